What follows belongs to an exercise in optimizing a design on an open flow for small area and few clock cycles per item; a production flow would make more cautious choices.
At most, simulation tests tie the RTL to the original design; equivalence was not proved.
Order is by start time. A run may have started before the one above it ended, and the first run may already hold edits.
Some runs may be left out. An edit can pass the tests and still lose a function that they never use.
No functional check of the RTL was part of run 4.

### run.sh
#!/bin/bash
# synth_recipe.tcl (not shown) runs the flow's synth.tcl, then flattens the netlist and writes it again
# the make line also repeats each setting of config.mk as NAME=value (left out here)
make -C /OpenROAD-flow-scripts/flow DESIGN_CONFIG=/design/flow/config.mk WORK_HOME=/design/flow/orfs CLKGATE_MAP_FILE= SYNTH_SCRIPT=/design/flow/synth_recipe.tcl finish
### config.mk
export PLATFORM = sky130hd
export DESIGN_NAME = positional_list_engine
export DESIGN_NICKNAME = positional_list_engine
export VERILOG_FILES = /design/flow/design.v
export SDC_FILE = /design/flow/constraint.sdc
export NUM_CORES = 4
export LEC_CHECK = 0
export CAP_MARGIN = 20
export CORE_MARGIN = 2
export CORE_UTILIZATION = 40
export SLEW_MARGIN = 20
### constraint.sdc
create_clock -name core_clock -period 3.8 [get_ports {clk}]
set_input_delay 0.7600 -clock core_clock [delete_from_list [all_inputs] [get_ports {clk}]]
set_output_delay 0.7600 -clock core_clock [all_outputs]
set_load 0.01 [all_outputs]
### design.v
package ple_pkg;
  localparam int OP_W     = 3;
  localparam int KEY_W    = 32;
  localparam int POS_W    = 8;
  localparam int STATUS_W = 3;
  localparam int FOUND_W  = 4;
  localparam int LEN_W    = 5;
  localparam int IN_DATA_W  = 48;
  localparam int OUT_DATA_W = 16;
  typedef enum logic [OP_W-1:0] {
    OP_INS_FIRST = 3'd0,
    OP_INS_LAST  = 3'd1,
    OP_INS_AT    = 3'd2,
    OP_DEL_FIRST = 3'd3,
    OP_DEL_LAST  = 3'd4,
    OP_DEL_AT    = 3'd5,
    OP_SEARCH    = 3'd6
  } op_t;
  typedef enum logic [STATUS_W-1:0] {
    ST_OK       = 3'd0,
    ST_BADPOS   = 3'd1,
    ST_BEYOND   = 3'd2,
    ST_EMPTY    = 3'd3,
    ST_FULL     = 3'd4,
    ST_NOTFOUND = 3'd5
  } status_t;
  typedef struct packed {
    logic             ins;    
    logic             del;    
    logic [POS_W-1:0] pos;    
  } ple_ctl_t;
endpackage
module ple_cell #(
  parameter int IDX        = 0,
  parameter int DATA_WIDTH = 32
) (
  input  logic                  clk,
  input  ple_pkg::ple_ctl_t     ctl,
  input  logic [ple_pkg::POS_W-1:0] count,
  input  logic [DATA_WIDTH-1:0] key_word,
  input  logic [DATA_WIDTH-1:0] left_data,
  input  logic [DATA_WIDTH-1:0] right_data,
  output logic [DATA_WIDTH-1:0] data,
  output logic                  match
);
  localparam logic [ple_pkg::POS_W-1:0] MY_IDX = ple_pkg::POS_W'(IDX);
  logic [DATA_WIDTH-1:0] data_r;
  logic [DATA_WIDTH-1:0] data_nxt;
  always_comb begin
    data_nxt = data_r;
    if (ctl.ins) begin
      if (MY_IDX == ctl.pos) begin
        data_nxt = key_word;
      end else if (MY_IDX > ctl.pos) begin
        data_nxt = left_data;
      end
    end else if (ctl.del) begin
      if (MY_IDX >= ctl.pos) begin
        data_nxt = right_data;
      end
    end
  end
  always_ff @(posedge clk) begin
    data_r <= data_nxt;
  end
  assign match = (MY_IDX < count) && (data_r == key_word);
  assign data  = data_r;
endmodule
module positional_list_engine #(
  parameter int CAPACITY   = 16,
  parameter int DATA_WIDTH = 32
) (
  input  logic                            clk,
  input  logic                            rst_n,
  input  logic                            in_tvalid,
  output logic                            in_tready,
  input  logic [ple_pkg::IN_DATA_W-1:0]   in_tdata,
  output logic                            out_tvalid,
  input  logic                            out_tready,
  output logic [ple_pkg::OUT_DATA_W-1:0]  out_tdata
);
  localparam int CW = $clog2(CAPACITY + 1);
  localparam int IW = $clog2(CAPACITY);
  localparam logic [ple_pkg::POS_W-1:0] CAP_POS = ple_pkg::POS_W'(CAPACITY);
  logic [ple_pkg::OP_W-1:0]         in_op;
  logic signed [ple_pkg::KEY_W-1:0] in_key;
  logic [ple_pkg::POS_W-1:0]        in_pos;
  logic [DATA_WIDTH-1:0]   key_word;
  assign in_op    = in_tdata[ple_pkg::OP_W-1:0];
  assign in_key   = in_tdata[ple_pkg::OP_W+ple_pkg::KEY_W-1:ple_pkg::OP_W];
  assign in_pos   = in_tdata[ple_pkg::OP_W+ple_pkg::KEY_W+ple_pkg::POS_W-1:ple_pkg::OP_W+ple_pkg::KEY_W];
  assign key_word = DATA_WIDTH'(in_key);
  logic in_acc;
  logic s1_adv;
  assign in_acc = in_tvalid && in_tready;
  logic [CW-1:0]    count_r;
  logic [CW-1:0]    count_nxt;
  logic [ple_pkg::POS_W-1:0] cnt_pos;
  assign cnt_pos = ple_pkg::POS_W'(count_r);
  ple_pkg::ple_ctl_t ctl;
  ple_pkg::status_t  dec_status;
  logic     dec_inc;
  logic     dec_dec;
  logic     dec_search;
  always_comb begin
    ctl        = '0;
    dec_status = ple_pkg::ST_OK;
    dec_inc    = 1'b0;
    dec_dec    = 1'b0;
    dec_search = 1'b0;
    unique case (in_op)
      ple_pkg::OP_INS_FIRST: begin
        if (cnt_pos >= CAP_POS) begin
          dec_status = ple_pkg::ST_FULL;
        end else begin
          ctl.ins = 1'b1;
          dec_inc = 1'b1;
        end
      end
      ple_pkg::OP_INS_LAST: begin
        ctl.pos = cnt_pos;
        if (cnt_pos >= CAP_POS) begin
          dec_status = ple_pkg::ST_FULL;
        end else begin
          ctl.ins = 1'b1;
          dec_inc = 1'b1;
        end
      end
      ple_pkg::OP_INS_AT: begin
        ctl.pos = in_pos;
        if (in_pos[ple_pkg::POS_W-1]) begin
          dec_status = ple_pkg::ST_BADPOS;
        end else if (in_pos > cnt_pos) begin
          dec_status = ple_pkg::ST_BEYOND;
        end else if (cnt_pos >= CAP_POS) begin
          dec_status = ple_pkg::ST_FULL;
        end else begin
          ctl.ins = 1'b1;
          dec_inc = 1'b1;
        end
      end
      ple_pkg::OP_DEL_FIRST: begin
        if (cnt_pos == '0) begin
          dec_status = ple_pkg::ST_EMPTY;
        end else begin
          ctl.del = 1'b1;
          dec_dec = 1'b1;
        end
      end
      ple_pkg::OP_DEL_LAST: begin
        if (cnt_pos == '0) begin
          dec_status = ple_pkg::ST_EMPTY;
        end else begin
          dec_dec = 1'b1;
        end
      end
      ple_pkg::OP_DEL_AT: begin
        ctl.pos = in_pos;
        if (in_pos[ple_pkg::POS_W-1]) begin
          dec_status = ple_pkg::ST_BADPOS;
        end else if (in_pos == '0 && cnt_pos == '0) begin
          dec_status = ple_pkg::ST_EMPTY;
        end else if (in_pos >= cnt_pos) begin
          dec_status = ple_pkg::ST_BEYOND;
        end else begin
          ctl.del = 1'b1;
          dec_dec = 1'b1;
        end
      end
      ple_pkg::OP_SEARCH: begin
        dec_search = 1'b1;
      end
      default: begin
      end
    endcase
    ctl.ins = ctl.ins && in_acc;
    ctl.del = ctl.del && in_acc;
  end
  always_comb begin
    count_nxt = count_r;
    if (in_acc && dec_inc) begin
      count_nxt = count_r + CW'(1);
    end else if (in_acc && dec_dec) begin
      count_nxt = count_r - CW'(1);
    end
  end
  always_ff @(posedge clk) begin
    if (!rst_n) begin
      count_r <= '0;
    end else begin
      count_r <= count_nxt;
    end
  end
  logic [DATA_WIDTH-1:0] cell_data [CAPACITY];
  logic [CAPACITY-1:0]   cell_match;
  for (genvar g = 0; g < CAPACITY; g++) begin : g_cell
    logic [DATA_WIDTH-1:0] left_w;
    logic [DATA_WIDTH-1:0] right_w;
    if (g == 0) begin : g_head
      assign left_w = key_word;
    end else begin : g_mid
      assign left_w = cell_data[g-1];
    end
    if (g == CAPACITY - 1) begin : g_tail
      assign right_w = '0;
    end else begin : g_body
      assign right_w = cell_data[g+1];
    end
    ple_cell #(
      .IDX        (g),
      .DATA_WIDTH (DATA_WIDTH)
    ) u_cell (
      .clk        (clk),
      .ctl        (ctl),
      .count      (cnt_pos),
      .key_word   (key_word),
      .left_data  (left_w),
      .right_data (right_w),
      .data       (cell_data[g]),
      .match      (cell_match[g])
    );
  end
  logic                s1_valid_r;
  ple_pkg::status_t             s1_status_r;
  logic                s1_search_r;
  logic [CAPACITY-1:0] s1_match_r;
  logic [CW-1:0]       s1_len_r;
  logic                out_valid_r;
  assign s1_adv    = !out_valid_r || out_tready;
  assign in_tready = !s1_valid_r || s1_adv;
  always_ff @(posedge clk) begin
    if (!rst_n) begin
      s1_valid_r <= 1'b0;
    end else if (in_tready) begin
      s1_valid_r <= in_tvalid;
    end
  end
  always_ff @(posedge clk) begin
    if (in_acc) begin
      s1_status_r <= dec_status;
      s1_search_r <= dec_search;
      s1_match_r  <= cell_match;
      s1_len_r    <= count_nxt;
    end
  end
  logic          hit;
  logic [IW-1:0] hit_idx;
  always_comb begin
    hit     = 1'b0;
    hit_idx = '0;
    for (int i = CAPACITY - 1; i >= 0; i--) begin
      if (s1_match_r[i]) begin
        hit     = 1'b1;
        hit_idx = IW'(i);
      end
    end
  end
  logic [ple_pkg::STATUS_W-1:0]   out_status_r;
  logic [ple_pkg::FOUND_W-1:0]    out_found_r;
  logic [ple_pkg::LEN_W-1:0]      out_len_r;
  always_ff @(posedge clk) begin
    if (!rst_n) begin
      out_valid_r <= 1'b0;
    end else if (s1_adv) begin
      out_valid_r <= s1_valid_r;
    end
  end
  always_ff @(posedge clk) begin
    if (s1_adv && s1_valid_r) begin
      if (s1_search_r) begin
        out_status_r <= hit ? ple_pkg::ST_OK : ple_pkg::ST_NOTFOUND;
        out_found_r  <= hit ? ple_pkg::FOUND_W'(hit_idx) : '0;
      end else begin
        out_status_r <= s1_status_r;
        out_found_r  <= '0;
      end
      out_len_r <= ple_pkg::LEN_W'(s1_len_r);
    end
  end
  assign out_tvalid = out_valid_r;
  assign out_tdata  = {{(ple_pkg::OUT_DATA_W - ple_pkg::STATUS_W - ple_pkg::FOUND_W - ple_pkg::LEN_W){1'b0}},
                       out_len_r, out_found_r, out_status_r};
endmodule
==> results.json, run 1 <==
{
  "status": "finished clean",
  "cpLargestDelayFamily": "simple AND/OR/NAND/NOR gates",
  "clock-skew-final_ps": 28.7,
  "fmaxAchievable_mhz": 305,
  "synth_enable_flop_cells": 549,
  "cts.hold.buffers_added": 0,
  "critical_path.cell_chain": "clkdlybuf4s50_1 > xnor2_1 > buf_4 > nand4_1 > or4_1 > nor4_1 > buf_4 > nand4_1 > nor4_1 > buf_4",
  "final_net_count": 3425,
  "unrepaired_setup_endpoints_after_global_routing": "false",
  "worstSetupStartpointType": "input pin",
  "vias_in_the_first_global_route": 24600,
  "core_um2": 81800,
  "report.final.hold_viol_count": 0,
  "syn-mean-instance-area_um2": 9.97,
  "port-buffer-count": 60,
  "worst_min_delay_path_class": "register to register",
  "layout-area-overhead-vs-synth_pct": 15.9,
  "synth_cells": 3310,
  "yosys_most_used_dff": "edfxtp_1",
  "fin_area_um2": 38200,
  "clock_tree.root_cell": "clkbuf_16",
  "grt_first_pass_wirelength_um": 169000,
  "maxSlewHeadroom": 0.348,
  "route.detailed.drc": 0,
  "cap_viol_max_count": 0,
  "seq_area_frac_synth": 0.504,
  "cts.repair.resized": 0,
  "timing.reg2reg.setup_slack_ps": 670,
  "die_h_um": 291,
  "overflow": 0,
  "min_delay_worst_endpoint": "out_len_r[1]",
  "critPathRequiredTime_ps": 4300,
  "finalWirelength_um": 117000,
  "crit_fanout": 4,
  "critical_path.n_buffers_inverters": 4,
  "synthTopCellsByArea": "edfxtp_1, o211ai_1, xnor2_1",
  "cts_inserted_buffers": 61,
  "timing.critical_path.mode_cell": "buf_4",
  "worstHoldStart": "s1_len_r[1]",
  "drt.antenna.violating_nets": 0,
  "reg2reg_to": "g_cell[2].u_cell.data_r[6]",
  "number_of_antenna_violations_at_the_first_check_in_global_routing": 4,
  "cts_max_level": 2,
  "detail_route.vias_per_cell": 5.93,
  "final_number_of_max_transition_violations": 0,
  "detailroute.via_count": 26600,
  "yosysWarnings": 18,
  "cts_max_path_buffers": 3,
  "timing_worst_slew_pin_value_ps": 968,
  "total_die_area_um2": 84800,
  "crit_path_top_delay_cell": "clkdlybuf4s50_1",
  "grt.total_usage": 0.268,
  "rr_startpoint": "count_r[1]",
  "layout_worst_path_cycle_share": 0.863,
  "final_cells": 4484,
  "clock_insertion_delay_worst_skew_ps": 640,
  "post_dp_cell_area_um2": 36400,
  "n_antenna_cell": 0,
  "initial_utilization": 0.403,
  "horizontal_die_dimension_um": 291,
  "synth_top_area_frac": 0.499,
  "post-cts-setup-buffers": 0,
  "synth_area_um2": 33000,
  "drive_gt1_frac": 0.111,
  "report.final.setup_viol": 0,
  "fp-row-count": 105,
  "clk_pin_slew_worst_paths_ps": 60,
  "critPathCaptureType": "register",
  "average_detailed_routed_wire_length_per_instance_um": 26.1,
  "drt_first_iter_violations": 3098,
  "biggest_area_consumer_among_synthesized_cells": "edfxtp_1",
  "cp.arrival_ps": 3780,
  "boundaryPins": 70,
  "start_to_end_type_of_the_worst_setup_path": "input pin to register",
  "clock-sinks": 556,
  "place_congestion": 0.984,
  "grt_start_max_net_pins": 76,
  "placed_cells": 4372,
  "async_flop_share": 0,
  "synth_seq_cells": 556,
  "cts_tree": "done",
  "first_pass_iters": 6,
  "detailedPlacementHpwl_um": 88800,
  "whs_path_depth": 0,
  "fin_crit_ps": 3280,
  "synth.lib_cells_used.distinct": 65,
  "worstRegToRegCells": 11,
  "critical_path.max_stage_delay_ps": 760
}
[layer usage]
layer | vias up | GRT usage | part of all wire
li1 | 12300 | - | -
met1 | 12700 | 0.383 | 0.43
met2 | 1395 | 0.394 | 0.43
met3 | 225 | 0.0292 | 0.079
met4 | 0 | 0.152 | 0.063
met5 | - | 0 | 0
[cells in the final DEF, fill, tap and decap left out, types with 18 or more instances in the layout]
cell             instances
clkinv_1                18
nor4_1                  76
clkbuf_1                18
nor2_1                  18
xnor2_1                276
nand4_1                 77
clkbuf_16               63
buf_4                  182
clkdlybuf4s50_1         60
nand2_1                617
a21oi_1                 44
nand3_1                467
edfxtp_1               549
buf_12                  60
xor2_1                 238
o211ai_1               448
nand2_2                 20
[cells by family (layout without fill, tap and decap cells)]
family	count (synthesis)	count (layout)	share of synthesized area
adders and majority gates	8	8	0.00303
other	1	4	0.000114
xor gates and xnor gates	514	514	0.136
AOI/OAI and AO/OA	555	555	0.124
buffers and inverters	327	428	0.0406
muxes	6	6	0.00182
and+or+nand+nor	1343	1343	0.190
DFF	556	556	0.504
[cell type report]
class / instances / area (um2)
Inverter: 14 / 52.6
Timing Repair Buffer: 302 / 3170
Fill cell: 7694 / 43600
Tap cell: 1070 / 1340
Clock inverter: 29 / 155
Clock buffer: 83 / 1670
Multi-Input combinational cell: 2430 / 15200
Sequential cell: 556 / 16600
[how the worst max path moves through the flow]
stage	startpoint	endpoint	slack [ps]	cells after the start
after floorplan	out_tready	g_cell[6].u_cell.data_r[0]	-650	7
after global placement	in_tdata[16]	s1_match_r[2]	-140	7
after detailed placement	in_tdata[16]	s1_match_r[3]	-120	10
after CTS	in_tdata[16]	s1_match_r[3]	540	10
after global routing	in_tdata[16]	s1_match_r[3]	440	10
final	in_tdata[16]	s1_match_r[3]	520	10
[per-stage QoR]
step	hold slack (ps)	util	setup TNS [ps]	worst slack, ps
final	419	0.467	0	520
after global routing	429	0.467	0	435
after CTS	421	0.467	0	541
after detailed placement	406	0.445	-133	-118
after global placement	402	0.445	-265	-141
after floorplan	400	-	-131770	-651
[cells in the mapped netlist (3+ instances only)]
library cell and number:
nor3b_1 4, o211ai_1 448, ha_1 8, a2111oi_0 5, o21a_1 4, buf_4 9, a2bb2oi_1 3, nand2_2 13
nor4_1 76, and2_1 3, nand2b_1 5, a31oi_1 3, buf_2 63, buf_1 40, or4_1 7, clkbuf_1 201
nand3_1 469, mux2i_1 6, nand2_1 624, nor2_1 22, or3_1 3, o21ai_0 10, nor3_2 3, dfxtp_1 7
nand4_1 77, inv_1 14, a21oi_1 53, o21bai_1 3, o2bb2ai_1 3, xor2_1 238, or2_2 3, xnor2_1 276
nor3_1 16, nand3b_1 3, edfxtp_1 549
[registers in the layout (all words and copies together) (netlist names), 3 cells and up]
register and cells:
out_len_r 5, s1_match_r 16, g_cell.u_cell.data_r 512, out_found_r 4
count_r 5, out_status_r 3, s1_len_r 5, s1_status_r 3
Testbench counts, summed over its fixed seeds: cycles 12,016, items 12,000.
Power of run 1 is not shown: the default activity estimate is doubtful for this run.
==> inputs of run 2 (changes only) <==
==> design.v (replaced) <==
package ple_pkg;
  localparam int OP_W     = 3;
  localparam int KEY_W    = 32;
  localparam int POS_W    = 8;
  localparam int STATUS_W = 3;
  localparam int FOUND_W  = 4;
  localparam int LEN_W    = 5;
  localparam int IN_DATA_W  = 48;
  localparam int OUT_DATA_W = 16;
  localparam logic [OP_W-1:0] OP_INS_FIRST = 3'd0;
  localparam logic [OP_W-1:0] OP_INS_LAST  = 3'd1;
  localparam logic [OP_W-1:0] OP_INS_AT    = 3'd2;
  localparam logic [OP_W-1:0] OP_DEL_FIRST = 3'd3;
  localparam logic [OP_W-1:0] OP_DEL_LAST  = 3'd4;
  localparam logic [OP_W-1:0] OP_DEL_AT    = 3'd5;
  localparam logic [OP_W-1:0] OP_SEARCH    = 3'd6;
  localparam logic [STATUS_W-1:0] ST_OK       = 3'd0;
  localparam logic [STATUS_W-1:0] ST_BADPOS   = 3'd1;
  localparam logic [STATUS_W-1:0] ST_BEYOND   = 3'd2;
  localparam logic [STATUS_W-1:0] ST_EMPTY    = 3'd3;
  localparam logic [STATUS_W-1:0] ST_FULL     = 3'd4;
  localparam logic [STATUS_W-1:0] ST_NOTFOUND = 3'd5;
endpackage
module ple_cell #(
  parameter int DATA_WIDTH = 32
) (
  input  logic                  clk,
  input  logic                  shift,
  input  logic                  load,
  input  logic [DATA_WIDTH-1:0] key_word,
  input  logic [DATA_WIDTH-1:0] up_data,
  output logic [DATA_WIDTH-1:0] data,
  output logic                  match
);
  logic [DATA_WIDTH-1:0] data_r;
  logic                  hold;
  assign hold = !(shift || load);
  always_ff @(posedge clk) begin
    data_r <= ({DATA_WIDTH{hold}}  & data_r)
            | ({DATA_WIDTH{load}}  & key_word)
            | ({DATA_WIDTH{shift}} & up_data);
  end
  assign match = (data_r == key_word);
  assign data  = data_r;
endmodule
module positional_list_engine #(
  parameter int CAPACITY   = 16,
  parameter int DATA_WIDTH = 32
) (
  input  logic                            clk,
  input  logic                            rst_n,
  input  logic                            in_tvalid,
  output logic                            in_tready,
  input  logic [ple_pkg::IN_DATA_W-1:0]   in_tdata,
  output logic                            out_tvalid,
  input  logic                            out_tready,
  output logic [ple_pkg::OUT_DATA_W-1:0]  out_tdata
);
  logic [2:0]            in_op;
  logic [DATA_WIDTH-1:0] key_word;
  logic [7:0]            in_pos;
  assign in_op    = in_tdata[2:0];
  assign key_word = in_tdata[34:3];
  assign in_pos   = in_tdata[42:35];
  logic out_valid_r;
  logic in_acc;
  assign in_tready = !out_valid_r || out_tready;
  assign in_acc    = in_tvalid && in_tready;
  logic [4:0] count_r;
  logic [3:0] head_r;
  logic       full;
  logic       empty;
  assign full  = count_r[4];
  assign empty = (count_r == 5'd0);
  logic [2:0] dec_status;
  logic       dec_ins;
  logic       dec_del;
  logic       dec_search;
  logic [3:0] ins_idx;    
  logic [3:0] del_idx;    
  always_comb begin
    dec_status = ple_pkg::ST_OK;
    dec_ins    = 1'b0;
    dec_del    = 1'b0;
    dec_search = 1'b0;
    ins_idx    = 4'd0;
    del_idx    = 4'd0;
    case (in_op)
      ple_pkg::OP_INS_FIRST: begin
        if (full) dec_status = ple_pkg::ST_FULL;
        else      dec_ins    = 1'b1;
      end
      ple_pkg::OP_INS_LAST: begin
        ins_idx = count_r[3:0];
        if (full) dec_status = ple_pkg::ST_FULL;
        else      dec_ins    = 1'b1;
      end
      ple_pkg::OP_INS_AT: begin
        ins_idx = in_pos[3:0];
        if (in_pos[7])                    dec_status = ple_pkg::ST_BADPOS;
        else if (in_pos > {3'd0, count_r}) dec_status = ple_pkg::ST_BEYOND;
        else if (full)                    dec_status = ple_pkg::ST_FULL;
        else                              dec_ins    = 1'b1;
      end
      ple_pkg::OP_DEL_FIRST: begin
        if (empty) dec_status = ple_pkg::ST_EMPTY;
        else       dec_del    = 1'b1;
      end
      ple_pkg::OP_DEL_LAST: begin
        del_idx = count_r[3:0] - 4'd1;
        if (empty) dec_status = ple_pkg::ST_EMPTY;
        else       dec_del    = 1'b1;
      end
      ple_pkg::OP_DEL_AT: begin
        del_idx = in_pos[3:0];
        if (in_pos[7])                         dec_status = ple_pkg::ST_BADPOS;
        else if (in_pos == 8'd0 && empty)      dec_status = ple_pkg::ST_EMPTY;
        else if (in_pos >= {3'd0, count_r})    dec_status = ple_pkg::ST_BEYOND;
        else                                   dec_del    = 1'b1;
      end
      ple_pkg::OP_SEARCH: begin
        dec_search = 1'b1;
      end
      default: begin
      end
    endcase
  end
  logic [3:0] head_m1;
  logic [3:0] sh_start;
  logic [3:0] sh_end;
  logic       sh_wrap;
  assign head_m1  = head_r - 4'd1;
  assign sh_start = dec_ins ? head_m1 : head_r + del_idx;
  assign sh_end   = dec_ins ? head_m1 + ins_idx : head_r + count_r[3:0] - 4'd1;
  assign sh_wrap  = sh_end < sh_start;
  logic [CAPACITY-1:0] cell_shift;
  logic [CAPACITY-1:0] cell_load;
  always_comb begin
    for (int a = 0; a < CAPACITY; a++) begin
      logic ge_start;
      logic lt_end;
      ge_start = (4'(a) >= sh_start);
      lt_end   = (4'(a) < sh_end);
      cell_shift[a] = in_acc && (dec_ins || dec_del)
                      && (sh_wrap ? (ge_start || lt_end) : (ge_start && lt_end));
      cell_load[a]  = in_acc && dec_ins && (4'(a) == sh_end);
    end
  end
  logic [DATA_WIDTH-1:0] cell_data [CAPACITY];
  logic [CAPACITY-1:0]   cell_match;
  for (genvar g = 0; g < CAPACITY; g++) begin : g_cell
    ple_cell #(
      .DATA_WIDTH (DATA_WIDTH)
    ) u_cell (
      .clk      (clk),
      .shift    (cell_shift[g]),
      .load     (cell_load[g]),
      .key_word (key_word),
      .up_data  (cell_data[(g + 1) % CAPACITY]),
      .data     (cell_data[g]),
      .match    (cell_match[g])
    );
  end
  logic [4:0] count_nxt;
  always_comb begin
    count_nxt = count_r;
    if (in_acc && dec_ins)      count_nxt = count_r + 5'd1;
    else if (in_acc && dec_del) count_nxt = count_r - 5'd1;
  end
  always_ff @(posedge clk) begin
    if (!rst_n) begin
      count_r <= 5'd0;
      head_r  <= 4'd0;
    end else begin
      count_r <= count_nxt;
      if (in_acc && dec_ins) head_r <= head_m1;
    end
  end
  logic [CAPACITY-1:0] match_hi;
  logic                any_hi;
  logic                any_m;
  logic [3:0]          first_hi;
  logic [3:0]          first_all;
  logic [3:0]          hit_cell;
  logic [3:0]          hit_idx;
  logic                hit;
  always_comb begin
    for (int a = 0; a < CAPACITY; a++) begin
      match_hi[a] = cell_match[a] && (4'(a) >= head_r);
    end
    first_hi  = 4'd0;
    first_all = 4'd0;
    for (int a = CAPACITY - 1; a >= 0; a--) begin
      if (match_hi[a])   first_hi  = 4'(a);
      if (cell_match[a]) first_all = 4'(a);
    end
    any_hi   = |match_hi;
    any_m    = |cell_match;
    hit_cell = any_hi ? first_hi : first_all;
    hit_idx  = hit_cell - head_r;
    hit      = any_m && ({1'b0, hit_idx} < count_r);
  end
  logic [2:0] out_status_r;
  logic [3:0] out_found_r;
  logic [4:0] out_len_r;
  always_ff @(posedge clk) begin
    if (!rst_n) begin
      out_valid_r <= 1'b0;
    end else if (in_tready) begin
      out_valid_r <= in_tvalid;
    end
  end
  always_ff @(posedge clk) begin
    if (in_acc) begin
      if (dec_search) begin
        out_status_r <= hit ? ple_pkg::ST_OK : ple_pkg::ST_NOTFOUND;
        out_found_r  <= hit ? hit_idx : 4'd0;
      end else begin
        out_status_r <= dec_status;
        out_found_r  <= 4'd0;
      end
      out_len_r <= count_nxt;
    end
  end
  assign out_tvalid = out_valid_r;
  assign out_tdata  = {4'd0, out_len_r, out_found_r, out_status_r};
endmodule
==> run 2 against run 1 <==
Now fails the layout checks on setup timing. Cell count rose by 17%. Utilization increased by 15 points. Synthesized area shrank 9.7%. Global-route usage up 7.2 points. Cell area rose by 19%. Critical path type unchanged. Critical endpoint is now out_found_r[3].
==> results.json, run 2 <==
{
  "horizontal_die_dimension_um": 277,
  "mostFrequentLayoutCells": "buf_4, dfxtp_1, a221o_1, xnor2_1, nand2_1",
  "layout-area-overhead-vs-synth_pct": 52.9,
  "yosysWarnings": 3,
  "cts_inserted_buffers": 61,
  "port-buffer-count": 60,
  "number_of_antenna_violations_at_the_first_check_in_global_routing": 1,
  "count_leader_synth": "dfxtp_1",
  "check-failures": "setup timing",
  "drt.antenna.violating_nets": 0,
  "detailroute.via_count": 31500,
  "start_to_end_type_of_the_worst_setup_path": "input pin to register",
  "place_congestion": 0.961,
  "synth_top_area_frac": 0.350,
  "average_detailed_routed_wire_length_per_instance_um": 26.9,
  "layout_worst_path_cycle_share": 1.21,
  "drt_first_iter_violations": 3417,
  "syn-mean-instance-area_um2": 9.28,
  "final_core_utilization": 0.615,
  "maxSlewHeadroom": 0.405,
  "fin_hold_ws_ps": 453,
  "fp-row-count": 100,
  "fin_area_um2": 45600,
  "die_h_um": 277,
  "synth_cells": 3214,
  "grt_start_max_net_pins": 65,
  "cts_max_path_buffers": 3,
  "total_die_area_um2": 76700,
  "largest_register": "g_cell.u_cell.data_r",
  "final_net_count": 4307,
  "biggest_area_consumer_among_synthesized_cells": "dfxtp_1",
  "timing_worst_slew_pin_value_ps": 889,
  "clock-skew-final_ps": 21.2,
  "detail_route.vias_per_cell": 6.02,
  "synth_seq_cells": 534,
  "crit_fanout": 5,
  "cp.arrival_ps": 5100,
  "largestRegisters": "g_cell.u_cell.data_r (512), count_r (5), out_len_r (5)",
  "clock-sinks": 534,
  "clk_pin_slew_worst_paths_ps": 70,
  "mostFrequentLayoutCell": "buf_4",
  "seq_area_frac_synth": 0.363,
  "finalWirelength_um": 141000,
  "cts_max_level": 2,
  "worstSetupStartpointType": "input pin",
  "largest_register_ffs": 512,
  "synth_area_um2": 29800,
  "fin_crit_ps": 4600,
  "drive_gt1_frac": 0.392,
  "vias_in_the_first_global_route": 30600,
  "first_pass_iters": 9,
  "synth.lib_cells_used.distinct": 92,
  "fmaxAchievable_mhz": 218,
  "final_critical_path_setup_slack_ps": -796,
  "report.final.hold_viol_count": 0,
  "overflow": 0,
  "initial_utilization": 0.403,
  "clock_insertion_delay_worst_skew_ps": 650,
  "detailedPlacementHpwl_um": 98700,
  "yosys_most_used_dff": "dfxtp_1",
  "route.detailed.drc": 0,
  "cts_tree": "done",
  "core_um2": 74100,
  "boundaryPins": 70,
  "async_flop_share": 0,
  "report.final.setup_viol": 518,
  "worst_min_delay_path_class": "input pin to register",
  "status": "failed layout checks",
  "cap_viol_max_count": 0,
  "clock_tree.root_cell": "clkbuf_16",
  "pre_cts_slack_ps": -2000,
  "critPathRequiredTime_ps": 4300,
  "yosys-top-cells-count": "dfxtp_1, xnor2_1, a221o_1",
  "post_dp_cell_area_um2": 39900,
  "unrepaired_setup_endpoints_after_global_routing": "true",
  "synth_enable_flop_cells": 12,
  "critPathCaptureType": "register",
  "final_number_of_max_transition_violations": 0,
  "synthTopCellsByArea": "dfxtp_1, xnor2_1, a221o_1",
  "grt.total_usage": 0.340,
  "grt_first_pass_wirelength_um": 199000
}
run 2: cell count changes in the layout (fill, tap and decap cells not counted), sizes merged, moves of 192 or more:
cell / previous run / this run
a221o: 0 / 288
nand2: 637 / 227
a22o: 0 / 192
and2: 3 / 209
o211ai: 448 / 7
dfxtp: 7 / 522
nand3: 470 / 53
edfxtp: 549 / 12
buf: 242 / 1221
run 2: routing by layer:
metal	vias up	wire (um)	global-route usage
li1	13900	-	-
met1	15600	56900	0.453
met2	1632	62600	0.532
met3	402	12300	0.0555
met4	0	9080	0.171
met5	-	0	0
run 2: final cells by class:
cell class,instances,area [um2]
Multi-Input combinational cell,2329,19600
Fill cell,6139,28500
Timing Repair Buffer,1261,11800
Clock buffer,84,1730
Tap cell,969,1210
Sequential cell,534,10800
Clock inverter,26,288
Antenna cell,1,2.50
Inverter,33,126
run 2: logic make-up (layout without fill, tap and decap cells):
| kind of cell | after synthesis | after routing | synth area share |
|---|---|---|---|
| buffers and inverters | 361 | 1404 | 0.0508 |
| and+or+nand+nor | 856 | 861 | 0.159 |
| other | 1 | 5 | 0.000126 |
| AOI/OAI and AO/OA | 882 | 884 | 0.251 |
| xor gates and xnor gates | 538 | 538 | 0.159 |
| DFF | 534 | 534 | 0.363 |
| muxes | 2 | 2 | 0.000755 |
| adders and majority gates | 40 | 40 | 0.0174 |
run 2: worst max-delay path, cell delays in order:
cell,delay (ps)
buf_6,120
buf_6,130
buf_6,130
xor2_2,170
nor4_2,380
nand4_1,200
nor2_4,240
buf_12,150
nand2_2,70
a21oi_4,200
nor3_4,50
and4_4,220
a32oi_2,200
ha_2,220
fa_1,430
inv_1,80
ha_1,210
a21boi_2,150
o21ai_1,140
nand2b_1,80
a21oi_2,130
o22ai_2,90
or3_4,350
nor3b_2,180
run 2: worst paths after layout:
path | from | endpoint | slack (ps) | depth (start not counted)
worst min-delay path | in_tdata[31] | g_cell[2].u_cell.data_r[28] | 450 | 3
worst min register to register | g_cell[7].u_cell.data_r[16] | g_cell[7].u_cell.data_r[16] | 520 | 2
worst max register to register | g_cell[10].u_cell.data_r[6] | out_found_r[3] | -730 | 22
worst max-delay path | in_tdata[9] | out_found_r[3] | -800 | 24
run 2: per-stage QoR:
stage | cells | setup TNS [ps]
3_5_place_dp | 4999 | -771470
6_report | 5237 | -179650
3_3_place_gp | 4999 | -754400
2_1_floorplan | 3217 | -333430
5_1_grt | 5236 | -257190
4_1_cts | 5164 | -118750
run 2: repair_timing:
action                                 4_1_cts  5_1_grt
pin swaps                                  132      149
setup endpoints to repair                  518      518
cloned                                      14       24
setup buffers                               47       59
endpoints found under the hold margin        0        0
resized for setup                          242      215
hold buffers                                 0        0
Testbench counts for the RTL of run 2, summed over its fixed seeds: cycles 12,008, items 12,000.
Power of run 2 is not shown: the default activity estimate is doubtful for this run.
==> inputs of run 3 (changes only) <==
--- a/config.mk
+++ b/config.mk
@@ -9,3 +9,5 @@
 export CORE_MARGIN = 2
-export CORE_UTILIZATION = 40
+export CORE_UTILIZATION = 55
+export CTS_BUF_LIST = sky130_fd_sc_hd__clkbuf_8
+export CTS_CLUSTER_SIZE = 30
 export SLEW_MARGIN = 20
==> run 3 against run 2 <==
The layout still fails its checks (setup timing). Global-route usage is 11 points higher. Flip-flop and latch count stayed put. Via count is 0.72% higher. Fmax is 0.46% higher. Clock-buffer cell count is 29 higher. Cell area is 6.4% lower. Non-clock buffer count is 79 lower.
==> results.json, run 3 <==
{
  "final_cells": 4931,
  "cts_max_path_buffers": 3,
  "synth_seq_cells": 534,
  "cap_viol_max_count": 0,
  "grt_start_max_net_pins": 49,
  "timing.critical_path.mode_cell": "buf_12",
  "worstSetupStartpointType": "input pin",
  "fmaxAchievable_mhz": 219,
  "synth_cells": 3214,
  "critPathRequiredTime_ps": 4360,
  "initial_utilization": 0.555,
  "grt_first_pass_wirelength_um": 193000,
  "yosys_most_used_dff": "dfxtp_1",
  "port-buffer-count": 60,
  "cpLargestDelayFamily": "simple AND/OR/NAND/NOR gates",
  "synth_top_area_frac": 0.350,
  "route.detailed.drc": 0,
  "critical_path.max_stage_delay_ps": 440,
  "clock-skew-final_ps": 32.1,
  "cts_max_level": 3,
  "post_dp_cell_area_um2": 39700,
  "largest_register": "g_cell.u_cell.data_r",
  "boundaryPins": 70,
  "critical_path.cell_chain": "buf_2 > buf_12 > buf_12 > xnor2_1 > nand4_1 > nor4_2 > nand2_2 > buf_4 > a21oi_1 > a221oi_2 > o21ai_0 > o2111ai_1 > a32oi_2 > ha_2 > fa_1 > inv_1 > ha_1 > a21boi_1 > o21ai_1 > nand2b_1 > a21oi_2 > o22ai_2 > or3_4 > nor3b_2",
  "async_flop_share": 0,
  "critical_path.n_buffers_inverters": 5,
  "final_net_count": 4256,
  "layout_worst_path_cycle_share": 1.20,
  "grt.total_usage": 0.453,
  "finalWirelength_um": 131000,
  "vias_in_the_first_global_route": 31300,
  "seq_area_frac_synth": 0.363,
  "detailroute.via_count": 31800,
  "average_detailed_routed_wire_length_per_instance_um": 26.6,
  "synthTopCellsByArea": "dfxtp_1, xnor2_1, a221o_1",
  "cp.arrival_ps": 5140,
  "number_of_antenna_violations_at_the_first_check_in_global_routing": 2,
  "final_number_of_max_transition_violations": 0,
  "place_congestion": 0.997,
  "yosys-top-cells-count": "dfxtp_1, xnor2_1, a221o_1",
  "clock_insertion_delay_worst_skew_ps": 720,
  "clock-sinks": 534,
  "synth_enable_flop_cells": 12,
  "status": "failed layout checks",
  "fin_area_um2": 42700,
  "fin_crit_ps": 4580,
  "largestRegisters": "g_cell.u_cell.data_r (512), count_r (5), out_len_r (5)",
  "start_to_end_type_of_the_worst_setup_path": "input pin to register",
  "final_critical_path_setup_slack_ps": -775,
  "synth.lib_cells_used.distinct": 92,
  "maxSlewHeadroom": 0.625,
  "clk_pin_slew_worst_paths_ps": 60,
  "drt.antenna.violating_nets": 0,
  "cts.hold.buffers_added": 0,
  "mostFrequentLayoutCell": "buf_4",
  "syn-mean-instance-area_um2": 9.28,
  "drt_first_iter_violations": 3738,
  "crit_path_top_delay_cell": "fa_1",
  "count_leader_synth": "dfxtp_1",
  "crit_fanout": 7,
  "timing_worst_slew_pin_value_ps": 554,
  "fp-row-count": 85,
  "drive_gt1_frac": 0.350,
  "placed_cells": 4737,
  "first_pass_iters": 8,
  "yosysWarnings": 3,
  "cts_inserted_buffers": 92,
  "report.final.hold_viol_count": 0,
  "cts_tree": "done",
  "horizontal_die_dimension_um": 237,
  "biggest_area_consumer_among_synthesized_cells": "dfxtp_1",
  "clock_tree.root_cell": "clkbuf_8",
  "largest_register_ffs": 512,
  "critPathCaptureType": "register",
  "timing.reg2reg.setup_slack_ps": -730,
  "check-failures": "setup timing",
  "synth_area_um2": 29800,
  "detail_route.vias_per_cell": 6.44,
  "mostFrequentLayoutCells": "buf_4, dfxtp_1, xnor2_1, a221o_1, nand2_1",
  "total_die_area_um2": 56100,
  "overflow": 0,
  "worst_min_delay_path_class": "input pin to register",
  "unrepaired_setup_endpoints_after_global_routing": "true",
  "core_um2": 53700,
  "detailedPlacementHpwl_um": 95100,
  "report.final.setup_viol": 518,
  "layout-area-overhead-vs-synth_pct": 43.2,
  "die_h_um": 237
}
-- run 3: final timing paths --
path | startpoint | to | cells past startpoint
min | in_tdata[32] | g_cell[2].u_cell.data_r[29] | 3
max | in_tdata[6] | out_found_r[3] | 24
min reg2reg | g_cell[7].u_cell.data_r[17] | g_cell[7].u_cell.data_r[17] | 2
max reg2reg | g_cell[14].u_cell.data_r[30] | out_found_r[3] | 21
-- run 3: metrics by stage --
stage          hold slack [ps]  TNS [ps]  setup WS, ps  utilization
2_1_floorplan              438   -333430          -786            -
3_3_place_gp               463   -734000         -2070        0.739
3_5_place_dp               477   -739830         -2060        0.739
4_1_cts                    283   -173990          -779        0.787
5_1_grt                    326   -268950          -945        0.795
6_report                   322   -187130          -775        0.795
-- run 3: worst register-to-register path: cells and delay by family, from the launching register on --
family | cells | cell delay (ps)
AOI/OAI and AO/OA | 9 | 1270
xor gates and xnor gates | 1 | 190
adders and majority gates | 3 | 880
buffers and inverters | 2 | 270
DFF | 1 | 330
and+or+nand+nor | 6 | 1420
-- run 3: timing repair --
item | in CTS | in global routing
pin swaps | 42 | 61
setup endpoints to repair | 518 | 518
setup buffers | 23 | 5
resized for setup | 112 | 67
hold endpoints to repair | 0 | 0
cloned | 7 | 2
-- run 3: routing by layer --
layer	track usage	routed length, um	vias to the layer above
met5	0	12	-
met4	0.292	10200	2
met3	0.0994	14300	578
met2	0.708	57400	2021
met1	0.565	49100	15400
li1	-	-	13800
-- run 3: cells by family after synthesis --
| family | synth area share |
|---|---|
| AO/OA/AOI/OAI | 0.251 |
| flip-flops | 0.363 |
| AND/OR/NAND/NOR | 0.159 |
| other | 0.000126 |
| XOR/XNOR | 0.159 |
| adder cells (fa/ha/maj) | 0.0174 |
| multiplexers | 0.000755 |
| buffers and inverters | 0.0508 |
-- run 3: cell type report --
cell class | instances | area (um2)
antenna | 1 | 2.50
clock buffer | 113 | 1560
clock inverter | 46 | 234
fill | 3569 | 11000
inverter | 33 | 124
multi-input combinational | 2326 | 18700
sequential | 534 | 10800
tap | 696 | 871
timing repair buffer | 1182 | 10400
Power of run 3 is not shown: the default activity estimate is doubtful for this run.
==> inputs of run 4 (changes only) <==
--- a/design.v
+++ b/design.v
@@ -64,4 +64,4 @@
   assign in_pos   = in_tdata[42:35];
+  logic in_acc;
   logic out_valid_r;
-  logic in_acc;
   assign in_tready = !out_valid_r || out_tready;
@@ -78,4 +78,2 @@
   logic       dec_search;
-  logic [3:0] ins_idx;    
-  logic [3:0] del_idx;    
   always_comb begin
@@ -85,4 +83,2 @@
     dec_search = 1'b0;
-    ins_idx    = 4'd0;
-    del_idx    = 4'd0;
     case (in_op)
@@ -93,3 +89,2 @@
       ple_pkg::OP_INS_LAST: begin
-        ins_idx = count_r[3:0];
         if (full) dec_status = ple_pkg::ST_FULL;
@@ -98,3 +93,2 @@
       ple_pkg::OP_INS_AT: begin
-        ins_idx = in_pos[3:0];
         if (in_pos[7])                    dec_status = ple_pkg::ST_BADPOS;
@@ -109,3 +103,2 @@
       ple_pkg::OP_DEL_LAST: begin
-        del_idx = count_r[3:0] - 4'd1;
         if (empty) dec_status = ple_pkg::ST_EMPTY;
@@ -114,3 +107,2 @@
       ple_pkg::OP_DEL_AT: begin
-        del_idx = in_pos[3:0];
         if (in_pos[7])                         dec_status = ple_pkg::ST_BADPOS;
@@ -128,20 +120,44 @@
   logic [3:0] head_m1;
-  logic [3:0] sh_start;
-  logic [3:0] sh_end;
-  logic       sh_wrap;
-  assign head_m1  = head_r - 4'd1;
-  assign sh_start = dec_ins ? head_m1 : head_r + del_idx;
-  assign sh_end   = dec_ins ? head_m1 + ins_idx : head_r + count_r[3:0] - 4'd1;
-  assign sh_wrap  = sh_end < sh_start;
+  logic [4:0] ins_last_e;    
+  logic [4:0] del_last_s;    
+  logic [4:0] ins_at_e;      
+  logic [4:0] del_at_s;      
+  assign head_m1    = head_r - 4'd1;
+  assign ins_last_e = {1'b0, head_m1} + {1'b0, count_r[3:0]};
+  assign del_last_s = {1'b0, head_r} + count_r - 5'd1;
+  assign ins_at_e   = {1'b0, head_m1} + {1'b0, in_pos[3:0]};
+  assign del_at_s   = {1'b0, head_r} + {1'b0, in_pos[3:0]};
+  logic [4:0] ins_e;         
+  logic [4:0] del_s;         
+  logic       del_wrap;
+  always_comb begin
+    case (in_op)
+      ple_pkg::OP_INS_LAST: ins_e = ins_last_e;
+      ple_pkg::OP_INS_AT:   ins_e = ins_at_e;
+      default:              ins_e = {1'b0, head_m1};
+    endcase
+    case (in_op)
+      ple_pkg::OP_DEL_LAST: del_s = del_last_s;
+      ple_pkg::OP_DEL_AT:   del_s = del_at_s;
+      default:              del_s = {1'b0, head_r};
+    endcase
+    del_wrap = del_last_s[4] && !del_s[4];
+  end
   logic [CAPACITY-1:0] cell_shift;
   logic [CAPACITY-1:0] cell_load;
+  logic                do_ins;
+  logic                do_del;
+  assign do_ins = in_acc && dec_ins;
+  assign do_del = in_acc && dec_del;
   always_comb begin
     for (int a = 0; a < CAPACITY; a++) begin
-      logic ge_start;
-      logic lt_end;
-      ge_start = (4'(a) >= sh_start);
-      lt_end   = (4'(a) < sh_end);
-      cell_shift[a] = in_acc && (dec_ins || dec_del)
-                      && (sh_wrap ? (ge_start || lt_end) : (ge_start && lt_end));
-      cell_load[a]  = in_acc && dec_ins && (4'(a) == sh_end);
+      logic ge_is, lt_ie, ge_ds, lt_de, in_i, in_d;
+      ge_is = (4'(a) >= head_m1);
+      lt_ie = (4'(a) < ins_e[3:0]);
+      ge_ds = (4'(a) >= del_s[3:0]);
+      lt_de = (4'(a) < del_last_s[3:0]);
+      in_i  = ins_e[4] ? (ge_is || lt_ie) : (ge_is && lt_ie);
+      in_d  = del_wrap ? (ge_ds || lt_de) : (ge_ds && lt_de);
+      cell_shift[a] = (do_ins && in_i) || (do_del && in_d);
+      cell_load[a]  = do_ins && (4'(a) == ins_e[3:0]);
     end
@@ -178,29 +194,14 @@
   end
-  logic [CAPACITY-1:0] match_hi;
-  logic                any_hi;
-  logic                any_m;
-  logic [3:0]          first_hi;
-  logic [3:0]          first_all;
-  logic [3:0]          hit_cell;
-  logic [3:0]          hit_idx;
-  logic                hit;
+  logic [CAPACITY-1:0] cell_live;
+  logic [CAPACITY-1:0] match_live;
+  logic [CAPACITY-1:0] match_rot;
   always_comb begin
     for (int a = 0; a < CAPACITY; a++) begin
-      match_hi[a] = cell_match[a] && (4'(a) >= head_r);
-    end
-    first_hi  = 4'd0;
-    first_all = 4'd0;
-    for (int a = CAPACITY - 1; a >= 0; a--) begin
-      if (match_hi[a])   first_hi  = 4'(a);
-      if (cell_match[a]) first_all = 4'(a);
-    end
-    any_hi   = |match_hi;
-    any_m    = |cell_match;
-    hit_cell = any_hi ? first_hi : first_all;
-    hit_idx  = hit_cell - head_r;
-    hit      = any_m && ({1'b0, hit_idx} < count_r);
-  end
-  logic [2:0] out_status_r;
-  logic [3:0] out_found_r;
-  logic [4:0] out_len_r;
+      cell_live[a] = ({1'b0, 4'(a) - head_r} < count_r);
+    end
+    match_live = cell_match & cell_live;
+    match_rot  = {match_live, match_live} >> head_r;
+  end
+  logic [2:0]          res_status_r;
+  logic [CAPACITY-1:0] res_match_r;
   always_ff @(posedge clk) begin
@@ -214,14 +215,21 @@
     if (in_acc) begin
-      if (dec_search) begin
-        out_status_r <= hit ? ple_pkg::ST_OK : ple_pkg::ST_NOTFOUND;
-        out_found_r  <= hit ? hit_idx : 4'd0;
-      end else begin
-        out_status_r <= dec_status;
-        out_found_r  <= 4'd0;
-      end
-      out_len_r <= count_nxt;
-    end
+      res_status_r <= dec_search ? ple_pkg::ST_NOTFOUND : dec_status;
+      res_match_r  <= match_rot;
+    end
+  end
+  logic       hit;
+  logic [3:0] hit_idx;
+  logic [2:0] out_status;
+  logic [3:0] out_found;
+  always_comb begin
+    hit_idx = 4'd0;
+    for (int j = CAPACITY - 1; j >= 0; j--) begin
+      if (res_match_r[j]) hit_idx = 4'(j);
+    end
+    hit        = (res_status_r == ple_pkg::ST_NOTFOUND) && (|res_match_r);
+    out_status = hit ? ple_pkg::ST_OK : res_status_r;
+    out_found  = hit ? hit_idx : 4'd0;
   end
   assign out_tvalid = out_valid_r;
-  assign out_tdata  = {4'd0, out_len_r, out_found_r, out_status_r};
+  assign out_tdata  = {4'd0, count_r, out_found, out_status};
 endmodule
--- a/config.mk
+++ b/config.mk
@@ -9,5 +9,3 @@
 export CORE_MARGIN = 2
-export CORE_UTILIZATION = 55
-export CTS_BUF_LIST = sky130_fd_sc_hd__clkbuf_8
-export CTS_CLUSTER_SIZE = 30
+export CORE_UTILIZATION = 40
 export SLEW_MARGIN = 20
==> run 4 against run 3 <==
Now clean on timing, DRC and antenna. Utilization down 30 points. Clock-buffer cell count down 21. Setup slack better by 840 ps. Highest routed layer unchanged. Hold slack better by 130 ps. Via count down 14%. Die area up 40%. Synthesized cell count up 0.19%. Largest cell class unchanged.
==> results.json, run 4 <==
{
  "status": "finished clean",
  "cts_max_path_buffers": 3,
  "post_dp_cell_area_um2": 34800,
  "clock_tree.root_cell": "clkbuf_16",
  "final_net_count": 3563,
  "fmaxAchievable_mhz": 268,
  "grt_start_max_net_pins": 35,
  "port-buffer-count": 60,
  "critPathRequiredTime_ps": 4350,
  "worst_min_delay_path_class": "input pin to register",
  "count_leader_synth": "dfxtp_1",
  "synth_cells": 3220,
  "start_to_end_type_of_the_worst_setup_path": "register to register",
  "synth_top_area_frac": 0.342,
  "cts_inserted_buffers": 61,
  "n_antenna_cell": 0,
  "cap_viol_max_count": 0,
  "crit_fanout": 26,
  "initial_utilization": 0.403,
  "cts.hold.buffers_added": 0,
  "drt.antenna.violating_nets": 0,
  "synth_enable_flop_cells": 19,
  "detail_route.vias_per_cell": 6.13,
  "drt_first_iter_violations": 2690,
  "horizontal_die_dimension_um": 280,
  "synth_seq_cells": 541,
  "biggest_area_consumer_among_synthesized_cells": "dfxtp_1",
  "yosys-top-cells-count": "dfxtp_1, a21o_1, a22o_1",
  "cts_tree": "done",
  "first_pass_iters": 8,
  "cts_max_level": 2,
  "timing_worst_slew_pin_value_ps": 771,
  "largest_register": "g_cell.u_cell.data_r",
  "clock-sinks": 541,
  "report.final.hold_viol_count": 0,
  "layout_worst_path_cycle_share": 0.983,
  "seq_area_frac_synth": 0.361,
  "synthTopCellsByArea": "dfxtp_1, a22o_1, xor2_1",
  "route.detailed.drc": 0,
  "average_detailed_routed_wire_length_per_instance_um": 26.7,
  "clock_insertion_delay_worst_skew_ps": 690,
  "detailroute.via_count": 27400,
  "report.final.setup_viol": 0,
  "fp-row-count": 101,
  "async_flop_share": 0,
  "grt.total_usage": 0.296,
  "total_die_area_um2": 78500,
  "yosys_most_used_dff": "dfxtp_1",
  "final_number_of_max_transition_violations": 0,
  "vias_in_the_first_global_route": 26600,
  "die_h_um": 280,
  "finalWirelength_um": 119000,
  "largest_register_ffs": 512,
  "largestRegisters": "g_cell.u_cell.data_r (512), res_match_r (16), count_r (5)",
  "mostFrequentLayoutCell": "dfxtp_1",
  "synth_area_um2": 30500,
  "fin_crit_ps": 3730,
  "synth.lib_cells_used.distinct": 78,
  "pre_cts_slack_ps": -1110,
  "number_of_antenna_violations_at_the_first_check_in_global_routing": 2,
  "boundaryPins": 70,
  "place_congestion": 0.960,
  "cp.arrival_ps": 4280,
  "fin_area_um2": 37700,
  "core_um2": 75700,
  "clk_pin_slew_worst_paths_ps": 70,
  "worstSetupStartpointType": "register",
  "grt_first_pass_wirelength_um": 175000,
  "maxSlewHeadroom": 0.486,
  "syn-mean-instance-area_um2": 9.48,
  "drive_gt1_frac": 0.197,
  "yosysWarnings": 3,
  "clock-skew-final_ps": 62.9,
  "layout-area-overhead-vs-synth_pct": 23.5,
  "overflow": 0,
  "mostFrequentLayoutCells": "dfxtp_1, a21o_1, a22o_1, xor2_1, buf_4",
  "final_critical_path_setup_slack_ps": 65.9,
  "critPathCaptureType": "register",
  "detailedPlacementHpwl_um": 86900
}
==> run 4: changes by cell type in the layout (fill, tap and decap cells not counted), sizes merged, moves of 30 or more <==
cell	delta
or4b	-31
xnor2	-220
nor4	+38
a21o	+322
a22o	+258
nand2	-115
a221o	-256
nand3	-32
xor2	+210
nand4	-48
o31ai	-30
buf	-714
and2	-169
mux2i	+33
==> run 4: kinds of logic after synthesis <==
kind of cell             after synthesis  share of synthesized area
AO/OA/AOI/OAI                       1168                      0.308
XOR/XNOR                             527                      0.151
adder cells (fa/ha/maj)               73                     0.0308
buffers and inverters                363                     0.0463
flip-flops                           541                      0.361
multiplexers                          50                     0.0171
other                                  1                   0.000123
AND/OR/NAND/NOR                      497                     0.0850
==> run 4: worst paths after layout <==
check	startpoint	end	slack, ps	cells past startpoint
worst max-delay path	head_r[1]	g_cell[8].u_cell.data_r[26]	70	18
worst min-delay path	in_tdata[23]	g_cell[12].u_cell.data_r[20]	450	3
worst max register to register	head_r[1]	g_cell[8].u_cell.data_r[26]	70	18
worst min register to register	g_cell[15].u_cell.data_r[8]	g_cell[15].u_cell.data_r[8]	480	2
==> run 4: layout make-up <==
type / count / area (um2)
Clock buffer: 92 / 1840
Clock inverter: 20 / 294
Fill cell: 6934 / 38000
Inverter: 52 / 206
Multi-Input combinational cell: 2325 / 18800
Sequential cell: 541 / 11000
Tap cell: 978 / 1220
Timing Repair Buffer: 464 / 4350
==> run 4: what timing repair did <==
| action | in CTS | in global routing |
|---|---|---|
| endpoints found under the hold margin | 0 | 0 |
| gates cloned | 6 | 3 |
| resized for setup | 34 | 57 |
| setup endpoints to repair | 373 | 502 |
| pin swaps | 11 | 23 |
| setup buffers | 10 | 18 |
==> run 4: worst max-delay path, cell delays in order, from the launching register on <==
cell        delay [ps]
dfxtp_2            350
clkinvlp_4         100
buf_12             150
ha_4               260
inv_2               40
ha_4               150
fa_2               550
nand2b_1            80
o311ai_2            90
buf_4              180
o21ai_2             70
buf_4              160
a311oi_2           300
maj3_2             300
o22ai_2            120
buf_12             170
buf_12             160
a22o_1             230
a21o_1             160
==> run 4: per-stage QoR <==
stage | utilization | cells | hold WS [ps] | TNS, ps
global placement | 0.459 | 4324 | 462 | -433800
global route | 0.498 | 4472 | 467 | -21.5
detailed placement | 0.459 | 4324 | 464 | -369750
CTS | 0.492 | 4452 | 431 | -1380
finish | 0.498 | 4472 | 453 | 0
floorplan | - | 3223 | 447 | -12180
==> run 4: per-layer routing <==
metal	wire, um	vias up	GRT usage
li1	-	12300	-
met1	50700	13700	0.396
met5	30	-	0
met3	9250	234	0.0437
met4	4750	4	0.110
met2	54500	1205	0.482
Power of run 4 is not shown: the default activity estimate is doubtful for this run.
==> inputs of run 5 (changes only) <==
--- a/design.v
+++ b/design.v
@@ -119,27 +119,40 @@
   end
-  logic [3:0] head_m1;
-  logic [4:0] ins_last_e;    
-  logic [4:0] del_last_s;    
-  logic [4:0] ins_at_e;      
-  logic [4:0] del_at_s;      
-  assign head_m1    = head_r - 4'd1;
-  assign ins_last_e = {1'b0, head_m1} + {1'b0, count_r[3:0]};
-  assign del_last_s = {1'b0, head_r} + count_r - 5'd1;
-  assign ins_at_e   = {1'b0, head_m1} + {1'b0, in_pos[3:0]};
-  assign del_at_s   = {1'b0, head_r} + {1'b0, in_pos[3:0]};
-  logic [4:0] ins_e;         
-  logic [4:0] del_s;         
-  logic       del_wrap;
+  logic [3:0] p_eff;
+  logic [3:0] cnt_m1;
+  assign cnt_m1 = count_r[3:0] - 4'd1;    
   always_comb begin
     case (in_op)
-      ple_pkg::OP_INS_LAST: ins_e = ins_last_e;
-      ple_pkg::OP_INS_AT:   ins_e = ins_at_e;
-      default:              ins_e = {1'b0, head_m1};
+      ple_pkg::OP_INS_LAST: p_eff = count_r[3:0];
+      ple_pkg::OP_DEL_LAST: p_eff = cnt_m1;
+      ple_pkg::OP_INS_AT,
+      ple_pkg::OP_DEL_AT:   p_eff = in_pos[3:0];
+      default:              p_eff = 4'd0;
     endcase
-    case (in_op)
-      ple_pkg::OP_DEL_LAST: del_s = del_last_s;
-      ple_pkg::OP_DEL_AT:   del_s = del_at_s;
-      default:              del_s = {1'b0, head_r};
-    endcase
-    del_wrap = del_last_s[4] && !del_s[4];
+  end
+  function automatic logic gt4(input logic [3:0] a, input logic [3:0] b);
+    logic g;
+    g = 1'b0;
+    for (int i = 0; i < 4; i++) begin
+      g = (a[i] && !b[i]) || ((a[i] || !b[i]) && g);
+    end
+    gt4 = g;
+  endfunction
+  logic [CAPACITY-1:0] gt;         
+  logic [CAPACITY-1:0] below;      
+  logic [CAPACITY-1:0] cell_live;  
+  logic [CAPACITY-1:0] at_hm1;     
+  always_comb begin
+    for (int a = 0; a < CAPACITY; a++) begin
+      logic [3:0] rel;
+      rel = 4'd0;
+      for (int h = 0; h < CAPACITY; h++) begin
+        if (head_r == 4'(h)) rel = 4'((a - h) & 15);
+      end
+      gt[a]        = gt4(p_eff, rel);
+      cell_live[a] = count_r[4] || gt4(count_r[3:0], rel);
+      at_hm1[a]    = (rel == 4'd15);
+    end
+    for (int a = 0; a < CAPACITY; a++) begin
+      below[a] = cell_live[(a + 1) % CAPACITY] && !at_hm1[a];
+    end
   end
@@ -153,11 +166,6 @@
     for (int a = 0; a < CAPACITY; a++) begin
-      logic ge_is, lt_ie, ge_ds, lt_de, in_i, in_d;
-      ge_is = (4'(a) >= head_m1);
-      lt_ie = (4'(a) < ins_e[3:0]);
-      ge_ds = (4'(a) >= del_s[3:0]);
-      lt_de = (4'(a) < del_last_s[3:0]);
-      in_i  = ins_e[4] ? (ge_is || lt_ie) : (ge_is && lt_ie);
-      in_d  = del_wrap ? (ge_ds || lt_de) : (ge_ds && lt_de);
-      cell_shift[a] = (do_ins && in_i) || (do_del && in_d);
-      cell_load[a]  = do_ins && (4'(a) == ins_e[3:0]);
+      logic gt_up;
+      gt_up         = gt[(a + 1) % CAPACITY];
+      cell_shift[a] = (do_ins && gt_up) || (do_del && !gt[a] && below[a]);
+      cell_load[a]  = do_ins && !gt_up && (gt[a] || at_hm1[a]);
     end
@@ -191,6 +199,5 @@
       count_r <= count_nxt;
-      if (in_acc && dec_ins) head_r <= head_m1;
-    end
-  end
-  logic [CAPACITY-1:0] cell_live;
+      if (do_ins) head_r <= head_r - 4'd1;
+    end
+  end
   logic [CAPACITY-1:0] match_live;
@@ -198,5 +205,2 @@
   always_comb begin
-    for (int a = 0; a < CAPACITY; a++) begin
-      cell_live[a] = ({1'b0, 4'(a) - head_r} < count_r);
-    end
     match_live = cell_match & cell_live;
--- a/config.mk
+++ b/config.mk
@@ -10,2 +10,6 @@
 export CORE_UTILIZATION = 40
+export CTS_BUF_LIST = sky130_fd_sc_hd__clkbuf_16
+export CTS_CLUSTER_DIAMETER = 60
+export CTS_CLUSTER_SIZE = 30
 export SLEW_MARGIN = 20
+export SYNTH_HIERARCHICAL = 1
==> run 5 against run 4 <==
Cell count increased by 9.4%. Sequential share of layout area increased by 1.4 points. Global-route usage decreased by 3.3 points. Critical path type is now input pin to register. Clock skew decreased by 26 ps. Cell area decreased by 4.7%. Flip-flop and latch count unchanged. Hold slack improved by 14 ps. Via count increased by 1.7%. Critical path depth decreased by 2.
==> results.json, run 5 <==
{
  "grt.total_usage": 0.263,
  "fin_crit_ps": 3680,
  "maxSlewHeadroom": 0.361,
  "cts_max_path_buffers": 3,
  "drt_first_iter_violations": 2306,
  "cp.arrival_ps": 4210,
  "rr_startpoint": "head_r[1]",
  "detailroute.wirelength.met3_um": 5950,
  "detail_route.vias_per_cell": 5.70,
  "start_to_end_type_of_the_worst_setup_path": "input pin to register",
  "layout-area-overhead-vs-synth_pct": 20.5,
  "critical_path.cell_chain": "clkdlybuf4s50_1 > buf_4 > o211ai_1 > a21oi_2 > o211ai_1 > buf_4 > maj3_1 > maj3_2 > maj3_2 > buf_12 > a211oi_4 > buf_4 > nor2_4 > buf_12 > a22oi_1 > nand2_1",
  "timing.setup.tns_ps": 0,
  "vias_in_the_first_global_route": 27200,
  "drive_gt1_frac": 0.142,
  "count_leader_synth": "nand2_1",
  "final_net_count": 3951,
  "cts_inserted_buffers": 48,
  "synth_enable_flop_cells": 19,
  "placed_cells": 4789,
  "port-buffer-count": 60,
  "clock_insertion_delay_worst_skew_ps": 640,
  "cts_tree": "done",
  "clock-skew-final_ps": 37.0,
  "topRoutingLayerUsed": "met4",
  "detailroute.via_count": 27900,
  "min_delay_worst_endpoint": "g_cell[5].u_cell.data_r[23]",
  "mostFrequentLayoutCells": "nand2_1, a22oi_1, dfxtp_1, xor2_1, buf_4",
  "critical_path.max_stage_delay_ps": 460,
  "biggest_area_consumer_among_synthesized_cells": "dfxtp_1",
  "yosys_most_used_dff": "dfxtp_1",
  "largestRegisters": "g_cell.u_cell.data_r (512), res_match_r (16), count_r (5)",
  "crit_fanout": 16,
  "clock-sinks": 541,
  "final_number_of_max_transition_violations": 0,
  "number_of_antenna_violations_at_the_first_check_in_global_routing": 1,
  "finalWirelength_um": 104000,
  "worstHoldStart": "g_cell[6].u_cell.data_r[23]",
  "initial_utilization": 0.403,
  "whs_path_depth": 2,
  "route.detailed.drc": 0,
  "boundaryPins": 70,
  "fp-row-count": 100,
  "met2_length_um": 50200,
  "async_flop_share": 0,
  "layout_worst_path_cycle_share": 0.968,
  "die_h_um": 277,
  "fin_hold_ws_ps": 467,
  "syn-mean-instance-area_um2": 8.15,
  "routedLengthMet1_um": 43600,
  "report.final.setup_viol": 0,
  "critical_path.n_buffers_inverters": 6,
  "core_um2": 74100,
  "crit_path_top_delay_cell": "clkdlybuf4s50_1",
  "first_pass_iters": 6,
  "yosysWarnings": 9,
  "overflow": 0,
  "synth_seq_cells": 541,
  "reg2reg_to": "g_cell[6].u_cell.data_r[24]",
  "critPathRequiredTime_ps": 4330,
  "clock_tree.root_cell": "clkbuf_16",
  "timing_worst_slew_pin_value_ps": 959,
  "unrepaired_setup_endpoints_after_global_routing": "false",
  "largest_register": "g_cell.u_cell.data_r",
  "horizontal_die_dimension_um": 277,
  "synthTopCellsByArea": "dfxtp_1, xor2_1, nand2_1",
  "clk_pin_slew_worst_paths_ps": 80,
  "status": "finished clean",
  "critPathCaptureType": "register",
  "worstSetupStartpointType": "input pin",
  "cpLargestDelayFamily": "buffers and inverters",
  "worstRegToRegCells": 12,
  "total_die_area_um2": 76800,
  "cts_max_level": 2,
  "fmaxAchievable_mhz": 272,
  "detailedPlacementHpwl_um": 74300,
  "synth.lib_cells_used.distinct": 89,
  "n_antenna_cell": 0,
  "seq_area_frac_synth": 0.370,
  "grt_start_max_net_pins": 37,
  "place_congestion": 0.978,
  "cap_viol_max_count": 0,
  "mostFrequentLayoutCell": "nand2_1",
  "final_cells": 4891,
  "worst_min_delay_path_class": "register to register",
  "drt.antenna.violating_nets": 0,
  "largest_register_ffs": 512,
  "synth_area_um2": 29800,
  "report.final.hold_viol_count": 0,
  "timing.reg2reg.setup_slack_ps": 170,
  "timing.critical_path.mode_cell": "buf_4",
  "average_detailed_routed_wire_length_per_instance_um": 21.3,
  "synth_cells": 3658,
  "yosys-top-cells-count": "nand2_1, a22oi_1, dfxtp_1",
  "grt_first_pass_wirelength_um": 160000,
  "synth_top_area_frac": 0.350
}
run 5: final cells by class:
type | count | area, um2
Timing Repair Buffer | 408 | 4000
Clock inverter | 41 | 483
Fill cell | 7285 | 38100
Clock buffer | 48 | 1200
Multi-Input combinational cell | 2856 | 17900
Tap cell | 969 | 1210
Sequential cell | 541 | 11000
Inverter | 28 | 105
run 5: worst register-to-register path: cells and delay by family, from the launching register on:
| family | cells | cell delay (ps) |
|---|---|---|
| adders and majority gates | 1 | 290 |
| and+or+nand+nor | 5 | 1260 |
| DFF | 1 | 450 |
| buffers and inverters | 3 | 810 |
| AOI/OAI and AO/OA | 3 | 780 |
run 5: cell families after synthesis:
logic type,count (synthesis),share of synthesized area
AOI/OAI and AO/OA,809,0.199
DFF,541,0.370
adders and majority gates,42,0.0160
and+or+nand+nor,1453,0.211
buffers and inverters,268,0.0425
muxes,26,0.00936
other,1,0.000126
xor gates and xnor gates,518,0.152
run 5: metal layers:
metal,vias to the layer above,GRT usage
met1,13400,0.328
li1,13300,-
met3,245,0.0333
met5,-,0
met4,0,0.111
met2,916,0.457
run 5: worst max-delay path by stage:
| stage | end | from | cells after the start | slack (ps) |
|---|---|---|---|---|
| after floorplan | g_cell[10].u_cell.data_r[10] | head_r[1] | 18 | 90 |
| after global routing | g_cell[15].u_cell.data_r[30] | head_r[0] | 14 | 9 |
| after detailed placement | g_cell[10].u_cell.data_r[20] | in_tdata[2] | 15 | -670 |
| after CTS | g_cell[10].u_cell.data_r[21] | in_tdata[2] | 14 | 30 |
| after global placement | g_cell[10].u_cell.data_r[14] | in_tdata[2] | 15 | -650 |
| final | g_cell[10].u_cell.data_r[0] | in_tdata[0] | 16 | 120 |
run 5: what timing repair did:
| action | 4_1_cts | 5_1_grt |
|---|---|---|
| gates cloned | 2 | 2 |
| endpoints found under the setup margin | 64 | 299 |
| pin swaps | 1 | 12 |
| resized for setup | 2 | 25 |
| setup buffers | 0 | 9 |
| hold buffers | 0 | 0 |
run 5: through the flow:
step | util | area (um2) | setup slack [ps]
CTS | 0.482 | 35700 | 25.8
floorplan | - | 29800 | 91.7
global placement | 0.459 | 34000 | -652
finish | 0.485 | 35900 | 120
detailed placement | 0.459 | 34000 | -674
global route | 0.485 | 35900 | 9.10
Testbench counts for the RTL of run 5, summed over its fixed seeds: cycles 12,008, items 12,000.
Power of run 5 is not shown: the default activity estimate is doubtful for this run.
==> inputs of run 6 (changes only) <==
--- a/config.mk
+++ b/config.mk
@@ -10,5 +10,5 @@
 export CORE_UTILIZATION = 40
-export CTS_BUF_LIST = sky130_fd_sc_hd__clkbuf_16
-export CTS_CLUSTER_DIAMETER = 60
-export CTS_CLUSTER_SIZE = 30
+export CTS_BUF_LIST = sky130_fd_sc_hd__clkbuf_8
+export CTS_CLUSTER_DIAMETER = 50
+export CTS_CLUSTER_SIZE = 20
 export SLEW_MARGIN = 20
==> run 6 against run 5 <==
Still clean. Critical path depth decreased by 5. Routed wire length up 0.32%. Synthesized cell count is the same. Cell count increased by 0.78%. Fmax decreased by 0.37%. Cell area down 0.51%. Clock-buffer cell count grew 27. Via count increased by 0.81%. Die area did not move. Largest cell class unchanged.
==> results.json, run 6 <==
{
  "critical_path.max_stage_delay_ps": 630,
  "timing.critical_path.mode_cell": "maj3_2",
  "first_pass_iters": 5,
  "port-buffer-count": 60,
  "cts_max_path_buffers": 3,
  "boundaryPins": 70,
  "timing_worst_slew_pin_value_ps": 949,
  "clock-sinks": 541,
  "total_die_area_um2": 76800,
  "mostFrequentLayoutCell": "nand2_1",
  "synth_enable_flop_cells": 19,
  "cts.hold.buffers_added": 0,
  "crit_fanout": 16,
  "die_h_um": 277,
  "synth.lib_cells_used.distinct": 89,
  "yosysWarnings": 9,
  "seq_area_frac_synth": 0.370,
  "initial_utilization": 0.403,
  "timing.setup.tns_ps": 0,
  "grt_start_max_net_pins": 37,
  "post_dp_cell_area_um2": 34000,
  "grt.total_usage": 0.264,
  "vias_in_the_first_global_route": 27300,
  "cts_tree": "done",
  "fin_area_um2": 35800,
  "number_of_antenna_violations_at_the_first_check_in_global_routing": 3,
  "detail_route.vias_per_cell": 5.70,
  "largestRegisters": "g_cell.u_cell.data_r (512), res_match_r (16), count_r (5)",
  "status": "finished clean",
  "grt_first_pass_wirelength_um": 160000,
  "yosys-top-cells-count": "nand2_1, a22oi_1, dfxtp_1",
  "drt.antenna.violating_nets": 0,
  "syn-mean-instance-area_um2": 8.15,
  "synth_top_area_frac": 0.350,
  "clock_tree.root_cell": "clkbuf_8",
  "critPathRequiredTime_ps": 4390,
  "final_net_count": 3971,
  "worst_min_delay_path_class": "input pin to register",
  "overflow": 0,
  "final_critical_path_setup_slack_ps": 106,
  "fmaxAchievable_mhz": 271,
  "yosys_most_used_dff": "dfxtp_1",
  "largest_register": "g_cell.u_cell.data_r",
  "report.final.setup_viol": 0,
  "maxSlewHeadroom": 0.367,
  "critical_path.cell_chain": "clkinv_1 > ha_1 > buf_4 > or3_1 > a31o_2 > maj3_2 > maj3_2 > a211oi_4 > nor2_4 > a22oi_1 > nand2_1",
  "async_flop_share": 0,
  "drive_gt1_frac": 0.151,
  "pre_cts_slack_ps": -674,
  "average_detailed_routed_wire_length_per_instance_um": 21.2,
  "whs_path_depth": 3,
  "core_um2": 74100,
  "clock-skew-final_ps": 50.0,
  "synthTopCellsByArea": "dfxtp_1, xor2_1, nand2_1",
  "layout_worst_path_cycle_share": 0.972,
  "synth_seq_cells": 541,
  "critPathCaptureType": "register",
  "synth_area_um2": 29800,
  "route.detailed.drc": 0,
  "cp.arrival_ps": 4290,
  "mostFrequentLayoutCells": "nand2_1, a22oi_1, dfxtp_1, xor2_1, buf_4",
  "cts_max_level": 3,
  "layout-area-overhead-vs-synth_pct": 19.9,
  "largest_register_ffs": 512,
  "worstSetupStartpointType": "register",
  "cap_viol_max_count": 0,
  "crit_path_top_delay_cell": "a211oi_4",
  "fin_crit_ps": 3690,
  "clk_pin_slew_worst_paths_ps": 90,
  "detailroute.via_count": 28100,
  "start_to_end_type_of_the_worst_setup_path": "register to register",
  "place_congestion": 0.978,
  "final_number_of_max_transition_violations": 0,
  "horizontal_die_dimension_um": 277,
  "cts_inserted_buffers": 72,
  "detailedPlacementHpwl_um": 74300,
  "unrepaired_setup_endpoints_after_global_routing": "false",
  "clock_insertion_delay_worst_skew_ps": 720,
  "fin_hold_ws_ps": 430,
  "fp-row-count": 100,
  "drt_first_iter_violations": 2407,
  "finalWirelength_um": 105000,
  "count_leader_synth": "nand2_1",
  "report.final.hold_viol_count": 0,
  "synth_cells": 3658,
  "biggest_area_consumer_among_synthesized_cells": "dfxtp_1",
  "worstRegToRegCells": 11
}
## run 6: cell count changes in the layout (fill, tap and decap cells not counted), moves of 3 or more
cell       before  now
buf_12         74   71
clkinv_4        4    8
clkbuf_8        0   75
clkbuf_16      48    0
inv_6           6   10
inv_8           2   10
clkinv_2        3    8
clkinv_1        7    3
## run 6: routing by layer
metal / wire length, um / vias up / track usage
met1: 43600 / 13600 / 0.327
met5: 12 / - / 0
met4: 4560 / 2 / 0.113
li1: - / 13400 / -
met2: 50700 / 910 / 0.458
met3: 5820 / 259 / 0.0377
## run 6: cell type report
class                           instances  area (um2)
Fill cell                            7314       38300
Multi-Input combinational cell       2856       17900
Clock buffer                           75        1030
Inverter                               28         105
Tap cell                              969        1210
Timing Repair Buffer                  404        3920
Antenna cell                            1        2.50
Sequential cell                       541       11000
Clock inverter                         55         558
## run 6: worst paths after layout
path	from	to	slack [ps]
min reg2reg	g_cell[11].u_cell.data_r[31]	g_cell[10].u_cell.data_r[31]	450
min	in_tdata[3]	g_cell[0].u_cell.data_r[0]	430
max reg2reg	head_r[0]	g_cell[2].u_cell.data_r[31]	110
max	head_r[0]	g_cell[2].u_cell.data_r[31]	110
## run 6: timing repair
item	4_1_cts	5_1_grt
resized for setup	2	18
setup buffers	0	5
pin swaps	1	8
gates cloned	2	2
hold endpoints to repair	0	0
endpoints found under the setup margin	64	258
## run 6: cell families after synthesis
group                      count (synthesis)  share of synthesized area
and+or+nand+nor                         1453                      0.211
AOI/OAI and AO/OA                        809                      0.199
DFF                                      541                      0.370
xor gates and xnor gates                 518                      0.152
buffers and inverters                    268                     0.0425
adders and majority gates                 42                     0.0160
muxes                                     26                    0.00936
other                                      1                   0.000126
## run 6: worst max-delay path: cells and delay by family, from the launching register on
family	cells	cell delay, ps
AND/OR/NAND/NOR	3	710
AO/OA/AOI/OAI	3	1200
buffers and inverters	2	320
adder cells (fa/ha/maj)	3	970
flip-flops	1	370
## run 6: stage by stage
stage / utilization / instances
after floorplan: - / 3661
after global placement: 0.459 / 4789
after detailed placement: 0.459 / 4789
after CTS: 0.481 / 4921
after global routing: 0.483 / 4929
final: 0.483 / 4929
Power of run 6 is not shown: the default activity estimate is doubtful for this run.
==> inputs of run 7 (changes only) <==
--- a/config.mk
+++ b/config.mk
@@ -7,3 +7,3 @@
 export LEC_CHECK = 0
-export CAP_MARGIN = 20
+export CAP_MARGIN = 0
 export CORE_MARGIN = 2
@@ -13,3 +13,4 @@
 export CTS_CLUSTER_SIZE = 20
-export SLEW_MARGIN = 20
+export GPL_TIMING_DRIVEN = 0
+export SLEW_MARGIN = 0
 export SYNTH_HIERARCHICAL = 1
==> run 7 against run 6 <==
Clock-buffer cell count is 9 lower. Fmax hardly changed. Die area unchanged. First-iteration DRC count is 8.2% higher. Synthesized cell count did not move. Global-route usage rose by 1.5 points. Utilization down 0.42 points. Routed wire length up 6.1%. Register-to-register slack about the same. Critical path type unchanged. Critical endpoint is now g_cell[5].u_cell.data_r[13]. Largest cell class unchanged. Highest routed layer unchanged.
==> results.json, run 7 <==
{
  "status": "finished clean",
  "overflow": 0,
  "largest_register": "g_cell.u_cell.data_r",
  "worst_min_delay_path_class": "register to register",
  "route.detailed.drc": 0,
  "async_flop_share": 0,
  "critical_path.n_buffers_inverters": 7,
  "fin_crit_ps": 3690,
  "start_to_end_type_of_the_worst_setup_path": "register to register",
  "cts_inserted_buffers": 61,
  "unrepaired_setup_endpoints_after_global_routing": "true",
  "largestRegisters": "g_cell.u_cell.data_r (512), res_match_r (16), count_r (5)",
  "place_congestion": 0.989,
  "clock_insertion_delay_worst_skew_ps": 740,
  "cts_tree": "done",
  "clk_pin_slew_worst_paths_ps": 90,
  "timing_worst_slew_pin_value_ps": 1190,
  "clock-sinks": 541,
  "report.final.hold_viol_count": 0,
  "drt.antenna.violating_nets": 0,
  "grt_start_max_net_pins": 25,
  "synth_top_area_frac": 0.350,
  "timing.critical_path.mode_cell": "buf_6",
  "cp.arrival_ps": 4320,
  "horizontal_die_dimension_um": 277,
  "layout-area-overhead-vs-synth_pct": 18.9,
  "n_fill_cell": 7219,
  "crit_path_top_delay_cell": "or4_1",
  "drt_first_iter_violations": 2605,
  "worstSetupStartpointType": "register",
  "largest_register_ffs": 512,
  "final_cells": 4902,
  "layout_worst_path_cycle_share": 0.971,
  "synth_cells": 3658,
  "critical_path.cell_chain": "inv_1 > clkbuf_8 > buf_8 > ha_1 > buf_6 > buf_8 > or4_1 > o211ai_1 > o311ai_4 > maj3_2 > a21o_1 > o32ai_4 > buf_6 > nor2_4 > buf_6 > a22oi_1 > nand2_1",
  "syn-mean-instance-area_um2": 8.15,
  "placed_cells": 4723,
  "yosys-top-cells-count": "nand2_1, a22oi_1, dfxtp_1",
  "detail_route.vias_per_cell": 5.76,
  "timing.setup.tns_ps": 0,
  "cpLargestDelayFamily": "compound AO/OA/AOI/OAI gates",
  "total_die_area_um2": 76800,
  "clock_tree.root_cell": "clkbuf_8",
  "synth_enable_flop_cells": 19,
  "detailroute.via_count": 28200,
  "first_pass_iters": 6,
  "yosysWarnings": 9,
  "initial_utilization": 0.403,
  "number_of_antenna_violations_at_the_first_check_in_global_routing": 2,
  "core_um2": 74100,
  "biggest_area_consumer_among_synthesized_cells": "dfxtp_1",
  "critical_path.max_stage_delay_ps": 470,
  "fin_hold_ws_ps": 455,
  "fmaxAchievable_mhz": 271,
  "synth_area_um2": 29800,
  "area_used_by_multi_input_combinational_logic_um2": 18400,
  "critPathRequiredTime_ps": 4430,
  "grt_first_pass_wirelength_um": 167000,
  "boundaryPins": 70,
  "seq_area_frac_synth": 0.370,
  "vias_in_the_first_global_route": 27400,
  "synthTopCellsByArea": "dfxtp_1, xor2_1, nand2_1",
  "drive_gt1_frac": 0.161,
  "crit_fanout": 11,
  "synth_seq_cells": 541,
  "synth.lib_cells_used.distinct": 89,
  "finalWirelength_um": 111000,
  "die_h_um": 277,
  "maxSlewHeadroom": 0.202,
  "layout.area.seq_um2": 11000,
  "average_detailed_routed_wire_length_per_instance_um": 22.7,
  "final_number_of_max_transition_violations": 0,
  "clock-skew-final_ps": 58.8,
  "fp-row-count": 100,
  "grt.total_usage": 0.279,
  "port-buffer-count": 60,
  "detailedPlacementHpwl_um": 85200,
  "final_net_count": 3949,
  "report.final.setup_viol": 0,
  "count_leader_synth": "nand2_1",
  "cts_max_level": 2,
  "mostFrequentLayoutCells": "nand2_1, dfxtp_1, xor2_1, a22oi_1, buf_2",
  "cap_viol_max_count": 0,
  "critPathCaptureType": "register",
  "yosys_most_used_dff": "dfxtp_1",
  "cts_max_path_buffers": 3,
  "cts.hold.buffers_added": 0,
  "mostFrequentLayoutCell": "nand2_1"
}
==> run 7: cell counts after synthesis <==
No cell type changed its count.
==> run 7: worst reg2reg max path, stage by stage (launching register included) <==
cell,delay [ps]
dfxtp_4,360
inv_1,70
clkbuf_8,170
buf_8,150
ha_1,190
buf_6,150
buf_8,170
or4_1,470
o211ai_1,160
o311ai_4,210
maj3_2,340
a21o_1,210
o32ai_4,390
buf_6,190
nor2_4,50
buf_6,140
a22oi_1,140
nand2_1,70
==> run 7: worst paths after layout <==
kind	from	end	slack, ps	depth (start not counted)
hold / removal	g_cell[11].u_cell.data_r[22]	g_cell[10].u_cell.data_r[22]	460	2
setup / recovery	head_r[1]	g_cell[5].u_cell.data_r[13]	110	17
hold reg to reg	g_cell[11].u_cell.data_r[22]	g_cell[10].u_cell.data_r[22]	460	2
setup reg to reg	head_r[1]	g_cell[5].u_cell.data_r[13]	110	17
==> run 7: logic make-up (layout without fill, tap and decap cells) <==
logic type / after synthesis / count (layout) / synth area share
compound gates: 809 / 809 / 0.199
xor+xnor: 518 / 518 / 0.152
fa+ha+maj: 42 / 42 / 0.0160
buf+inv: 268 / 538 / 0.0425
flops: 541 / 541 / 0.370
mux: 26 / 26 / 0.00936
other cells: 1 / 6 / 0.000126
simple gates: 1453 / 1453 / 0.211
==> run 7: metrics by stage <==
step / instance area, um2 / utilization / setup slack [ps]
2_1_floorplan: 29800 / - / 91.7
3_3_place_gp: 31600 / 0.427 / -2000
3_5_place_dp: 32300 / 0.436 / -1990
4_1_cts: 34500 / 0.466 / -1.88
5_1_grt: 35400 / 0.479 / -17.1
6_report: 35400 / 0.479 / 109
==> run 7: cell type report <==
type / instances / area share
diodes: 2 / 0.000141
repair buffers: 164 / 0.0503
clock buffers: 66 / 0.0256
multi-input cells: 2852 / 0.518
plain buffers: 233 / 0.0423
flip-flops and latches: 541 / 0.312
clock inverters: 47 / 0.0143
well taps: 969 / 0.0342
inverters: 28 / 0.00349
==> run 7: layer usage <==
metal	vias to the layer above	routed length (um)	GRT usage
met2	1013	52900	0.474
met5	-	14	0
li1	13300	-	-
met4	2	4860	0.121
met1	13600	45900	0.351
met3	248	7330	0.0418
==> run 7: timing repair <==
| item | in CTS | in global routing |
|---|---|---|
| setup buffers | 24 | 46 |
| resized for setup | 183 | 186 |
| hold endpoints to repair | 0 | 0 |
| pin swaps | 25 | 45 |
| gates cloned | 0 | 1 |
| endpoints found under the setup margin | 533 | 514 |
Power of run 7 is not shown: the default activity estimate is doubtful for this run.
==> inputs of run 8 (changes only) <==
--- a/design.v
+++ b/design.v
@@ -141,3 +141,2 @@
   logic [CAPACITY-1:0] below;      
-  logic [CAPACITY-1:0] cell_live;  
   logic [CAPACITY-1:0] at_hm1;     
@@ -151,3 +150,2 @@
       gt[a]        = gt4(p_eff, rel);
-      cell_live[a] = count_r[4] || gt4(count_r[3:0], rel);
       at_hm1[a]    = (rel == 4'd15);
@@ -202,2 +200,17 @@
   end
+  logic [CAPACITY-1:0] cell_live;
+  logic [CAPACITY-1:0] live_nxt;
+  always_comb begin
+    for (int a = 0; a < CAPACITY; a++) begin
+      logic tail;
+      tail        = cell_live[a] && (!cell_live[(a + 1) % CAPACITY] || at_hm1[a]);
+      live_nxt[a] = do_ins ? (cell_live[a] || at_hm1[a])
+                  : do_del ? (cell_live[a] && !tail)
+                  : cell_live[a];
+    end
+  end
+  always_ff @(posedge clk) begin
+    if (!rst_n) cell_live <= '0;
+    else        cell_live <= live_nxt;
+  end
   logic [CAPACITY-1:0] match_live;
--- a/config.mk
+++ b/config.mk
@@ -7,3 +7,3 @@
 export LEC_CHECK = 0
-export CAP_MARGIN = 0
+export CAP_MARGIN = 20
 export CORE_MARGIN = 2
@@ -13,4 +13,3 @@
 export CTS_CLUSTER_SIZE = 20
-export GPL_TIMING_DRIVEN = 0
-export SLEW_MARGIN = 0
+export SLEW_MARGIN = 20
 export SYNTH_HIERARCHICAL = 1
==> run 8 against run 7 <==
Utilization grew 0.29 points. Register-to-register slack gained 150 ps. Cell area decreased by 1.1%. Setup slack better by 150 ps. Flip-flop and latch count rose by 16. Non-clock buffer count shrank 28. Via count down 6.1%. Fmax rose by 4.2%. Sequential share of layout area increased by 1.2 points. Hold slack worse by 47 ps. Routed wire length is 14% lower. Clock skew up 8.6 ps. Highest routed layer is now met4.
==> results.json, run 8 <==
{
  "unrepaired_setup_endpoints_after_global_routing": "false",
  "start_to_end_type_of_the_worst_setup_path": "register to register",
  "final_number_of_max_transition_violations": 0,
  "final_cells": 4808,
  "detailroute.via_count": 26500,
  "mostFrequentLayoutCell": "nand2_1",
  "die_h_um": 275,
  "port-buffer-count": 60,
  "count_leader_synth": "nand2_1",
  "cts_max_level": 3,
  "average_detailed_routed_wire_length_per_instance_um": 19.8,
  "largest_register_ffs": 512,
  "critical_path.cell_chain": "clkinv_1 > ha_1 > o21ai_1 > o21ai_0 > o21ai_0 > o221a_2 > a21oi_1 > buf_4 > a211oi_4 > nor2_4 > buf_12 > a22oi_1 > nand2_1",
  "fin_crit_ps": 3540,
  "critical_path.n_buffers_inverters": 3,
  "grt_start_max_net_pins": 33,
  "place_congestion": 0.927,
  "vias_in_the_first_global_route": 25700,
  "synth_enable_flop_cells": 19,
  "drive_gt1_frac": 0.147,
  "clk_pin_slew_worst_paths_ps": 80,
  "boundaryPins": 70,
  "initial_utilization": 0.403,
  "seq_area_frac_synth": 0.386,
  "grt_first_pass_wirelength_um": 149000,
  "detail_route.vias_per_cell": 5.51,
  "crit_path_top_delay_cell": "a211oi_4",
  "worstHoldStart": "in_tdata[3]",
  "grt_util_met3": 0.0356,
  "number_of_antenna_violations_at_the_first_check_in_global_routing": 3,
  "critical_path.max_stage_delay_ps": 490,
  "largest_register": "g_cell.u_cell.data_r",
  "critPathRequiredTime_ps": 4400,
  "synth.lib_cells_used.distinct": 83,
  "biggest_area_consumer_among_synthesized_cells": "dfxtp_1",
  "cts_inserted_buffers": 73,
  "fin_area_um2": 35100,
  "globalRouteMet2Util": 0.413,
  "mostFrequentLayoutCells": "nand2_1, dfxtp_1, a22oi_1, xor2_1, buf_4",
  "cp.arrival_ps": 4140,
  "yosysWarnings": 9,
  "fp-row-count": 99,
  "detailedPlacementHpwl_um": 70600,
  "largestRegisters": "g_cell.u_cell.data_r (512), cell_live (16), res_match_r (16)",
  "reg2reg_to": "g_cell[13].u_cell.data_r[31]",
  "whs_path_depth": 3,
  "cap_viol_max_count": 0,
  "route.detailed.drc": 0,
  "horizontal_die_dimension_um": 275,
  "n_fill_cell": 7215,
  "layout_worst_path_cycle_share": 0.932,
  "fmaxAchievable_mhz": 282,
  "synth_area_um2": 29400,
  "syn-mean-instance-area_um2": 8.25,
  "clock_insertion_delay_worst_skew_ps": 720,
  "overflow": 0,
  "status": "finished clean",
  "clock-sinks": 557,
  "synthTopCellsByArea": "dfxtp_1, xor2_1, nand2_1",
  "synth_top_area_frac": 0.366,
  "report.final.hold_viol_count": 0,
  "grt.total_usage": 0.249,
  "worstRegToRegCells": 13,
  "clock-skew-final_ps": 67.3,
  "min_delay_worst_endpoint": "g_cell[14].u_cell.data_r[0]",
  "finalWirelength_um": 95000,
  "critPathCaptureType": "register",
  "timing_worst_slew_pin_value_ps": 714,
  "post_dp_cell_area_um2": 33200,
  "timing.critical_path.mode_cell": "o21ai_0",
  "drt.antenna.violating_nets": 0,
  "total_die_area_um2": 75700,
  "maxSlewHeadroom": 0.524,
  "synth_seq_cells": 557,
  "cts_tree": "done",
  "clock_tree.root_cell": "clkbuf_8",
  "synth_cells": 3563,
  "yosys_most_used_dff": "dfxtp_1",
  "gr-usage-met1": 0.329,
  "report.final.setup_viol": 0,
  "first_pass_iters": 7,
  "final_net_count": 3853,
  "worst_min_delay_path_class": "input pin to register",
  "timing.reg2reg.setup_slack_ps": 260,
  "cts_max_path_buffers": 3,
  "worstSetupStartpointType": "register",
  "core_um2": 72800,
  "placed_cells": 4667,
  "cpLargestDelayFamily": "compound AO/OA/AOI/OAI gates",
  "rr_startpoint": "head_r[0]",
  "grt.busiest_layer": "met2",
  "drt_first_iter_violations": 2007,
  "layout-area-overhead-vs-synth_pct": 19.3,
  "yosys-top-cells-count": "nand2_1, dfxtp_1, a22oi_1",
  "crit_fanout": 16,
  "async_flop_share": 0
}
-- run 8: worst reg2reg max path, stage by stage, from the launching register on --
cell	delay [ps]
dfxtp_1	430
clkinv_1	150
ha_1	350
o21ai_1	420
o21ai_0	240
o21ai_0	370
o221a_2	290
a21oi_1	50
buf_4	170
a211oi_4	500
nor2_4	130
buf_12	180
a22oi_1	160
nand2_1	70
-- run 8: cell type report --
type                       count  area [um2]  share of cell area
antenna                        3        7.51            0.000214
clock buffer                  80        1100              0.0314
clock inverter                55         669              0.0191
inverter                      24        90.1             0.00257
multi-input combinational   2761       17300               0.493
sequential                   557       11300               0.323
tap                          959        1200              0.0342
timing repair buffer         369        3380              0.0963
-- run 8: cell families (layout without fill, tap and decap cells) --
| kind of cell | after synthesis | after routing | share of synthesized area |
|---|---|---|---|
| adder cells (fa/ha/maj) | 27 | 27 | 0.0111 |
| other | 1 | 7 | 0.000128 |
| AND/OR/NAND/NOR | 1446 | 1447 | 0.210 |
| flip-flops | 557 | 557 | 0.386 |
| AO/OA/AOI/OAI | 714 | 714 | 0.180 |
| buffers and inverters | 249 | 528 | 0.0400 |
| multiplexers | 50 | 50 | 0.0177 |
| XOR/XNOR | 519 | 519 | 0.155 |
-- run 8: timing repair --
action | CTS | global route
endpoints found under the setup margin | 0 | 217
gates resized for setup | 0 | 8
setup buffers | 0 | 2
hold buffers | 0 | 0
-- run 8: worst max-delay path by stage --
stage / start / to / cells after the start
finish: head_r[0] / g_cell[13].u_cell.data_r[31] / 13
CTS: head_r[0] / g_cell[9].u_cell.data_r[17] / 14
global route: head_r[0] / g_cell[9].u_cell.data_r[17] / 13
floorplan: in_tdata[37] / count_r[4] / 15
global placement: in_tdata[1] / g_cell[9].u_cell.data_r[17] / 15
detailed placement: in_tdata[1] / g_cell[9].u_cell.data_r[17] / 15
-- run 8: per-stage QoR --
step	worst slack (ps)	utilization	hold slack [ps]	setup TNS, ps
final	257	0.481	408	0
after detailed placement	-398	0.456	463	-134760
after CTS	107	0.481	368	0
after global placement	-421	0.456	458	-134910
after floorplan	11.6	-	447	0
after global routing	5.42	0.481	383	0
-- run 8: routing by layer --
layer  vias up  share of wire  wire length (um)
met3       190          0.052              4900
met1     12700           0.45             42400
li1      12900              -                 -
met5         -              0                 0
met4         0          0.035              3340
met2       749           0.47             44400
Testbench counts for the RTL of run 8, summed over its fixed seeds: cycles 12,008, items 12,000.
Power of run 8 is not shown: the default activity estimate is doubtful for this run.
==> inputs of run 9 (changes only) <==
--- a/config.mk
+++ b/config.mk
@@ -7,3 +7,3 @@
 export LEC_CHECK = 0
-export CAP_MARGIN = 20
+export CAP_MARGIN = 0
 export CORE_MARGIN = 2
@@ -13,3 +13,4 @@
 export CTS_CLUSTER_SIZE = 20
-export SLEW_MARGIN = 20
+export GPL_TIMING_DRIVEN = 0
+export SLEW_MARGIN = 0
 export SYNTH_HIERARCHICAL = 1
==> run 9 against run 8 <==
Still clean. Global-route usage grew 1.6 points. Die area unchanged. Synthesized area is the same. Cell area shrank 1.7%. Critical path depth is 4 higher. Routed wire length grew 7.6%. Fmax down 3.7%. Synthesized cell count stayed put. Cell count down 0.83%. First-iteration DRC count rose by 13%. Clock skew shrank 10 ps.
==> results.json, run 9 <==
{
  "largest_register": "g_cell.u_cell.data_r",
  "adder_cell_share_of_the_synthesized_area": 0.0111,
  "grt_start_max_net_pins": 21,
  "largestRegisters": "g_cell.u_cell.data_r (512), cell_live (16), res_match_r (16)",
  "fin_hold_ws_ps": 465,
  "fin_crit_ps": 3680,
  "cts.hold.buffers_added": 0,
  "boundaryPins": 70,
  "layout-area-overhead-vs-synth_pct": 17.3,
  "start_to_end_type_of_the_worst_setup_path": "register to register",
  "synth_seq_cells": 557,
  "timing_worst_slew_pin_value_ps": 996,
  "critPathCaptureType": "register",
  "cts_max_path_buffers": 3,
  "mostFrequentLayoutCell": "nand2_1",
  "vias_in_the_first_global_route": 26300,
  "report.final.setup_viol": 0,
  "syn-mean-instance-area_um2": 8.25,
  "cts_inserted_buffers": 69,
  "clock_insertion_delay_worst_skew_ps": 720,
  "cts_tree": "done",
  "fp-row-count": 99,
  "drive_gt1_frac": 0.145,
  "biggest_area_consumer_among_synthesized_cells": "dfxtp_1",
  "status": "finished clean",
  "placed_cells": 4617,
  "layout_worst_path_cycle_share": 0.968,
  "yosysWarnings": 9,
  "synth_top_area_frac": 0.366,
  "detailedPlacementHpwl_um": 78800,
  "report.final.hold_viol_count": 0,
  "route.detailed.drc": 0,
  "initial_utilization": 0.403,
  "core_um2": 72800,
  "pre_cts_slack_ps": -1670,
  "worst_min_delay_path_class": "register to register",
  "synth.mux.area_fraction": 0.0177,
  "first_pass_iters": 5,
  "synth_area_um2": 29400,
  "final_cells": 4768,
  "drt_first_iter_violations": 2276,
  "critPathRequiredTime_ps": 4340,
  "post_dp_cell_area_um2": 31800,
  "die_h_um": 275,
  "fin_area_um2": 34500,
  "grt.total_usage": 0.265,
  "yosys-top-cells-count": "nand2_1, dfxtp_1, a22oi_1",
  "worstSetupStartpoint": "count_r[2]",
  "clk_pin_slew_worst_paths_ps": 100,
  "detail_route.vias_per_cell": 5.64,
  "clock-skew-final_ps": 57.0,
  "post_synth_xor_area_fraction": 0.155,
  "worstHoldStart": "g_cell[0].u_cell.data_r[13]",
  "seq_area_frac_synth": 0.386,
  "cap_viol_max_count": 0,
  "largest_register_ffs": 512,
  "synth_cells": 3563,
  "synth_compound_area_frac": 0.180,
  "largest_family_of_logic_cells_by_synthesized_area": "simple AND/OR/NAND/NOR gates",
  "crit_fanout": 13,
  "finalWirelength_um": 102000,
  "clock-sinks": 557,
  "final_number_of_max_transition_violations": 0,
  "count_leader_synth": "nand2_1",
  "yosys_most_used_dff": "dfxtp_1",
  "final_net_count": 3821,
  "worstSetupStartpointType": "register",
  "average_detailed_routed_wire_length_per_instance_um": 21.5,
  "number_of_antenna_violations_at_the_first_check_in_global_routing": 1,
  "total_die_area_um2": 75700,
  "horizontal_die_dimension_um": 275,
  "synth_enable_flop_cells": 19,
  "clock_tree.root_cell": "clkbuf_8",
  "async_flop_share": 0,
  "cts_max_level": 3,
  "mostFrequentLayoutCells": "nand2_1, dfxtp_1, xor2_1, a22oi_1, buf_2",
  "drt.antenna.violating_nets": 0,
  "synth-simple-area-share": 0.210,
  "synthTopCellsByArea": "dfxtp_1, xor2_1, nand2_1",
  "synth.lib_cells_used.distinct": 83,
  "overflow": 0,
  "grt_first_pass_wirelength_um": 155000,
  "detailroute.via_count": 26900,
  "maxSlewHeadroom": 0.335,
  "rr_startpoint": "count_r[2]",
  "place_congestion": 0.927,
  "final_critical_path_setup_slack_ps": 121,
  "cp.arrival_ps": 4220,
  "fmaxAchievable_mhz": 272,
  "port-buffer-count": 60
}
[run 9: changes by cell type in the layout (fill, tap and decap cells not counted), moves of 11 or more]
cell      delta
clkbuf_4    +13
buf_2      +112
clkbuf_2    +31
buf_16      +21
buf_12      -38
buf_6       +11
clkbuf_1    +17
buf_4      -199
[run 9: critical path, cell delays in order, from the launching register on]
cell and delay [ps]:
dfxtp_4 360, inv_1 60, ha_1 290, a21o_1 160, a21o_1 200, a211oi_4 270
o21ai_2 130, a2111oi_4 360, buf_4 170, inv_2 90, buf_6 170, buf_8 170
fa_2 360, a21o_1 180, a21oi_2 140, mux2i_1 240, xnor2_1 140, nor2_1 50
[run 9: area by class of cell]
class                   instances  area [um2]
inverters                      24         100
flip-flops and latches        557       11400
clock buffers                  77        1060
repair buffers                123        1470
well taps                     959        1200
diodes                          1        2.50
multi-input cells            2760       17400
fillers                      7238       38400
clock inverters                48         648
plain buffers                 219        1270
[run 9: kinds of logic after synthesis]
family,Yosys count
AND/OR/NAND/NOR,1446
AO/OA/AOI/OAI,714
flip-flops,557
XOR/XNOR,519
buffers and inverters,249
multiplexers,50
adder cells (fa/ha/maj),27
other,1
[run 9: repair_timing]
action | 4_1_cts | 5_1_grt
pin swaps | 18 | 17
setup buffers | 16 | 14
endpoints found under the hold margin | 0 | 0
gates resized for setup | 125 | 104
setup endpoints to repair | 515 | 498
cloned | 0 | 1
[run 9: worst paths after layout]
kind | endpoint | slack, ps | cells past startpoint
max | count_r[4] | 120 | 17
min | g_cell[15].u_cell.data_r[13] | 460 | 2
max reg2reg | count_r[4] | 120 | 17
min reg2reg | g_cell[15].u_cell.data_r[13] | 460 | 2
[run 9: routing by layer]
| layer | track usage | up-vias | share of wire |
|---|---|---|---|
| li1 | - | 12900 | - |
| met1 | 0.334 | 12900 | 0.43 |
| met2 | 0.456 | 874 | 0.48 |
| met3 | 0.0358 | 229 | 0.058 |
| met4 | 0.107 | 0 | 0.034 |
| met5 | 0 | - | 0 |
[run 9: per-stage QoR]
stage / TNS [ps] / utilization
after CTS: -111 / 0.468
after detailed placement: -618850 / 0.437
after global routing: -27.7 / 0.473
after global placement: -683690 / 0.429
after floorplan: 0 / -
final: 0 / 0.473
Power of run 9 is not shown: the default activity estimate is doubtful for this run.
==> inputs of run 10 (changes only) <==
--- a/config.mk
+++ b/config.mk
@@ -10,5 +10,5 @@
 export CORE_UTILIZATION = 40
-export CTS_BUF_LIST = sky130_fd_sc_hd__clkbuf_8
-export CTS_CLUSTER_DIAMETER = 50
-export CTS_CLUSTER_SIZE = 20
+export CTS_BUF_LIST = sky130_fd_sc_hd__clkbuf_16
+export CTS_CLUSTER_DIAMETER = 90
+export CTS_CLUSTER_SIZE = 30
 export GPL_TIMING_DRIVEN = 0
==> run 10 against run 9 <==
Critical path type is now input pin to register. Via count down 0.81%. Setup slack got worse by 26 ps. First-iteration DRC count fell by 7.3%. Largest cell class unchanged.
==> results.json, run 10 <==
{
  "drive_gt1_frac": 0.132,
  "async_flop_share": 0,
  "clock_insertion_delay_worst_skew_ps": 640,
  "worstRegToRegCells": 17,
  "n_antenna_cell": 0,
  "synth.lib_cells_used.distinct": 83,
  "n_fill_cell": 7251,
  "largest_register": "g_cell.u_cell.data_r",
  "post_dp_cell_area_um2": 31800,
  "rr_startpoint": "count_r[2]",
  "synthTopCellsByArea": "dfxtp_1, xor2_1, nand2_1",
  "fin_crit_ps": 3710,
  "clock-sinks": 557,
  "cp.arrival_ps": 4230,
  "port-buffer-count": 60,
  "average_detailed_routed_wire_length_per_instance_um": 21.6,
  "grt_start_max_net_pins": 31,
  "met2_length_um": 49300,
  "detailroute.via_count": 26700,
  "mostFrequentLayoutCell": "nand2_1",
  "seq_area_frac_synth": 0.386,
  "fmaxAchievable_mhz": 270,
  "final_number_of_max_transition_violations": 0,
  "final_net_count": 3785,
  "yosysWarnings": 9,
  "first_pass_iters": 6,
  "synth_seq_cells": 557,
  "cts_max_level": 1,
  "detail_route.vias_per_cell": 5.67,
  "synth_enable_flop_cells": 19,
  "worstSetupStartpoint": "in_tdata[1]",
  "drt.antenna.violating_nets": 0,
  "horizontal_die_dimension_um": 275,
  "fin_hold_ws_ps": 478,
  "drt_first_iter_violations": 2110,
  "report.final.hold_viol_count": 0,
  "final_core_utilization": 0.466,
  "overflow": 0,
  "core_um2": 72800,
  "grt_first_pass_wirelength_um": 154000,
  "layout_worst_path_cycle_share": 0.975,
  "layout-area-overhead-vs-synth_pct": 15.6,
  "total_die_area_um2": 75700,
  "syn-mean-instance-area_um2": 8.25,
  "critPathRequiredTime_ps": 4320,
  "maxSlewHeadroom": 0.360,
  "clock_tree.root_cell": "clkbuf_16",
  "count_leader_synth": "nand2_1",
  "detailedPlacementHpwl_um": 78800,
  "route.detailed.drc": 0,
  "fin_area_um2": 34000,
  "worst_min_delay_path_class": "register to register",
  "cap_viol_max_count": 0,
  "topRoutingLayerUsed": "met4",
  "status": "finished clean",
  "cts_max_path_buffers": 3,
  "timing_worst_slew_pin_value_ps": 959,
  "yosys_most_used_dff": "dfxtp_1",
  "fp-row-count": 99,
  "vias_in_the_first_global_route": 26000,
  "mostFrequentLayoutCells": "nand2_1, dfxtp_1, xor2_1, a22oi_1, buf_2",
  "synth_cells": 3563,
  "final_cells": 4701,
  "start_to_end_type_of_the_worst_setup_path": "input pin to register",
  "boundaryPins": 70,
  "die_h_um": 275,
  "cts_tree": "done",
  "synth_area_um2": 29400,
  "timing.reg2reg.setup_slack_ps": 100,
  "number_of_antenna_violations_at_the_first_check_in_global_routing": 0,
  "detailroute.wirelength.met3_um": 6190,
  "crit_fanout": 10,
  "placed_cells": 4617,
  "critPathCaptureType": "register",
  "place_congestion": 0.927,
  "largestRegisters": "g_cell.u_cell.data_r (512), cell_live (16), res_match_r (16)",
  "worstSetupStartpointType": "input pin",
  "initial_utilization": 0.403,
  "biggest_area_consumer_among_synthesized_cells": "dfxtp_1",
  "synth_top_area_frac": 0.366,
  "clock-skew-final_ps": 30.2,
  "finalWirelength_um": 101000,
  "routedLengthMet1_um": 42800,
  "yosys-top-cells-count": "nand2_1, dfxtp_1, a22oi_1",
  "largest_register_ffs": 512,
  "end_of_the_critical_path": "g_cell[8].u_cell.data_r[12]",
  "report.final.setup_viol": 0,
  "cts_inserted_buffers": 30,
  "grt.total_usage": 0.261,
  "clk_pin_slew_worst_paths_ps": 110,
  "reg2reg_to": "count_r[4]"
}
==> run 10: changes by cell type in the layout (fill, tap and decap cells not counted), moves of 6 or more <==
cell / previous run / this run
clkbuf_8: 77 / 0
clkbuf_16: 0 / 31
bufinv_16: 12 / 1
clkbuf_4: 13 / 4
clkinvlp_4: 10 / 2
buf_6: 12 / 18
==> run 10: per-layer routing <==
metal  global-route usage  vias up
met3               0.0306      174
met5                    0        -
li1                     -    12700
met4               0.0875        0
met2                0.456      850
met1                0.331    12900
==> run 10: layout make-up <==
cell class	count	area, um2	share of cell area
buffer	218	1280	0.0376
clock buffer	31	776	0.0228
clock inverter	25	322	0.00947
inverter	24	100	0.00295
multi-input combinational	2760	17400	0.513
sequential	557	11400	0.334
tap	959	1200	0.0353
timing repair buffer	127	1510	0.0444
==> run 10: logic make-up (layout without fill, tap and decap cells) <==
group | Yosys count | in the layout | share of synthesized area
adders and majority gates | 27 | 27 | 0.0111
and+or+nand+nor | 1446 | 1446 | 0.210
AOI/OAI and AO/OA | 714 | 714 | 0.180
muxes | 50 | 50 | 0.0177
other | 1 | 4 | 0.000128
DFF | 557 | 557 | 0.386
xor gates and xnor gates | 519 | 519 | 0.155
buffers and inverters | 249 | 425 | 0.0400
==> run 10: repair_timing <==
item	4_1_cts	5_1_grt
resized for setup	135	98
pin swaps	18	19
hold buffers	0	0
hold endpoints to repair	0	0
setup buffers	11	23
setup endpoints to repair	516	494
cloned	0	1
==> run 10: how the worst min path moves through the flow <==
stage	from	end	slack, ps	cells past startpoint
2_1_floorplan	g_cell[0].u_cell.data_r[30]	g_cell[0].u_cell.data_r[30]	450	2
3_3_place_gp	g_cell[5].u_cell.data_r[31]	g_cell[4].u_cell.data_r[31]	460	2
3_5_place_dp	g_cell[10].u_cell.data_r[30]	g_cell[10].u_cell.data_r[30]	470	2
4_1_cts	g_cell[12].u_cell.data_r[23]	g_cell[11].u_cell.data_r[23]	480	2
5_1_grt	g_cell[14].u_cell.data_r[30]	g_cell[14].u_cell.data_r[30]	500	2
6_report	g_cell[12].u_cell.data_r[27]	g_cell[11].u_cell.data_r[27]	480	2
==> run 10: metrics by stage <==
stage | TNS, ps | setup slack [ps]
finish | 0 | 94.4
global route | -189 | -27.5
CTS | -2.35 | -2.35
detailed placement | -618850 | -1670
global placement | -683690 | -1800
floorplan | 0 | 11.6
==> run 10: critical path, cell delays in order <==
cell	delay [ps]
clkdlybuf4s50_1	610
nor3b_4	420
nand2_1	150
o21ai_4	140
a21o_1	180
a22oi_1	110
maj3_2	370
maj3_2	380
a211oi_4	440
buf_6	200
nor2_4	60
buf_4	180
a22oi_1	140
nand2_1	70
Power of run 10 is not shown: the default activity estimate is doubtful for this run.
==> inputs of run 11 (changes only) <==
--- a/config.mk
+++ b/config.mk
@@ -9,6 +9,6 @@
 export CORE_MARGIN = 2
-export CORE_UTILIZATION = 40
-export CTS_BUF_LIST = sky130_fd_sc_hd__clkbuf_16
-export CTS_CLUSTER_DIAMETER = 90
-export CTS_CLUSTER_SIZE = 30
+export CORE_UTILIZATION = 65
+export CTS_BUF_LIST = sky130_fd_sc_hd__clkbuf_8
+export CTS_CLUSTER_DIAMETER = 50
+export CTS_CLUSTER_SIZE = 20
 export GPL_TIMING_DRIVEN = 0
==> run 11 against run 10 <==
Hold slack worse by 100 ps. Clock skew up 43 ps. Global-route usage grew 17 points. Sequential share of layout area rose by 0.52 points. Critical endpoint is now g_cell[7].u_cell.data_r[20]. Cell count fell by 7.1%. Critical path depth rose by 4. Via count is 6.9% higher. Setup slack got worse by 36 ps. Flip-flop and latch count stayed put. Synthesized cell count did not move. Register-to-register slack lost 40 ps. Clock-buffer cell count rose by 23.
==> results.json, run 11 <==
{
  "fp-row-count": 77,
  "clock_tree.root_cell": "clkbuf_8",
  "place_congestion": 0.989,
  "port-buffer-count": 60,
  "grt_start_max_net_pins": 30,
  "clk_pin_slew_worst_paths_ps": 100,
  "worst_min_delay_path_class": "input pin to register",
  "core_um2": 44400,
  "vias_in_the_first_global_route": 27800,
  "synth.lib_cells_used.distinct": 83,
  "finalWirelength_um": 104000,
  "n_antenna_cell": 0,
  "crit_fanout": 11,
  "number_of_antenna_violations_at_the_first_check_in_global_routing": 1,
  "detailroute.via_count": 28500,
  "synth_top_area_frac": 0.366,
  "timing.setup.tns_ps": 0,
  "cp.arrival_ps": 4360,
  "maxSlewHeadroom": 0.490,
  "drt.antenna.violating_nets": 0,
  "synthTopCellsByArea": "dfxtp_1, xor2_1, nand2_1",
  "syn-mean-instance-area_um2": 8.25,
  "synth_area_um2": 29400,
  "clock-sinks": 557,
  "fin_area_um2": 33500,
  "rr_startpoint": "head_r[0]",
  "total_die_area_um2": 46900,
  "yosysWarnings": 9,
  "worstSetupStartpointType": "register",
  "final_net_count": 3801,
  "grt.total_usage": 0.428,
  "largest_register": "g_cell.u_cell.data_r",
  "mostFrequentLayoutCells": "nand2_1, dfxtp_1, xor2_1, a22oi_1, buf_2",
  "start_to_end_type_of_the_worst_setup_path": "register to register",
  "overflow": 0,
  "largestRegisters": "g_cell.u_cell.data_r (512), cell_live (16), res_match_r (16)",
  "cts_max_level": 2,
  "status": "finished clean",
  "final_critical_path_setup_slack_ps": 58.1,
  "count_leader_synth": "nand2_1",
  "fin_crit_ps": 3740,
  "synth_seq_cells": 557,
  "average_detailed_routed_wire_length_per_instance_um": 23.7,
  "cts.hold.buffers_added": 0,
  "yosys_most_used_dff": "dfxtp_1",
  "timing_worst_slew_pin_value_ps": 764,
  "first_pass_iters": 6,
  "clock-skew-final_ps": 72.7,
  "worstSetupStartpoint": "head_r[0]",
  "biggest_area_consumer_among_synthesized_cells": "dfxtp_1",
  "route.detailed.drc": 0,
  "boundaryPins": 70,
  "cts_tree": "done",
  "horizontal_die_dimension_um": 217,
  "pre_cts_slack_ps": -1460,
  "grt_first_pass_wirelength_um": 157000,
  "cts_max_path_buffers": 3,
  "clock_insertion_delay_worst_skew_ps": 730,
  "n_fill_cell": 3330,
  "detailedPlacementHpwl_um": 76600,
  "yosys-top-cells-count": "nand2_1, dfxtp_1, a22oi_1",
  "final_number_of_max_transition_violations": 0,
  "initial_utilization": 0.662,
  "worstHoldStart": "in_tdata[26]",
  "seq_area_frac_synth": 0.386,
  "cap_viol_max_count": 0,
  "largest_register_ffs": 512,
  "report.final.setup_viol": 0,
  "mostFrequentLayoutCell": "nand2_1",
  "synth_cells": 3563,
  "post_dp_cell_area_um2": 31300,
  "async_flop_share": 0,
  "critPathRequiredTime_ps": 4410,
  "drt_first_iter_violations": 3701,
  "layout-area-overhead-vs-synth_pct": 13.8,
  "fmaxAchievable_mhz": 267,
  "critPathCaptureType": "register",
  "drive_gt1_frac": 0.137,
  "layout_worst_path_cycle_share": 0.985,
  "die_h_um": 217,
  "report.final.hold_viol_count": 0,
  "cts_inserted_buffers": 49,
  "detail_route.vias_per_cell": 6.53,
  "synth_enable_flop_cells": 19
}
## run 11: area by class of cell
type | instances | area, um2 | area share
sequential | 557 | 11400 | 0.340
tap | 592 | 741 | 0.0221
timing repair buffer | 122 | 1390 | 0.0416
multi-input combinational | 2760 | 17400 | 0.519
clock buffer | 54 | 743 | 0.0222
buffer | 220 | 1270 | 0.0379
inverter | 24 | 100 | 0.00299
clock inverter | 38 | 492 | 0.0147
## run 11: cells by family (layout without fill, tap and decap cells)
kind of cell    Yosys count  in the layout  share of synthesized area
compound gates          714            714                      0.180
mux                      50             50                     0.0177
xor+xnor                519            519                      0.155
buf+inv                 249            458                     0.0400
fa+ha+maj                27             27                     0.0111
other cells               1              4                   0.000128
flops                   557            557                      0.386
simple gates           1446           1446                      0.210
## run 11: per-stage QoR
| step | hold slack (ps) | util | cells |
|---|---|---|---|
| 6_report | 374 | 0.753 | 4367 |
| 5_1_grt | 391 | 0.753 | 4367 |
| 4_1_cts | 355 | 0.744 | 4356 |
| 3_5_place_dp | 468 | 0.705 | 4250 |
| 3_3_place_gp | 458 | 0.692 | 4218 |
| 2_1_floorplan | 447 | - | 3566 |
## run 11: what timing repair did
item                                    4_1_cts  5_1_grt
gates resized for setup                      97      121
pin swaps                                    18       23
cloned                                        0        1
endpoints found under the setup margin      514      493
setup buffers                                16       13
## run 11: worst paths after layout
| check | to | slack, ps | cells after the start |
|---|---|---|---|
| max reg2reg | g_cell[7].u_cell.data_r[20] | 60 | 18 |
| max | g_cell[7].u_cell.data_r[20] | 60 | 18 |
| min | g_cell[3].u_cell.data_r[23] | 370 | 3 |
| min reg2reg | g_cell[12].u_cell.data_r[3] | 470 | 2 |
## run 11: worst max-delay path, stage by stage (launching register included)
cell	delay, ps
dfxtp_4	380
buf_8	110
clkinv_4	70
clkbuf_8	160
ha_2	200
buf_6	150
or2_4	280
nor2_4	180
nand4_1	130
o2111ai_2	120
nand4_1	280
o41a_1	270
o21a_4	180
o32ai_4	470
buf_6	190
nor2_4	50
buf_4	180
a22oi_1	160
nand2_1	80
## run 11: layer usage
metal,routed length (um),share of wire,GRT usage,vias to the layer above
met3,12100,0.12,0.0925,464
met4,6500,0.063,0.253,2
met2,45500,0.44,0.668,1850
met1,39300,0.38,0.546,13400
li1,-,-,-,12800
met5,13,0.00013,0,-
Power of run 11 is not shown: the default activity estimate is doubtful for this run.
==> inputs of run 12 (changes only) <==
--- a/config.mk
+++ b/config.mk
@@ -9,6 +9,6 @@
 export CORE_MARGIN = 2
-export CORE_UTILIZATION = 65
-export CTS_BUF_LIST = sky130_fd_sc_hd__clkbuf_8
-export CTS_CLUSTER_DIAMETER = 50
-export CTS_CLUSTER_SIZE = 20
+export CORE_UTILIZATION = 60
+export CTS_BUF_LIST = sky130_fd_sc_hd__clkbuf_16
+export CTS_CLUSTER_DIAMETER = 90
+export CTS_CLUSTER_SIZE = 30
 export GPL_TIMING_DRIVEN = 0
==> run 12 against run 11 <==
Still clean. Hold slack better by 100 ps. Critical path depth decreased by 2. Sequential share of layout area is 0.36 points higher. Die area rose by 8.2%. Register-to-register slack better by 60 ps. Synthesized cell count did not move. Routed wire length about the same.
==> results.json, run 12 <==
{
  "detailroute.via_count": 27900,
  "crit_fanout": 16,
  "maxSlewHeadroom": 0.455,
  "start_to_end_type_of_the_worst_setup_path": "register to register",
  "synth_area_um2": 29400,
  "whs_path_depth": 2,
  "cts_inserted_buffers": 28,
  "final_net_count": 3773,
  "vias_in_the_first_global_route": 26700,
  "n_antenna_cell": 0,
  "mostFrequentLayoutCell": "nand2_1",
  "first_pass_iters": 6,
  "initial_utilization": 0.604,
  "finalWirelength_um": 103000,
  "cap_viol_max_count": 0,
  "final_number_of_max_transition_violations": 0,
  "critPathCaptureType": "register",
  "grt_start_max_net_pins": 31,
  "largest_register_ffs": 512,
  "status": "finished clean",
  "average_detailed_routed_wire_length_per_instance_um": 23.8,
  "unrepaired_setup_endpoints_after_global_routing": "true",
  "cp.arrival_ps": 4220,
  "yosys-top-cells-count": "nand2_1, dfxtp_1, a22oi_1",
  "fmaxAchievable_mhz": 271,
  "detail_route.vias_per_cell": 6.42,
  "worstRegToRegCells": 16,
  "yosys_most_used_dff": "dfxtp_1",
  "synth_top_area_frac": 0.366,
  "critPathRequiredTime_ps": 4330,
  "detailedPlacementHpwl_um": 78700,
  "synth_cells": 3563,
  "clock-sinks": 557,
  "cts_max_path_buffers": 3,
  "cts_tree": "done",
  "horizontal_die_dimension_um": 225,
  "yosysWarnings": 9,
  "overflow": 0,
  "final_core_utilization": 0.680,
  "fp-row-count": 81,
  "biggest_area_consumer_among_synthesized_cells": "dfxtp_1",
  "grt_first_pass_wirelength_um": 155000,
  "grt.total_usage": 0.397,
  "report.final.hold_viol_count": 0,
  "synthTopCellsByArea": "dfxtp_1, xor2_1, nand2_1",
  "layout_worst_path_cycle_share": 0.969,
  "synth.lib_cells_used.distinct": 83,
  "count_leader_synth": "nand2_1",
  "largestRegisters": "g_cell.u_cell.data_r (512), cell_live (16), res_match_r (16)",
  "seq_area_frac_synth": 0.386,
  "drive_gt1_frac": 0.122,
  "synth_enable_flop_cells": 19,
  "syn-mean-instance-area_um2": 8.25,
  "drt.antenna.violating_nets": 0,
  "worst_min_delay_path_class": "register to register",
  "async_flop_share": 0,
  "worstSetupStartpointType": "register",
  "clock-skew-final_ps": 40.9,
  "clock_tree.root_cell": "clkbuf_16",
  "cts.hold.buffers_added": 0,
  "clock_insertion_delay_worst_skew_ps": 650,
  "port-buffer-count": 60,
  "route.detailed.drc": 0,
  "mostFrequentLayoutCells": "nand2_1, dfxtp_1, xor2_1, a22oi_1, buf_2",
  "drt_first_iter_violations": 2966,
  "cts_max_level": 1,
  "layout-area-overhead-vs-synth_pct": 12.6,
  "report.final.setup_viol": 0,
  "number_of_antenna_violations_at_the_first_check_in_global_routing": 1,
  "die_h_um": 225,
  "largest_register": "g_cell.u_cell.data_r",
  "timing_worst_slew_pin_value_ps": 810,
  "final_critical_path_setup_slack_ps": 117,
  "fin_crit_ps": 3680,
  "total_die_area_um2": 50800,
  "core_um2": 48600,
  "place_congestion": 0.951,
  "synth_seq_cells": 557,
  "boundaryPins": 70,
  "clk_pin_slew_worst_paths_ps": 120,
  "pre_cts_slack_ps": -1380
}
[run 12: area by class of cell]
| type | instances | area [um2] |
|---|---|---|
| multi-input cells | 2761 | 17300 |
| fillers | 4132 | 15500 |
| flip-flops and latches | 557 | 11400 |
| repair buffers | 114 | 1320 |
| plain buffers | 220 | 1240 |
| well taps | 622 | 778 |
| clock buffers | 28 | 701 |
| clock inverters | 19 | 268 |
| inverters | 24 | 103 |
[run 12: per-layer routing]
metal	vias to the layer above	wire, um	share of wire	track usage
met5	-	10	0.000097	0
met2	1466	46500	0.45	0.633
met1	13400	41400	0.40	0.521
met3	325	9920	0.096	0.0694
met4	2	5580	0.054	0.194
li1	12700	-	-	-
[run 12: worst paths after layout]
check	start	end	slack [ps]
hold / removal	g_cell[13].u_cell.data_r[27]	g_cell[12].u_cell.data_r[27]	480
setup reg to reg	head_r[1]	g_cell[8].u_cell.data_r[17]	120
setup / recovery	head_r[1]	g_cell[8].u_cell.data_r[17]	120
hold reg to reg	g_cell[13].u_cell.data_r[27]	g_cell[12].u_cell.data_r[27]	480
[run 12: stage by stage]
step / setup TNS (ps) / hold slack [ps] / instances / area (um2)
floorplan: 0 / 447 / 3566 / 29400
finish: 0 / 475 / 4345 / 33100
global placement: -527010 / 463 / 4248 / 30800
global route: -122 / 500 / 4345 / 33100
detailed placement: -524570 / 467 / 4280 / 31300
CTS: 0 / 470 / 4334 / 32800
[run 12: kinds of logic after synthesis]
family	count (synthesis)	share of synthesized area
other	1	0.000128
adders and majority gates	27	0.0111
muxes	50	0.0177
DFF	557	0.386
buffers and inverters	249	0.0400
and+or+nand+nor	1446	0.210
AOI/OAI and AO/OA	714	0.180
xor gates and xnor gates	519	0.155
[run 12: worst max-delay path, cell delays in order (launching register included)]
cell and delay, ps:
dfxtp_1 350, clkbuf_4 190, inv_6 170, ha_1 210, clkbuf_4 240, nor3_4 80
and2_2 280, nand2_1 100, o21ai_0 100, maj3_2 370, maj3_2 390, a211oi_4 410
buf_6 180, nor2_4 60, buf_4 190, a22oi_1 180, nand2_1 80
[run 12: what timing repair did]
action | 4_1_cts | 5_1_grt
setup endpoints to repair | 514 | 502
gates cloned | 0 | 1
setup buffers | 10 | 12
endpoints found under the hold margin | 0 | 0
resized for setup | 100 | 100
pin swaps | 14 | 16
Power of run 12 is not shown: the default activity estimate is doubtful for this run.
==> inputs of run 13 (changes only) <==
==> flow/run.sh (new file) <==
#!/bin/bash
# Standard layout, except that the buffers ABC inserts during synthesis are
# removed at floorplan (REMOVE_ABC_BUFFERS=1) instead of kept; placement is
# not timing driven, so the standard flow would otherwise keep them.
set -euo pipefail
bash standard.sh REMOVE_ABC_BUFFERS=1 finish > standard_flow.log 2>&1
==> standard.sh (new file) <==
#!/bin/bash
# synth_recipe.tcl (not shown) runs the flow's synth.tcl, then flattens the netlist and writes it again
# the make line also repeats each setting of config.mk as NAME=value (left out here)
make -C /OpenROAD-flow-scripts/flow DESIGN_CONFIG=/design/flow/config.mk WORK_HOME=/design/flow/orfs CLKGATE_MAP_FILE= SYNTH_SCRIPT=/design/flow/synth_recipe.tcl "${@:-finish}"
removed: run.sh
==> run 13 against run 12 <==
Critical path depth is the same. Non-clock buffer count shrank 132. Cell area grew 0.56%. Sequential share of layout area shrank 0.18 points. Critical path type is now input pin to register.
==> results.json, run 13 <==
{
  "drt.antenna.violating_nets": 0,
  "crit_path_top_delay_cell": "clkdlybuf4s50_1",
  "cp.arrival_ps": 4240,
  "grt_start_max_net_pins": 50,
  "detailroute.via_count": 27400,
  "yosys-top-cells-count": "nand2_1, dfxtp_1, a22oi_1",
  "report.final.hold_viol_count": 0,
  "largest_register_ffs": 512,
  "report.final.setup_viol": 0,
  "fin_hold_ws_ps": 453,
  "grt.busiest_layer": "met2",
  "synth_enable_flop_cells": 19,
  "gr-usage-met1": 0.461,
  "crit_cells": 16,
  "clock_insertion_delay_worst_skew_ps": 640,
  "overflow": 0,
  "cts_tree": "done",
  "clk_pin_slew_worst_paths_ps": 110,
  "yosysWarnings": 9,
  "largestRegisters": "g_cell.u_cell.data_r (512), cell_live (16), res_match_r (16)",
  "fp-row-count": 81,
  "async_flop_share": 0,
  "horizontal_die_dimension_um": 225,
  "final_number_of_max_transition_violations": 0,
  "detailedPlacementHpwl_um": 59800,
  "critical_path.max_stage_delay_ps": 500,
  "drt_first_iter_violations": 2716,
  "cts_max_path_buffers": 3,
  "synth_area_um2": 29400,
  "clock-sinks": 557,
  "total_die_area_um2": 50800,
  "clock-skew-final_ps": 36.3,
  "cpLargestDelayFamily": "compound AO/OA/AOI/OAI gates",
  "cts_inserted_buffers": 28,
  "grt.total_usage": 0.372,
  "boundaryPins": 70,
  "synth_cells": 3563,
  "place_congestion": 0.920,
  "fmaxAchievable_mhz": 269,
  "cap_viol_max_count": 0,
  "cts_max_level": 1,
  "whs_path_depth": 2,
  "layout-area-overhead-vs-synth_pct": 13.3,
  "crit_fanout": 26,
  "worst_min_delay_path_class": "register to register",
  "globalRouteMet2Util": 0.643,
  "grt_first_pass_wirelength_um": 149000,
  "first_pass_iters": 6,
  "mostFrequentLayoutCells": "nand2_1, dfxtp_1, a22oi_1, xor2_1, nor4_1",
  "finalWirelength_um": 97400,
  "worstRegToRegCells": 16,
  "status": "finished clean",
  "vias_in_the_first_global_route": 26900,
  "drive_gt1_frac": 0.105,
  "synth.lib_cells_used.distinct": 83,
  "critPathCaptureType": "register",
  "critical_path.cell_chain": "clkdlybuf4s50_1 > ha_1 > a21o_1 > a21o_1 > a211oi_4 > o21ai_2 > a2111oi_4 > buf_4 > buf_8 > nand2_2 > o32ai_4 > buf_12 > nor2_4 > buf_12 > a22oi_1 > nand2_1",
  "initial_utilization": 0.604,
  "synth_top_area_frac": 0.366,
  "layout_worst_path_cycle_share": 0.977,
  "synth_seq_cells": 557,
  "maxSlewHeadroom": 0.313,
  "yosys_most_used_dff": "dfxtp_1",
  "start_to_end_type_of_the_worst_setup_path": "input pin to register",
  "die_h_um": 225,
  "seq_area_frac_synth": 0.386,
  "critPathRequiredTime_ps": 4330,
  "largest_register": "g_cell.u_cell.data_r",
  "final_net_count": 3664,
  "detail_route.vias_per_cell": 6.46,
  "biggest_area_consumer_among_synthesized_cells": "dfxtp_1",
  "grt_util_met3": 0.0540,
  "timing_worst_slew_pin_value_ps": 1030,
  "syn-mean-instance-area_um2": 8.25,
  "pre_cts_slack_ps": -2440,
  "number_of_antenna_violations_at_the_first_check_in_global_routing": 6,
  "mostFrequentLayoutCell": "nand2_1",
  "average_detailed_routed_wire_length_per_instance_um": 23.0,
  "worstSetupStartpointType": "input pin",
  "critical_path.n_buffers_inverters": 5,
  "final_critical_path_setup_slack_ps": 88.4,
  "fin_crit_ps": 3710,
  "core_um2": 48600,
  "route.detailed.drc": 0,
  "clock_tree.root_cell": "clkbuf_16",
  "synthTopCellsByArea": "dfxtp_1, xor2_1, nand2_1",
  "cts.hold.buffers_added": 0,
  "port-buffer-count": 60,
  "count_leader_synth": "nand2_1"
}
[run 13: cell counts after synthesis]
No cell type changed its count.
[run 13: cell type report]
type                            instances  area [um2]
Inverter                               24         124
Sequential cell                       557       11400
Fill cell                            4012       15400
Antenna cell                            2        5.00
Clock buffer                           28         701
Clock inverter                         21         285
Tap cell                              622         778
Multi-Input combinational cell       2783       17800
Timing Repair inverter                  1        8.76
Timing Repair Buffer                  202        2250
[run 13: path summary, 6_finish.rpt]
| check | startpoint | slack, ps | end |
|---|---|---|---|
| setup / recovery | in_tdata[36] | 90 | g_cell[6].u_cell.data_r[31] |
| hold / removal | g_cell[10].u_cell.data_r[6] | 450 | g_cell[9].u_cell.data_r[6] |
| setup reg to reg | count_r[2] | 150 | g_cell[6].u_cell.data_r[31] |
| hold reg to reg | g_cell[10].u_cell.data_r[6] | 450 | g_cell[9].u_cell.data_r[6] |
[run 13: per-stage QoR]
stage          std cells  utilization  setup TNS (ps)  area [um2]
6_report            4240        0.684               0       33300
3_3_place_gp        4023        0.610        -2288550       29700
2_1_floorplan       3341            -         -876350       28300
5_1_grt             4238        0.684           -4.39       33300
3_5_place_dp        4051        0.624        -1152750       30400
4_1_cts             4216        0.677               0       33000
[run 13: kinds of logic after synthesis]
family / share of synthesized area
other: 0.000128
XOR/XNOR: 0.155
AND/OR/NAND/NOR: 0.210
flip-flops: 0.386
multiplexers: 0.0177
buffers and inverters: 0.0400
adder cells (fa/ha/maj): 0.0111
AO/OA/AOI/OAI: 0.180
[run 13: repair_timing]
| item | CTS | global route |
|---|---|---|
| setup buffers | 94 | 20 |
| endpoints found under the setup margin | 534 | 513 |
| pin swaps | 58 | 14 |
| gates cloned | 22 | 2 |
| resized for setup | 74 | 38 |
[run 13: tightest hold or removal path, delay by kind of cell, from the launching register on]
family        cells  cell delay, ps
flops             1             340
simple gates      2             110
[run 13: per-layer routing]
layer / up-vias / part of all wire
met2: 1278 / 0.48
met4: 8 / 0.043
met5: - / 0.00053
met1: 13300 / 0.39
li1: 12500 / -
met3: 303 / 0.084
Power of run 13 is not shown: the default activity estimate is doubtful for this run.
==> inputs of run 14 (changes only) <==
==> run.sh (new file) <==
#!/bin/bash
# synth_recipe.tcl (not shown) runs the flow's synth.tcl, then flattens the netlist and writes it again
# the make line also repeats each setting of config.mk as NAME=value (left out here)
make -C /OpenROAD-flow-scripts/flow DESIGN_CONFIG=/design/flow/config.mk WORK_HOME=/design/flow/orfs CLKGATE_MAP_FILE= SYNTH_SCRIPT=/design/flow/synth_recipe.tcl finish
--- a/config.mk
+++ b/config.mk
@@ -9,3 +9,3 @@
 export CORE_MARGIN = 2
-export CORE_UTILIZATION = 60
+export CORE_UTILIZATION = 65
 export CTS_BUF_LIST = sky130_fd_sc_hd__clkbuf_16
removed: flow/run.sh
removed: standard.sh
==> run 14 against run 13 <==
Now fails the layout checks on setup timing. Global-route usage rose by 5.3 points. Flip-flop and latch count did not move. Synthesized area did not move. Setup slack got worse by 95 ps. Critical path depth rose by 2. Utilization rose by 6.3 points. Fmax fell by 2.5%. Sequential share of layout area rose by 0.086 points. Cell count rose by 1.9%. First-iteration DRC count rose by 29%. Critical endpoint is now g_cell[3].u_cell.data_r[19].
==> results.json, run 14 <==
{
  "status": "failed layout checks",
  "check-failures": "setup timing",
  "biggest_area_consumer_among_synthesized_cells": "dfxtp_1",
  "critPathCaptureType": "register",
  "crit_fanout": 10,
  "yosys_most_used_dff": "dfxtp_1",
  "detailedPlacementHpwl_um": 76600,
  "cts_max_level": 1,
  "end_of_the_critical_path": "g_cell[3].u_cell.data_r[19]",
  "port-buffer-count": 60,
  "clk_pin_slew_worst_paths_ps": 110,
  "number_of_antenna_violations_at_the_first_check_in_global_routing": 0,
  "initial_utilization": 0.662,
  "route.detailed.drc": 0,
  "average_detailed_routed_wire_length_per_instance_um": 23.9,
  "finalWirelength_um": 103000,
  "timing_worst_slew_pin_value_ps": 768,
  "worstSetupStartpointType": "input pin",
  "layout_worst_path_cycle_share": 1.00,
  "seq_area_frac_synth": 0.386,
  "synthTopCellsByArea": "dfxtp_1, xor2_1, nand2_1",
  "cp.arrival_ps": 4310,
  "yosysWarnings": 9,
  "layout-area-overhead-vs-synth_pct": 12.9,
  "horizontal_die_dimension_um": 217,
  "adder_cell_share_of_the_synthesized_area": 0.0111,
  "grt_start_max_net_pins": 32,
  "timing.reg2reg.setup_slack_ps": 0,
  "place_congestion": 0.989,
  "cts.hold.buffers_added": 0,
  "vias_in_the_first_global_route": 27800,
  "final_number_of_max_transition_violations": 0,
  "worstSetupStartpoint": "in_tdata[2]",
  "clock_insertion_delay_worst_skew_ps": 630,
  "post_synth_xor_area_fraction": 0.155,
  "syn-mean-instance-area_um2": 8.25,
  "pre_cts_slack_ps": -1460,
  "synth_area_um2": 29400,
  "final_net_count": 3782,
  "synth_seq_cells": 557,
  "drt_first_iter_violations": 3513,
  "clock-sinks": 557,
  "synth_enable_flop_cells": 19,
  "clock-skew-final_ps": 27.8,
  "start_to_end_type_of_the_worst_setup_path": "input pin to register",
  "cts_tree": "done",
  "n_antenna_cell": 0,
  "synth_cells": 3563,
  "mostFrequentLayoutCells": "nand2_1, dfxtp_1, xor2_1, a22oi_1, buf_2",
  "grt_first_pass_wirelength_um": 156000,
  "drt.antenna.violating_nets": 0,
  "largest_register": "g_cell.u_cell.data_r",
  "core_um2": 44400,
  "yosys-top-cells-count": "nand2_1, dfxtp_1, a22oi_1",
  "detailroute.via_count": 28400,
  "critPathRequiredTime_ps": 4310,
  "detail_route.vias_per_cell": 6.58,
  "largest_register_ffs": 512,
  "reg2reg_to": "g_cell[3].u_cell.data_r[19]",
  "cts_inserted_buffers": 25,
  "die_h_um": 217,
  "final_critical_path_setup_slack_ps": -6.82,
  "maxSlewHeadroom": 0.483,
  "boundaryPins": 70,
  "drive_gt1_frac": 0.127,
  "synth_compound_area_frac": 0.180,
  "overflow": 0,
  "fmaxAchievable_mhz": 263,
  "fp-row-count": 77,
  "fin_crit_ps": 3810,
  "cap_viol_max_count": 0,
  "worstRegToRegCells": 19,
  "async_flop_share": 0,
  "mostFrequentLayoutCell": "nand2_1",
  "largest_family_of_logic_cells_by_synthesized_area": "simple AND/OR/NAND/NOR gates",
  "report.final.setup_viol": 1,
  "synth.lib_cells_used.distinct": 83,
  "count_leader_synth": "nand2_1",
  "total_die_area_um2": 46900,
  "synth.mux.area_fraction": 0.0177,
  "report.final.hold_viol_count": 0,
  "largestRegisters": "g_cell.u_cell.data_r (512), cell_live (16), res_match_r (16)",
  "synth-simple-area-share": 0.210,
  "rr_startpoint": "head_r[0]",
  "cts_max_path_buffers": 3,
  "clock_tree.root_cell": "clkbuf_16",
  "first_pass_iters": 7,
  "worst_min_delay_path_class": "register to register",
  "grt.total_usage": 0.425,
  "synth_top_area_frac": 0.366
}
==> run 14: metrics by stage <==
step / TNS [ps] / util / area [um2] / std cells / hold slack (ps)
4_1_cts: 0 / 0.737 / 32700 / 4307 / 456
6_report: -6.82 / 0.747 / 33200 / 4320 / 480
5_1_grt: -3230 / 0.747 / 33200 / 4320 / 501
3_5_place_dp: -524750 / 0.705 / 31300 / 4250 / 468
3_3_place_gp: -517700 / 0.692 / 30800 / 4218 / 458
2_1_floorplan: 0 / - / 29400 / 3566 / 447
==> run 14: worst max-delay path, stage by stage <==
cell and delay [ps]:
clkdlybuf4s50_1 500, buf_6 150, nand2b_1 170, o21ai_0 130, a22oi_1 290, o21a_1 160
clkbuf_4 240, nor4_4 70, buf_4 180, buf_4 140, o31ai_1 180, nor2_1 120
o32ai_2 460, buf_4 230, nor2_4 50, buf_4 180, a22oi_1 190, nand2_1 80
==> run 14: cell families (layout without fill, tap and decap cells) <==
group	after synthesis	after routing
compound gates	714	714
xor+xnor	519	519
fa+ha+maj	27	27
buf+inv	249	411
flops	557	557
mux	50	50
other cells	1	4
simple gates	1446	1446
==> run 14: worst min path at each step <==
stage                                            from                          end  slack [ps]  depth (start not counted)
after CTS                                in_tdata[26]  g_cell[3].u_cell.data_r[23]         460                          3
after global routing      g_cell[10].u_cell.data_r[7]   g_cell[9].u_cell.data_r[7]         500                          2
after detailed placement  g_cell[3].u_cell.data_r[30]  g_cell[3].u_cell.data_r[30]         470                          2
after floorplan           g_cell[0].u_cell.data_r[30]  g_cell[0].u_cell.data_r[30]         450                          2
final                     g_cell[3].u_cell.data_r[21]  g_cell[2].u_cell.data_r[21]         480                          2
after global placement    g_cell[3].u_cell.data_r[27]  g_cell[2].u_cell.data_r[27]         460                          2
==> run 14: area by class of cell <==
cell class	count	area, um2
multi-input combinational	2760	17400
sequential	557	11400
fill	3394	11200
timing repair buffer	126	1440
buffer	221	1310
tap	592	741
clock buffer	26	651
clock inverter	14	173
inverter	24	100
==> run 14: repair_timing <==
item | CTS | global route
setup buffers | 19 | 15
pin swaps | 20 | 18
setup endpoints to repair | 514 | 494
resized for setup | 111 | 133
==> run 14: metal layers <==
layer  up-vias  GRT usage  part of all wire
met5         -          0                 0
met4         0      0.255             0.065
met3       439     0.0876              0.12
met1     13400      0.544              0.38
met2      1828      0.663              0.44
li1      12700          -                 -
Power of run 14 is not shown: the default activity estimate is doubtful for this run.
==> inputs of run 15 (changes only) <==
--- a/config.mk
+++ b/config.mk
@@ -9,6 +9,6 @@
 export CORE_MARGIN = 2
-export CORE_UTILIZATION = 65
+export CORE_UTILIZATION = 60
 export CTS_BUF_LIST = sky130_fd_sc_hd__clkbuf_16
-export CTS_CLUSTER_DIAMETER = 90
-export CTS_CLUSTER_SIZE = 30
+export CTS_CLUSTER_DIAMETER = 80
+export CTS_CLUSTER_SIZE = 34
 export GPL_TIMING_DRIVEN = 0
==> run 15 against run 14 <==
Now clean on timing, DRC and antenna. Hold slack got worse by 29 ps. Non-clock buffer count fell by 11. Routed wire length rose by 0.49%. Cell count rose by 1.0%. Die area rose by 8.2%. Largest cell class unchanged. Setup slack improved by 110 ps. Register-to-register slack improved by 110 ps. Global-route usage fell by 2.5 points. Critical path depth fell by 2. First-iteration DRC count fell by 9.4%. Fmax rose by 3.0%. Clock skew rose by 29 ps.
==> results.json, run 15 <==
{
  "synthTopCellsByArea": "dfxtp_1, xor2_1, nand2_1",
  "mostFrequentLayoutCell": "nand2_1",
  "final_number_of_max_transition_violations": 0,
  "clk_pin_slew_worst_paths_ps": 90,
  "mostFrequentLayoutCells": "nand2_1, dfxtp_1, xor2_1, a22oi_1, buf_2",
  "total_die_area_um2": 50800,
  "async_flop_share": 0,
  "timing_worst_slew_pin_value_ps": 829,
  "route.detailed.drc": 0,
  "maxSlewHeadroom": 0.442,
  "syn-mean-instance-area_um2": 8.25,
  "detail_route.vias_per_cell": 6.40,
  "number_of_antenna_violations_at_the_first_check_in_global_routing": 1,
  "synth_seq_cells": 557,
  "largestRegisters": "g_cell.u_cell.data_r (512), cell_live (16), res_match_r (16)",
  "cts_max_level": 2,
  "report.final.setup_viol": 0,
  "drive_gt1_frac": 0.127,
  "port-buffer-count": 60,
  "n_antenna_cell": 0,
  "synth_enable_flop_cells": 19,
  "finalWirelength_um": 104000,
  "detailedPlacementHpwl_um": 78700,
  "placed_cells": 4280,
  "critical_path.n_buffers_inverters": 5,
  "detailroute.via_count": 27900,
  "clock_tree.root_cell": "clkbuf_16",
  "layout_worst_path_cycle_share": 0.972,
  "largest_register": "g_cell.u_cell.data_r",
  "drt_first_iter_violations": 3182,
  "yosys_most_used_dff": "dfxtp_1",
  "drt.antenna.violating_nets": 0,
  "place_congestion": 0.951,
  "start_to_end_type_of_the_worst_setup_path": "register to register",
  "cts_max_path_buffers": 3,
  "seq_area_frac_synth": 0.386,
  "synth.lib_cells_used.distinct": 83,
  "cts_tree": "done",
  "grt_start_max_net_pins": 35,
  "crit_path_top_delay_cell": "a2111oi_4",
  "die_h_um": 225,
  "critPathCaptureType": "register",
  "yosys-top-cells-count": "nand2_1, dfxtp_1, a22oi_1",
  "biggest_area_consumer_among_synthesized_cells": "dfxtp_1",
  "final_cells": 4363,
  "average_detailed_routed_wire_length_per_instance_um": 23.8,
  "fp-row-count": 81,
  "clock-skew-final_ps": 56.8,
  "fin_crit_ps": 3690,
  "critical_path.max_stage_delay_ps": 600,
  "yosysWarnings": 9,
  "layout-area-overhead-vs-synth_pct": 13.8,
  "critical_path.cell_chain": "clkbuf_4 > inv_6 > ha_1 > inv_1 > a21oi_1 > a2bb2oi_4 > o2111ai_2 > o211ai_2 > and2_4 > o21ai_0 > a2111oi_4 > buf_4 > nor2_4 > buf_2 > a22oi_1 > nand2_1",
  "boundaryPins": 70,
  "grt.total_usage": 0.400,
  "core_um2": 48600,
  "largest_register_ffs": 512,
  "cpLargestDelayFamily": "compound AO/OA/AOI/OAI gates",
  "count_leader_synth": "nand2_1",
  "initial_utilization": 0.604,
  "synth_top_area_frac": 0.366,
  "cap_viol_max_count": 0,
  "cp.arrival_ps": 4190,
  "fmaxAchievable_mhz": 271,
  "worst_min_delay_path_class": "register to register",
  "vias_in_the_first_global_route": 26900,
  "crit_fanout": 16,
  "final_net_count": 3781,
  "clock-sinks": 557,
  "cts.hold.buffers_added": 0,
  "report.final.hold_viol_count": 0,
  "worstSetupStartpointType": "register",
  "status": "finished clean",
  "first_pass_iters": 7,
  "cts_inserted_buffers": 35,
  "synth_area_um2": 29400,
  "critPathRequiredTime_ps": 4290,
  "clock_insertion_delay_worst_skew_ps": 620,
  "horizontal_die_dimension_um": 225,
  "n_fill_cell": 4081,
  "overflow": 0,
  "synth_cells": 3563,
  "grt_first_pass_wirelength_um": 156000
}
==> run 15: cell counts after synthesis <==
No cell type changed its count.
==> run 15: final cells by class <==
cell class                      instances  area, um2  share of cell area
Multi-Input combinational cell       2760      17400               0.520
Sequential cell                       557      11400               0.340
Timing Repair Buffer                  117       1340              0.0402
Buffer                                219       1220              0.0366
Clock buffer                           36        901              0.0269
Tap cell                              622        778              0.0233
Clock inverter                         28        353              0.0106
Inverter                               24        103             0.00307
==> run 15: what timing repair did <==
action                                  4_1_cts  5_1_grt
setup buffers                                11       14
pin swaps                                    15       21
gates resized for setup                      98       99
endpoints found under the setup margin      515      500
hold endpoints to repair                      0        0
==> run 15: kinds of logic after synthesis <==
kind of cell | after synthesis | share of synthesized area
AOI/OAI and AO/OA | 714 | 0.180
xor gates and xnor gates | 519 | 0.155
adders and majority gates | 27 | 0.0111
buffers and inverters | 249 | 0.0400
DFF | 557 | 0.386
muxes | 50 | 0.0177
other | 1 | 0.000128
and+or+nand+nor | 1446 | 0.210
==> run 15: path summary, 6_finish.rpt <==
| kind | start | endpoint | slack (ps) | cells after the start |
|---|---|---|---|---|
| worst max-delay path | head_r[1] | g_cell[11].u_cell.data_r[6] | 110 | 16 |
| worst min-delay path | g_cell[0].u_cell.data_r[14] | g_cell[15].u_cell.data_r[14] | 450 | 2 |
| worst max register to register | head_r[1] | g_cell[11].u_cell.data_r[6] | 110 | 16 |
| worst min register to register | g_cell[0].u_cell.data_r[14] | g_cell[15].u_cell.data_r[14] | 450 | 2 |
==> run 15: worst register-to-register path, delay by kind of cell (launching register included) <==
kind	cells	cell delay, ps
AND/OR/NAND/NOR	3	360
AO/OA/AOI/OAI	7	1860
flip-flops	1	350
buffers and inverters	5	860
adder cells (fa/ha/maj)	1	210
==> run 15: per-layer routing <==
metal	up-vias	share of wire	track usage
li1	12700	-	-
met1	13300	0.40	0.519
met3	366	0.10	0.0776
met4	2	0.059	0.213
met5	-	0.00017	0
met2	1513	0.45	0.633
==> run 15: through the flow <==
stage	hold WS (ps)	util	area [um2]	setup WS [ps]	TNS [ps]
floorplan	447	-	29400	11.6	0
global placement	463	0.633	30800	-1400	-527010
detailed placement	467	0.644	31300	-1380	-524570
global route	474	0.687	33400	-16.4	-44.5
CTS	463	0.679	33000	0.0764	0
finish	452	0.687	33400	105	0
Power of run 15 is not shown: the default activity estimate is doubtful for this run.
==> inputs of run 16 (changes only) <==
--- a/design.v
+++ b/design.v
@@ -139,2 +139,3 @@
   endfunction
+  logic [CAPACITY-1:0] cell_live;  
   logic [CAPACITY-1:0] gt;         
@@ -200,3 +201,2 @@
   end
-  logic [CAPACITY-1:0] cell_live;
   logic [CAPACITY-1:0] live_nxt;
--- a/config.mk
+++ b/config.mk
@@ -11,4 +11,4 @@
 export CTS_BUF_LIST = sky130_fd_sc_hd__clkbuf_16
-export CTS_CLUSTER_DIAMETER = 80
-export CTS_CLUSTER_SIZE = 34
+export CTS_CLUSTER_DIAMETER = 90
+export CTS_CLUSTER_SIZE = 30
 export GPL_TIMING_DRIVEN = 0
==> run 16 against run 15 <==
Still clean. Non-clock buffer count fell by 2. Via count down 0.21%. Routed wire length decreased by 0.37%. Critical endpoint is now g_cell[8].u_cell.data_r[17].
==> results.json, run 16 <==
{
  "timing.reg2reg.setup_slack_ps": 120,
  "mostFrequentLayoutCell": "nand2_1",
  "fp-row-count": 81,
  "number_of_antenna_violations_at_the_first_check_in_global_routing": 1,
  "core_um2": 48600,
  "synthTopCellsByArea": "dfxtp_1, xor2_1, nand2_1",
  "cap_viol_max_count": 0,
  "critical_path.n_buffers_inverters": 5,
  "horizontal_die_dimension_um": 225,
  "port-buffer-count": 60,
  "report.final.setup_viol": 0,
  "seq_area_frac_synth": 0.386,
  "first_pass_iters": 6,
  "detailedPlacementHpwl_um": 78700,
  "cts.hold.buffers_added": 0,
  "largest_register_ffs": 512,
  "async_flop_share": 0,
  "finalWirelength_um": 103000,
  "yosys_most_used_dff": "dfxtp_1",
  "synth_area_um2": 29400,
  "worstSetupStartpoint": "head_r[1]",
  "start_to_end_type_of_the_worst_setup_path": "register to register",
  "cts_tree": "done",
  "mostFrequentLayoutCells": "nand2_1, dfxtp_1, xor2_1, a22oi_1, buf_2",
  "route.detailed.drc": 0,
  "drt_first_iter_violations": 2966,
  "final_cells": 4345,
  "largest_register": "g_cell.u_cell.data_r",
  "cts_max_path_buffers": 3,
  "boundaryPins": 70,
  "critPathRequiredTime_ps": 4330,
  "die_h_um": 225,
  "detailroute.via_count": 27900,
  "yosysWarnings": 9,
  "clock-sinks": 557,
  "crit_fanout": 16,
  "critical_path.cell_chain": "clkbuf_4 > inv_6 > ha_1 > clkbuf_4 > nor3_4 > and2_2 > nand2_1 > o21ai_0 > maj3_2 > maj3_2 > a211oi_4 > buf_6 > nor2_4 > buf_4 > a22oi_1 > nand2_1",
  "whs_path_depth": 2,
  "worst_min_delay_path_class": "register to register",
  "layout_worst_path_cycle_share": 0.969,
  "overflow": 0,
  "reg2reg_to": "g_cell[8].u_cell.data_r[17]",
  "critPathCaptureType": "register",
  "vias_in_the_first_global_route": 26700,
  "grt_start_max_net_pins": 31,
  "total_die_area_um2": 50800,
  "rr_startpoint": "head_r[1]",
  "cts_inserted_buffers": 28,
  "drt.antenna.violating_nets": 0,
  "synth_enable_flop_cells": 19,
  "clock-skew-final_ps": 40.9,
  "worstSetupStartpointType": "register",
  "clock_insertion_delay_worst_skew_ps": 650,
  "worstHoldStart": "g_cell[13].u_cell.data_r[27]",
  "clk_pin_slew_worst_paths_ps": 120,
  "min_delay_worst_endpoint": "g_cell[12].u_cell.data_r[27]",
  "drive_gt1_frac": 0.122,
  "synth_cells": 3563,
  "maxSlewHeadroom": 0.455,
  "detail_route.vias_per_cell": 6.42,
  "yosys-top-cells-count": "nand2_1, dfxtp_1, a22oi_1",
  "synth.lib_cells_used.distinct": 83,
  "fin_crit_ps": 3680,
  "n_antenna_cell": 0,
  "synth_seq_cells": 557,
  "biggest_area_consumer_among_synthesized_cells": "dfxtp_1",
  "status": "finished clean",
  "clock_tree.root_cell": "clkbuf_16",
  "final_net_count": 3773,
  "cpLargestDelayFamily": "buffers and inverters",
  "unrepaired_setup_endpoints_after_global_routing": "true",
  "count_leader_synth": "nand2_1",
  "timing_worst_slew_pin_value_ps": 810,
  "average_detailed_routed_wire_length_per_instance_um": 23.8,
  "grt_first_pass_wirelength_um": 155000,
  "synth_top_area_frac": 0.366,
  "fmaxAchievable_mhz": 271,
  "cts_max_level": 1,
  "report.final.hold_viol_count": 0,
  "grt.total_usage": 0.397,
  "cp.arrival_ps": 4220,
  "initial_utilization": 0.604,
  "crit_path_top_delay_cell": "a211oi_4",
  "largestRegisters": "g_cell.u_cell.data_r (512), cell_live (16), res_match_r (16)",
  "place_congestion": 0.951,
  "worstRegToRegCells": 16,
  "final_number_of_max_transition_violations": 0,
  "critical_path.max_stage_delay_ps": 410,
  "placed_cells": 4280,
  "layout-area-overhead-vs-synth_pct": 12.6,
  "syn-mean-instance-area_um2": 8.25
}
[run 16: cell counts after synthesis]
No cell type changed its count.
[run 16: cell type report]
class	instances	area (um2)
plain buffers	220	1240
clock buffers	28	701
clock inverters	19	268
fillers	4132	15500
inverters	24	103
multi-input cells	2761	17300
flip-flops and latches	557	11400
well taps	622	778
repair buffers	114	1320
[run 16: worst max path at each step]
| stage | to | cells past startpoint | slack (ps) |
|---|---|---|---|
| floorplan | count_r[4] | 15 | 10 |
| global placement | res_match_r[14] | 10 | -1400 |
| detailed placement | g_cell[7].u_cell.data_r[10] | 16 | -1380 |
| CTS | count_r[4] | 16 | 8 |
| global route | g_cell[11].u_cell.data_r[13] | 16 | -30 |
| finish | g_cell[8].u_cell.data_r[17] | 16 | 120 |
[run 16: cell families (layout without fill, tap and decap cells)]
group | after synthesis | count (layout) | share of synthesized area
adders and majority gates | 27 | 27 | 0.0111
muxes | 50 | 50 | 0.0177
buffers and inverters | 249 | 405 | 0.0400
xor gates and xnor gates | 519 | 519 | 0.155
other | 1 | 4 | 0.000128
DFF | 557 | 557 | 0.386
and+or+nand+nor | 1446 | 1446 | 0.210
AOI/OAI and AO/OA | 714 | 715 | 0.180
[run 16: layer usage]
layer | vias up | part of all wire | track usage
met5 | - | 0.000097 | 0
met4 | 2 | 0.054 | 0.194
met3 | 325 | 0.096 | 0.0694
met1 | 13400 | 0.40 | 0.521
li1 | 12700 | - | -
met2 | 1466 | 0.45 | 0.633
[run 16: repair_timing]
| action | 4_1_cts | 5_1_grt |
|---|---|---|
| pin swaps | 14 | 16 |
| gates cloned | 0 | 1 |
| setup buffers | 10 | 12 |
| gates resized for setup | 100 | 100 |
| hold endpoints to repair | 0 | 0 |
| endpoints found under the setup margin | 514 | 502 |
[run 16: tightest hold or removal path, cell delays in order, from the launching register on]
cell     delay (ps)
dfxtp_1         350
nand2_1          70
nand2_1          40
[run 16: per-stage QoR]
stage / instance area [um2] / utilization / hold WS [ps] / TNS (ps) / worst slack (ps)
after floorplan: 29400 / - / 447 / 0 / 11.6
after global placement: 30800 / 0.633 / 463 / -527010 / -1400
after detailed placement: 31300 / 0.644 / 467 / -524570 / -1380
after CTS: 32800 / 0.673 / 470 / 0 / 7.88
after global routing: 33100 / 0.680 / 500 / -122 / -29.0
final: 33100 / 0.680 / 475 / 0 / 117
Testbench counts for the RTL of run 16, summed over its fixed seeds: cycles 12,008, items 12,000.
Power of run 16 is not shown: the default activity estimate is doubtful for this run.

-- port drivers added, routing unchanged --
Ports are ideal in the flow. The routed layouts listed here were re-timed in OpenROAD.
Step 1 assumes that a clkbuf_16 drives the clock port and a buf_2 every other input.
Step 2, shift: input delay + t, output delay - t, t = (earliest + latest rising clock arrival at the registers) / 2. This alone moves slack from input paths to output paths.
Slacks: ideal / step 1 / step 2; pairs: ideal / step 1.
| run | shift t [ns] | setup WS [ns] | worst slew at a driven data input, ns | cell pins on the clock port's net |
|---|---|---|---|---|
| run 1 | 0.690 | 0.520 / 0.554 / -0.135 | 0.11 | 1 |
| run 2 | 0.704 | -0.796 / -0.771 / -1.475 | 0.09 | 1 |
| run 3 | 0.762 | -0.775 / -0.736 / -1.499 | 0.05 | 1 |
| run 4 | 0.720 | 0.066 / 0.066 / -0.519 | 0.05 | 1 |
| run 5 | 0.684 | 0.120 / 0.161 / -0.524 | 0.07 | 1 |
| run 6 | 0.757 | 0.106 / 0.106 / -0.592 | 0.07 | 1 |
| run 7 | 0.774 | 0.109 / 0.109 / -0.627 | 0.05 | 1 |
| run 8 | 0.754 | 0.257 / 0.257 / -0.428 | 0.09 | 1 |
| run 9 | 0.752 | 0.121 / 0.121 / -0.562 | 0.04 | 1 |
| run 10 | 0.697 | 0.094 / 0.101 / -0.560 | 0.04 | 1 |
| run 11 | 0.748 | 0.058 / 0.058 / -0.613 | 0.04 | 1 |
| run 12 | 0.689 | 0.117 / 0.117 / -0.477 | 0.03 | 1 |
| run 13 | 0.683 | 0.088 / 0.126 / -0.557 | 0.10 | 1 |
| run 14 | 0.677 | -0.007 / 0.003 / -0.656 | 0.04 | 1 |
| run 15 | 0.653 | 0.105 / 0.105 / -0.490 | 0.03 | 1 |
| run 16 | 0.689 | 0.117 / 0.117 / -0.477 | 0.03 | 1 |
Met with ideal ports but missed after step 2: setup timing in 13 of these runs. For run 7, which loses most, drivers alone change the setup slack by 0.000 ns; drivers and shift together by -0.736 ns.
